This design comes from an exercise in tuning for small area and a short achievable clock period on the open sky130 flow, not from production work.
RTL that was checked went through simulation tests only; none was proved equivalent to the original.
Runs are listed by start time; runs that overlapped did not see each other's results, and the first one shown may already differ from the original design.
Some runs may be left out. An edit can pass the tests and still lose a function that they never use.
Only the layout flow was run in runs 3 to 9, 11 and 15; the RTL was not checked for function there.

$ cat design/flow/design.v
`timescale 1ns/10ps
`default_nettype none
module cacc_lsd #(
  parameter WIDTH = 36
) (
  input  wire [WIDTH-1:0] value,
  output reg  [5:0]       cnt
);
  wire [WIDTH-2:0] diff;
  integer i;
  assign diff = value[WIDTH-2:0] ^ {(WIDTH-1){value[WIDTH-1]}};
  always @(*) begin
    cnt = WIDTH - 1;
    for (i = 0; i < WIDTH - 1; i = i + 1) begin
      if (diff[i]) begin
        cnt = WIDTH - 2 - i;
      end
    end
  end
endmodule
`default_nettype wire
`timescale 1ns/10ps
`default_nettype none
module cacc_fp48_align (
  input  wire        nvdla_core_clk,
  input  wire        nvdla_core_rstn,
  input  wire        in_valid,
  input  wire        in_sel,
  input  wire        in_op_valid,
  input  wire [43:0] in_data,
  input  wire [47:0] in_op,
  output reg         rec_valid,
  output reg         rec_fin,
  output reg         rec_nan,
  output reg  [7:0]  rec_expo,
  output reg  [39:0] rec_di_mant,
  output reg  [39:0] rec_oi_mant,
  output reg  [2:0]  rec_cut
);
  wire [5:0]  in_data_expo;
  wire [37:0] in_data_mant;
  wire [7:0]  op_expo;
  wire [39:0] op_mant;
  wire [35:0] di_mant;
  wire [5:0]  di_lead;
  wire [6:0]  di_expm;
  wire [35:0] di_manm;
  wire        di_zero;
  wire        di_nan;
  wire        oi_zero;
  wire        oi_nan;
  wire        in_nan;
  wire [39:0] di_mans;
  wire [39:0] oi_mans;
  wire [7:0]  di_expo;
  wire [7:0]  oi_expo;
  wire [7:0]  max_expo;
  wire [7:0]  di_sh;
  wire [7:0]  oi_sh;
  wire [79:0] di_wide;
  wire [79:0] oi_wide;
  wire [42:0] di_align;
  wire [42:0] oi_align;
  wire [2:0]  cut_nxt;
  assign in_data_expo = in_data[43:38];
  assign in_data_mant = in_data[37:0];
  assign op_expo = in_op_valid ? in_op[47:40] : 8'd0;
  assign op_mant = in_op_valid ? in_op[39:0] : 40'd0;
  assign di_zero = ~(|in_data_mant);
  assign di_nan  = &in_data_expo;
  assign oi_zero = ~(|op_mant);
  assign oi_nan  = &op_expo;
  assign in_nan  = di_nan | oi_nan;
  assign di_mant = in_data_mant[35:0];
  cacc_lsd #(.WIDTH(36)) u_lsd (
    .value (di_mant),
    .cnt   (di_lead)
  );
  assign di_manm = di_mant << di_lead;
  assign di_expm = {1'b0, in_data_expo} + 7'd47 - {1'b0, di_lead};
  assign di_mans = oi_nan ? 40'd0 :
                   di_nan ? {in_data_mant[37:27], 29'b0} :
                   {di_manm, 4'b0};
  assign oi_mans = oi_nan ? {op_mant[39:29], 29'b0} :
                   di_nan ? 40'd0 :
                   op_mant;
  assign di_expo = in_nan ? 8'hff : di_zero ? 8'd0 : {1'b0, di_expm};
  assign oi_expo = in_nan ? 8'hff : oi_zero ? 8'd0 : op_expo;
  assign max_expo = (di_expo > oi_expo) ? di_expo : oi_expo;
  assign di_sh    = max_expo - di_expo;
  assign oi_sh    = max_expo - oi_expo;
  assign di_wide  = $signed({di_mans, 40'd0}) >>> di_sh;
  assign oi_wide  = $signed({oi_mans, 40'd0}) >>> oi_sh;
  assign di_align = {di_wide[79:40], di_wide[39:38], |di_wide[37:0]};
  assign oi_align = {oi_wide[79:40], oi_wide[39:38], |oi_wide[37:0]};
  assign cut_nxt = (di_expo > oi_expo) ? oi_align[2:0] :
                   (di_expo < oi_expo) ? di_align[2:0] : 3'd0;
  always @(posedge nvdla_core_clk or negedge nvdla_core_rstn) begin
    if (!nvdla_core_rstn) begin
      rec_valid <= 1'b0;
      rec_fin   <= 1'b0;
    end else begin
      rec_valid <= in_valid;
      rec_fin   <= in_valid & in_sel;
    end
  end
  always @(posedge nvdla_core_clk) begin
    if (in_valid) begin
      rec_nan     <= in_nan;
      rec_expo    <= max_expo;
      rec_di_mant <= di_align[42:3];
      rec_oi_mant <= oi_align[42:3];
      rec_cut     <= cut_nxt;
    end
  end
endmodule
`default_nettype wire
`timescale 1ns/10ps
`default_nettype none
module cacc_fp48_sum_nrml (
  input  wire        nvdla_core_clk,
  input  wire        nvdla_core_rstn,
  input  wire        in_valid,
  input  wire        in_fin,
  input  wire        in_nan,
  input  wire [7:0]  in_expo,
  input  wire [39:0] in_di_mant,
  input  wire [39:0] in_oi_mant,
  input  wire [2:0]  in_cut,
  output reg         rec_valid,
  output reg         rec_fin,
  output reg         rec_nan,
  output reg  [7:0]  rec_expo,
  output reg  [41:0] rec_sum
);
  wire signed [40:0] mant_sum;
  wire [43:0]        sum_total;
  wire [5:0]         sum_lead;
  wire [7:0]         expo_nrml;
  wire signed [44:0] sum_comp;
  wire [44:0]        sum_shift;
  wire [41:0]        sum_nxt;
  assign mant_sum  = $signed(in_di_mant) + $signed(in_oi_mant);
  assign sum_total = {mant_sum, in_cut};
  cacc_lsd #(.WIDTH(44)) u_lsd (
    .value (sum_total),
    .cnt   (sum_lead)
  );
  assign expo_nrml = in_expo + 8'd1 - {2'b00, sum_lead};
  assign sum_comp = {sum_total, 1'b0};
  assign sum_shift = (sum_lead != 6'd0) ? (sum_comp <<< (sum_lead - 6'd1)) :
                                          (sum_comp >>> 1);
  assign sum_nxt = in_nan ? {mant_sum[39:0], 2'b00} :
                            {sum_shift[43:3], |sum_shift[2:0]};
  always @(posedge nvdla_core_clk or negedge nvdla_core_rstn) begin
    if (!nvdla_core_rstn) begin
      rec_valid <= 1'b0;
      rec_fin   <= 1'b0;
    end else begin
      rec_valid <= in_valid;
      rec_fin   <= in_fin;
    end
  end
  always @(posedge nvdla_core_clk) begin
    if (in_valid) begin
      rec_nan  <= in_nan;
      rec_expo <= expo_nrml;
      rec_sum  <= sum_nxt;
    end
  end
endmodule
`default_nettype wire
`timescale 1ns/10ps
`default_nettype none
module cacc_fp48_round (
  input  wire        nvdla_core_clk,
  input  wire        nvdla_core_rstn,
  input  wire        in_valid,
  input  wire        in_fin,
  input  wire        in_nan,
  input  wire [7:0]  in_expo,
  input  wire [41:0] in_sum,
  output wire [47:0] out_partial_data,
  output reg         out_partial_valid,
  output reg         final_take
);
  wire               sum_sign;
  wire [39:0]        sum_effect;
  wire               sum_guard;
  wire               sum_stick;
  wire               point5;
  wire signed [40:0] sum_round;
  wire               carry_pos;
  wire               carry_neg;
  wire [39:0]        mant_nmlz;
  wire               mant_zero;
  wire [7:0]         expo_nmlz;
  wire [7:0]         expo_nxt;
  reg  [7:0]         expo_q;
  reg  [39:0]        mant_q;
  assign sum_sign   = in_sum[41];
  assign sum_effect = in_sum[41:2];
  assign sum_guard  = in_sum[1];
  assign sum_stick  = in_sum[0];
  assign point5    = sum_guard & (~sum_sign | sum_stick);
  assign sum_round = $signed(sum_effect) + $signed({1'b0, point5});
  assign carry_pos = ~sum_sign & (&sum_effect[38:0]) & point5;
  assign carry_neg = sum_sign & ~sum_effect[38] & (&sum_effect[37:0]) & point5;
  assign mant_nmlz = carry_neg ? {sum_round[38:0], 1'b0} :
                     carry_pos ? sum_round[40:1] :
                                 sum_round[39:0];
  assign mant_zero = ~(|mant_nmlz);
  assign expo_nmlz = carry_neg ? in_expo - 8'd1 : in_expo + {7'd0, carry_pos};
  assign expo_nxt  = in_nan ? 8'hff : mant_zero ? 8'd0 : expo_nmlz;
  always @(posedge nvdla_core_clk or negedge nvdla_core_rstn) begin
    if (!nvdla_core_rstn) begin
      out_partial_valid <= 1'b0;
      final_take        <= 1'b0;
    end else begin
      out_partial_valid <= in_valid & ~in_fin;
      final_take        <= in_fin;
    end
  end
  always @(posedge nvdla_core_clk) begin
    if (in_valid) begin
      expo_q <= expo_nxt;
      mant_q <= mant_nmlz;
    end
  end
  assign out_partial_data = {expo_q, mant_q};
endmodule
`default_nettype wire
`timescale 1ns/10ps
`default_nettype none
module cacc_fp32_convert (
  input  wire        nvdla_core_clk,
  input  wire        nvdla_core_rstn,
  input  wire [47:0] partial,
  input  wire        final_take,
  output reg  [31:0] out_final_data,
  output reg         out_final_valid
);
  wire [7:0]  partial_expo;
  wire        partial_sign;
  wire [38:0] partial_umant;
  wire        partial_neg2;
  wire        partial_nan;
  wire        partial_zero;
  wire [38:0] mant_abs;
  wire [23:0] mant_effect;
  wire        point5;
  wire        carry;
  wire [24:0] mant_round;
  wire [24:0] mant_shift;
  wire [22:0] frac;
  wire [7:0]  expo_round;
  wire [7:0]  expo_nxt;
  wire [31:0] result;
  assign partial_expo  = partial[47:40];
  assign partial_sign  = partial[39];
  assign partial_umant = partial[38:0];
  assign partial_neg2  = partial_sign & ~(|partial_umant);
  assign partial_nan   = &partial_expo;
  assign partial_zero  = ~(|partial[39:0]);
  assign mant_abs = partial_sign ? (~partial_umant + 39'd1) : partial_umant;
  assign mant_effect = mant_abs[38:15];
  assign point5      = mant_abs[14];
  assign carry       = (&mant_effect) & point5;
  assign mant_round  = {1'b0, mant_effect} + {24'd0, point5};
  assign mant_shift  = mant_round >> carry;
  assign frac = partial_nan ? {13'b0, partial_umant[38:29]} : mant_shift[22:0];
  assign expo_round = partial_expo + 8'd64 + {7'd0, carry | partial_neg2};
  assign expo_nxt   = partial_zero ? 8'd0 : partial_nan ? 8'hff : expo_round;
  assign result = {partial_sign, expo_nxt, frac};
  always @(posedge nvdla_core_clk or negedge nvdla_core_rstn) begin
    if (!nvdla_core_rstn) begin
      out_final_valid <= 1'b0;
    end else begin
      out_final_valid <= final_take;
    end
  end
  always @(posedge nvdla_core_clk) begin
    if (final_take) begin
      out_final_data <= result;
    end
  end
endmodule
`default_nettype wire
`timescale 1ns/10ps
`default_nettype none
module cacc_fp48_calc (
  input  wire        nvdla_core_clk,
  input  wire        nvdla_core_rstn,
  input  wire        in_valid,
  input  wire        in_sel,
  input  wire [43:0] in_data,
  input  wire [47:0] in_op,
  input  wire        in_op_valid,
  output wire [47:0] out_partial_data,
  output wire        out_partial_valid,
  output wire [31:0] out_final_data,
  output wire        out_final_valid
);
  wire        a_valid;
  wire        a_fin;
  wire        a_nan;
  wire [7:0]  a_expo;
  wire [39:0] a_di_mant;
  wire [39:0] a_oi_mant;
  wire [2:0]  a_cut;
  wire        s_valid;
  wire        s_fin;
  wire        s_nan;
  wire [7:0]  s_expo;
  wire [41:0] s_sum;
  wire        final_take;
  cacc_fp48_align u_align (
    .nvdla_core_clk  (nvdla_core_clk),
    .nvdla_core_rstn (nvdla_core_rstn),
    .in_valid        (in_valid),
    .in_sel          (in_sel),
    .in_op_valid     (in_op_valid),
    .in_data         (in_data),
    .in_op           (in_op),
    .rec_valid       (a_valid),
    .rec_fin         (a_fin),
    .rec_nan         (a_nan),
    .rec_expo        (a_expo),
    .rec_di_mant     (a_di_mant),
    .rec_oi_mant     (a_oi_mant),
    .rec_cut         (a_cut)
  );
  cacc_fp48_sum_nrml u_sum_nrml (
    .nvdla_core_clk  (nvdla_core_clk),
    .nvdla_core_rstn (nvdla_core_rstn),
    .in_valid        (a_valid),
    .in_fin          (a_fin),
    .in_nan          (a_nan),
    .in_expo         (a_expo),
    .in_di_mant      (a_di_mant),
    .in_oi_mant      (a_oi_mant),
    .in_cut          (a_cut),
    .rec_valid       (s_valid),
    .rec_fin         (s_fin),
    .rec_nan         (s_nan),
    .rec_expo        (s_expo),
    .rec_sum         (s_sum)
  );
  cacc_fp48_round u_round (
    .nvdla_core_clk    (nvdla_core_clk),
    .nvdla_core_rstn   (nvdla_core_rstn),
    .in_valid          (s_valid),
    .in_fin            (s_fin),
    .in_nan            (s_nan),
    .in_expo           (s_expo),
    .in_sum            (s_sum),
    .out_partial_data  (out_partial_data),
    .out_partial_valid (out_partial_valid),
    .final_take        (final_take)
  );
  cacc_fp32_convert u_convert (
    .nvdla_core_clk  (nvdla_core_clk),
    .nvdla_core_rstn (nvdla_core_rstn),
    .partial         (out_partial_data),
    .final_take      (final_take),
    .out_final_data  (out_final_data),
    .out_final_valid (out_final_valid)
  );
endmodule
`default_nettype wire
$ cat design/flow/run.sh
#!/bin/bash
# synth_recipe.tcl (not shown) runs the flow's synth.tcl, then flattens the netlist and writes it again
# the make line also repeats each setting of config.mk as NAME=value (left out here)
make -C /OpenROAD-flow-scripts/flow DESIGN_CONFIG=/design/flow/config.mk WORK_HOME=/design/flow/orfs CLKGATE_MAP_FILE= SYNTH_SCRIPT=/design/flow/synth_recipe.tcl finish
$ cat design/flow/config.mk
export PLATFORM = sky130hd
export DESIGN_NAME = cacc_fp48_calc
export DESIGN_NICKNAME = cacc_fp48_calc
export VERILOG_FILES = /design/flow/design.v
export SDC_FILE = /design/flow/constraint.sdc
export NUM_CORES = 4
export LEC_CHECK = 0
export CAP_MARGIN = 20
export CORE_MARGIN = 2
export CORE_UTILIZATION = 40
export SLEW_MARGIN = 20
$ cat design/flow/constraint.sdc
create_clock -name core_clock -period 10.0 [get_ports {nvdla_core_clk}]
set_input_delay 2.0000 -clock core_clock [delete_from_list [all_inputs] [get_ports {nvdla_core_clk}]]
set_output_delay 2.0000 -clock core_clock [all_outputs]
set_load 0.01 [all_outputs]
==> results.sh, run 1 <==
export IMPL_run_status="no timing/DRC/antenna violations"
export IMPL_cts_htree_levels=1
export IMPL_yosysWarnings=6
export IMPL_synth_area_mm2=0.0315
export IMPL_cts_buffer_depth=3
export IMPL_tritoncts="built"
export IMPL_hp_class="reg2reg"
export IMPL_crit_arrival_ns=9.93
export IMPL_gr_total_overflow=0
export IMPL_initial_core_util=0.405
export IMPL_worst_path_most_repeated_cell="buf_4"
export IMPL_grt_usage=0.323
export IMPL_fin_crit_ns=9.64
export IMPL_worstSetupStartpointType="primary input"
export IMPL_multiInputGateArea_mm2=0.0234
export IMPL_die_x_um=284
export IMPL_fin_crit_sh=0.964
export IMPL_setup_violations=0
export IMPL_synth_compound_area_share=0.323
export IMPL_cp_slowest_cell="or4_1"
export IMPL_synth_comb_area_leader="compound AO/OA/AOI/OAI gates"
export IMPL_cts_sinks=230
export IMPL_drt_wirelength_per_cell_um=24.2
export IMPL_coreArea_mm2=0.0777
export IMPL_final_area_mm2=0.0393
export IMPL_dieArea_mm2=0.0809
export IMPL_fin_util=0.505
export IMPL_clkTransAtPathRegs_ns=0.06
export IMPL_fin_skew_ns=0.0267
export IMPL_post_dp_hpwl_um=109000
export IMPL_grt_max_degree=86
export IMPL_drv_slew=0
export IMPL_port_buffers=178
export IMPL_drt_total_wl_um=137000
export IMPL_tns_ns=0
export IMPL_grt_pass1_wl_um=206000
export IMPL_io_pins=179
export IMPL_die_h_um=284
export IMPL_cap_violations=0
export IMPL_drt_initial_drc_count=4259
export IMPL_fillers=7640
export IMPL_crit_required_ns=10.29
export IMPL_gp_congestion=1.00
export IMPL_ys_seq_elements=230
export IMPL_holdWs_ns=0.362
export IMPL_via_count=36400
export IMPL_grt_pass1_vias=33400
export IMPL_num_rows=102
export IMPL_ant_nets=0
export IMPL_antenna_cells=0
export IMPL_slowest_delay_ns=0.48
export IMPL_yosys_most_used_dff="edfxtp_1"
export IMPL_routed_via_density=6.44
export IMPL_synthCells=4105
export IMPL_postSynth_asyncResetShare=0.0304
export IMPL_crit_type="in2reg"
export IMPL_synthMuxAreaShare=0.0777
export IMPL_yosys_cell_types_count=133
export IMPL_relSlewSlack=0.216
export IMPL_numCtsBuffers=25
export IMPL_dr_pass1_iters=8
export IMPL_final_nets=4790
export IMPL_end_kind="flop"
export IMPL_clock_fmax_ghz=0.104
export IMPL_regArea_mm2=0.00687
export IMPL_synth_edff_count=223
export IMPL_r2r_slack_ns=1.48
export IMPL_yosys_area_share_adder=0.0439
export IMPL_clockRootBuffer="clkbuf_16"
export IMPL_drive_gt1_frac=0.196
export IMPL_ys_seq_area_frac=0.218
export IMPL_timing_hold_violations_final=0
export IMPL_areaGrowthSynthToFinish_pct=24.8
export IMPL_synth_simple_gate_area_share=0.234
export IMPL_dpl_cell_area_mm2=0.0380
export IMPL_crit_fanout=13
export IMPL_antenna_found_initial=0
export IMPL_yosys_area_share_xor_xnor=0.0477
export IMPL_synthesis_nets=4307
export IMPL_drc=0
export IMPL_synth_area_per_cell_um2=7.67
export IMPL_clkLatencyLatePin_ns=0.56
export IMPL_worstMarginPinSlew_ns=1.17
==> per-layer routing <==
layer / GRT usage / vias to the layer above / wire length (um)
li1: - / 16800 / -
met5: 0 / - / 0
met3: 0.0330 / 340 / 10800
met1: 0.442 / 17300 / 57600
met4: 0.119 / 0 / 5770
met2: 0.525 / 1909 / 62700
==> stage by stage <==
| stage | std cells | setup WS (ns) |
|---|---|---|
| floorplan | 4105 | 0.0176 |
| global placement | 5594 | -0.348 |
| CTS | 5640 | 0.148 |
| finish | 5647 | 0.359 |
| detailed placement | 5594 | -0.376 |
| global route | 5647 | -0.00540 |
==> area by class of cell <==
type	count	share of cell area
Tap cell	1040	0.0331
Clock inverter	14	0.00503
Inverter	102	0.00994
Timing Repair Buffer	763	0.163
Multi-Input combinational cell	3466	0.597
Sequential cell	230	0.175
Clock buffer	32	0.0176
==> cell usage in the layout, fill, tap and decap left out, types with 17 or more instances in the layout <==
cell and n:
nand2_1 451, o21ai_0 219, nand3_1 194, a22oi_1 30
o31ai_1 40, nor2b_1 33, buf_4 569, or4_1 20
a31oi_1 67, mux2_2 33, a221o_1 21, a211oi_1 58
clkbuf_16 26, and3_1 41, a21oi_1 397, nor4_1 44
inv_1 89, xnor2_1 83, o21a_1 29, nor3_1 84
or3_1 26, o211ai_1 77, and2_1 40, o21ai_1 42
edfxtp_1 223, o22ai_1 51, nand4_1 90, a221oi_1 41
mux2i_1 112, mux4_2 38, ha_1 96, nor2_1 353
xor2_1 65, nand2b_1 29, clkdlybuf4s50_1 172, or2_2 17
a21o_1 59
==> sequential cells by signal, summed over array words and instances, names as in the netlist, 3 cells and up <==
| register | flops |
|---|---|
| u_round.expo_q | 8 |
| u_align.rec_expo | 8 |
| u_sum_nrml.rec_expo | 8 |
| u_sum_nrml.rec_sum | 42 |
| u_align.rec_oi_mant | 40 |
| u_align.rec_di_mant | 40 |
| u_round.mant_q | 40 |
| u_convert.out_final_data | 32 |
| u_align.rec_cut | 3 |
==> synthesized netlist by cell type (17+ instances only) <==
library cell | instances | area share
nand2_1 | 453 | 0.054
a21oi_1 | 406 | 0.065
nor2_1 | 359 | 0.043
o21ai_0 | 239 | 0.038
edfxtp_1 | 223 | 0.21
clkbuf_1 | 201 | 0.024
nand3_1 | 194 | 0.031
mux2i_1 | 118 | 0.038
ha_1 | 100 | 0.040
xnor2_1 | 95 | 0.026
inv_1 | 92 | 0.011
nand4_1 | 90 | 0.018
nor3_1 | 86 | 0.014
o211ai_1 | 77 | 0.018
a31oi_1 | 71 | 0.014
xor2_1 | 69 | 0.019
buf_2 | 63 | 0.010
a211oi_1 | 60 | 0.014
a21o_1 | 59 | 0.014
o22ai_1 | 53 | 0.011
nor4_1 | 51 | 0.010
a221oi_1 | 41 | 0.011
and3_1 | 41 | 0.0082
o31ai_1 | 41 | 0.0098
and2_1 | 40 | 0.0080
mux4_2 | 38 | 0.027
mux2_2 | 33 | 0.012
nor2b_1 | 33 | 0.0066
a22oi_1 | 30 | 0.0072
nand2b_1 | 29 | 0.0058
o21a_1 | 29 | 0.0069
or3_1 | 26 | 0.0052
o21ai_1 | 25 | 0.0040
a221o_1 | 21 | 0.0067
or4_1 | 21 | 0.0050
buf_1 | 18 | 0.0021
or2_2 | 17 | 0.0034
==> logic make-up (layout without fill, tap and decap cells) <==
group	after synthesis	after routing
DFF	230	230
muxes	192	192
adders and majority gates	108	108
AOI/OAI and AO/OA	1480	1480
buffers and inverters	409	911
and+or+nand+nor	1518	1518
xor gates and xnor gates	168	168
==> worst max-delay path: cells and delay by family <==
| kind | cells | cell delay, ns |
|---|---|---|
| compound gates | 18 | 3.16 |
| buf+inv | 11 | 1.92 |
| fa+ha+maj | 5 | 1.43 |
| simple gates | 7 | 1.14 |
| xor+xnor | 1 | 0.26 |
==> what timing repair did <==
item / 4_1_cts / 5_1_grt
setup endpoints to repair: 0 / 2
hold buffers: 0 / 0
gates resized for setup: 0 / 79
setup buffers: 0 / 6
==> final timing paths <==
path / startpoint / endpoint / cells after the start
worst max-delay path: in_data[23] / u_align.rec_cut[0] / 42
worst min-delay path: u_align.rec_fin / u_sum_nrml.rec_fin / 0
worst max register to register: u_align.rec_oi_mant[17] / u_sum_nrml.rec_sum[28] / 25
worst min register to register: u_align.rec_fin / u_sum_nrml.rec_fin / 0
max in group asynchronous: nvdla_core_rstn / u_sum_nrml.rec_valid / 1
min in group asynchronous: nvdla_core_rstn / u_round.final_take / 1
Power of run 1 is left out: the tool's default activity adds up to more than one toggle a clock period on the data nets, which glitch-free logic cannot reach.
==> run 2: changes to the inputs <==
==> design/flow/design.v (replaced) <==
`timescale 1ns/10ps
`default_nettype none
module cacc_lsd #(
  parameter WIDTH = 36
) (
  input  wire [WIDTH-1:0] value,
  output reg  [5:0]       cnt
);
  wire [WIDTH-2:0] diff;
  integer i;
  assign diff = value[WIDTH-2:0] ^ {(WIDTH-1){value[WIDTH-1]}};
  always @(*) begin
    cnt = WIDTH - 1;
    for (i = 0; i < WIDTH - 1; i = i + 1) begin
      if (diff[i]) begin
        cnt = WIDTH - 2 - i;
      end
    end
  end
endmodule
`default_nettype wire
`timescale 1ns/10ps
`default_nettype none
module cacc_fp48_calc (
  input  wire        nvdla_core_clk,
  input  wire        nvdla_core_rstn,
  input  wire        in_valid,
  input  wire        in_sel,
  input  wire [43:0] in_data,
  input  wire [47:0] in_op,
  input  wire        in_op_valid,
  output wire [47:0] out_partial_data,
  output reg         out_partial_valid,
  output reg  [31:0] out_final_data,
  output reg         out_final_valid
);
  reg r1_valid, r1_fin;
  reg r2_valid, r2_fin;
  reg r3_fin;
  always @(posedge nvdla_core_clk or negedge nvdla_core_rstn) begin
    if (!nvdla_core_rstn) begin
      r1_valid          <= 1'b0;
      r1_fin            <= 1'b0;
      r2_valid          <= 1'b0;
      r2_fin            <= 1'b0;
      r3_fin            <= 1'b0;
      out_partial_valid <= 1'b0;
      out_final_valid   <= 1'b0;
    end else begin
      r1_valid          <= in_valid;
      r1_fin            <= in_valid & in_sel;
      r2_valid          <= r1_valid;
      r2_fin            <= r1_fin;
      r3_fin            <= r2_fin;
      out_partial_valid <= r2_valid & ~r2_fin;
      out_final_valid   <= r3_fin;
    end
  end
  wire [5:0]  d_expo = in_data[43:38];
  wire [37:0] d_mant = in_data[37:0];
  wire [7:0]  o_expo = in_op_valid ? in_op[47:40] : 8'd0;
  wire [39:0] o_mant = in_op_valid ? in_op[39:0] : 40'd0;
  wire d_zero = ~(|d_mant);
  wire d_nan  = &d_expo;
  wire o_zero = ~(|o_mant);
  wire o_nan  = &o_expo;
  wire [5:0] d_lead;
  cacc_lsd #(.WIDTH(36)) u_lsd36 (
    .value (d_mant[35:0]),
    .cnt   (d_lead)
  );
  reg [35:0] r1_dm;
  reg [5:0]  r1_lead;
  reg [5:0]  r1_de;
  reg        r1_dzero;
  reg [7:0]  r1_oe;
  reg [39:0] r1_om;
  reg        r1_nan;
  always @(posedge nvdla_core_clk) begin
    r1_dm    <= d_mant[35:0];
    r1_lead  <= d_lead;
    r1_de    <= d_expo;
    r1_dzero <= d_zero;
    r1_oe    <= o_zero ? 8'd0 : o_expo;
    r1_om    <= {(d_nan & ~o_nan) ? d_mant[37:27] : o_mant[39:29], o_mant[28:0]};
    r1_nan   <= d_nan | o_nan;
  end
  wire [35:0] x_norm = r1_dm << r1_lead;
  wire [39:0] x_mant = {x_norm, 4'b0};
  wire [6:0]  x_em   = {1'b0, r1_de} + 7'd47 - {1'b0, r1_lead};
  wire [7:0]  x_expo = r1_dzero ? 8'd0 : {1'b0, x_em};
  wire [7:0]  y_expo = r1_oe;
  wire [8:0]  xy_diff = {1'b0, x_expo} - {1'b0, y_expo};
  wire [8:0]  yx_diff = {1'b0, y_expo} - {1'b0, x_expo};
  wire        x_ge    = ~xy_diff[8];
  wire [7:0]  sh_amt  = x_ge ? xy_diff[7:0] : yx_diff[7:0];
  wire [7:0]  max_e   = x_ge ? x_expo : y_expo;
  wire [39:0] bg   = x_ge ? x_mant : r1_om;
  wire [39:0] sml = x_ge ? r1_om  : x_mant;
  wire [79:0] s_wide = $signed({sml, 40'd0}) >>> sh_amt;
  reg [39:0] r2_big;
  reg [39:0] r2_small;
  reg [2:0]  r2_cut;
  reg [7:0]  r2_expo;
  reg        r2_nan;
  reg [10:0] r2_pay;
  always @(posedge nvdla_core_clk) begin
    r2_big   <= bg;
    r2_small <= s_wide[79:40];
    r2_cut   <= {s_wide[39:38], |s_wide[37:0]};
    r2_expo  <= max_e;
    r2_nan   <= r1_nan;
    r2_pay   <= r1_om[39:29];
  end
  wire [40:0] m_sum = {r2_big[39], r2_big} + {r2_small[39], r2_small};
  wire [43:0] s_tot = {m_sum, r2_cut};
  wire        s_zero = ~(|s_tot);
  wire [5:0] s_lead;
  cacc_lsd #(.WIDTH(44)) u_lsd44 (
    .value (s_tot),
    .cnt   (s_lead)
  );
  wire [43:0] s_shift = s_tot << s_lead;
  wire [7:0]  s_expo  = r2_expo + 8'd1 - {2'b00, s_lead};
  reg [41:0] r3_sum;
  reg [7:0]  r3_expo;
  always @(posedge nvdla_core_clk) begin
    r3_sum  <= r2_nan ? {r2_pay, 31'd0} : {s_shift[43:3], |s_shift[2:0]};
    r3_expo <= r2_nan ? 8'hff : s_zero ? 8'd0 : s_expo;
  end
  wire        r_sign  = r3_sum[41];
  wire [39:0] r_eff   = r3_sum[41:2];
  wire        r_p5    = r3_sum[1] & (~r_sign | r3_sum[0]);
  wire [40:0] r_round = {r_eff[39], r_eff} + {40'd0, r_p5};
  wire        r_cpos  = ~r_sign & (&r_eff[38:0]) & r_p5;
  wire        r_cneg  = r_sign & ~r_eff[38] & (&r_eff[37:0]) & r_p5;
  wire [39:0] r_mant  = r_cneg ? {r_round[38:0], 1'b0} :
                        r_cpos ? r_round[40:1] :
                                 r_round[39:0];
  wire [7:0]  r_expo  = r_cneg ? r3_expo - 8'd1 : r3_expo + {7'd0, r_cpos};
  assign out_partial_data = {r_expo, r_mant};
  wire        p_sign  = r_mant[39];
  wire [38:0] p_umant = r_mant[38:0];
  wire        p_neg2  = p_sign & ~(|p_umant);
  wire        p_nan   = &r_expo;
  wire        p_zero  = ~(|r_mant);
  wire [38:0] p_abs   = p_sign ? (~p_umant + 39'd1) : p_umant;
  wire [23:0] p_eff   = p_abs[38:15];
  wire        p_p5    = p_abs[14];
  wire        p_carry = (&p_eff) & p_p5;
  wire [24:0] p_round = {1'b0, p_eff} + {24'd0, p_p5};
  wire [24:0] p_shift = p_round >> p_carry;
  wire [22:0] p_frac  = p_nan ? {13'b0, p_umant[38:29]} : p_shift[22:0];
  wire [7:0]  p_er    = r_expo + 8'd64 + {7'd0, p_carry | p_neg2};
  wire [7:0]  p_expo  = p_zero ? 8'd0 : p_nan ? 8'hff : p_er;
  always @(posedge nvdla_core_clk) begin
    out_final_data <= {p_sign, p_expo, p_frac};
  end
endmodule
`default_nettype wire
==> run 2 against run 1 <==
Compared with the run above: still clean; core utilization fell by 4.5 points; clock skew rose by 0.012 ns; die area fell by 19%; cell area fell by 26%; sequential share of layout area rose by 2.7 points; global-route usage fell by 6.1 points; synthesized cell count fell by 22%; hold slack got worse by 0.021 ns; register-to-register slack improved by 0.90 ns; critical path type is now reg2reg; highest routed layer unchanged.
==> results.sh, run 2 <==
export IMPL_grt_pass1_wl_um=138000
export IMPL_run_status="no timing/DRC/antenna violations"
export IMPL_synth_top_cell_by_area="dfxtp_1"
export IMPL_yosys_area_share_xor_xnor=0.0501
export IMPL_ant_nets=0
export IMPL_grt_setup_unrepaired="no"
export IMPL_synth_comb_area_leader="simple AND/OR/NAND/NOR gates"
export IMPL_met2WireLength_um=41600
export IMPL_synthMuxAreaShare=0.175
export IMPL_largest_reg_flops=42
export IMPL_routed_via_density=6.02
export IMPL_final_area_mm2=0.0289
export IMPL_cts_buffer_depth=3
export IMPL_end_kind="flop"
export IMPL_hp_class="reg2reg"
export IMPL_post_cts_buffers=0
export IMPL_coreArea_mm2=0.0629
export IMPL_numCtsBuffers=31
export IMPL_dieArea_mm2=0.0654
export IMPL_synth_area_top_cells="dfxtp_1, mux2i_1, nand2_1, mux4_2, ha_1"
export IMPL_fin_crit_ns=7.62
export IMPL_setup_violations=0
export IMPL_r2r_slack_ns=2.38
export IMPL_die_h_um=256
export IMPL_synth_area_per_cell_um2=7.96
export IMPL_ctsResizeCount=0
export IMPL_die_x_um=256
export IMPL_r2r_end="r2_cut[0]"
export IMPL_crit_arrival_ns=8.10
export IMPL_worstSetupStartpointType="flop"
export IMPL_synth_most_common_cell="nand2_1"
export IMPL_startpoint="r1_lead[1]"
export IMPL_drv_slew=0
export IMPL_r2r_start="r1_lead[1]"
export IMPL_wl_met1_um=38900
export IMPL_clkTransAtPathRegs_ns=0.06
export IMPL_synthesis_nets=3380
export IMPL_ys_seq_elements=290
export IMPL_top_register="r3_sum"
export IMPL_antenna_found_initial=0
export IMPL_worst_path_stages=26
export IMPL_critPathBufInv=5
export IMPL_layout_commonest_cell="nand2_1"
export IMPL_synthTopCellsByCount="nand2_1, dfxtp_1, mux2i_1"
export IMPL_yosys_cell_types_count=118
export IMPL_clockRootBuffer="clkbuf_16"
export IMPL_postSynth_asyncResetShare=0.0241
export IMPL_worstMarginPinSlew_ns=1.04
export IMPL_highest_layer="met4"
export IMPL_relSlewSlack=0.303
export IMPL_dpl_cell_area_mm2=0.0277
export IMPL_crit_required_ns=10.47
export IMPL_synthCells=3186
export IMPL_fin_skew_ns=0.0392
export IMPL_post_dp_hpwl_um=72000
export IMPL_port_buffers=178
export IMPL_drc=0
export IMPL_r2r_cells=26
export IMPL_grt_pass1_vias=23300
export IMPL_cts_htree_levels=1
export IMPL_tns_ns=0
export IMPL_grt_usage=0.262
export IMPL_dr_pass1_iters=6
export IMPL_grt_max_degree=60
export IMPL_crit_fanout=59
export IMPL_drive_gt1_frac=0.0940
export IMPL_yosys_area_share_adder=0.0497
export IMPL_synth_compound_area_share=0.218
export IMPL_yosysTopAreaCellShare=0.224
export IMPL_slowest_delay_ns=0.62
export IMPL_synth_edff_count=0
export IMPL_fin_crit_sh=0.762
export IMPL_drt_initial_drc_count=2447
export IMPL_cpLargestDelayFamily="compound AO/OA/AOI/OAI gates"
export IMPL_via_count=24800
export IMPL_drt_wirelength_per_cell_um=21.8
export IMPL_cp_slowest_cell="buf_4"
export IMPL_timing_hold_violations_final=0
export IMPL_cap_violations=0
export IMPL_areaGrowthSynthToFinish_pct=14.0
export IMPL_io_pins=179
export IMPL_antenna_cells=0
export IMPL_final_nets=3447
export IMPL_synth_simple_gate_area_share=0.226
export IMPL_crit_type="reg2reg"
export IMPL_num_rows=92
export IMPL_yosysWarnings=3
export IMPL_gp_congestion=1.02
export IMPL_ys_seq_area_frac=0.230
export IMPL_crit_end="r2_cut[0]"
export IMPL_synth_area_mm2=0.0253
export IMPL_mostFrequentLayoutCells="nand2_1, dfxtp_1, mux2i_1"
export IMPL_gr_total_overflow=0
export IMPL_cts_hold_fix_buffers=0
export IMPL_yosys_most_used_dff="dfxtp_1"
export IMPL_tritoncts="built"
export IMPL_cts_sinks=290
export IMPL_clock_fmax_ghz=0.131
export IMPL_fillers=6366
export IMPL_initial_core_util=0.403
export IMPL_clkLatencyLatePin_ns=0.61
export IMPL_route_met3_wl_um=5570
export IMPL_drt_total_wl_um=89900
run 2: final cells by class:
type                    count  area, um2  share of cell area
clock buffers              42        887              0.0307
clock inverters            16        278             0.00961
flip-flops and latches    290       5840               0.202
multi-input cells        2597      18300               0.633
well taps                 846       1060              0.0366
inverters                 111        427              0.0148
repair buffers            222       2110              0.0731
run 2: worst min-delay path by stage:
stage | from | endpoint | slack (ns) | cells past startpoint
2_1_floorplan | r1_nan | r2_nan | 0.31 | 0
3_3_place_gp | r1_nan | r2_nan | 0.32 | 0
3_5_place_dp | r1_nan | r2_nan | 0.33 | 0
4_1_cts | r1_nan | r2_nan | 0.34 | 0
5_1_grt | r1_nan | r2_nan | 0.35 | 0
6_report | r1_nan | r2_nan | 0.34 | 0
run 2: cell families (layout without fill, tap and decap cells):
group,after synthesis,count (layout)
mux,355,355
compound gates,824,824
buf+inv,299,391
xor+xnor,144,144
flops,290,290
simple gates,1177,1177
fa+ha+maj,97,97
run 2: through the flow:
step	hold WS, ns	instances	utilization	setup slack [ns]
CTS	0.344	4124	0.460	2.48
floorplan	0.310	3186	-	3.33
finish	0.340	4124	0.460	2.38
detailed placement	0.329	4066	0.441	2.50
global route	0.355	4124	0.460	1.92
global placement	0.315	4066	0.441	2.67
run 2: layer usage:
layer / GRT usage / up-vias
met5: 0 / -
met4: 0.101 / 0
met3: 0.0274 / 208
met2: 0.436 / 1006
met1: 0.350 / 11800
li1: - / 11900
Power of run 2 is not shown: the default activity estimate is doubtful for this run.
==> run 3: changes to the inputs <==
--- a/design/flow/design.v
+++ b/design/flow/design.v
@@ -77,10 +77,15 @@
   reg [39:0] r1_om;
   reg        r1_nan;
+  reg [8:0]  r1_adiff;
+  wire [7:0] o_expz = o_zero ? 8'd0 : o_expo;
+  wire [8:0] a_diff = d_zero ? 9'd35 - {1'b0, o_expz} :
+                               {3'b0, d_expo} + 9'd47 - {1'b0, o_expz};
   always @(posedge nvdla_core_clk) begin
+    r1_adiff <= a_diff;
     r1_dm    <= d_mant[35:0];
     r1_lead  <= d_lead;
     r1_de    <= d_expo;
     r1_dzero <= d_zero;
-    r1_oe    <= o_zero ? 8'd0 : o_expo;
+    r1_oe    <= o_expz;
     r1_om    <= {(d_nan & ~o_nan) ? d_mant[37:27] : o_mant[39:29], o_mant[28:0]};
     r1_nan   <= d_nan | o_nan;
@@ -91,6 +96,6 @@
   wire [7:0]  x_expo = r1_dzero ? 8'd0 : {1'b0, x_em};
   wire [7:0]  y_expo = r1_oe;
-  wire [8:0]  xy_diff = {1'b0, x_expo} - {1'b0, y_expo};
-  wire [8:0]  yx_diff = {1'b0, y_expo} - {1'b0, x_expo};
+  wire [8:0]  xy_diff = r1_adiff - {3'b0, r1_lead};
+  wire [8:0]  yx_diff = {3'b0, r1_lead} - r1_adiff;
   wire        x_ge    = ~xy_diff[8];
   wire [7:0]  sh_amt  = x_ge ? xy_diff[7:0] : yx_diff[7:0];
@@ -98,5 +103,15 @@
   wire [39:0] bg   = x_ge ? x_mant : r1_om;
   wire [39:0] sml = x_ge ? r1_om  : x_mant;
-  wire [79:0] s_wide = $signed({sml, 40'd0}) >>> sh_amt;
+  wire [41:0] s_wide = $signed({sml, 2'd0}) >>> sh_amt;
+  reg s_stick;
+  integer j;
+  always @(*) begin
+    s_stick = sml[39] & (sh_amt >= 8'd43);
+    for (j = 0; j < 40; j = j + 1) begin
+      if (sml[j] && ({1'b0, sh_amt} >= j + 3) && ({1'b0, sh_amt} <= j + 40)) begin
+        s_stick = 1'b1;
+      end
+    end
+  end
   reg [39:0] r2_big;
   reg [39:0] r2_small;
@@ -107,6 +122,6 @@
   always @(posedge nvdla_core_clk) begin
     r2_big   <= bg;
-    r2_small <= s_wide[79:40];
-    r2_cut   <= {s_wide[39:38], |s_wide[37:0]};
+    r2_small <= s_wide[41:2];
+    r2_cut   <= {s_wide[1:0], s_stick};
     r2_expo  <= max_e;
     r2_nan   <= r1_nan;
@@ -132,10 +147,8 @@
   wire [39:0] r_eff   = r3_sum[41:2];
   wire        r_p5    = r3_sum[1] & (~r_sign | r3_sum[0]);
-  wire [40:0] r_round = {r_eff[39], r_eff} + {40'd0, r_p5};
+  wire [39:0] r_round = r_eff + {39'd0, r_p5};
   wire        r_cpos  = ~r_sign & (&r_eff[38:0]) & r_p5;
   wire        r_cneg  = r_sign & ~r_eff[38] & (&r_eff[37:0]) & r_p5;
-  wire [39:0] r_mant  = r_cneg ? {r_round[38:0], 1'b0} :
-                        r_cpos ? r_round[40:1] :
-                                 r_round[39:0];
+  wire [39:0] r_mant  = {r_round[39] & ~r_cpos, r_round[38] ^ (r_cpos | r_cneg), r_round[37:0]};
   wire [7:0]  r_expo  = r_cneg ? r3_expo - 8'd1 : r3_expo + {7'd0, r_cpos};
   assign out_partial_data = {r_expo, r_mant};
@@ -145,11 +158,10 @@
   wire        p_nan   = &r_expo;
   wire        p_zero  = ~(|r_mant);
-  wire [38:0] p_abs   = p_sign ? (~p_umant + 39'd1) : p_umant;
-  wire [23:0] p_eff   = p_abs[38:15];
-  wire        p_p5    = p_abs[14];
-  wire        p_carry = (&p_eff) & p_p5;
-  wire [24:0] p_round = {1'b0, p_eff} + {24'd0, p_p5};
-  wire [24:0] p_shift = p_round >> p_carry;
-  wire [22:0] p_frac  = p_nan ? {13'b0, p_umant[38:29]} : p_shift[22:0];
+  wire        p_z14   = ~(|p_umant[13:0]);
+  wire        p_c     = p_sign & p_z14;
+  wire [24:0] p_b     = p_umant[38:14] ^ {25{p_sign}};
+  wire        p_carry = (&p_b[24:1]) & (p_b[0] ^ p_c);
+  wire [22:0] p_inc   = p_b[23:1] + {22'd0, p_b[0] | p_c};
+  wire [22:0] p_frac  = p_nan ? {13'b0, p_umant[38:29]} : p_inc;
   wire [7:0]  p_er    = r_expo + 8'd64 + {7'd0, p_carry | p_neg2};
   wire [7:0]  p_expo  = p_zero ? 8'd0 : p_nan ? 8'hff : p_er;
--- a/design/flow/config.mk
+++ b/design/flow/config.mk
@@ -6,6 +6,8 @@
 export NUM_CORES = 4
 export LEC_CHECK = 0
+export ABC_AREA = 1
 export CAP_MARGIN = 20
 export CORE_MARGIN = 2
 export CORE_UTILIZATION = 40
+export SETUP_SLACK_MARGIN = 3.5
 export SLEW_MARGIN = 20
==> run 3 against run 2 <==
Compared with the run above: hold slack got worse by 0.0040 ns; synthesized cell count increased by 18%; critical path type unchanged; highest routed layer unchanged; largest cell class unchanged; setup slack improved by 1.2 ns; sequential cell count increased by 9.
==> results.sh, run 3 <==
export IMPL_run_status="no timing/DRC/antenna violations"
export IMPL_routed_via_density=5.48
export IMPL_wl_met1_um=41100
export IMPL_clkLatencyLatePin_ns=0.57
export IMPL_synth_most_common_cell="nand2_1"
export IMPL_hold_path_depth=0
export IMPL_worstMarginPinSlew_ns=1.18
export IMPL_startpoint="r2_small[2]"
export IMPL_fin_skew_ns=0.0376
export IMPL_r2r_cells=45
export IMPL_clock_fmax_ghz=0.155
export IMPL_critPathBufInv=7
export IMPL_grt_setup_unrepaired="yes"
export IMPL_highest_layer="met4"
export IMPL_drt_wirelength_per_cell_um=19.0
export IMPL_r2r_start="r2_small[2]"
export IMPL_yosys_cell_types_count=73
export IMPL_crit_end="r3_expo[7]"
export IMPL_areaGrowthSynthToFinish_pct=19.5
export IMPL_cts_htree_levels=2
export IMPL_layout_commonest_cell="nand2_1"
export IMPL_postSynth_asyncResetShare=0.0234
export IMPL_cap_violations=0
export IMPL_final_area_mm2=0.0286
export IMPL_post_dp_hpwl_um=70300
export IMPL_fillers=6144
export IMPL_crit_required_ns=10.42
export IMPL_cpLargestDelayFamily="compound AO/OA/AOI/OAI gates"
export IMPL_cts_sinks=299
export IMPL_synth_area_top_cells="dfxtp_1, nand2_1, nand3_1, o21ai_0, inv_1"
export IMPL_yosysWarnings=3
export IMPL_tns_ns=0
export IMPL_r2r_slack_ns=3.55
export IMPL_gr_total_overflow=0
export IMPL_ys_seq_elements=299
export IMPL_port_buffers=178
export IMPL_synth_area_per_cell_um2=6.39
export IMPL_dieArea_mm2=0.0619
export IMPL_grt_pass1_vias=23500
export IMPL_tritoncts="built"
export IMPL_relSlewSlack=0.204
export IMPL_final_nets=4115
export IMPL_timing_hold_violations_final=0
export IMPL_synth_area_mm2=0.0240
export IMPL_numCtsBuffers=36
export IMPL_slowest_delay_ns=0.37
export IMPL_worst_path_stages=45
export IMPL_coreArea_mm2=0.0591
export IMPL_clockRootBuffer="clkbuf_16"
export IMPL_via_count=25800
export IMPL_antenna_cells=0
export IMPL_setup_violations=0
export IMPL_synth_edff_count=0
export IMPL_hp_class="reg2reg"
export IMPL_yosysTopAreaCellShare=0.244
export IMPL_ant_nets=0
export IMPL_fin_crit_ns=6.45
export IMPL_dr_pass1_iters=7
export IMPL_cts_buffer_depth=3
export IMPL_dpl_cell_area_mm2=0.0261
export IMPL_clkTransAtPathRegs_ns=0.06
export IMPL_initial_core_util=0.405
export IMPL_drc=0
export IMPL_regArea_mm2=0.00603
export IMPL_fin_crit_sh=0.645
export IMPL_holdWs_ns=0.336
export IMPL_worstSetupStartpointType="flop"
export IMPL_grt_pass1_wl_um=135000
export IMPL_antenna_found_initial=2
export IMPL_yosys_most_used_dff="dfxtp_1"
export IMPL_drive_gt1_frac=0.0910
export IMPL_multiInputGateArea_mm2=0.0159
export IMPL_mostFrequentLayoutCells="nand2_1, inv_1, nand3_1"
export IMPL_num_rows=89
export IMPL_synthTopCellsByCount="nand2_1, inv_1, nand3_1"
export IMPL_die_x_um=249
export IMPL_die_h_um=249
export IMPL_drt_initial_drc_count=2471
export IMPL_synthCells=3751
export IMPL_route_met3_wl_um=7070
export IMPL_crit_arrival_ns=6.87
export IMPL_synthesis_nets=3959
export IMPL_grt_max_degree=87
export IMPL_r2r_end="r3_expo[7]"
export IMPL_synth_top_cell_by_area="dfxtp_1"
export IMPL_fin_util=0.484
export IMPL_cp_slowest_cell="ha_1"
export IMPL_met2WireLength_um=39100
export IMPL_ys_seq_area_frac=0.251
export IMPL_drv_slew=0
export IMPL_gp_congestion=0.979
export IMPL_end_kind="flop"
export IMPL_largest_reg_flops=42
export IMPL_io_pins=179
export IMPL_grt_usage=0.275
export IMPL_drt_total_wl_um=89400
export IMPL_crit_fanout=5
export IMPL_crit_type="reg2reg"
export IMPL_top_register="r3_sum"
[run 3: changes by cell type after synthesis, moves of 35 or more]
| cell | before | now |
|---|---|---|
| mux4_2 | 64 | 0 |
| nor3_1 | 86 | 40 |
| a21o_1 | 40 | 3 |
| a21oi_1 | 203 | 150 |
| xor2_1 | 57 | 137 |
| mux2i_1 | 226 | 31 |
| inv_1 | 103 | 434 |
| o21ai_0 | 161 | 351 |
| and2_1 | 74 | 3 |
| mux2_2 | 62 | 0 |
| or3_1 | 36 | 1 |
| nand3_1 | 68 | 352 |
| nand2_1 | 425 | 976 |
[run 3: kinds of logic after synthesis]
kind of cell,synth area share
multiplexers,0.0129
AND/OR/NAND/NOR,0.325
XOR/XNOR,0.0725
flip-flops,0.251
AO/OA/AOI/OAI,0.171
buffers and inverters,0.107
adder cells (fa/ha/maj),0.0601
[run 3: repair_timing]
| item | 4_1_cts | 5_1_grt |
|---|---|---|
| hold buffers | 0 | 0 |
| pin swaps | 12 | 53 |
| gates cloned | 4 | 12 |
| setup buffers | 14 | 48 |
| endpoints found under the setup margin | 83 | 104 |
| gates resized for setup | 41 | 87 |
[run 3: per-layer routing]
| layer | vias up | track usage |
|---|---|---|
| met5 | - | 0 |
| met4 | 0 | 0.0660 |
| met3 | 137 | 0.0429 |
| met2 | 964 | 0.437 |
| met1 | 12000 | 0.389 |
| li1 | 12700 | - |
[run 3: how the worst min path moves through the flow]
stage | slack [ns] | end | from
floorplan | 0.31 | r2_nan | r1_nan
global placement | 0.31 | r2_nan | r1_nan
detailed placement | 0.32 | r2_nan | r1_nan
CTS | 0.34 | r2_nan | r1_nan
global route | 0.35 | r2_nan | r1_nan
finish | 0.34 | r2_nan | r1_nan
[run 3: final cells by class]
class | instances | share of cell area
multi-input combinational | 2836 | 0.557
sequential | 299 | 0.210
timing repair buffer | 275 | 0.0943
inverter | 455 | 0.0613
clock buffer | 49 | 0.0371
tap | 773 | 0.0338
clock inverter | 17 | 0.00555
timing repair inverter | 4 | 0.000961
[run 3: metrics by stage]
step | cells | setup slack (ns)
3_3_place_gp | 4564 | 2.48
3_5_place_dp | 4564 | 2.36
6_report | 4708 | 3.55
2_1_floorplan | 3751 | 3.72
4_1_cts | 4648 | 3.38
5_1_grt | 4708 | 3.14
Power of run 3 is left out: the tool's default activity adds up to more than one toggle a clock period on the data nets, which glitch-free logic cannot reach.
==> run 4: changes to the inputs <==
--- a/design/flow/config.mk
+++ b/design/flow/config.mk
@@ -10,4 +10,3 @@
 export CORE_MARGIN = 2
 export CORE_UTILIZATION = 40
-export SETUP_SLACK_MARGIN = 3.5
 export SLEW_MARGIN = 20
==> run 4 against run 3 <==
Compared with the run above: first-iteration DRC count down 7.8%; still clean on timing, DRC and antenna; via count down 2.8%; setup slack worse by 1.2 ns.
==> results.sh, run 4 <==
export IMPL_run_status="no timing/DRC/antenna violations"
export IMPL_holdWs_ns=0.335
export IMPL_drt_initial_drc_count=2279
export IMPL_post_cts_buffers=0
export IMPL_crit_arrival_ns=8.08
export IMPL_dp_slack_ns=2.36
export IMPL_clkLatencyLatePin_ns=0.57
export IMPL_yosys_most_used_dff="dfxtp_1"
export IMPL_drc=0
export IMPL_ctsResizeCount=0
export IMPL_r2r_slack_ns=2.33
export IMPL_final_area_mm2=0.0273
export IMPL_largest_reg_flops=42
export IMPL_post_dp_hpwl_um=70300
export IMPL_grt_pass1_wl_um=134000
export IMPL_synthTopCellsByCount="nand2_1, inv_1, nand3_1"
export IMPL_yosys_cell_types_count=73
export IMPL_cts_htree_levels=2
export IMPL_io_pins=179
export IMPL_yosysWarnings=3
export IMPL_grt_setup_unrepaired="no"
export IMPL_synth_area_per_cell_um2=6.39
export IMPL_postSynth_asyncResetShare=0.0234
export IMPL_startpoint="r2_big[2]"
export IMPL_drv_slew=0
export IMPL_top_register="r3_sum"
export IMPL_fin_crit_ns=7.67
export IMPL_clockRootBuffer="clkbuf_16"
export IMPL_mostFrequentLayoutCells="nand2_1, inv_1, nand3_1"
export IMPL_worstSetupStartpointType="flop"
export IMPL_worstMarginPinSlew_ns=1.06
export IMPL_coreArea_mm2=0.0591
export IMPL_gp_congestion=0.979
export IMPL_cts_buffer_depth=3
export IMPL_antenna_cells=0
export IMPL_fillers=6270
export IMPL_antenna_found_initial=2
export IMPL_r2r_end="r3_expo[7]"
export IMPL_cap_violations=0
export IMPL_gr_total_overflow=0
export IMPL_grt_usage=0.273
export IMPL_crit_fanout=42
export IMPL_crit_end="r3_expo[7]"
export IMPL_fin_crit_sh=0.767
export IMPL_tns_ns=0
export IMPL_clock_fmax_ghz=0.130
export IMPL_dr_pass1_iters=5
export IMPL_areaGrowthSynthToFinish_pct=14.0
export IMPL_grt_pass1_vias=23300
export IMPL_clkTransAtPathRegs_ns=0.06
export IMPL_die_x_um=249
export IMPL_ant_nets=0
export IMPL_fin_skew_ns=0.0378
export IMPL_relSlewSlack=0.288
export IMPL_via_count=25100
export IMPL_synth_edff_count=0
export IMPL_r2r_start="r2_big[2]"
export IMPL_final_nets=4037
export IMPL_grt_max_degree=87
export IMPL_drive_gt1_frac=0.0521
export IMPL_synth_area_top_cells="dfxtp_1, nand2_1, nand3_1, o21ai_0, inv_1"
export IMPL_num_rows=89
export IMPL_synth_area_mm2=0.0240
export IMPL_cp_slowest_cell="nor2_2"
export IMPL_tritoncts="built"
export IMPL_dieArea_mm2=0.0619
export IMPL_port_buffers=178
export IMPL_synth_most_common_cell="nand2_1"
export IMPL_hp_class="reg2reg"
export IMPL_crit_required_ns=10.41
export IMPL_drt_wirelength_per_cell_um=18.7
export IMPL_layout_commonest_cell="nand2_1"
export IMPL_routed_via_density=5.41
export IMPL_dpl_cell_area_mm2=0.0261
export IMPL_drt_total_wl_um=86400
export IMPL_numCtsBuffers=36
export IMPL_multiInputGateArea_mm2=0.0154
export IMPL_timing_hold_violations_final=0
export IMPL_synthesis_nets=3959
export IMPL_ys_seq_elements=299
export IMPL_r2r_cells=45
export IMPL_cts_sinks=299
export IMPL_worst_path_most_repeated_cell="nand2_1"
export IMPL_worst_slack_ns=2.33
export IMPL_synthCells=3751
export IMPL_end_kind="flop"
export IMPL_synth_top_cell_by_area="dfxtp_1"
export IMPL_cts_hold_fix_buffers=0
export IMPL_initial_core_util=0.405
export IMPL_yosysTopAreaCellShare=0.244
export IMPL_setup_violations=0
export IMPL_regArea_mm2=0.00602
export IMPL_crit_type="reg2reg"
export IMPL_die_h_um=249
export IMPL_ys_seq_area_frac=0.251
export IMPL_slowest_delay_ns=0.44
[run 4: cell families after synthesis]
kind of cell / Yosys count / synth area share
multiplexers: 31 / 0.0129
AO/OA/AOI/OAI: 702 / 0.171
XOR/XNOR: 195 / 0.0725
adder cells (fa/ha/maj): 111 / 0.0601
buffers and inverters: 622 / 0.107
AND/OR/NAND/NOR: 1791 / 0.325
flip-flops: 299 / 0.251
[run 4: stage by stage]
stage               cells   util
floorplan            3751      -
global placement     4564  0.441
detailed placement   4564  0.441
CTS                  4630  0.462
global route         4630  0.462
finish               4630  0.462
[run 4: layout make-up]
cell class,count,area share
multi-input combinational,2830,0.564
tap,773,0.0354
clock inverter,17,0.00582
inverter,455,0.0628
clock buffer,49,0.0389
timing repair buffer,207,0.0730
sequential,299,0.220
[run 4: metal layers]
layer / part of all wire / vias up / global-route usage / routed length (um)
met4: 0.022 / 0 / 0.0639 / 1900
li1: - / 12500 / - / -
met5: 0 / - / 0 / 0
met3: 0.072 / 110 / 0.0418 / 6260
met2: 0.44 / 850 / 0.434 / 37800
met1: 0.47 / 11500 / 0.385 / 40400
[run 4: how the worst min path moves through the flow]
stage               startpoint  endpoint  slack [ns]  depth (start not counted)
global route            r1_nan    r2_nan        0.35                          0
global placement        r1_nan    r2_nan        0.31                          0
finish                  r1_nan    r2_nan        0.34                          0
CTS                     r1_nan    r2_nan        0.34                          0
detailed placement      r1_nan    r2_nan        0.32                          0
floorplan               r1_nan    r2_nan        0.31                          0
[run 4: critical path, delay by kind of cell, from the launching register on]
family	cells	cell delay [ns]
AOI/OAI and AO/OA	17	2.30
xor gates and xnor gates	1	0.26
adders and majority gates	4	1.33
buffers and inverters	6	0.91
DFF	1	0.30
and+or+nand+nor	17	2.38
Power of run 4 is left out for the same reason.
==> run 5: changes to the inputs <==
--- a/design/flow/config.mk
+++ b/design/flow/config.mk
@@ -10,3 +10,4 @@
 export CORE_MARGIN = 2
 export CORE_UTILIZATION = 40
+export SETUP_SLACK_MARGIN = 5
 export SLEW_MARGIN = 20
==> run 5 against run 4 <==
Compared with the run above: non-clock buffer count is 362 higher; clock skew is 0.0029 ns lower; cell area is 30% higher; area after synthesis stayed put; still clean; core utilization is 14 points higher; hold slack worse by 0.0089 ns.
==> results.sh, run 5 <==
export IMPL_run_status="no timing/DRC/antenna violations"
export IMPL_synthTopCellsByCount="nand2_1, inv_1, nand3_1"
export IMPL_worst_path_most_repeated_cell="nand2_2"
export IMPL_initial_core_util=0.405
export IMPL_mostFrequentLayoutCells="nand2_1, inv_1, o21ai_0"
export IMPL_layout_commonest_cell="nand2_1"
export IMPL_grt_usage=0.301
export IMPL_slowest_delay_ns=0.33
export IMPL_die_h_um=249
export IMPL_end_kind="flop"
export IMPL_port_buffers=178
export IMPL_cap_violations=0
export IMPL_ys_seq_area_frac=0.251
export IMPL_synth_area_per_cell_um2=6.39
export IMPL_hp_class="reg2reg"
export IMPL_drive_gt1_frac=0.306
export IMPL_io_pins=179
export IMPL_synth_edff_count=0
export IMPL_ant_nets=0
export IMPL_yosysWarnings=3
export IMPL_worstMarginPinSlew_ns=1.28
export IMPL_die_x_um=249
export IMPL_yosysTopAreaCellShare=0.244
export IMPL_fin_skew_ns=0.0348
export IMPL_crit_type="reg2reg"
export IMPL_synthCells=3751
export IMPL_drt_initial_drc_count=3605
export IMPL_worstSetupStartpointType="flop"
export IMPL_tritoncts="built"
export IMPL_cts_buffer_depth=3
export IMPL_drc=0
export IMPL_via_count=29000
export IMPL_crit_arrival_ns=6.59
export IMPL_antenna_found_initial=5
export IMPL_holdWs_ns=0.326
export IMPL_cts_htree_levels=2
export IMPL_crit_required_ns=10.44
export IMPL_top_register="r3_sum"
export IMPL_tns_ns=0
export IMPL_largest_reg_flops=42
export IMPL_clkTransAtPathRegs_ns=0.06
export IMPL_synth_top_cell_by_area="dfxtp_1"
export IMPL_clkLatencyLatePin_ns=0.57
export IMPL_routed_via_density=5.77
export IMPL_yosys_cell_types_count=73
export IMPL_grt_pass1_vias=26100
export IMPL_synth_area_top_cells="dfxtp_1, nand2_1, nand3_1, o21ai_0, inv_1"
export IMPL_dr_pass1_iters=9
export IMPL_clockRootBuffer="clkbuf_16"
export IMPL_drt_total_wl_um=107000
export IMPL_cp_slowest_cell="dfxtp_2"
export IMPL_post_dp_hpwl_um=69200
export IMPL_fin_crit_ns=6.15
export IMPL_cts_hold_fix_buffers=0
export IMPL_cts_sinks=299
export IMPL_cpLargestDelayFamily="compound AO/OA/AOI/OAI gates"
export IMPL_critPathBufInv=6
export IMPL_worst_slack_ns=3.85
export IMPL_drt_wirelength_per_cell_um=21.3
export IMPL_synth_most_common_cell="nand2_1"
export IMPL_final_nets=4429
export IMPL_relSlewSlack=0.139
export IMPL_grt_max_degree=51
export IMPL_gp_congestion=1.02
export IMPL_gr_total_overflow=0
export IMPL_setup_violations=0
export IMPL_drv_slew=0
export IMPL_fin_crit_sh=0.615
export IMPL_synthesis_nets=3959
export IMPL_ys_seq_elements=299
export IMPL_postSynth_asyncResetShare=0.0234
export IMPL_dieArea_mm2=0.0619
export IMPL_num_rows=89
export IMPL_timing_hold_violations_final=0
export IMPL_crit_fanout=3
export IMPL_yosys_most_used_dff="dfxtp_1"
export IMPL_areaGrowthSynthToFinish_pct=48.6
export IMPL_dp_slack_ns=2.91
export IMPL_synth_area_mm2=0.0240
export IMPL_clock_fmax_ghz=0.163
export IMPL_grt_pass1_wl_um=149000
export IMPL_coreArea_mm2=0.0591
export IMPL_grt_setup_unrepaired="yes"
export IMPL_numCtsBuffers=35
[run 5: per-stage QoR]
stage,cells,util,area [um2]
detailed placement,4564,0.443,26200
global placement,4564,0.443,26200
finish,5021,0.602,35600
CTS,4871,0.533,31500
floorplan,3751,-,24100
global route,5020,0.602,35600
[run 5: routing by layer]
| metal | up-vias | track usage | part of all wire |
|---|---|---|---|
| li1 | 13400 | - | - |
| met1 | 13400 | 0.397 | 0.40 |
| met2 | 1686 | 0.489 | 0.45 |
| met3 | 500 | 0.0496 | 0.092 |
| met4 | 2 | 0.125 | 0.058 |
| met5 | - | 0 | 0.00012 |
[run 5: cell families after synthesis]
group,Yosys count,share of synthesized area
DFF,299,0.251
buffers and inverters,622,0.107
and+or+nand+nor,1791,0.325
adders and majority gates,111,0.0601
AOI/OAI and AO/OA,702,0.171
xor gates and xnor gates,195,0.0725
muxes,31,0.0129
[run 5: what timing repair did]
| action | CTS | global route |
|---|---|---|
| pin swaps | 130 | 248 |
| cloned | 32 | 13 |
| setup endpoints to repair | 163 | 159 |
| gates resized for setup | 600 | 709 |
| setup buffers | 212 | 136 |
| endpoints found under the hold margin | 0 | 0 |
[run 5: layout make-up]
type | instances | area (um2)
antenna | 1 | 2.50
clock buffer | 44 | 970
clock inverter | 19 | 234
fill | 5097 | 23500
inverter | 455 | 1830
multi-input combinational | 2848 | 19900
sequential | 299 | 6100
tap | 773 | 967
timing repair buffer | 569 | 5510
timing repair inverter | 13 | 92.6
[run 5: final timing paths]
check | to | depth (start not counted) | slack (ns) | start
setup / recovery | r3_expo[7] | 45 | 3.85 | r2_small[2]
max in group asynchronous | r3_fin | 1 | 8.09 | nvdla_core_rstn
hold / removal | r2_nan | 0 | 0.33 | r1_nan
setup reg to reg | r3_expo[7] | 45 | 3.85 | r2_small[2]
min in group asynchronous | out_final_valid | 1 | 1.68 | nvdla_core_rstn
hold reg to reg | r2_nan | 0 | 0.33 | r1_nan
Power of run 5 is left out for the same reason.
==> run 6: changes to the inputs <==
--- a/design/flow/config.mk
+++ b/design/flow/config.mk
@@ -6,5 +6,5 @@
 export NUM_CORES = 4
 export LEC_CHECK = 0
-export ABC_AREA = 1
+export ABC_AREA = 0
 export CAP_MARGIN = 20
 export CORE_MARGIN = 2
==> run 6 against run 5 <==
Compared with the run above: still clean on timing, DRC and antenna; synthesized cell count shrank 9.3%; area after synthesis grew 6.6%; maximum frequency grew 10%; critical path type is now reg2out; critical endpoint is now out_partial_data[43]; largest cell class unchanged.
==> results.sh, run 6 <==
export IMPL_areaGrowthSynthToFinish_pct=42.0
export IMPL_crit_required_ns=8.00
export IMPL_drive_gt1_frac=0.292
export IMPL_drc=0
export IMPL_postSynth_asyncResetShare=0.0234
export IMPL_synth_area_per_cell_um2=7.52
export IMPL_relSlewSlack=0.256
export IMPL_via_count=30000
export IMPL_ys_seq_area_frac=0.236
export IMPL_grt_setup_unrepaired="yes"
export IMPL_synth_area_mm2=0.0256
export IMPL_top_register="r3_sum"
export IMPL_crit_fanout=5
export IMPL_fillers=5625
export IMPL_grt_usage=0.325
export IMPL_largest_reg_flops=42
export IMPL_worstMarginPinSlew_ns=1.11
export IMPL_timing_hold_violations_final=0
export IMPL_final_nets=3987
export IMPL_hp_class="reg2reg"
export IMPL_run_status="no timing/DRC/antenna violations"
export IMPL_cp_slowest_cell="clkdlybuf4s50_1"
export IMPL_hold_path_depth=0
export IMPL_num_rows=92
export IMPL_cap_violations=0
export IMPL_coreArea_mm2=0.0631
export IMPL_r2r_slack_ns=4.52
export IMPL_fin_crit_ns=5.59
export IMPL_layout_commonest_cell="nand2_1"
export IMPL_post_dp_hpwl_um=75800
export IMPL_crit_type="reg2out"
export IMPL_synth_most_common_cell="nand2_1"
export IMPL_die_x_um=257
export IMPL_ys_seq_elements=299
export IMPL_synthTopCellsByCount="nand2_1, nor2_1, dfxtp_1"
export IMPL_worst_path_most_repeated_cell="a21o_1"
export IMPL_r2r_end="r3_sum[30]"
export IMPL_clockRootBuffer="clkbuf_16"
export IMPL_setup_violations=0
export IMPL_grt_pass1_vias=27800
export IMPL_tritoncts="built"
export IMPL_cts_sinks=299
export IMPL_fin_crit_sh=0.559
export IMPL_synthesis_nets=3609
export IMPL_worstSetupStartpointType="flop"
export IMPL_crit_arrival_ns=3.59
export IMPL_clkTransAtPathRegs_ns=0.06
export IMPL_yosys_most_used_dff="dfxtp_1"
export IMPL_fin_skew_ns=0.0291
export IMPL_gr_total_overflow=0
export IMPL_holdPathEnd="r2_nan"
export IMPL_yosysWarnings=3
export IMPL_initial_core_util=0.405
export IMPL_slowest_delay_ns=0.63
export IMPL_synth_area_top_cells="dfxtp_1, mux2i_1, nand2_1, a21oi_1, ha_1"
export IMPL_grt_max_degree=48
export IMPL_numCtsBuffers=36
export IMPL_r2r_start="r2_big[35]"
export IMPL_ant_nets=0
export IMPL_clock_fmax_ghz=0.179
export IMPL_holdWs_ns=0.335
export IMPL_dr_pass1_iters=10
export IMPL_io_pins=179
export IMPL_dieArea_mm2=0.0659
export IMPL_end_kind="primary output"
export IMPL_mostFrequentLayoutCells="nand2_1, nor2_1, buf_4"
export IMPL_yosys_cell_types_count=97
export IMPL_synth_edff_count=0
export IMPL_gp_congestion=1.01
export IMPL_drt_total_wl_um=118000
export IMPL_drt_wirelength_per_cell_um=25.4
export IMPL_port_buffers=178
export IMPL_routed_via_density=6.45
export IMPL_cts_buffer_depth=3
export IMPL_path_cells="nand4_1 -> nor3_4 -> nand3_2 -> or2_4 -> ha_4 -> a21o_1 -> a21o_1 -> xor2_1 -> clkdlybuf4s50_1"
export IMPL_r2r_cells=22
export IMPL_cts_htree_levels=2
export IMPL_die_h_um=257
export IMPL_antenna_found_initial=0
export IMPL_drv_slew=0
export IMPL_synthCells=3401
export IMPL_grt_pass1_wl_um=169000
export IMPL_synth_top_cell_by_area="dfxtp_1"
export IMPL_tns_ns=0
export IMPL_drt_initial_drc_count=3798
export IMPL_min_delay_start="r1_nan"
export IMPL_yosysTopAreaCellShare=0.229
export IMPL_clkLatencyLatePin_ns=0.57
-- run 6: cell count changes in the layout (fill, tap and decap cells not counted), moves of 90 or more --
cell,previous run,this run
inv_1,379,94
nand3_1,175,85
nand2_1,800,379
mux2i_1,31,124
nand3_2,115,7
nand2_2,116,7
o21ai_0,298,165
-- run 6: timing repair --
action                                  in CTS  in global routing
gates cloned                                23                 10
endpoints found under the setup margin     164                135
hold buffers                                 0                  0
gates resized for setup                    641                326
pin swaps                                  148                148
setup buffers                              194                114
endpoints found under the hold margin        0                  0
-- run 6: kinds of logic (layout without fill, tap and decap cells) --
family	Yosys count	count (layout)	share of synthesized area
simple gates	1214	1219	0.223
fa+ha+maj	111	111	0.0564
xor+xnor	145	147	0.0497
other cells	0	1	0
mux	243	243	0.112
buf+inv	343	735	0.0522
compound gates	1046	1048	0.271
flops	299	299	0.236
-- run 6: worst max-delay path by stage --
stage                           endpoint         start  cells after the start  slack [ns]
floorplan                     r3_expo[7]  r2_small[16]                     32        4.49
global placement               r2_cut[2]    r1_lead[1]                     18        3.20
detailed placement             r2_cut[2]    r1_lead[1]                     18        3.11
CTS                 out_partial_data[47]    r3_sum[20]                     15        4.41
global route        out_partial_data[47]     r3_sum[8]                     15        4.28
finish              out_partial_data[43]    r3_sum[21]                      9        4.41
-- run 6: layout make-up --
class                      instances  area, um2  share of cell area
antenna                            1       2.50           0.0000689
inverter                         120        523              0.0144
multi-input combinational       2768      21900               0.602
clock inverter                    16        221             0.00610
tap                              846       1060              0.0292
sequential                       299       6110               0.168
timing repair buffer             549       5480               0.151
timing repair inverter             5       45.0             0.00124
clock buffer                      45        996              0.0274
-- run 6: critical path: cells and delay by family, from the launching register on --
kind	cells	cell delay, ns
simple gates	4	0.90
buf+inv	1	0.63
flops	1	0.54
compound gates	2	0.36
xor+xnor	1	0.36
fa+ha+maj	1	0.22
-- run 6: layer usage --
| metal | routed length (um) | global-route usage | up-vias | share of wire |
|---|---|---|---|---|
| met1 | 45700 | 0.418 | 14000 | 0.39 |
| met5 | 0 | 0 | - | 0 |
| met3 | 11300 | 0.0582 | 617 | 0.096 |
| li1 | - | - | 13300 | - |
| met2 | 51300 | 0.503 | 2025 | 0.43 |
| met4 | 9680 | 0.208 | 0 | 0.082 |
-- run 6: stage by stage --
stage	utilization	worst slack [ns]	instances	instance area [um2]
after floorplan	-	4.49	3401	25800
after global placement	0.447	3.20	4246	28200
after detailed placement	0.447	3.11	4246	28200
after CTS	0.536	4.41	4524	33800
after global routing	0.575	4.28	4648	36300
final	0.575	4.41	4649	36300
Power of run 6 is left out for the same reason.
==> run 7: changes to the inputs <==
--- a/design/flow/design.v
+++ b/design/flow/design.v
@@ -18,4 +18,39 @@
     end
   end
+endmodule
+`default_nettype wire
+`timescale 1ns/10ps
+`default_nettype none
+module cacc_add #(
+  parameter WIDTH = 41
+) (
+  input  wire [WIDTH-1:0] a,
+  input  wire [WIDTH-1:0] b,
+  input  wire             cin,
+  output wire [WIDTH-1:0] sum
+);
+  localparam LEVELS = $clog2(WIDTH + 1);
+  wire [WIDTH:0] g0 = {a & b, cin};
+  wire [WIDTH:0] p0 = {a ^ b, 1'b0};
+  reg [WIDTH:0] g, p, gn, pn;
+  integer l, i, k;
+  always @(*) begin
+    g = g0;
+    p = p0;
+    for (l = 0; l < LEVELS; l = l + 1) begin
+      gn = g;
+      pn = p;
+      for (i = 0; i <= WIDTH; i = i + 1) begin
+        if ((i >> l) & 1) begin
+          k = ((i >> l) << l) - 1;
+          gn[i] = g[i] | (p[i] & g[k]);
+          pn[i] = p[i] & p[k];
+        end
+      end
+      g = gn;
+      p = pn;
+    end
+  end
+  assign sum = p0[WIDTH:1] ^ g[WIDTH-1:0];
 endmodule
 `default_nettype wire
@@ -72,6 +107,4 @@
   reg [35:0] r1_dm;
   reg [5:0]  r1_lead;
-  reg [5:0]  r1_de;
-  reg        r1_dzero;
   reg [7:0]  r1_oe;
   reg [39:0] r1_om;
@@ -79,12 +112,13 @@
   reg [8:0]  r1_adiff;
   wire [7:0] o_expz = o_zero ? 8'd0 : o_expo;
-  wire [8:0] a_diff = d_zero ? 9'd35 - {1'b0, o_expz} :
-                               {3'b0, d_expo} + 9'd47 - {1'b0, o_expz};
+  wire [8:0] a_dd   = {3'b0, d_expo} + 9'd47;
+  wire [8:0] a_do   = a_dd - {1'b0, o_expo};
+  wire [8:0] a_zo   = 9'd35 - {1'b0, o_expo};
+  wire [8:0] a_diff = d_zero ? (o_zero ? 9'd35 : a_zo) :
+                               (o_zero ? a_dd  : a_do);
   always @(posedge nvdla_core_clk) begin
     r1_adiff <= a_diff;
     r1_dm    <= d_mant[35:0];
     r1_lead  <= d_lead;
-    r1_de    <= d_expo;
-    r1_dzero <= d_zero;
     r1_oe    <= o_expz;
     r1_om    <= {(d_nan & ~o_nan) ? d_mant[37:27] : o_mant[39:29], o_mant[28:0]};
@@ -93,6 +127,4 @@
   wire [35:0] x_norm = r1_dm << r1_lead;
   wire [39:0] x_mant = {x_norm, 4'b0};
-  wire [6:0]  x_em   = {1'b0, r1_de} + 7'd47 - {1'b0, r1_lead};
-  wire [7:0]  x_expo = r1_dzero ? 8'd0 : {1'b0, x_em};
   wire [7:0]  y_expo = r1_oe;
   wire [8:0]  xy_diff = r1_adiff - {3'b0, r1_lead};
@@ -100,5 +132,5 @@
   wire        x_ge    = ~xy_diff[8];
   wire [7:0]  sh_amt  = x_ge ? xy_diff[7:0] : yx_diff[7:0];
-  wire [7:0]  max_e   = x_ge ? x_expo : y_expo;
+  wire [7:0]  max_e   = y_expo + (x_ge ? xy_diff[7:0] : 8'd0);
   wire [39:0] bg   = x_ge ? x_mant : r1_om;
   wire [39:0] sml = x_ge ? r1_om  : x_mant;
@@ -128,5 +160,11 @@
     r2_pay   <= r1_om[39:29];
   end
-  wire [40:0] m_sum = {r2_big[39], r2_big} + {r2_small[39], r2_small};
+  wire [40:0] m_sum;
+  cacc_add #(.WIDTH(41)) u_add (
+    .a   ({r2_big[39], r2_big}),
+    .b   ({r2_small[39], r2_small}),
+    .cin (1'b0),
+    .sum (m_sum)
+  );
   wire [43:0] s_tot = {m_sum, r2_cut};
   wire        s_zero = ~(|s_tot);
--- a/design/flow/config.mk
+++ b/design/flow/config.mk
@@ -6,8 +6,8 @@
 export NUM_CORES = 4
 export LEC_CHECK = 0
-export ABC_AREA = 0
+export ABC_AREA = 1
 export CAP_MARGIN = 20
 export CORE_MARGIN = 2
 export CORE_UTILIZATION = 40
-export SETUP_SLACK_MARGIN = 5
+export SETUP_SLACK_MARGIN = 4.0
 export SLEW_MARGIN = 20
==> run 7 against run 6 <==
Compared with the run above: core utilization fell by 8.1 points; cell count rose by 1.1%; synthesized cell count is 11% higher; setup slack lost 0.32 ns; clock skew down 0.0048 ns; die area is 8.2% lower; critical endpoint is now out_partial_data[37].
==> results.sh, run 7 <==
export IMPL_run_status="no timing/DRC/antenna violations"
export IMPL_grt_pass1_wl_um=136000
export IMPL_worstMarginPinSlew_ns=1.09
export IMPL_min_delay_start="r1_nan"
export IMPL_routed_via_density=5.45
export IMPL_gp_congestion=1.02
export IMPL_yosysTopAreaCellShare=0.243
export IMPL_drv_slew=0
export IMPL_synth_area_top_cells="dfxtp_1, nand2_1, nand3_1, o21ai_0, inv_1"
export IMPL_layout_commonest_cell="nand2_1"
export IMPL_slowest_delay_ns=0.47
export IMPL_ant_nets=0
export IMPL_synthCells=3763
export IMPL_path_cells="inv_2 -> o21a_4 -> ha_2 -> nand3_2 -> inv_1 -> nand4_1 -> or4_4 -> nor3_4 -> nand4_1 -> buf_4 -> nor4_4 -> nand3_2 -> or4_4 -> xor2_4 -> inv_1 -> dlygate4sd2_1"
export IMPL_synth_edff_count=0
export IMPL_drt_wirelength_per_cell_um=19.4
export IMPL_fin_skew_ns=0.0243
export IMPL_tritoncts="built"
export IMPL_yosysWarnings=4
export IMPL_timing_hold_violations_final=0
export IMPL_synth_area_per_cell_um2=6.23
export IMPL_initial_core_util=0.405
export IMPL_postSynth_asyncResetShare=0.0240
export IMPL_io_pins=179
export IMPL_clock_fmax_ghz=0.169
export IMPL_layout_cells_non_filler=4698
export IMPL_clkLatencyLatePin_ns=0.55
export IMPL_final_nets=4114
export IMPL_worstSetupStartpointType="flop"
export IMPL_relSlewSlack=0.268
export IMPL_synthesis_nets=3969
export IMPL_multiInputGateArea_mm2=0.0162
export IMPL_cp_slowest_cell="or4_4"
export IMPL_dp_slack_ns=3.18
export IMPL_drive_gt1_frac=0.105
export IMPL_startpoint="r3_sum[41]"
export IMPL_antenna_found_initial=6
export IMPL_synthTopCellsByCount="nand2_1, inv_1, nand3_1"
export IMPL_cts_sinks=292
export IMPL_numCtsBuffers=36
export IMPL_clockRootBuffer="clkbuf_16"
export IMPL_ys_seq_elements=292
export IMPL_drc=0
export IMPL_crit_required_ns=8.00
export IMPL_fin_crit_sh=0.591
export IMPL_port_buffers=178
export IMPL_dpl_cell_count=4579
export IMPL_dieArea_mm2=0.0605
export IMPL_fillers=5979
export IMPL_die_h_um=246
export IMPL_fin_crit_ns=5.91
export IMPL_clkTransAtPathRegs_ns=0.06
export IMPL_crit_arrival_ns=3.91
export IMPL_drt_initial_drc_count=2711
export IMPL_coreArea_mm2=0.0578
export IMPL_cap_violations=0
export IMPL_grt_pass1_vias=23400
export IMPL_drt_total_wl_um=91100
export IMPL_die_x_um=246
export IMPL_grt_max_degree=79
export IMPL_synth_most_common_cell="nand2_1"
export IMPL_cts_htree_levels=2
export IMPL_synth_top_cell_by_area="dfxtp_1"
export IMPL_yosys_most_used_dff="dfxtp_1"
export IMPL_mostFrequentLayoutCells="nand2_1, inv_1, nand3_1"
export IMPL_areaGrowthSynthToFinish_pct=22.0
export IMPL_worst_slack_ns=4.09
export IMPL_regArea_mm2=0.00592
export IMPL_final_area_mm2=0.0286
export IMPL_crit_type="reg2out"
export IMPL_via_count=25600
export IMPL_synth_area_mm2=0.0234
export IMPL_grt_usage=0.290
export IMPL_tns_ns=0
export IMPL_dr_pass1_iters=6
export IMPL_hp_class="reg2reg"
export IMPL_grt_setup_unrepaired="yes"
export IMPL_end_kind="primary output"
export IMPL_gr_total_overflow=0
export IMPL_cts_buffer_depth=3
export IMPL_largest_reg_flops=42
export IMPL_post_dp_hpwl_um=72600
export IMPL_r2r_start="r2_big[11]"
export IMPL_setup_violations=0
export IMPL_top_register="r3_sum"
export IMPL_ys_seq_area_frac=0.251
export IMPL_num_rows=88
export IMPL_crit_fanout=3
export IMPL_yosys_cell_types_count=64
export IMPL_dpl_cell_area_mm2=0.0258
-- run 7: through the flow --
step,hold WS [ns],util
floorplan,0.310,-
global placement,0.312,0.446
detailed placement,0.315,0.446
CTS,0.329,0.474
global route,0.332,0.494
finish,0.326,0.494
-- run 7: path summary, 6_finish.rpt --
path	to	slack, ns	cells past startpoint
max reg2reg	r3_expo[7]	4.15	38
max in group asynchronous	out_final_valid	8.04	1
max	out_partial_data[37]	4.09	16
min reg2reg	r2_nan	0.33	0
min in group asynchronous	r2_valid	1.72	1
min	r2_nan	0.33	0
-- run 7: worst max-delay path: cells and delay by family, from the launching register on --
kind,cells,cell delay [ns]
compound gates,1,0.18
xor+xnor,1,0.18
fa+ha+maj,1,0.21
buf+inv,5,0.73
flops,1,0.34
simple gates,8,1.72
-- run 7: cell families after synthesis --
kind of cell | synth area share
AOI/OAI and AO/OA | 0.158
xor gates and xnor gates | 0.0725
adders and majority gates | 0.0617
buffers and inverters | 0.106
DFF | 0.251
muxes | 0.0154
and+or+nand+nor | 0.335
-- run 7: timing repair --
action	CTS	global route
endpoints found under the setup margin	74	102
pin swaps	12	63
hold buffers	0	0
gates resized for setup	68	205
cloned	1	5
setup buffers	23	27
-- run 7: area by class of cell --
cell class	count	area share
Timing Repair inverter	2	0.000350
Inverter	488	0.0646
Antenna cell	2	0.000175
Clock inverter	9	0.00355
Multi-Input combinational cell	2827	0.568
Clock buffer	52	0.0368
Tap cell	765	0.0335
Timing Repair Buffer	261	0.0856
Sequential cell	292	0.207
-- run 7: routing by layer --
layer,wire length (um),track usage,vias up
met5,10,0,-
met4,2320,0.0816,2
met3,7140,0.0411,150
met2,40600,0.462,1060
met1,41100,0.407,11800
li1,-,-,12600
Power of run 7 is left out for the same reason.
==> run 8: changes to the inputs <==
--- a/design/flow/config.mk
+++ b/design/flow/config.mk
@@ -10,4 +10,4 @@
 export CORE_MARGIN = 2
 export CORE_UTILIZATION = 40
-export SETUP_SLACK_MARGIN = 4.0
+export SETUP_SLACK_MARGIN = 3.0
 export SLEW_MARGIN = 20
==> run 8 against run 7 <==
Compared with the run above: register-to-register slack worse by 0.63 ns; non-clock buffer count down 47; still clean; first-iteration DRC count down 0.66%; maximum frequency down 13%; cell count down 1.1%; cell area down 5.5%; core utilization down 2.7 points; global-route usage down 0.15 points; area after synthesis unchanged; synthesized cell count unchanged; sequential cell count unchanged.
==> results.sh, run 8 <==
export IMPL_slowest_delay_ns=0.50
export IMPL_initial_core_util=0.405
export IMPL_gr_total_overflow=0
export IMPL_tritoncts="built"
export IMPL_postSynth_asyncResetShare=0.0240
export IMPL_crit_type="reg2out"
export IMPL_fin_crit_ns=6.79
export IMPL_dieArea_mm2=0.0605
export IMPL_ys_seq_area_frac=0.251
export IMPL_drt_total_wl_um=88700
export IMPL_cts_sinks=292
export IMPL_gp_congestion=1.02
export IMPL_fin_crit_sh=0.679
export IMPL_critPathBufInv=4
export IMPL_layout_commonest_cell="nand2_1"
export IMPL_yosys_most_used_dff="dfxtp_1"
export IMPL_num_rows=88
export IMPL_synthTopCellsByCount="nand2_1, inv_1, nand3_1"
export IMPL_yosysTopAreaCellShare=0.243
export IMPL_drc=0
export IMPL_setup_violations=0
export IMPL_synthesis_nets=3969
export IMPL_coreArea_mm2=0.0578
export IMPL_yosys_cell_types_count=64
export IMPL_worstSetupStartpointType="flop"
export IMPL_clkLatencyLatePin_ns=0.56
export IMPL_die_x_um=246
export IMPL_drt_initial_drc_count=2693
export IMPL_fin_skew_ns=0.0245
export IMPL_synth_area_top_cells="dfxtp_1, nand2_1, nand3_1, o21ai_0, inv_1"
export IMPL_crit_required_ns=8.00
export IMPL_end_kind="primary output"
export IMPL_grt_pass1_vias=23200
export IMPL_cap_violations=0
export IMPL_cts_buffer_depth=3
export IMPL_timing_hold_violations_final=0
export IMPL_grt_pass1_wl_um=136000
export IMPL_port_buffers=178
export IMPL_tns_ns=0
export IMPL_dr_pass1_iters=8
export IMPL_routed_via_density=5.44
export IMPL_final_nets=4061
export IMPL_crit_fanout=3
export IMPL_r2r_start="r2_big[5]"
export IMPL_ant_nets=0
export IMPL_hold_path_depth=0
export IMPL_die_h_um=246
export IMPL_cts_hold_fix_buffers=0
export IMPL_path_cells="inv_1 -> o21a_1 -> ha_1 -> nand3_1 -> inv_1 -> nand4_1 -> or4_1 -> nor3_1 -> nand4_1 -> nor4_2 -> nand3_1 -> or4_1 -> xor2_1 -> inv_1 -> clkdlybuf4s50_1"
export IMPL_grt_setup_unrepaired="yes"
export IMPL_ys_seq_elements=292
export IMPL_r2r_end="r3_expo[7]"
export IMPL_antenna_found_initial=6
export IMPL_yosysWarnings=4
export IMPL_drive_gt1_frac=0.0446
export IMPL_r2r_slack_ns=3.52
export IMPL_r2r_cells=40
export IMPL_clock_fmax_ghz=0.147
export IMPL_clkTransAtPathRegs_ns=0.06
export IMPL_crit_arrival_ns=4.79
export IMPL_cp_slowest_cell="clkdlybuf4s50_1"
export IMPL_synth_area_mm2=0.0234
export IMPL_run_status="no timing/DRC/antenna violations"
export IMPL_numCtsBuffers=36
export IMPL_fillers=6161
export IMPL_grt_usage=0.289
export IMPL_fin_util=0.467
export IMPL_largest_reg_flops=42
export IMPL_cts_htree_levels=2
export IMPL_areaGrowthSynthToFinish_pct=15.3
export IMPL_mostFrequentLayoutCells="nand2_1, inv_1, nand3_1"
export IMPL_worstMarginPinSlew_ns=1.09
export IMPL_min_delay_start="r1_nan"
export IMPL_relSlewSlack=0.269
export IMPL_synthCells=3763
export IMPL_synth_edff_count=0
export IMPL_grt_max_degree=79
export IMPL_drv_slew=0
export IMPL_worst_path_most_repeated_cell="inv_1"
export IMPL_clockRootBuffer="clkbuf_16"
export IMPL_io_pins=179
export IMPL_synth_top_cell_by_area="dfxtp_1"
export IMPL_holdPathEnd="r2_nan"
export IMPL_drt_wirelength_per_cell_um=19.1
export IMPL_top_register="r3_sum"
export IMPL_cpLargestDelayFamily="simple AND/OR/NAND/NOR gates"
export IMPL_holdWs_ns=0.327
export IMPL_post_dp_hpwl_um=72600
export IMPL_hp_class="reg2reg"
export IMPL_via_count=25300
export IMPL_synth_area_per_cell_um2=6.23
export IMPL_synth_most_common_cell="nand2_1"
## run 8: cell families (layout without fill, tap and decap cells)
logic type	after synthesis	in the layout	synth area share
AO/OA/AOI/OAI	661	661	0.158
XOR/XNOR	193	193	0.0725
adder cells (fa/ha/maj)	109	109	0.0617
buffers and inverters	648	763	0.106
flip-flops	292	292	0.251
multiplexers	36	36	0.0154
other	0	2	0
AND/OR/NAND/NOR	1824	1824	0.335
## run 8: per-layer routing
metal	global-route usage	share of wire	vias up	wire length, um
li1	-	-	12500	-
met1	0.407	0.46	11600	40700
met2	0.456	0.44	1004	39000
met3	0.0411	0.076	129	6700
met4	0.0829	0.025	2	2230
met5	0	0.00011	-	10
## run 8: area by class of cell
cell class	instances	area [um2]	area share
Clock inverter	9	101	0.00375
Timing Repair Buffer	214	2050	0.0757
Antenna cell	2	5.00	0.000185
Clock buffer	52	1050	0.0389
Tap cell	765	957	0.0354
Sequential cell	292	5880	0.218
Inverter	488	1830	0.0678
Multi-Input combinational cell	2823	15100	0.560
## run 8: worst register-to-register path: cells and delay by family, from the launching register on
family	cells	cell delay, ns
and+or+nand+nor	16	1.68
adders and majority gates	4	1.14
buffers and inverters	5	1.05
DFF	1	0.30
AOI/OAI and AO/OA	14	2.05
xor gates and xnor gates	1	0.15
## run 8: what timing repair did
action,in CTS,in global routing
setup buffers,3,0
endpoints found under the setup margin,1,27
gates resized for setup,0,10
pin swaps,1,0
## run 8: how the worst max path moves through the flow
stage	start	to	cells after the start
after floorplan	r3_sum[41]	out_final_data[22]	37
after global placement	r1_lead[2]	r2_cut[0]	22
after detailed placement	r1_lead[2]	r2_small[5]	28
after CTS	r3_sum[41]	out_partial_data[37]	15
after global routing	r3_sum[41]	out_partial_data[38]	17
final	r3_sum[41]	out_partial_data[37]	15
## run 8: through the flow
step                instance area (um2)  setup slack [ns]  std cells
global placement                  25800              3.16       4579
detailed placement                25800              3.18       4579
CTS                               27000              3.04       4643
floorplan                         23400              4.75       3763
global route                      27000              2.97       4645
finish                            27000              3.21       4645
Power of run 8 is left out for the same reason.
==> run 9: changes to the inputs <==
--- a/design/flow/design.v
+++ b/design/flow/design.v
@@ -5,17 +5,22 @@
 ) (
   input  wire [WIDTH-1:0] value,
-  output reg  [5:0]       cnt
+  output wire [5:0]       cnt
 );
-  wire [WIDTH-2:0] diff;
-  integer i;
-  assign diff = value[WIDTH-2:0] ^ {(WIDTH-1){value[WIDTH-1]}};
+  localparam N = 64;
+  wire [N-1:0] x = {value[WIDTH-2:0] ^ {(WIDTH-1){value[WIDTH-1]}}, 1'b1, {(N-WIDTH){1'b0}}};
+  reg [N-1:0]   z;
+  reg [6*N-1:0] c;
+  integer l, b;
   always @(*) begin
-    cnt = WIDTH - 1;
-    for (i = 0; i < WIDTH - 1; i = i + 1) begin
-      if (diff[i]) begin
-        cnt = WIDTH - 2 - i;
+    z = ~x;
+    c = {(6*N){1'b0}};
+    for (l = 1; l <= 6; l = l + 1) begin
+      for (b = 0; b < (N >> l); b = b + 1) begin
+        c[6*b +: 6] = z[2*b+1] ? (c[6*(2*b) +: 6] | (6'd1 << (l - 1))) : c[6*(2*b+1) +: 6];
+        z[b]        = z[2*b+1] & z[2*b];
       end
     end
   end
+  assign cnt = c[5:0];
 endmodule
 `default_nettype wire
@@ -110,5 +115,6 @@
   reg [39:0] r1_om;
   reg        r1_nan;
-  reg [8:0]  r1_adiff;
+  reg [7:0]  r1_sh;
+  reg        r1_xge;
   wire [7:0] o_expz = o_zero ? 8'd0 : o_expo;
   wire [8:0] a_dd   = {3'b0, d_expo} + 9'd47;
@@ -117,6 +123,10 @@
   wire [8:0] a_diff = d_zero ? (o_zero ? 9'd35 : a_zo) :
                                (o_zero ? a_dd  : a_do);
-  always @(posedge nvdla_core_clk) begin
-    r1_adiff <= a_diff;
+  wire [8:0] xy_diff = a_diff - {3'b0, d_lead};
+  wire [8:0] yx_diff = {3'b0, d_lead} - a_diff;
+  wire       a_ge    = ~xy_diff[8];
+  always @(posedge nvdla_core_clk) begin
+    r1_sh    <= a_ge ? xy_diff[7:0] : yx_diff[7:0];
+    r1_xge   <= a_ge;
     r1_dm    <= d_mant[35:0];
     r1_lead  <= d_lead;
@@ -128,9 +138,7 @@
   wire [39:0] x_mant = {x_norm, 4'b0};
   wire [7:0]  y_expo = r1_oe;
-  wire [8:0]  xy_diff = r1_adiff - {3'b0, r1_lead};
-  wire [8:0]  yx_diff = {3'b0, r1_lead} - r1_adiff;
-  wire        x_ge    = ~xy_diff[8];
-  wire [7:0]  sh_amt  = x_ge ? xy_diff[7:0] : yx_diff[7:0];
-  wire [7:0]  max_e   = y_expo + (x_ge ? xy_diff[7:0] : 8'd0);
+  wire        x_ge    = r1_xge;
+  wire [7:0]  sh_amt  = r1_sh;
+  wire [7:0]  max_e   = y_expo + (x_ge ? sh_amt : 8'd0);
   wire [39:0] bg   = x_ge ? x_mant : r1_om;
   wire [39:0] sml = x_ge ? r1_om  : x_mant;
--- a/design/flow/config.mk
+++ b/design/flow/config.mk
@@ -10,4 +10,4 @@
 export CORE_MARGIN = 2
 export CORE_UTILIZATION = 40
-export SETUP_SLACK_MARGIN = 3.0
+export SETUP_SLACK_MARGIN = 4.0
 export SLEW_MARGIN = 20
==> run 9 against run 8 <==
Compared with the run above: synthesized cell count up 9.3%; clock skew about the same; die area up 5.5%; highest routed layer is now met4; first-iteration DRC count down 5.9%; sequential cell count unchanged.
==> results.sh, run 9 <==
export IMPL_synth_area_top_cells="dfxtp_1, nand2_1, nand3_1, inv_1, o21ai_0"
export IMPL_dr_pass1_iters=8
export IMPL_fin_skew_ns=0.0242
export IMPL_clock_fmax_ghz=0.172
export IMPL_gr_total_overflow=0
export IMPL_cts_hold_fix_buffers=0
export IMPL_clkTransAtPathRegs_ns=0.06
export IMPL_grt_usage=0.281
export IMPL_dieArea_mm2=0.0638
export IMPL_mostFrequentLayoutCells="nand2_1, nand3_1, inv_1"
export IMPL_timing_hold_violations_final=0
export IMPL_end_kind="primary output"
export IMPL_worstSetupStartpointType="flop"
export IMPL_layout_commonest_cell="nand2_1"
export IMPL_run_status="no timing/DRC/antenna violations"
export IMPL_grt_pass1_wl_um=141000
export IMPL_initial_core_util=0.403
export IMPL_cap_violations=0
export IMPL_routed_via_density=5.49
export IMPL_antenna_cells=0
export IMPL_final_nets=4442
export IMPL_met2WireLength_um=42900
export IMPL_fin_crit_sh=0.582
export IMPL_hp_class="reg2reg"
export IMPL_drt_total_wl_um=93900
export IMPL_synth_most_common_cell="nand2_1"
export IMPL_setup_violations=0
export IMPL_worstMarginPinSlew_ns=1.05
export IMPL_grt_setup_unrepaired="yes"
export IMPL_fin_util=0.476
export IMPL_grt_pass1_vias=25100
export IMPL_io_pins=179
export IMPL_drc=0
export IMPL_highest_layer="met4"
export IMPL_yosys_most_used_dff="dfxtp_1"
export IMPL_post_dp_hpwl_um=71800
export IMPL_ys_seq_area_frac=0.238
export IMPL_yosys_cell_types_count=71
export IMPL_wl_met1_um=39500
export IMPL_port_buffers=178
export IMPL_numCtsBuffers=36
export IMPL_num_rows=91
export IMPL_ys_seq_elements=292
export IMPL_synth_area_mm2=0.0247
export IMPL_yosysTopAreaCellShare=0.231
export IMPL_synthesis_nets=4320
export IMPL_grt_max_degree=90
export IMPL_cts_buffer_depth=3
export IMPL_drive_gt1_frac=0.0798
export IMPL_synth_area_per_cell_um2=6.01
export IMPL_synthCells=4113
export IMPL_dpl_cell_count=4934
export IMPL_gp_congestion=1.00
export IMPL_top_register="r3_sum"
export IMPL_clkLatencyLatePin_ns=0.58
export IMPL_coreArea_mm2=0.0614
export IMPL_crit_fanout=4
export IMPL_relSlewSlack=0.297
export IMPL_synth_top_cell_by_area="dfxtp_1"
export IMPL_areaGrowthSynthToFinish_pct=18.2
export IMPL_postSynth_asyncResetShare=0.0240
export IMPL_dp_slack_ns=2.52
export IMPL_cts_sinks=292
export IMPL_crit_required_ns=8.00
export IMPL_die_x_um=253
export IMPL_antenna_found_initial=0
export IMPL_drt_wirelength_per_cell_um=18.6
export IMPL_synth_edff_count=0
export IMPL_ant_nets=0
export IMPL_drt_initial_drc_count=2534
export IMPL_drv_slew=0
export IMPL_crit_type="reg2out"
export IMPL_fin_crit_ns=5.82
export IMPL_synthTopCellsByCount="nand2_1, nand3_1, inv_1"
export IMPL_clockRootBuffer="clkbuf_16"
export IMPL_yosysWarnings=4
export IMPL_worst_slack_ns=4.18
export IMPL_layout_cells_non_filler=5053
export IMPL_cts_htree_levels=2
export IMPL_route_met3_wl_um=6450
export IMPL_tritoncts="built"
export IMPL_die_h_um=253
export IMPL_via_count=27800
export IMPL_crit_arrival_ns=3.82
export IMPL_largest_reg_flops=42
export IMPL_tns_ns=0
## run 9: area by class of cell
cell class	count	area [um2]
clock buffer	47	992
multi-input combinational	3140	16700
inverter	503	1970
tap	790	988
sequential	292	5900
timing repair inverter	4	36.3
clock inverter	19	185
timing repair buffer	258	2510
fill	6511	32100
## run 9: repair_timing
item                                    CTS  global route
endpoints found under the hold margin     0             0
cloned                                    4             7
gates resized for setup                  82            88
endpoints found under the setup margin   56            48
setup buffers                            13            29
pin swaps                                15            27
## run 9: cell families (layout without fill, tap and decap cells)
group	Yosys count	count (layout)	share of synthesized area
compound gates	628	628	0.143
xor+xnor	111	111	0.0393
fa+ha+maj	110	110	0.0590
buf+inv	684	831	0.110
flops	292	292	0.238
mux	14	14	0.00567
simple gates	2274	2277	0.405
## run 9: worst max-delay path: stages (launching register included)
cell and delay (ns):
dfxtp_1 0.32, inv_1 0.09, nor2_1 0.06, nor2_2 0.15
ha_2 0.22, nand3_2 0.11, inv_2 0.09, nand2_2 0.07
nor2_4 0.13, nand3_2 0.08, or2_1 0.25, nor2_2 0.11
nand3_1 0.12, or2_4 0.28, nor2_4 0.15, nand4_1 0.14
nor2_1 0.15, inv_1 0.06, nand2_2 0.14, inv_1 0.06
clkdlybuf4s50_1 0.49
## run 9: routing by layer
metal,track usage,vias up
met4,0.136,0
met3,0.0352,268
met1,0.362,12500
met2,0.462,1180
li1,-,13800
met5,0,-
## run 9: worst paths after layout
check,from,end,slack [ns],cells past startpoint
worst max-delay path,r3_sum[41],out_partial_data[35],4.18,20
worst max register to register,r2_small[14],r3_expo[7],4.38,35
worst min register to register,r1_nan,r2_nan,0.33,0
min in group asynchronous,nvdla_core_rstn,r2_valid,1.69,1
max in group asynchronous,nvdla_core_rstn,out_final_valid,8.08,1
worst min-delay path,r1_nan,r2_nan,0.33,0
## run 9: metrics by stage
step | instance area, um2 | hold WS [ns]
2_1_floorplan | 24700 | 0.310
3_3_place_gp | 26900 | 0.311
3_5_place_dp | 26900 | 0.312
4_1_cts | 28600 | 0.325
5_1_grt | 29200 | 0.331
6_report | 29200 | 0.326
Power of run 9 is left out for the same reason.
==> run 10: changes to the inputs <==
--- a/design/flow/design.v
+++ b/design/flow/design.v
@@ -5,22 +5,17 @@
 ) (
   input  wire [WIDTH-1:0] value,
-  output wire [5:0]       cnt
+  output reg  [5:0]       cnt
 );
-  localparam N = 64;
-  wire [N-1:0] x = {value[WIDTH-2:0] ^ {(WIDTH-1){value[WIDTH-1]}}, 1'b1, {(N-WIDTH){1'b0}}};
-  reg [N-1:0]   z;
-  reg [6*N-1:0] c;
-  integer l, b;
+  wire [WIDTH-2:0] diff;
+  integer i;
+  assign diff = value[WIDTH-2:0] ^ {(WIDTH-1){value[WIDTH-1]}};
   always @(*) begin
-    z = ~x;
-    c = {(6*N){1'b0}};
-    for (l = 1; l <= 6; l = l + 1) begin
-      for (b = 0; b < (N >> l); b = b + 1) begin
-        c[6*b +: 6] = z[2*b+1] ? (c[6*(2*b) +: 6] | (6'd1 << (l - 1))) : c[6*(2*b+1) +: 6];
-        z[b]        = z[2*b+1] & z[2*b];
+    cnt = WIDTH - 1;
+    for (i = 0; i < WIDTH - 1; i = i + 1) begin
+      if (diff[i]) begin
+        cnt = WIDTH - 2 - i;
       end
     end
   end
-  assign cnt = c[5:0];
 endmodule
 `default_nettype wire
@@ -35,5 +30,5 @@
   output wire [WIDTH-1:0] sum
 );
-  localparam LEVELS = $clog2(WIDTH + 1);
+  localparam LEVELS = 6;
   wire [WIDTH:0] g0 = {a & b, cin};
   wire [WIDTH:0] p0 = {a ^ b, 1'b0};
@@ -115,6 +110,5 @@
   reg [39:0] r1_om;
   reg        r1_nan;
-  reg [7:0]  r1_sh;
-  reg        r1_xge;
+  reg [8:0]  r1_adiff;
   wire [7:0] o_expz = o_zero ? 8'd0 : o_expo;
   wire [8:0] a_dd   = {3'b0, d_expo} + 9'd47;
@@ -123,10 +117,6 @@
   wire [8:0] a_diff = d_zero ? (o_zero ? 9'd35 : a_zo) :
                                (o_zero ? a_dd  : a_do);
-  wire [8:0] xy_diff = a_diff - {3'b0, d_lead};
-  wire [8:0] yx_diff = {3'b0, d_lead} - a_diff;
-  wire       a_ge    = ~xy_diff[8];
-  always @(posedge nvdla_core_clk) begin
-    r1_sh    <= a_ge ? xy_diff[7:0] : yx_diff[7:0];
-    r1_xge   <= a_ge;
+  always @(posedge nvdla_core_clk) begin
+    r1_adiff <= a_diff;
     r1_dm    <= d_mant[35:0];
     r1_lead  <= d_lead;
@@ -138,7 +128,9 @@
   wire [39:0] x_mant = {x_norm, 4'b0};
   wire [7:0]  y_expo = r1_oe;
-  wire        x_ge    = r1_xge;
-  wire [7:0]  sh_amt  = r1_sh;
-  wire [7:0]  max_e   = y_expo + (x_ge ? sh_amt : 8'd0);
+  wire [8:0]  xy_diff = r1_adiff - {3'b0, r1_lead};
+  wire [8:0]  yx_diff = {3'b0, r1_lead} - r1_adiff;
+  wire        x_ge    = ~xy_diff[8];
+  wire [7:0]  sh_amt  = x_ge ? xy_diff[7:0] : yx_diff[7:0];
+  wire [7:0]  max_e   = y_expo + (x_ge ? xy_diff[7:0] : 8'd0);
   wire [39:0] bg   = x_ge ? x_mant : r1_om;
   wire [39:0] sml = x_ge ? r1_om  : x_mant;
==> run 10 against run 9 <==
Compared with the run above: sequential cell count is the same; core utilization is 1.8 points higher; cell count decreased by 7.0%; highest routed layer is now met5; routed wire length down 2.9%; critical path depth fell by 4; largest cell class unchanged; still clean on timing, DRC and antenna; synthesized cell count shrank 8.5%; cell area is 2.2% lower; non-clock buffer count is 3 higher; maximum frequency fell by 1.5%; first-iteration DRC count increased by 7.0%.
==> results.sh, run 10 <==
export IMPL_yosysTopAreaCellShare=0.243
export IMPL_grt_setup_unrepaired="yes"
export IMPL_tritoncts="built"
export IMPL_drt_total_wl_um=91100
export IMPL_end_kind="primary output"
export IMPL_num_rows=88
export IMPL_timing_hold_violations_final=0
export IMPL_yosys_cell_types_count=64
export IMPL_drt_initial_drc_count=2711
export IMPL_synth_area_mm2=0.0234
export IMPL_postSynth_asyncResetShare=0.0240
export IMPL_mostFrequentLayoutCells="nand2_1, inv_1, nand3_1"
export IMPL_drt_wirelength_per_cell_um=19.4
export IMPL_grt_max_degree=79
export IMPL_synth_top_cell_by_area="dfxtp_1"
export IMPL_relSlewSlack=0.268
export IMPL_fin_crit_ns=5.91
export IMPL_dr_pass1_iters=6
export IMPL_via_count=25600
export IMPL_grt_usage=0.290
export IMPL_drv_slew=0
export IMPL_synth_area_per_cell_um2=6.23
export IMPL_initial_core_util=0.405
export IMPL_largest_reg_flops=42
export IMPL_yosysWarnings=4
export IMPL_ant_nets=0
export IMPL_gr_total_overflow=0
export IMPL_numCtsBuffers=36
export IMPL_min_delay_start="r1_nan"
export IMPL_setup_violations=0
export IMPL_fin_util=0.494
export IMPL_clockRootBuffer="clkbuf_16"
export IMPL_post_dp_hpwl_um=72600
export IMPL_cts_sinks=292
export IMPL_ys_seq_area_frac=0.251
export IMPL_clkLatencyLatePin_ns=0.55
export IMPL_worstSetupStartpointType="flop"
export IMPL_hold_path_depth=0
export IMPL_synthCells=3763
export IMPL_areaGrowthSynthToFinish_pct=22.0
export IMPL_synthesis_nets=3969
export IMPL_cts_hold_fix_buffers=0
export IMPL_crit_required_ns=8.00
export IMPL_worstMarginPinSlew_ns=1.09
export IMPL_layout_commonest_cell="nand2_1"
export IMPL_fin_crit_sh=0.591
export IMPL_routed_via_density=5.45
export IMPL_worst_slack_ns=4.09
export IMPL_final_nets=4114
export IMPL_holdPathEnd="r2_nan"
export IMPL_r2r_slack_ns=4.15
export IMPL_r2r_cells=38
export IMPL_r2r_end="r3_expo[7]"
export IMPL_fillers=5979
export IMPL_coreArea_mm2=0.0578
export IMPL_crit_fanout=3
export IMPL_port_buffers=178
export IMPL_cts_htree_levels=2
export IMPL_holdWs_ns=0.326
export IMPL_die_x_um=246
export IMPL_top_register="r3_sum"
export IMPL_synth_edff_count=0
export IMPL_yosys_most_used_dff="dfxtp_1"
export IMPL_cap_violations=0
export IMPL_drive_gt1_frac=0.105
export IMPL_tns_ns=0
export IMPL_r2r_start="r2_big[11]"
export IMPL_ys_seq_elements=292
export IMPL_grt_pass1_wl_um=136000
export IMPL_run_status="no timing/DRC/antenna violations"
export IMPL_crit_arrival_ns=3.91
export IMPL_dieArea_mm2=0.0605
export IMPL_synth_most_common_cell="nand2_1"
export IMPL_clkTransAtPathRegs_ns=0.06
export IMPL_synthTopCellsByCount="nand2_1, inv_1, nand3_1"
export IMPL_drc=0
export IMPL_dp_slack_ns=3.18
export IMPL_die_h_um=246
export IMPL_io_pins=179
export IMPL_gp_congestion=1.02
export IMPL_antenna_found_initial=6
export IMPL_grt_pass1_vias=23400
export IMPL_synth_area_top_cells="dfxtp_1, nand2_1, nand3_1, o21ai_0, inv_1"
export IMPL_cts_buffer_depth=3
export IMPL_crit_type="reg2out"
export IMPL_clock_fmax_ghz=0.169
export IMPL_hp_class="reg2reg"
export IMPL_fin_skew_ns=0.0243
## run 10: changes by cell type in the layout (fill, tap and decap cells not counted), moves of 37 or more
cell,delta
xor2_1,+37
nor2_1,-44
nand3_1,-143
o21ai_0,+63
nand2_1,-217
nand4_1,-44
## run 10: layer usage
layer | routed length (um) | track usage | up-vias
li1 | - | - | 12600
met1 | 41100 | 0.407 | 11800
met2 | 40600 | 0.462 | 1060
met3 | 7140 | 0.0411 | 150
met4 | 2320 | 0.0816 | 2
met5 | 10 | 0 | -
## run 10: cell type report
class | count | area, um2 | area share
repair inverters | 2 | 10.0 | 0.000350
clock inverters | 9 | 101 | 0.00355
multi-input cells | 2827 | 16200 | 0.568
diodes | 2 | 5.00 | 0.000175
inverters | 488 | 1850 | 0.0646
well taps | 765 | 957 | 0.0335
flip-flops and latches | 292 | 5920 | 0.207
clock buffers | 52 | 1050 | 0.0368
repair buffers | 261 | 2450 | 0.0856
## run 10: worst max-delay path, cell delays in order, from the launching register on
cell and delay, ns:
dfxtp_2 0.34, inv_2 0.09, o21a_4 0.18, ha_2 0.21, nand3_2 0.09, inv_1 0.08, nand4_1 0.11, or4_4 0.47
nor3_4 0.14, nand4_1 0.15, buf_4 0.18, nor4_4 0.19, nand3_2 0.11, or4_4 0.46, xor2_4 0.18, inv_1 0.09
dlygate4sd2_1 0.29
## run 10: cell families after synthesis
family,share of synthesized area
AOI/OAI and AO/OA,0.158
xor gates and xnor gates,0.0725
adders and majority gates,0.0617
buffers and inverters,0.106
DFF,0.251
muxes,0.0154
and+or+nand+nor,0.335
## run 10: through the flow
stage	instance area, um2	std cells
after floorplan	23400	3763
after global placement	25800	4579
after detailed placement	25800	4579
after CTS	27400	4664
after global routing	28600	4698
final	28600	4698
## run 10: worst max path at each step
stage,slack [ns],to,startpoint
after floorplan,4.75,out_final_data[22],r3_sum[41]
after global placement,3.16,r2_cut[0],r1_lead[2]
after detailed placement,3.18,r2_small[5],r1_lead[2]
after CTS,3.94,out_partial_data[47],r3_sum[26]
after global routing,3.74,r3_expo[7],r2_big[25]
final,4.09,out_partial_data[37],r3_sum[41]
## run 10: repair_timing
| item | in CTS | in global routing |
|---|---|---|
| setup buffers | 23 | 27 |
| endpoints found under the setup margin | 74 | 102 |
| pin swaps | 12 | 63 |
| gates resized for setup | 68 | 205 |
| cloned | 1 | 5 |
Power of run 10 is left out for the same reason.
==> run 11: changes to the inputs <==
--- a/design/flow/design.v
+++ b/design/flow/design.v
@@ -5,17 +5,22 @@
 ) (
   input  wire [WIDTH-1:0] value,
-  output reg  [5:0]       cnt
+  output wire [5:0]       cnt
 );
-  wire [WIDTH-2:0] diff;
-  integer i;
-  assign diff = value[WIDTH-2:0] ^ {(WIDTH-1){value[WIDTH-1]}};
+  localparam N = 64;
+  wire [N-1:0] x = {value[WIDTH-2:0] ^ {(WIDTH-1){value[WIDTH-1]}}, 1'b1, {(N-WIDTH){1'b0}}};
+  reg [N-1:0]   z;
+  reg [6*N-1:0] c;
+  integer l, b;
   always @(*) begin
-    cnt = WIDTH - 1;
-    for (i = 0; i < WIDTH - 1; i = i + 1) begin
-      if (diff[i]) begin
-        cnt = WIDTH - 2 - i;
+    z = ~x;
+    c = {(6*N){1'b0}};
+    for (l = 1; l <= 6; l = l + 1) begin
+      for (b = 0; b < (N >> l); b = b + 1) begin
+        c[6*b +: 6] = z[2*b+1] ? (c[6*(2*b) +: 6] | (6'd1 << (l - 1))) : c[6*(2*b+1) +: 6];
+        z[b]        = z[2*b+1] & z[2*b];
       end
     end
   end
+  assign cnt = c[5:0];
 endmodule
 `default_nettype wire
@@ -110,5 +115,6 @@
   reg [39:0] r1_om;
   reg        r1_nan;
-  reg [8:0]  r1_adiff;
+  reg [7:0]  r1_sh;
+  reg        r1_xge;
   wire [7:0] o_expz = o_zero ? 8'd0 : o_expo;
   wire [8:0] a_dd   = {3'b0, d_expo} + 9'd47;
@@ -117,6 +123,10 @@
   wire [8:0] a_diff = d_zero ? (o_zero ? 9'd35 : a_zo) :
                                (o_zero ? a_dd  : a_do);
-  always @(posedge nvdla_core_clk) begin
-    r1_adiff <= a_diff;
+  wire [8:0] xy_diff = a_diff - {3'b0, d_lead};
+  wire [8:0] yx_diff = {3'b0, d_lead} - a_diff;
+  wire       a_ge    = ~xy_diff[8];
+  always @(posedge nvdla_core_clk) begin
+    r1_sh    <= a_ge ? xy_diff[7:0] : yx_diff[7:0];
+    r1_xge   <= a_ge;
     r1_dm    <= d_mant[35:0];
     r1_lead  <= d_lead;
@@ -128,9 +138,7 @@
   wire [39:0] x_mant = {x_norm, 4'b0};
   wire [7:0]  y_expo = r1_oe;
-  wire [8:0]  xy_diff = r1_adiff - {3'b0, r1_lead};
-  wire [8:0]  yx_diff = {3'b0, r1_lead} - r1_adiff;
-  wire        x_ge    = ~xy_diff[8];
-  wire [7:0]  sh_amt  = x_ge ? xy_diff[7:0] : yx_diff[7:0];
-  wire [7:0]  max_e   = y_expo + (x_ge ? xy_diff[7:0] : 8'd0);
+  wire        x_ge    = r1_xge;
+  wire [7:0]  sh_amt  = r1_sh;
+  wire [7:0]  max_e   = y_expo + (x_ge ? sh_amt : 8'd0);
   wire [39:0] bg   = x_ge ? x_mant : r1_om;
   wire [39:0] sml = x_ge ? r1_om  : x_mant;
--- a/design/flow/config.mk
+++ b/design/flow/config.mk
@@ -9,5 +9,5 @@
 export CAP_MARGIN = 20
 export CORE_MARGIN = 2
-export CORE_UTILIZATION = 40
+export CORE_UTILIZATION = 60
 export SETUP_SLACK_MARGIN = 4.0
 export SLEW_MARGIN = 20
==> run 11 against run 10 <==
Compared with the run above: still clean on timing, DRC and antenna; area after synthesis up 5.5%; critical path depth grew 1; cell area up 0.51%; largest cell class unchanged.
==> results.sh, run 11 <==
export IMPL_fillers=3608
export IMPL_relSlewSlack=0.283
export IMPL_cts_htree_levels=1
export IMPL_worstSetupStartpointType="flop"
export IMPL_yosysTopAreaCellShare=0.231
export IMPL_drv_slew=0
export IMPL_grt_setup_unrepaired="yes"
export IMPL_crit_required_ns=8.00
export IMPL_setup_violations=0
export IMPL_drt_wirelength_per_cell_um=18.7
export IMPL_yosysWarnings=4
export IMPL_routed_via_density=6.03
export IMPL_synth_area_mm2=0.0247
export IMPL_tns_ns=0
export IMPL_die_x_um=207
export IMPL_crit_fanout=4
export IMPL_antenna_found_initial=1
export IMPL_grt_pass1_wl_um=136000
export IMPL_synth_most_common_cell="nand2_1"
export IMPL_io_pins=179
export IMPL_ys_seq_area_frac=0.238
export IMPL_antenna_cells=0
export IMPL_gr_total_overflow=0
export IMPL_largest_reg_flops=42
export IMPL_hp_class="reg2reg"
export IMPL_fin_crit_sh=0.604
export IMPL_layout_commonest_cell="nand2_1"
export IMPL_clkTransAtPathRegs_ns=0.06
export IMPL_via_count=28800
export IMPL_post_dp_hpwl_um=66600
export IMPL_tritoncts="built"
export IMPL_mostFrequentLayoutCells="nand2_1, nand3_1, inv_1"
export IMPL_drt_total_wl_um=89300
export IMPL_synth_edff_count=0
export IMPL_dr_pass1_iters=12
export IMPL_multiInputGateArea_mm2=0.0166
export IMPL_yosys_most_used_dff="dfxtp_1"
export IMPL_cts_sinks=292
export IMPL_cts_hold_fix_buffers=0
export IMPL_yosys_cell_types_count=71
export IMPL_fin_crit_ns=6.04
export IMPL_grt_max_degree=91
export IMPL_clock_fmax_ghz=0.165
export IMPL_initial_core_util=0.607
export IMPL_drt_initial_drc_count=3598
export IMPL_synthCells=4113
export IMPL_cap_violations=0
export IMPL_fin_skew_ns=0.0254
export IMPL_numCtsBuffers=31
export IMPL_crit_arrival_ns=4.04
export IMPL_run_status="no timing/DRC/antenna violations"
export IMPL_drive_gt1_frac=0.0749
export IMPL_final_nets=4429
export IMPL_coreArea_mm2=0.0407
export IMPL_worstMarginPinSlew_ns=1.07
export IMPL_synthesis_nets=4320
export IMPL_synth_area_per_cell_um2=6.01
export IMPL_synth_top_cell_by_area="dfxtp_1"
export IMPL_clkLatencyLatePin_ns=0.60
export IMPL_dieArea_mm2=0.0429
export IMPL_grt_usage=0.389
export IMPL_ant_nets=0
export IMPL_timing_hold_violations_final=0
export IMPL_synthTopCellsByCount="nand2_1, nand3_1, inv_1"
export IMPL_grt_pass1_vias=25800
export IMPL_end_kind="primary output"
export IMPL_num_rows=74
export IMPL_crit_type="reg2out"
export IMPL_clockRootBuffer="clkbuf_16"
export IMPL_synth_area_top_cells="dfxtp_1, nand2_1, nand3_1, inv_1, o21ai_0"
export IMPL_port_buffers=178
export IMPL_gp_congestion=1.02
export IMPL_die_h_um=207
export IMPL_top_register="r3_sum"
export IMPL_postSynth_asyncResetShare=0.0240
export IMPL_ys_seq_elements=292
export IMPL_drc=0
export IMPL_cts_buffer_depth=3
export IMPL_areaGrowthSynthToFinish_pct=16.2
export IMPL_regArea_mm2=0.00590
-- run 11: cell count changes after synthesis, sizes merged, moves of 22 or more --
cell   before   now
a21oi     134   164
nand4      54    98
mux2i      36    14
xor2      138    93
buf        49    85
nor2      255   310
o21ai     382   319
xnor2      55    18
nand3     386   523
nand2     990  1198
-- run 11: cells by family after synthesis --
| kind of cell | after synthesis | synth area share |
|---|---|---|
| AND/OR/NAND/NOR | 2274 | 0.405 |
| adder cells (fa/ha/maj) | 110 | 0.0590 |
| flip-flops | 292 | 0.238 |
| AO/OA/AOI/OAI | 628 | 0.143 |
| XOR/XNOR | 111 | 0.0393 |
| multiplexers | 14 | 0.00567 |
| buffers and inverters | 684 | 0.110 |
-- run 11: critical path: stages, from the launching register on --
cell and delay [ns]:
dfxtp_1 0.45, nand2_1 0.14, nor3_2 0.19, inv_1 0.10
nor4_2 0.36, inv_1 0.15, a211oi_4 0.25, ha_2 0.24
inv_1 0.05, fa_2 0.37, nand3_2 0.12, nand2_1 0.07
nand2_1 0.11, nand2_1 0.09, a21oi_2 0.19, xor2_2 0.18
inv_1 0.11, dlygate4sd2_1 0.30
-- run 11: timing repair --
item	4_1_cts	5_1_grt
setup endpoints to repair	30	44
pin swaps	9	25
gates cloned	4	7
setup buffers	7	29
gates resized for setup	59	92
-- run 11: final timing paths --
| check | slack, ns | depth (start not counted) | startpoint | end |
|---|---|---|---|---|
| worst max-delay path | 3.96 | 17 | r3_sum[31] | out_partial_data[46] |
| worst min-delay path | 0.35 | 0 | r1_valid | r2_valid |
| worst max register to register | 4.20 | 37 | r2_big[7] | r3_expo[7] |
| worst min register to register | 0.35 | 0 | r1_valid | r2_valid |
| max in group asynchronous | 8.08 | 1 | nvdla_core_rstn | r2_fin |
| min in group asynchronous | 1.67 | 1 | nvdla_core_rstn | out_partial_valid |
-- run 11: stage by stage --
stage | area, um2 | utilization | setup slack, ns | hold slack, ns | instances
CTS | 28000 | 0.686 | 4.01 | 0.353 | 4743
global route | 28700 | 0.705 | 3.89 | 0.355 | 4779
global placement | 26600 | 0.653 | 2.64 | 0.332 | 4674
detailed placement | 26600 | 0.653 | 2.55 | 0.339 | 4674
finish | 28700 | 0.705 | 3.96 | 0.352 | 4779
floorplan | 24700 | - | 4.04 | 0.310 | 4113
-- run 11: cell type report --
cell class / instances / share of cell area
timing repair inverter: 3 / 0.000915
multi-input combinational: 3140 / 0.579
inverter: 503 / 0.0679
clock buffer: 43 / 0.0307
clock inverter: 15 / 0.00662
tap: 532 / 0.0232
timing repair buffer: 251 / 0.0860
sequential: 292 / 0.205
-- run 11: metal layers --
metal	track usage	up-vias	routed length, um
li1	-	13800	-
met1	0.480	12800	33700
met2	0.647	1843	40600
met3	0.0559	438	8540
met4	0.231	0	6380
met5	0	-	0
Power of run 11 is left out for the same reason.
==> run 12: changes to the inputs <==
--- a/design/flow/design.v
+++ b/design/flow/design.v
@@ -182,5 +182,14 @@
     .cnt   (s_lead)
   );
-  wire [43:0] s_shift = s_tot << s_lead;
+  reg [43:0] s_shift;
+  always @(*) begin
+    s_shift = s_tot;
+    if (s_lead[5]) s_shift = s_shift << 32;
+    if (s_lead[4]) s_shift = s_shift << 16;
+    if (s_lead[3]) s_shift = s_shift << 8;
+    if (s_lead[2]) s_shift = s_shift << 4;
+    if (s_lead[1]) s_shift = s_shift << 2;
+    if (s_lead[0]) s_shift = s_shift << 1;
+  end
   wire [7:0]  s_expo  = r2_expo + 8'd1 - {2'b00, s_lead};
   reg [41:0] r3_sum;
--- a/design/flow/config.mk
+++ b/design/flow/config.mk
@@ -9,5 +9,5 @@
 export CAP_MARGIN = 20
 export CORE_MARGIN = 2
-export CORE_UTILIZATION = 60
+export CORE_UTILIZATION = 40
 export SETUP_SLACK_MARGIN = 4.0
 export SLEW_MARGIN = 20
==> run 12 against run 11 <==
Compared with the run above: cell area down 1.1%; first-iteration DRC count down 30%; routed wire length up 0.49%; clock skew up 0.016 ns; global-route usage down 11 points; sequential share of layout area up 0.20 points; cell count up 4.2%; area after synthesis down 0.96%; sequential cell count unchanged; largest cell class unchanged.
==> results.sh, run 12 <==
export IMPL_crit_required_ns=8.00
export IMPL_die_h_um=251
export IMPL_cts_htree_levels=2
export IMPL_r2r_slack_ns=4.38
export IMPL_clkLatencyLatePin_ns=0.58
export IMPL_postSynth_asyncResetShare=0.0240
export IMPL_post_dp_hpwl_um=71200
export IMPL_fin_util=0.470
export IMPL_yosys_most_used_dff="dfxtp_1"
export IMPL_crit_fanout=3
export IMPL_synth_area_mm2=0.0245
export IMPL_cts_buffer_depth=3
export IMPL_grt_pass1_vias=24700
export IMPL_synth_top_cell_by_area="dfxtp_1"
export IMPL_num_rows=90
export IMPL_die_x_um=251
export IMPL_final_nets=4376
export IMPL_ys_seq_elements=292
export IMPL_relSlewSlack=0.241
export IMPL_drc=0
export IMPL_synthesis_nets=4277
export IMPL_grt_pass1_wl_um=138000
export IMPL_numCtsBuffers=37
export IMPL_coreArea_mm2=0.0605
export IMPL_antenna_cells=0
export IMPL_largest_reg_flops=42
export IMPL_antenna_found_initial=2
export IMPL_ant_nets=0
export IMPL_dp_slack_ns=2.97
export IMPL_synth_area_per_cell_um2=6.02
export IMPL_top_register="r3_sum"
export IMPL_grt_setup_unrepaired="yes"
export IMPL_drt_wirelength_per_cell_um=18.0
export IMPL_run_status="no timing/DRC/antenna violations"
export IMPL_worstMarginPinSlew_ns=1.13
export IMPL_mostFrequentLayoutCells="nand2_1, nand3_1, inv_1"
export IMPL_drt_initial_drc_count=2513
export IMPL_worst_slack_ns=4.23
export IMPL_worstSetupStartpointType="flop"
export IMPL_dr_pass1_iters=6
export IMPL_tns_ns=0
export IMPL_dpl_cell_area_mm2=0.0266
export IMPL_cts_sinks=292
export IMPL_via_count=26900
export IMPL_dieArea_mm2=0.0632
export IMPL_final_area_mm2=0.0284
export IMPL_areaGrowthSynthToFinish_pct=16.0
export IMPL_hp_class="reg2reg"
export IMPL_tritoncts="built"
export IMPL_end_kind="primary output"
export IMPL_layout_commonest_cell="nand2_1"
export IMPL_synth_area_top_cells="dfxtp_1, nand2_1, nand3_1, inv_1, o21ai_0"
export IMPL_fin_skew_ns=0.0411
export IMPL_synth_edff_count=0
export IMPL_yosysTopAreaCellShare=0.233
export IMPL_clkTransAtPathRegs_ns=0.06
export IMPL_clock_fmax_ghz=0.173
export IMPL_crit_arrival_ns=3.77
export IMPL_ys_seq_area_frac=0.240
export IMPL_gr_total_overflow=0
export IMPL_port_buffers=178
export IMPL_io_pins=179
export IMPL_yosysWarnings=4
export IMPL_gp_congestion=1.02
export IMPL_drt_total_wl_um=89700
export IMPL_setup_violations=0
export IMPL_drive_gt1_frac=0.0638
export IMPL_fin_crit_ns=5.77
export IMPL_yosys_cell_types_count=71
export IMPL_grt_max_degree=75
export IMPL_cap_violations=0
export IMPL_routed_via_density=5.40
export IMPL_fin_crit_sh=0.577
export IMPL_synth_most_common_cell="nand2_1"
export IMPL_synthTopCellsByCount="nand2_1, nand3_1, inv_1"
export IMPL_initial_core_util=0.405
export IMPL_timing_hold_violations_final=0
export IMPL_grt_usage=0.275
export IMPL_drv_slew=0
export IMPL_synthCells=4070
export IMPL_clockRootBuffer="clkbuf_16"
export IMPL_crit_type="reg2out"
[run 12: metal layers]
layer / track usage / part of all wire
met1: 0.364 / 0.44
met2: 0.451 / 0.45
met3: 0.0343 / 0.070
met4: 0.120 / 0.046
met5: 0 / 0
[run 12: logic make-up after synthesis]
group	share of synthesized area
simple gates	0.416
buf+inv	0.107
compound gates	0.131
flops	0.240
xor+xnor	0.0404
fa+ha+maj	0.0596
mux	0.00531
[run 12: area by class of cell]
type / instances / area, um2
multi-input cells: 3141 / 16200
well taps: 782 / 978
fillers: 6469 / 32100
repair buffers: 236 / 2310
clock buffers: 44 / 1020
clock inverters: 24 / 220
flip-flops and latches: 292 / 5890
inverters: 461 / 1750
[run 12: path summary, 6_finish.rpt]
path,start,end,cells after the start
max,r3_sum[36],out_partial_data[46],18
min,r1_valid,r2_valid,0
max reg2reg,r2_big[10],r3_expo[7],34
min reg2reg,r1_valid,r2_valid,0
max in group asynchronous,nvdla_core_rstn,r2_fin,1
min in group asynchronous,nvdla_core_rstn,out_final_valid,1
[run 12: worst max-delay path: stages, from the launching register on]
cell and delay, ns:
dfxtp_2 0.38, nand2_2 0.10, nor2_2 0.15, nand3_2 0.15
nor3_1 0.22, nand4_1 0.14, buf_4 0.18, a21oi_4 0.21
ha_4 0.17, inv_1 0.05, fa_1 0.42, nand3_1 0.11
nand2_1 0.06, nand2_1 0.08, nand2_1 0.06, a21oi_1 0.15
xor2_1 0.23, inv_1 0.10, clkdlybuf4s15_1 0.27
[run 12: timing repair]
item / in CTS / in global routing
gates cloned: 2 / 3
setup buffers: 8 / 15
resized for setup: 30 / 43
hold buffers: 0 / 0
pin swaps: 4 / 10
setup endpoints to repair: 25 / 26
[run 12: per-stage QoR]
step,cells,hold slack (ns)
finish,4980,0.350
global route,4980,0.352
CTS,4962,0.352
detailed placement,4884,0.337
global placement,4884,0.313
floorplan,4070,0.310
Power of run 12 is not shown: the default activity estimate is doubtful for this run.
==> run 13: changes to the inputs <==
--- a/design/flow/config.mk
+++ b/design/flow/config.mk
@@ -10,4 +10,4 @@
 export CORE_MARGIN = 2
 export CORE_UTILIZATION = 40
-export SETUP_SLACK_MARGIN = 4.0
+export SETUP_SLACK_MARGIN = 4.25
 export SLEW_MARGIN = 20
==> run 13 against run 12 <==
Compared with the run above: cell count grew 0.40%; non-clock buffer count increased by 18; synthesized cell count unchanged; maximum frequency is 3.4% higher; setup slack better by 0.19 ns; cell area is 1.3% higher; core utilization up 0.62 points; sequential cell count did not move; sequential share of layout area fell by 0.26 points; first-iteration DRC count grew 5.7%.
==> results.sh, run 13 <==
export IMPL_cp_slowest_cell="fa_2"
export IMPL_worstSetupStartpointType="flop"
export IMPL_drive_gt1_frac=0.0752
export IMPL_dr_pass1_iters=6
export IMPL_fillers=6439
export IMPL_synth_top_cell_by_area="dfxtp_1"
export IMPL_drt_total_wl_um=90200
export IMPL_clock_fmax_ghz=0.179
export IMPL_holdPathEnd="r2_valid"
export IMPL_end_kind="primary output"
export IMPL_areaGrowthSynthToFinish_pct=17.5
export IMPL_clockRootBuffer="clkbuf_16"
export IMPL_synth_area_mm2=0.0245
export IMPL_grt_use_met3=0.0330
export IMPL_grt_pass1_vias=24800
export IMPL_crit_required_ns=8.00
export IMPL_cts_sinks=292
export IMPL_die_h_um=251
export IMPL_yosysWarnings=4
export IMPL_cap_violations=0
export IMPL_dieArea_mm2=0.0632
export IMPL_setup_violations=0
export IMPL_tritoncts="built"
export IMPL_regArea_mm2=0.00589
export IMPL_run_status="no timing/DRC/antenna violations"
export IMPL_num_rows=90
export IMPL_gp_congestion=1.02
export IMPL_coreArea_mm2=0.0605
export IMPL_drt_wirelength_per_cell_um=18.0
export IMPL_numCtsBuffers=37
export IMPL_initial_core_util=0.405
export IMPL_io_pins=179
export IMPL_gr_total_overflow=0
export IMPL_hold_path_depth=0
export IMPL_final_area_mm2=0.0288
export IMPL_via_count=27000
export IMPL_synthTopCellsByCount="nand2_1, nand3_1, inv_1"
export IMPL_path_cells="inv_1 -> nor4_2 -> inv_1 -> nor3_2 -> nand4_1 -> buf_4 -> a21oi_4 -> ha_4 -> inv_1 -> fa_2 -> nand3_1 -> nand2_1 -> nand2_1 -> nand2_1 -> a21oi_2 -> xor2_1 -> inv_1 -> buf_2"
export IMPL_grt_pass1_wl_um=138000
export IMPL_r2r_slack_ns=4.55
export IMPL_layout_commonest_cell="nand2_1"
export IMPL_yosysTopAreaCellShare=0.233
export IMPL_ys_seq_area_frac=0.240
export IMPL_antenna_found_initial=2
export IMPL_crit_type="reg2out"
export IMPL_min_delay_start="r1_valid"
export IMPL_drc=0
export IMPL_post_dp_hpwl_um=71200
export IMPL_worst_path_most_repeated_cell="inv_1"
export IMPL_mostFrequentLayoutCells="nand2_1, nand3_1, inv_1"
export IMPL_gr_max_usage_layer="met2"
export IMPL_synth_most_common_cell="nand2_1"
export IMPL_synth_area_top_cells="dfxtp_1, nand2_1, nand3_1, inv_1, o21ai_0"
export IMPL_met1_usage=0.367
export IMPL_r2r_cells=34
export IMPL_routed_via_density=5.41
export IMPL_r2r_end="r3_expo[7]"
export IMPL_fin_crit_ns=5.58
export IMPL_layout_cells_non_filler=5000
export IMPL_fin_skew_ns=0.0435
export IMPL_crit_arrival_ns=3.58
export IMPL_final_nets=4395
export IMPL_drv_slew=0
export IMPL_synthCells=4070
export IMPL_crit_fanout=3
export IMPL_r2r_start="r2_big[10]"
export IMPL_clkLatencyLatePin_ns=0.58
export IMPL_slowest_delay_ns=0.39
export IMPL_ant_nets=0
export IMPL_synth_edff_count=0
export IMPL_top_register="r3_sum"
export IMPL_grt_usage=0.277
export IMPL_yosys_most_used_dff="dfxtp_1"
export IMPL_cts_htree_levels=2
export IMPL_drt_initial_drc_count=2656
export IMPL_multiInputGateArea_mm2=0.0165
export IMPL_synth_area_per_cell_um2=6.02
export IMPL_postSynth_asyncResetShare=0.0240
export IMPL_grt_use_met2=0.452
export IMPL_dpl_cell_count=4884
export IMPL_cts_hold_fix_buffers=0
export IMPL_die_x_um=251
export IMPL_relSlewSlack=0.252
export IMPL_cts_buffer_depth=3
export IMPL_port_buffers=178
export IMPL_ys_seq_elements=292
export IMPL_timing_hold_violations_final=0
export IMPL_tns_ns=0
export IMPL_fin_crit_sh=0.558
export IMPL_grt_max_degree=75
export IMPL_grt_setup_unrepaired="yes"
export IMPL_largest_reg_flops=42
export IMPL_hp_class="reg2reg"
export IMPL_synthesis_nets=4277
export IMPL_dpl_cell_area_mm2=0.0266
export IMPL_yosys_cell_types_count=71
export IMPL_clkTransAtPathRegs_ns=0.06
export IMPL_worstMarginPinSlew_ns=1.12
[run 13: cell counts after synthesis]
No cell type changed its count.
[run 13: worst max path at each step]
stage,end,slack [ns],from,depth (start not counted)
global placement,r1_sh[7],3.06,in_data[35],24
floorplan,r1_sh[7],4.33,in_data[35],26
global route,r3_expo[7],4.11,r2_big[6],38
finish,out_partial_data[46],4.42,r3_sum[20],18
CTS,r3_expo[7],4.21,r2_big[6],38
detailed placement,r1_sh[7],2.97,in_data[35],24
[run 13: cell type report]
type,instances,share of cell area
Multi-Input combinational cell,3142,0.572
Sequential cell,292,0.205
Clock buffer,44,0.0356
Tap cell,782,0.0340
Clock inverter,24,0.00765
Timing Repair Buffer,254,0.0850
Antenna cell,1,0.0000869
Inverter,461,0.0610
[run 13: layer usage]
layer | up-vias | share of wire | wire [um]
met5 | - | 0 | 0
met4 | 0 | 0.044 | 4000
met3 | 221 | 0.067 | 6040
met2 | 1099 | 0.45 | 40400
met1 | 12100 | 0.44 | 39700
li1 | 13600 | - | -
[run 13: cell families (layout without fill, tap and decap cells)]
group / count (synthesis) / after routing / synth area share
DFF: 292 / 292 / 0.240
muxes: 13 / 13 / 0.00531
other: 0 / 1 / 0
and+or+nand+nor: 2338 / 2341 / 0.416
xor gates and xnor gates: 113 / 113 / 0.0404
buffers and inverters: 639 / 783 / 0.107
AOI/OAI and AO/OA: 565 / 565 / 0.131
adders and majority gates: 110 / 110 / 0.0596
[run 13: critical path, delay by kind of cell (launching register included)]
| family | cells | cell delay, ns |
|---|---|---|
| AND/OR/NAND/NOR | 7 | 0.86 |
| AO/OA/AOI/OAI | 2 | 0.36 |
| XOR/XNOR | 1 | 0.23 |
| flip-flops | 1 | 0.35 |
| adder cells (fa/ha/maj) | 2 | 0.56 |
| buffers and inverters | 6 | 0.66 |
[run 13: timing repair]
item                                    4_1_cts  5_1_grt
setup buffers                                21       20
pin swaps                                    12       15
gates resized for setup                      61       71
endpoints found under the setup margin       29       30
cloned                                        2        4
[run 13: stage by stage]
step	utilization	hold slack, ns	setup WS [ns]
4_1_cts	0.467	0.352	4.21
2_1_floorplan	-	0.310	4.33
3_5_place_dp	0.440	0.337	2.97
5_1_grt	0.476	0.352	4.11
3_3_place_gp	0.440	0.313	3.06
6_report	0.476	0.350	4.42
Power of run 13 is not shown: the default activity estimate is doubtful for this run.
==> run 14: changes to the inputs <==
--- a/design/flow/design.v
+++ b/design/flow/design.v
@@ -143,5 +143,9 @@
   wire [39:0] bg   = x_ge ? x_mant : r1_om;
   wire [39:0] sml = x_ge ? r1_om  : x_mant;
-  wire [41:0] s_wide = $signed({sml, 2'd0}) >>> sh_amt;
+  reg [41:0] s_wide;
+  always @(*) begin
+    s_wide = $signed({sml, 2'd0}) >>> sh_amt[5:0];
+    if (sh_amt[7] | sh_amt[6]) s_wide = {42{sml[39]}};
+  end
   reg s_stick;
   integer j;
--- a/design/flow/config.mk
+++ b/design/flow/config.mk
@@ -10,4 +10,4 @@
 export CORE_MARGIN = 2
 export CORE_UTILIZATION = 40
-export SETUP_SLACK_MARGIN = 4.25
+export SETUP_SLACK_MARGIN = 4.0
 export SLEW_MARGIN = 20
==> run 14 against run 13 <==
Compared with the run above: still clean on timing, DRC and antenna; setup slack got worse by 0.30 ns; sequential share of layout area rose by 0.27 points; cell count fell by 0.88%; area after synthesis fell by 0.81%; global-route usage fell by 0.12 points; die area fell by 0.80%; synthesized cell count fell by 0.74%; maximum frequency fell by 5.0%; sequential cell count did not move.
==> results.sh, run 14 <==
export IMPL_cts_buffer_depth=3
export IMPL_worst_path_most_repeated_cell="buf_4"
export IMPL_worstSetupStartpointType="flop"
export IMPL_route_met3_wl_um=6240
export IMPL_io_pins=179
export IMPL_clock_fmax_ghz=0.170
export IMPL_yosysWarnings=4
export IMPL_routed_via_density=5.34
export IMPL_crit_fanout=5
export IMPL_grt_pass1_vias=24200
export IMPL_postSynth_asyncResetShare=0.0240
export IMPL_synth_simple_gate_area_share=0.406
export IMPL_cts_sinks=292
export IMPL_layout_commonest_cell="nand2_1"
export IMPL_areaGrowthSynthToFinish_pct=16.8
export IMPL_synthMuxAreaShare=0.00664
export IMPL_synthCells=4040
export IMPL_num_rows=90
export IMPL_highest_layer="met5"
export IMPL_coreArea_mm2=0.0602
export IMPL_grt_usage=0.275
export IMPL_yosysTopAreaCellShare=0.235
export IMPL_cap_violations=0
export IMPL_dr_pass1_iters=6
export IMPL_yosys_cell_types_count=70
export IMPL_port_buffers=178
export IMPL_synth_compound_area_share=0.139
export IMPL_relSlewSlack=0.241
export IMPL_r2r_end="r3_expo[7]"
export IMPL_ys_seq_area_frac=0.242
export IMPL_end_kind="primary output"
export IMPL_final_nets=4350
export IMPL_drt_initial_drc_count=2503
export IMPL_final_area_mm2=0.0284
export IMPL_tns_ns=0
export IMPL_die_h_um=250
export IMPL_clockRootBuffer="clkbuf_16"
export IMPL_fin_skew_ns=0.0288
export IMPL_synth_area_mm2=0.0243
export IMPL_holdWs_ns=0.345
export IMPL_drv_slew=0
export IMPL_r2r_start="r2_big[16]"
export IMPL_r2r_cells=32
export IMPL_grt_pass1_wl_um=137000
export IMPL_largest_reg_flops=42
export IMPL_run_status="no timing/DRC/antenna violations"
export IMPL_dieArea_mm2=0.0627
export IMPL_crit_arrival_ns=3.88
export IMPL_path_cells="nand2_2 -> nor3_4 -> and3_4 -> nand4_1 -> nor4_4 -> nand2_4 -> buf_4 -> buf_4 -> ha_2 -> a21oi_2 -> o21ai_2 -> xor2_1 -> inv_1 -> clkdlybuf4s50_1"
export IMPL_wl_met1_um=40100
export IMPL_cp_slowest_cell="clkdlybuf4s50_1"
export IMPL_synth_comb_area_leader="simple AND/OR/NAND/NOR gates"
export IMPL_slowest_delay_ns=0.48
export IMPL_crit_type="reg2out"
export IMPL_die_x_um=250
export IMPL_numCtsBuffers=37
export IMPL_antenna_found_initial=7
export IMPL_fin_crit_ns=5.88
export IMPL_drive_gt1_frac=0.0726
export IMPL_clkTransAtPathRegs_ns=0.05
export IMPL_initial_core_util=0.403
export IMPL_gr_total_overflow=0
export IMPL_mostFrequentLayoutCells="nand2_1, nand3_1, inv_1"
export IMPL_post_dp_hpwl_um=70400
export IMPL_ys_seq_elements=292
export IMPL_cts_htree_levels=2
export IMPL_setup_violations=0
export IMPL_synth_top_cell_by_area="dfxtp_1"
export IMPL_yosys_area_share_adder=0.0600
export IMPL_synthTopCellsByCount="nand2_1, nand3_1, inv_1"
export IMPL_drc=0
export IMPL_grt_setup_unrepaired="yes"
export IMPL_ant_nets=0
export IMPL_r2r_slack_ns=4.41
export IMPL_crit_end="out_partial_data[45]"
export IMPL_tritoncts="built"
export IMPL_yosys_area_share_xor_xnor=0.0377
export IMPL_synth_most_common_cell="nand2_1"
export IMPL_timing_hold_violations_final=0
export IMPL_synth_edff_count=0
export IMPL_dpl_cell_area_mm2=0.0264
export IMPL_worstMarginPinSlew_ns=1.14
export IMPL_crit_required_ns=8.00
export IMPL_hp_class="reg2reg"
export IMPL_drt_wirelength_per_cell_um=17.9
export IMPL_yosys_most_used_dff="dfxtp_1"
export IMPL_fin_crit_sh=0.588
export IMPL_top_register="r3_sum"
export IMPL_worst_path_stages=14
export IMPL_gp_congestion=1.01
export IMPL_clkLatencyLatePin_ns=0.56
export IMPL_synth_area_per_cell_um2=6.01
export IMPL_met2WireLength_um=38800
export IMPL_via_count=26400
export IMPL_cpLargestDelayFamily="simple AND/OR/NAND/NOR gates"
export IMPL_critPathBufInv=4
export IMPL_drt_total_wl_um=88800
export IMPL_synth_area_top_cells="dfxtp_1, nand2_1, nand3_1, inv_1, o21ai_0"
export IMPL_startpoint="r3_sum[35]"
export IMPL_synthesis_nets=4247
export IMPL_grt_max_degree=90
run 14: area by class of cell:
cell class / count / area, um2
clock inverters: 17 / 131
flip-flops and latches: 292 / 5890
inverters: 484 / 1820
well taps: 782 / 978
repair buffers: 238 / 2270
fillers: 6500 / 31900
clock buffers: 50 / 1090
multi-input cells: 3090 / 16200
diodes: 3 / 7.51
run 14: metal layers:
metal	up-vias	track usage
li1	13400	-
met1	12000	0.380
met2	900	0.433
met3	173	0.0365
met4	2	0.111
met5	-	0
run 14: metrics by stage:
stage	instances	worst slack (ns)	util
2_1_floorplan	4040	4.09	-
3_3_place_gp	4852	2.64	0.439
3_5_place_dp	4852	2.61	0.439
4_1_cts	4928	3.97	0.463
5_1_grt	4953	3.93	0.471
6_report	4956	4.12	0.471
run 14: kinds of logic after synthesis:
family          count (synthesis)
compound gates                583
simple gates                 2277
fa+ha+maj                     110
buf+inv                       659
mux                            16
flops                         292
xor+xnor                      103
run 14: how the worst min path moves through the flow:
stage	start	slack, ns	cells past startpoint	endpoint
global route	r3_fin	0.35	0	out_final_valid
floorplan	r1_nan	0.31	0	r2_nan
global placement	r1_fin	0.33	0	r2_fin
finish	r3_fin	0.35	0	out_final_valid
detailed placement	r3_fin	0.34	0	out_final_valid
CTS	r3_fin	0.35	0	out_final_valid
run 14: what timing repair did:
action | CTS | global route
setup buffers | 9 | 22
cloned | 0 | 2
resized for setup | 43 | 61
pin swaps | 9 | 24
hold endpoints to repair | 0 | 0
hold buffers | 0 | 0
setup endpoints to repair | 25 | 27
Power of run 14 is not shown: the default activity estimate is doubtful for this run.
==> run 15: changes to the inputs <==
--- a/design/flow/design.v
+++ b/design/flow/design.v
@@ -8,5 +8,5 @@
 );
   localparam N = 64;
-  wire [N-1:0] x = {value[WIDTH-2:0] ^ {(WIDTH-1){value[WIDTH-1]}}, 1'b1, {(N-WIDTH){1'b0}}};
+  wire [N-1:0] x = {value[WIDTH-1:1] ^ value[WIDTH-2:0], 1'b1, {(N-WIDTH){1'b0}}};
   reg [N-1:0]   z;
   reg [6*N-1:0] c;
@@ -115,5 +115,5 @@
   reg [39:0] r1_om;
   reg        r1_nan;
-  reg [7:0]  r1_sh;
+  reg [8:0]  r1_adiff;
   reg        r1_xge;
   wire [7:0] o_expz = o_zero ? 8'd0 : o_expo;
@@ -123,9 +123,7 @@
   wire [8:0] a_diff = d_zero ? (o_zero ? 9'd35 : a_zo) :
                                (o_zero ? a_dd  : a_do);
-  wire [8:0] xy_diff = a_diff - {3'b0, d_lead};
-  wire [8:0] yx_diff = {3'b0, d_lead} - a_diff;
-  wire       a_ge    = ~xy_diff[8];
-  always @(posedge nvdla_core_clk) begin
-    r1_sh    <= a_ge ? xy_diff[7:0] : yx_diff[7:0];
+  wire       a_ge = ~a_diff[8] & (a_diff[7] | a_diff[6] | (a_diff[5:0] >= d_lead));
+  always @(posedge nvdla_core_clk) begin
+    r1_adiff <= a_diff;
     r1_xge   <= a_ge;
     r1_dm    <= d_mant[35:0];
@@ -139,5 +137,7 @@
   wire [7:0]  y_expo = r1_oe;
   wire        x_ge    = r1_xge;
-  wire [7:0]  sh_amt  = r1_sh;
+  wire [8:0]  xy_diff = r1_adiff - {3'b0, r1_lead};
+  wire [8:0]  yx_diff = {3'b0, r1_lead} - r1_adiff;
+  wire [7:0]  sh_amt  = x_ge ? xy_diff[7:0] : yx_diff[7:0];
   wire [7:0]  max_e   = y_expo + (x_ge ? sh_amt : 8'd0);
   wire [39:0] bg   = x_ge ? x_mant : r1_om;
@@ -196,10 +196,12 @@
     if (s_lead[0]) s_shift = s_shift << 1;
   end
-  wire [7:0]  s_expo  = r2_expo + 8'd1 - {2'b00, s_lead};
+  wire [7:0]  s_e1    = r2_expo + 8'd1;
   reg [41:0] r3_sum;
-  reg [7:0]  r3_expo;
+  reg [7:0]  r3_e1;
+  reg [5:0]  r3_lead;
   always @(posedge nvdla_core_clk) begin
     r3_sum  <= r2_nan ? {r2_pay, 31'd0} : {s_shift[43:3], |s_shift[2:0]};
-    r3_expo <= r2_nan ? 8'hff : s_zero ? 8'd0 : s_expo;
+    r3_e1   <= r2_nan ? 8'hff : s_zero ? 8'd0 : s_e1;
+    r3_lead <= (r2_nan | s_zero) ? 6'd0 : s_lead;
   end
   wire        r_sign  = r3_sum[41];
@@ -210,5 +212,8 @@
   wire        r_cneg  = r_sign & ~r_eff[38] & (&r_eff[37:0]) & r_p5;
   wire [39:0] r_mant  = {r_round[39] & ~r_cpos, r_round[38] ^ (r_cpos | r_cneg), r_round[37:0]};
-  wire [7:0]  r_expo  = r_cneg ? r3_expo - 8'd1 : r3_expo + {7'd0, r_cpos};
+  wire [7:0]  r_e0    = r3_e1 - {2'b00, r3_lead};
+  wire [7:0]  r_em    = r_e0 - 8'd1;
+  wire [7:0]  r_ep    = r_e0 + 8'd1;
+  wire [7:0]  r_expo  = r_cneg ? r_em : r_cpos ? r_ep : r_e0;
   assign out_partial_data = {r_expo, r_mant};
   wire        p_sign  = r_mant[39];
--- a/design/flow/config.mk
+++ b/design/flow/config.mk
@@ -10,4 +10,4 @@
 export CORE_MARGIN = 2
 export CORE_UTILIZATION = 40
-export SETUP_SLACK_MARGIN = 4.0
+export SETUP_SLACK_MARGIN = 4.25
 export SLEW_MARGIN = 20
==> run 15 against run 14 <==
Compared with the run above: still clean on timing, DRC and antenna; count of clock-buffer cells in the layout did not move; sequential cell count up 6; via count shrank 0.77%; synthesized cell count down 0.27%; critical path type unchanged; highest routed layer unchanged.
==> results.sh, run 15 <==
export IMPL_run_status="no timing/DRC/antenna violations"
export IMPL_synthTopCellsByCount="nand2_1, inv_1, nand3_1"
export IMPL_cts_sinks=298
export IMPL_post_dp_hpwl_um=71000
export IMPL_crit_required_ns=8.00
export IMPL_drive_gt1_frac=0.0584
export IMPL_yosys_cell_types_count=67
export IMPL_numCtsBuffers=36
export IMPL_antenna_found_initial=7
export IMPL_drt_wirelength_per_cell_um=18.0
export IMPL_grt_pass1_vias=24300
export IMPL_ys_seq_area_frac=0.243
export IMPL_num_rows=91
export IMPL_yosys_most_used_dff="dfxtp_1"
export IMPL_clkLatencyLatePin_ns=0.57
export IMPL_fin_skew_ns=0.0505
export IMPL_end_kind="primary output"
export IMPL_min_delay_start="r1_nan"
export IMPL_crit_type="reg2out"
export IMPL_cts_htree_levels=2
export IMPL_yosysWarnings=4
export IMPL_postSynth_asyncResetShare=0.0235
export IMPL_cts_hold_fix_buffers=0
export IMPL_drt_initial_drc_count=2486
export IMPL_setup_violations=0
export IMPL_drc=0
export IMPL_cpLargestDelayFamily="simple AND/OR/NAND/NOR gates"
export IMPL_hp_class="reg2reg"
export IMPL_drv_slew=0
export IMPL_coreArea_mm2=0.0614
export IMPL_worstMarginPinSlew_ns=0.948
export IMPL_largest_reg_flops=42
export IMPL_ant_nets=0
export IMPL_mostFrequentLayoutCells="nand2_1, inv_1, nand3_1"
export IMPL_crit_arrival_ns=3.57
export IMPL_yosysTopAreaCellShare=0.236
export IMPL_port_buffers=178
export IMPL_clockRootBuffer="clkbuf_16"
export IMPL_synth_most_common_cell="nand2_1"
export IMPL_cts_buffer_depth=3
export IMPL_ys_seq_elements=298
export IMPL_grt_usage=0.271
export IMPL_startpoint="r3_sum[34]"
export IMPL_antenna_cells=0
export IMPL_routed_via_density=5.32
export IMPL_top_register="r3_sum"
export IMPL_cap_violations=0
export IMPL_critPathBufInv=2
export IMPL_layout_commonest_cell="nand2_1"
export IMPL_synth_top_cell_by_area="dfxtp_1"
export IMPL_timing_hold_violations_final=0
export IMPL_synth_area_per_cell_um2=6.13
export IMPL_worstSetupStartpointType="flop"
export IMPL_grt_setup_unrepaired="no"
export IMPL_fin_crit_sh=0.557
export IMPL_via_count=26200
export IMPL_grt_pass1_wl_um=135000
export IMPL_gp_congestion=1.01
export IMPL_die_h_um=253
export IMPL_die_x_um=253
export IMPL_clkTransAtPathRegs_ns=0.05
export IMPL_tritoncts="built"
export IMPL_io_pins=179
export IMPL_drt_total_wl_um=88700
export IMPL_areaGrowthSynthToFinish_pct=15.7
export IMPL_fin_crit_ns=5.57
export IMPL_path_cells="nand2_1 -> nor2_1 -> nand3_1 -> nor2_1 -> inv_1 -> nor3_2 -> nand2_1 -> nor2_4 -> nand4_1 -> o22ai_2 -> xor2_1 -> clkdlybuf4s50_1"
export IMPL_gr_total_overflow=0
export IMPL_dieArea_mm2=0.0638
export IMPL_crit_fanout=7
export IMPL_synthesis_nets=4269
export IMPL_cp_slowest_cell="clkdlybuf4s50_1"
export IMPL_relSlewSlack=0.361
export IMPL_synth_area_top_cells="dfxtp_1, nand2_1, nand3_1, inv_1, ha_1"
export IMPL_synth_edff_count=0
export IMPL_tns_ns=0
export IMPL_grt_max_degree=77
export IMPL_dr_pass1_iters=7
export IMPL_final_nets=4362
export IMPL_r2r_start="r2_big[2]"
export IMPL_initial_core_util=0.403
export IMPL_synthCells=4029
export IMPL_slowest_delay_ns=0.64
export IMPL_synth_area_mm2=0.0247
export IMPL_clock_fmax_ghz=0.180
==> run 15: changes by cell type in the layout (fill, tap and decap cells not counted), sizes merged, moves of 15 or more <==
| cell | change |
|---|---|
| o21ai | +22 |
| buf | -15 |
| ha | +34 |
| nand4 | +21 |
| nand3 | -68 |
| or2 | -20 |
| nand2 | -60 |
| inv | +34 |
==> run 15: cells by family (layout without fill, tap and decap cells) <==
| group | after synthesis | count (layout) | synth area share |
|---|---|---|---|
| DFF | 298 | 298 | 0.243 |
| adders and majority gates | 143 | 143 | 0.0755 |
| buffers and inverters | 691 | 805 | 0.112 |
| AOI/OAI and AO/OA | 638 | 638 | 0.149 |
| and+or+nand+nor | 2117 | 2121 | 0.370 |
| muxes | 15 | 15 | 0.00608 |
| xor gates and xnor gates | 127 | 127 | 0.0450 |
==> run 15: worst paths after layout <==
kind                                        end  slack, ns  cells past startpoint
max                        out_partial_data[45]       4.43                     12
min                                      r2_nan       0.33                      0
max reg2reg                          r3_sum[12]       4.70                     27
min reg2reg                              r2_nan       0.33                      0
max in group asynchronous     out_partial_valid       8.08                      1
min in group asynchronous              r1_valid       1.69                      1
==> run 15: area by class of cell <==
class	instances	area, um2
inverters	520	1980
multi-input cells	3044	16300
clock buffers	50	1070
flip-flops and latches	298	6000
fillers	6499	32800
clock inverters	13	121
well taps	790	988
repair buffers	222	2130
==> run 15: through the flow <==
step	setup WS, ns	cells	hold slack (ns)	util	instance area (um2)
2_1_floorplan	4.86	4029	0.310	-	24700
3_3_place_gp	3.38	4851	0.312	0.438	26900
3_5_place_dp	3.34	4851	0.320	0.438	26900
4_1_cts	4.22	4922	0.333	0.460	28200
5_1_grt	4.23	4937	0.338	0.466	28600
6_report	4.43	4937	0.331	0.466	28600
==> run 15: timing repair <==
action                     in CTS  in global routing
gates cloned                    2                  2
setup endpoints to repair     102                 93
setup buffers                   6                 13
resized for setup              26                 48
pin swaps                       7                 11
==> run 15: routing by layer <==
metal  vias to the layer above  share of wire  track usage
met3                       264          0.061       0.0370
met4                        10          0.060        0.145
met2                       994           0.46        0.455
met5                         -        0.00055            0
li1                      13300              -            -
met1                     11600           0.42        0.335
Power of run 15 is not shown: the default activity estimate is doubtful for this run.
==> run 16: changes to the inputs <==
--- a/design/flow/design.v
+++ b/design/flow/design.v
@@ -136,5 +136,5 @@
   wire [39:0] x_mant = {x_norm, 4'b0};
   wire [7:0]  y_expo = r1_oe;
-  wire        x_ge    = r1_xge;
+  wire        x_ge    = r1_xge & ~r1_nan;
   wire [8:0]  xy_diff = r1_adiff - {3'b0, r1_lead};
   wire [8:0]  yx_diff = {3'b0, r1_lead} - r1_adiff;
@@ -163,5 +163,4 @@
   reg [7:0]  r2_expo;
   reg        r2_nan;
-  reg [10:0] r2_pay;
   always @(posedge nvdla_core_clk) begin
     r2_big   <= bg;
@@ -170,5 +169,4 @@
     r2_expo  <= max_e;
     r2_nan   <= r1_nan;
-    r2_pay   <= r1_om[39:29];
   end
   wire [40:0] m_sum;
@@ -201,5 +199,5 @@
   reg [5:0]  r3_lead;
   always @(posedge nvdla_core_clk) begin
-    r3_sum  <= r2_nan ? {r2_pay, 31'd0} : {s_shift[43:3], |s_shift[2:0]};
+    r3_sum  <= r2_nan ? {r2_big[39:29], 31'd0} : {s_shift[43:3], |s_shift[2:0]};
     r3_e1   <= r2_nan ? 8'hff : s_zero ? 8'd0 : s_e1;
     r3_lead <= (r2_nan | s_zero) ? 6'd0 : s_lead;
==> run 16 against run 15 <==
Compared with the run above: still clean on timing, DRC and antenna; routed wire length shrank 0.18%; core utilization grew 0.28 points; area after synthesis shrank 0.77%; synthesized cell count shrank 0.67%; critical path depth is the same; sequential cell count shrank 11; clock skew shrank 0.011 ns; sequential share of layout area shrank 0.61 points; register-to-register slack lost 0.08 ns; hold slack gained 0.013 ns; cell area shrank 0.88%; highest routed layer is now met4.
==> results.sh, run 16 <==
export IMPL_synth_area_per_cell_um2=6.13
export IMPL_cts_hold_fix_buffers=0
export IMPL_end_kind="primary output"
export IMPL_ys_seq_elements=287
export IMPL_drt_wirelength_per_cell_um=18.0
export IMPL_cts_sinks=287
export IMPL_clockRootBuffer="clkbuf_16"
export IMPL_synthesis_nets=4242
export IMPL_grt_setup_unrepaired="no"
export IMPL_met1_usage=0.340
export IMPL_postSynth_asyncResetShare=0.0244
export IMPL_yosysTopAreaCellShare=0.229
export IMPL_cts_buffer_depth=3
export IMPL_yosys_most_used_dff="dfxtp_1"
export IMPL_cts_htree_levels=2
export IMPL_port_buffers=178
export IMPL_synthCells=4002
export IMPL_gr_max_usage_layer="met2"
export IMPL_fin_crit_ns=5.54
export IMPL_drc=0
export IMPL_r2r_start="r2_big[2]"
export IMPL_fillers=6530
export IMPL_clkTransAtPathRegs_ns=0.06
export IMPL_drive_gt1_frac=0.0611
export IMPL_ant_nets=0
export IMPL_synth_most_common_cell="nand2_1"
export IMPL_clkLatencyLatePin_ns=0.57
export IMPL_synth_area_mm2=0.0245
export IMPL_synth_edff_count=0
export IMPL_relSlewSlack=0.355
export IMPL_regArea_mm2=0.00578
export IMPL_cap_violations=0
export IMPL_gr_total_overflow=0
export IMPL_synthTopCellsByCount="nand2_1, inv_1, nand3_1"
export IMPL_hp_class="reg2reg"
export IMPL_post_dp_hpwl_um=71600
export IMPL_initial_core_util=0.405
export IMPL_dpl_cell_area_mm2=0.0268
export IMPL_io_pins=179
export IMPL_yosys_cell_types_count=66
export IMPL_grt_pass1_wl_um=137000
export IMPL_r2r_end="r3_sum[0]"
export IMPL_grt_usage=0.276
export IMPL_drv_slew=0
export IMPL_grt_pass1_vias=24600
export IMPL_tns_ns=0
export IMPL_r2r_cells=28
export IMPL_final_area_mm2=0.0283
export IMPL_worstMarginPinSlew_ns=0.966
export IMPL_gp_congestion=1.00
export IMPL_r2r_slack_ns=4.62
export IMPL_crit_required_ns=8.00
export IMPL_top_register="r3_sum"
export IMPL_multiInputGateArea_mm2=0.0163
export IMPL_via_count=26100
export IMPL_yosysWarnings=4
export IMPL_worstSetupStartpointType="flop"
export IMPL_clock_fmax_ghz=0.181
export IMPL_dieArea_mm2=0.0633
export IMPL_grt_use_met2=0.472
export IMPL_crit_arrival_ns=3.54
export IMPL_run_status="no timing/DRC/antenna violations"
export IMPL_dr_pass1_iters=6
export IMPL_crit_fanout=5
export IMPL_holdPathEnd="out_final_valid"
export IMPL_die_h_um=252
export IMPL_tritoncts="built"
export IMPL_drt_total_wl_um=88600
export IMPL_areaGrowthSynthToFinish_pct=15.5
export IMPL_final_nets=4340
export IMPL_routed_via_density=5.33
export IMPL_fin_skew_ns=0.0390
export IMPL_timing_hold_violations_final=0
export IMPL_synth_top_cell_by_area="dfxtp_1"
export IMPL_coreArea_mm2=0.0605
export IMPL_grt_max_degree=111
export IMPL_largest_reg_flops=42
export IMPL_layout_commonest_cell="nand2_1"
export IMPL_mostFrequentLayoutCells="nand2_1, inv_1, nand3_1"
export IMPL_antenna_found_initial=0
export IMPL_crit_type="reg2out"
export IMPL_min_delay_start="r3_fin"
export IMPL_die_x_um=252
export IMPL_hold_path_depth=0
export IMPL_fin_crit_sh=0.554
export IMPL_grt_use_met3=0.0311
export IMPL_setup_violations=0
export IMPL_num_rows=90
export IMPL_numCtsBuffers=36
export IMPL_synth_area_top_cells="dfxtp_1, nand2_1, nand3_1, inv_1, ha_1"
export IMPL_drt_initial_drc_count=2091
export IMPL_ys_seq_area_frac=0.236
-- run 16: changes by cell type after synthesis, sizes merged, moves of 5 or more --
cell,delta
o31ai,+6
nand2,-26
dfxtp,-11
nand4,-7
o2111ai,-5
nand3,-12
xor2,-5
o21ai,+13
a21oi,-5
or2,+10
o21bai,+15
mux2i,+6
clkbuf,-10
-- run 16: cells by family (layout without fill, tap and decap cells) --
kind of cell               Yosys count  count (layout)  synth area share
other                                0               1                 0
muxes                               21              21           0.00858
xor gates and xnor gates           125             125            0.0456
buffers and inverters              684             807             0.110
AOI/OAI and AO/OA                  656             656             0.154
DFF                                287             287             0.236
and+or+nand+nor                   2086            2086             0.370
adders and majority gates          143             143            0.0761
-- run 16: through the flow --
step                worst slack, ns  utilization  std cells  hold WS (ns)
floorplan                      4.88            -       4002         0.331
finish                         4.46        0.468       4908         0.344
CTS                            4.17        0.464       4894         0.348
detailed placement             3.78        0.443       4830         0.339
global route                   4.25        0.468       4907         0.357
global placement               3.79        0.443       4830         0.333
-- run 16: metal layers --
| metal | wire (um) | part of all wire |
|---|---|---|
| met1 | 37500 | 0.42 |
| met3 | 4610 | 0.052 |
| met4 | 4730 | 0.053 |
| met2 | 41800 | 0.47 |
| met5 | 0 | 0 |
-- run 16: layout make-up --
type / instances / area share
antenna: 1 / 0.0000884
clock buffer: 43 / 0.0345
clock inverter: 20 / 0.00742
inverter: 524 / 0.0701
multi-input combinational: 3031 / 0.575
sequential: 287 / 0.204
tap: 782 / 0.0345
timing repair buffer: 220 / 0.0742
-- run 16: how the worst max path moves through the flow --
stage | from | to | slack [ns] | cells past startpoint
floorplan | in_op_valid | r1_xge | 4.88 | 18
global placement | in_op[2] | r1_xge | 3.79 | 17
detailed placement | in_op[2] | r1_xge | 3.78 | 17
CTS | r3_sum[1] | out_partial_data[31] | 4.17 | 11
global route | r3_sum[1] | out_partial_data[36] | 4.25 | 12
finish | r3_sum[41] | out_partial_data[35] | 4.46 | 12
-- run 16: worst max-delay path: stages, from the launching register on --
cell	delay, ns
dfxtp_1	0.36
o21ai_4	0.22
ha_1	0.25
nand3_2	0.16
nor3_2	0.24
nand3_2	0.22
inv_1	0.13
nand2_1	0.12
nor3_2	0.24
nand2_1	0.13
xor2_2	0.28
inv_1	0.13
clkdlybuf4s50_1	0.49
-- run 16: timing repair --
| action | CTS | global route |
|---|---|---|
| gates resized for setup | 14 | 42 |
| setup buffers | 1 | 13 |
| pin swaps | 1 | 11 |
| setup endpoints to repair | 60 | 65 |
Power of run 16 is not shown: the default activity estimate is doubtful for this run.
==> run 17: changes to the inputs <==
--- a/design/flow/config.mk
+++ b/design/flow/config.mk
@@ -10,4 +10,4 @@
 export CORE_MARGIN = 2
 export CORE_UTILIZATION = 40
-export SETUP_SLACK_MARGIN = 4.25
+export SETUP_SLACK_MARGIN = 4.5
 export SLEW_MARGIN = 20
==> run 17 against run 16 <==
Compared with the run above: still clean; critical path depth up 1; die area is the same; sequential share of layout area down 0.35 points; core utilization increased by 0.81 points; highest routed layer unchanged.
==> results.sh, run 17 <==
export IMPL_run_status="no timing/DRC/antenna violations"
export IMPL_cts_htree_levels=2
export IMPL_final_nets=4374
export IMPL_synthTopCellsByCount="nand2_1, inv_1, nand3_1"
export IMPL_holdPathEnd="out_final_valid"
export IMPL_fin_crit_sh=0.546
export IMPL_top_register="r3_sum"
export IMPL_mostFrequentLayoutCells="nand2_1, inv_1, nand3_1"
export IMPL_path_cells="inv_1 -> o21ai_4 -> ha_4 -> nand3_2 -> nor3_2 -> nand3_2 -> inv_1 -> nand2_1 -> nor3_4 -> nand2_1 -> xor2_2 -> inv_1 -> clkdlybuf4s50_1"
export IMPL_die_x_um=252
export IMPL_synth_most_common_cell="nand2_1"
export IMPL_drt_wirelength_per_cell_um=18.2
export IMPL_yosys_most_used_dff="dfxtp_1"
export IMPL_cts_hold_fix_buffers=0
export IMPL_worst_path_most_repeated_cell="inv_1"
export IMPL_coreArea_mm2=0.0605
export IMPL_numCtsBuffers=36
export IMPL_cap_violations=0
export IMPL_cp_slowest_cell="clkdlybuf4s50_1"
export IMPL_min_delay_start="r3_fin"
export IMPL_drt_initial_drc_count=2204
export IMPL_crit_fanout=4
export IMPL_synthCells=4002
export IMPL_clockRootBuffer="clkbuf_16"
export IMPL_grt_pass1_wl_um=138000
export IMPL_initial_core_util=0.405
export IMPL_io_pins=179
export IMPL_synth_area_per_cell_um2=6.13
export IMPL_worstMarginPinSlew_ns=0.955
export IMPL_drt_total_wl_um=90100
export IMPL_synth_area_top_cells="dfxtp_1, nand2_1, nand3_1, inv_1, ha_1"
export IMPL_port_buffers=178
export IMPL_hp_class="reg2reg"
export IMPL_antenna_cells=0
export IMPL_grt_use_met3=0.0315
export IMPL_timing_hold_violations_final=0
export IMPL_grt_use_met2=0.475
export IMPL_gr_max_usage_layer="met2"
export IMPL_setup_violations=0
export IMPL_clock_fmax_ghz=0.183
export IMPL_yosysTopAreaCellShare=0.229
export IMPL_cts_sinks=287
export IMPL_hold_path_depth=0
export IMPL_tns_ns=0
export IMPL_crit_type="reg2out"
export IMPL_r2r_cells=25
export IMPL_grt_max_degree=111
export IMPL_synthesis_nets=4242
export IMPL_gr_total_overflow=0
export IMPL_met1_usage=0.341
export IMPL_ys_seq_elements=287
export IMPL_critPathBufInv=4
export IMPL_ys_seq_area_frac=0.236
export IMPL_die_h_um=252
export IMPL_fin_crit_ns=5.46
export IMPL_cpLargestDelayFamily="simple AND/OR/NAND/NOR gates"
export IMPL_drv_slew=0
export IMPL_end_kind="primary output"
export IMPL_slowest_delay_ns=0.49
export IMPL_tritoncts="built"
export IMPL_synth_edff_count=0
export IMPL_ant_nets=0
export IMPL_r2r_start="r1_lead[0]"
export IMPL_yosys_cell_types_count=66
export IMPL_postSynth_asyncResetShare=0.0244
export IMPL_post_dp_hpwl_um=71600
export IMPL_num_rows=90
export IMPL_drc=0
export IMPL_drive_gt1_frac=0.0753
export IMPL_crit_arrival_ns=3.46
export IMPL_synth_area_mm2=0.0245
export IMPL_fin_skew_ns=0.0375
export IMPL_gp_congestion=1.00
export IMPL_dieArea_mm2=0.0633
export IMPL_crit_required_ns=8.00
export IMPL_r2r_end="r2_cut[2]"
export IMPL_areaGrowthSynthToFinish_pct=17.5
export IMPL_worstSetupStartpointType="flop"
export IMPL_clkLatencyLatePin_ns=0.57
export IMPL_synth_top_cell_by_area="dfxtp_1"
export IMPL_via_count=26400
export IMPL_routed_via_density=5.35
export IMPL_antenna_found_initial=0
export IMPL_grt_pass1_vias=24700
export IMPL_grt_usage=0.276
export IMPL_layout_commonest_cell="nand2_1"
export IMPL_relSlewSlack=0.362
export IMPL_grt_setup_unrepaired="yes"
export IMPL_clkTransAtPathRegs_ns=0.06
export IMPL_holdWs_ns=0.344
export IMPL_cts_buffer_depth=3
export IMPL_yosysWarnings=4
export IMPL_dr_pass1_iters=6
export IMPL_r2r_slack_ns=4.83
export IMPL_largest_reg_flops=42
[run 17: layer usage]
| metal | routed length (um) | part of all wire | vias up |
|---|---|---|---|
| met5 | 0 | 0 | - |
| met3 | 5170 | 0.057 | 254 |
| met1 | 37800 | 0.42 | 11900 |
| li1 | - | - | 13300 |
| met2 | 42200 | 0.47 | 959 |
| met4 | 4870 | 0.054 | 0 |
[run 17: stage by stage]
stage | worst slack, ns | instance area (um2) | util | instances
floorplan | 4.88 | 24500 | - | 4002
global placement | 3.79 | 26800 | 0.443 | 4830
detailed placement | 3.78 | 26800 | 0.443 | 4830
CTS | 4.43 | 28200 | 0.467 | 4904
global route | 4.36 | 28800 | 0.476 | 4941
finish | 4.54 | 28800 | 0.476 | 4941
[run 17: area by class of cell]
class	count	area [um2]
timing repair buffer	250	2340
sequential	287	5780
fill	6465	31700
timing repair inverter	1	8.76
inverter	524	1990
tap	782	978
multi-input combinational	3034	16500
clock buffer	43	978
clock inverter	20	210
[run 17: cell families after synthesis]
family / synth area share
compound gates: 0.154
simple gates: 0.370
fa+ha+maj: 0.0761
flops: 0.236
xor+xnor: 0.0456
buf+inv: 0.110
mux: 0.00858
[run 17: worst max-delay path by stage]
stage	startpoint	end	slack, ns	cells after the start
after CTS	r3_sum[11]	out_partial_data[42]	4.43	10
after detailed placement	in_op[2]	r1_xge	3.78	17
after floorplan	in_op_valid	r1_xge	4.88	18
after global placement	in_op[2]	r1_xge	3.79	17
final	r3_sum[1]	out_partial_data[35]	4.54	13
after global routing	r3_sum[1]	out_partial_data[35]	4.36	13
[run 17: worst reg2reg max path, stage by stage, from the launching register on]
cell     delay, ns
dfxtp_1       0.30
buf_4         0.24
inv_1         0.21
buf_4         0.30
nand2_1       0.08
nand2_1       0.07
inv_1         0.05
nand2_1       0.04
o21ai_0       0.11
nor2_1        0.13
a31oi_1       0.07
nand2_1       0.08
o21ai_0       0.20
o22ai_1       0.37
inv_1         0.11
o21ai_0       0.68
o21ai_0       0.33
nand2_1       0.12
o21ai_0       0.31
nand2_1       0.14
o21ai_0       0.26
o21ai_0       0.47
nand2_1       0.10
nand2_1       0.09
nand2_1       0.06
nand3_1       0.18
[run 17: timing repair]
action,CTS,global route
cloned,0,4
setup buffers,11,33
pin swaps,11,23
setup endpoints to repair,75,87
resized for setup,46,59
Power of run 17 is not shown: the default activity estimate is doubtful for this run.
==> run 18: changes to the inputs <==
==> design/flow/flow/run.sh (new file) <==
#!/bin/bash
set -e
export BUFFER_PORTS_ARGS="-buffer_cell sky130_fd_sc_hd__buf_2"
bash standard.sh > standard.log 2>&1
==> design/flow/standard.sh (new file) <==
#!/bin/bash
# synth_recipe.tcl (not shown) runs the flow's synth.tcl, then flattens the netlist and writes it again
# the make line also repeats each setting of config.mk as NAME=value (left out here)
make -C /OpenROAD-flow-scripts/flow DESIGN_CONFIG=/design/flow/config.mk WORK_HOME=/design/flow/orfs CLKGATE_MAP_FILE= SYNTH_SCRIPT=/design/flow/synth_recipe.tcl "${@:-finish}"
--- a/design/flow/config.mk
+++ b/design/flow/config.mk
@@ -10,4 +10,4 @@
 export CORE_MARGIN = 2
 export CORE_UTILIZATION = 40
-export SETUP_SLACK_MARGIN = 4.5
+export SETUP_SLACK_MARGIN = 4.25
 export SLEW_MARGIN = 20
removed: design/flow/run.sh
==> run 18 against run 17 <==
Compared with the run above: still clean on timing, DRC and antenna; non-clock buffer count decreased by 36; die area stayed put; sequential cell count unchanged; register-to-register slack worse by 0.22 ns; setup slack worse by 0.14 ns; count of clock-buffer cells in the layout grew 1; core utilization is 2.7 points lower; synthesized cell count unchanged; via count is 0.97% lower; cell area decreased by 5.7%; critical path type unchanged.
==> results.sh, run 18 <==
export IMPL_min_delay_start="r3_fin"
export IMPL_worstSetupStartpointType="flop"
export IMPL_ys_seq_elements=287
export IMPL_io_pins=179
export IMPL_ys_seq_area_frac=0.236
export IMPL_drive_gt1_frac=0.0954
export IMPL_drt_initial_drc_count=2173
export IMPL_relSlewSlack=0.351
export IMPL_clkTransAtPathRegs_ns=0.05
export IMPL_holdPathEnd="out_final_valid"
export IMPL_num_rows=90
export IMPL_run_status="no timing/DRC/antenna violations"
export IMPL_gr_max_usage_layer="met2"
export IMPL_r2r_end="r2_cut[0]"
export IMPL_hp_class="reg2reg"
export IMPL_drc=0
export IMPL_r2r_start="r1_lead[2]"
export IMPL_grt_setup_unrepaired="no"
export IMPL_crit_fanout=5
export IMPL_met1_usage=0.339
export IMPL_yosysTopAreaCellShare=0.229
export IMPL_setup_violations=0
export IMPL_die_h_um=252
export IMPL_die_x_um=252
export IMPL_fillers=6558
export IMPL_largest_reg_flops=42
export IMPL_via_count=26200
export IMPL_drv_slew=0
export IMPL_port_buffers=178
export IMPL_crit_arrival_ns=3.60
export IMPL_drt_total_wl_um=87900
export IMPL_synth_area_mm2=0.0245
export IMPL_cap_violations=0
export IMPL_hold_path_depth=0
export IMPL_fin_skew_ns=0.0283
export IMPL_routed_via_density=5.34
export IMPL_tritoncts="built"
export IMPL_timing_hold_violations_final=0
export IMPL_end_kind="primary output"
export IMPL_synthTopCellsByCount="nand2_1, inv_1, nand3_1"
export IMPL_synth_edff_count=0
export IMPL_dr_pass1_iters=9
export IMPL_grt_usage=0.273
export IMPL_fin_crit_sh=0.560
export IMPL_clock_fmax_ghz=0.179
export IMPL_yosys_cell_types_count=66
export IMPL_areaGrowthSynthToFinish_pct=10.8
export IMPL_layout_commonest_cell="nand2_1"
export IMPL_crit_type="reg2out"
export IMPL_final_nets=4333
export IMPL_tns_ns=0
export IMPL_grt_max_degree=111
export IMPL_grt_pass1_wl_um=136000
export IMPL_cts_hold_fix_buffers=0
export IMPL_synth_area_per_cell_um2=6.13
export IMPL_grt_use_met2=0.472
export IMPL_cts_buffer_depth=3
export IMPL_gr_total_overflow=0
export IMPL_yosys_most_used_dff="dfxtp_1"
export IMPL_fin_crit_ns=5.60
export IMPL_clockRootBuffer="clkbuf_16"
export IMPL_numCtsBuffers=35
export IMPL_r2r_cells=21
export IMPL_initial_core_util=0.405
export IMPL_synth_area_top_cells="dfxtp_1, nand2_1, nand3_1, inv_1, ha_1"
export IMPL_dieArea_mm2=0.0633
export IMPL_postSynth_asyncResetShare=0.0244
export IMPL_gp_congestion=1.07
export IMPL_synth_most_common_cell="nand2_1"
export IMPL_cts_sinks=287
export IMPL_antenna_found_initial=2
export IMPL_grt_use_met3=0.0265
export IMPL_synthesis_nets=4242
export IMPL_synth_top_cell_by_area="dfxtp_1"
export IMPL_crit_required_ns=8.00
export IMPL_drt_wirelength_per_cell_um=17.9
export IMPL_worstMarginPinSlew_ns=0.974
export IMPL_r2r_slack_ns=4.61
export IMPL_cts_htree_levels=2
export IMPL_yosysWarnings=4
export IMPL_clkLatencyLatePin_ns=0.55
export IMPL_post_dp_hpwl_um=70700
export IMPL_top_register="r3_sum"
export IMPL_synthCells=4002
export IMPL_ant_nets=0
export IMPL_mostFrequentLayoutCells="nand2_1, inv_1, nand3_1"
export IMPL_grt_pass1_vias=24600
export IMPL_coreArea_mm2=0.0605
## run 18: final cells by class
type / instances / area (um2) / share of cell area
Tap cell: 782 / 978 / 0.0360
Timing Repair Buffer: 214 / 1160 / 0.0429
Antenna cell: 1 / 2.50 / 0.0000921
Clock buffer: 44 / 972 / 0.0358
Inverter: 524 / 1990 / 0.0733
Sequential cell: 287 / 5780 / 0.213
Multi-Input combinational cell: 3031 / 16100 / 0.593
Clock inverter: 18 / 165 / 0.00608
## run 18: how the worst max path moves through the flow
stage,startpoint,to,slack (ns),cells past startpoint
2_1_floorplan,in_op_valid,r1_xge,4.88,18
3_3_place_gp,in_op_valid,r1_xge,3.62,17
3_5_place_dp,in_op_valid,r1_xge,3.56,18
4_1_cts,r3_sum[1],out_partial_data[36],4.18,12
5_1_grt,r3_sum[1],out_partial_data[34],4.25,12
6_report,r3_sum[1],out_partial_data[34],4.40,12
## run 18: metal layers
metal / vias to the layer above / wire (um)
li1: 13300 / -
met1: 11800 / 36900
met2: 925 / 41500
met3: 208 / 4970
met4: 0 / 4480
met5: - / 0
## run 18: stage by stage
| step | instance area, um2 | hold slack (ns) | worst slack (ns) | utilization | std cells |
|---|---|---|---|---|---|
| global placement | 25900 | 0.333 | 3.62 | 0.428 | 4830 |
| global route | 27200 | 0.355 | 4.25 | 0.449 | 4900 |
| finish | 27200 | 0.347 | 4.40 | 0.449 | 4901 |
| detailed placement | 25900 | 0.337 | 3.56 | 0.428 | 4830 |
| CTS | 27000 | 0.349 | 4.18 | 0.447 | 4892 |
| floorplan | 24500 | 0.331 | 4.88 | - | 4002 |
## run 18: worst max-delay path, cell delays in order, from the launching register on
cell     delay [ns]
dfxtp_1        0.33
inv_1          0.07
o21ai_2        0.28
ha_1           0.28
ha_1           0.25
nand4_1        0.26
nor4_4         0.34
nand3_1        0.21
nor2_1         0.21
nand4_1        0.12
xor2_1         0.47
inv_1          0.08
buf_2          0.16
## run 18: logic make-up (layout without fill, tap and decap cells)
group	after synthesis	in the layout	synth area share
and+or+nand+nor	2086	2086	0.370
buffers and inverters	684	800	0.110
AOI/OAI and AO/OA	656	656	0.154
DFF	287	287	0.236
adders and majority gates	143	143	0.0761
xor gates and xnor gates	125	125	0.0456
muxes	21	21	0.00858
other	0	1	0
## run 18: repair_timing
action                                  4_1_cts  5_1_grt
pin swaps                                     0        2
gates cloned                                  0        0
setup buffers                                 0        8
hold endpoints to repair                      0        0
gates resized for setup                       3       17
endpoints found under the setup margin        8       53
Power of run 18 is not shown: the default activity estimate is doubtful for this run.
==> run 19: changes to the inputs <==
--- a/design/flow/config.mk
+++ b/design/flow/config.mk
@@ -10,4 +10,4 @@
 export CORE_MARGIN = 2
 export CORE_UTILIZATION = 40
-export SETUP_SLACK_MARGIN = 4.25
+export SETUP_SLACK_MARGIN = 4.5
 export SLEW_MARGIN = 20
==> run 19 against run 18 <==
Compared with the run above: still clean on timing, DRC and antenna; cell count grew 0.18%; first-iteration DRC count increased by 8.1%; routed wire length up 1.2%.
==> results.sh, run 19 <==
export IMPL_clkLatencyLatePin_ns=0.55
export IMPL_gp_congestion=1.07
export IMPL_initial_core_util=0.405
export IMPL_dieArea_mm2=0.0633
export IMPL_port_buffers=178
export IMPL_num_rows=90
export IMPL_cts_htree_levels=2
export IMPL_critPathBufInv=3
export IMPL_mostFrequentLayoutCells="nand2_1, inv_1, nand3_1"
export IMPL_fin_skew_ns=0.0275
export IMPL_dp_slack_ns=3.56
export IMPL_post_dp_hpwl_um=70700
export IMPL_gr_total_overflow=0
export IMPL_startpoint="r3_sum[1]"
export IMPL_r2r_start="r1_lead[2]"
export IMPL_ys_seq_area_frac=0.236
export IMPL_tns_ns=0
export IMPL_r2r_slack_ns=4.80
export IMPL_slowest_delay_ns=0.36
export IMPL_layout_commonest_cell="nand2_1"
export IMPL_tritoncts="built"
export IMPL_clockRootBuffer="clkbuf_16"
export IMPL_cp_slowest_cell="nor4_4"
export IMPL_setup_violations=0
export IMPL_yosys_cell_types_count=66
export IMPL_relSlewSlack=0.384
export IMPL_fin_crit_ns=5.32
export IMPL_worst_path_stages=12
export IMPL_cts_sinks=287
export IMPL_crit_arrival_ns=3.32
export IMPL_crit_required_ns=8.00
export IMPL_areaGrowthSynthToFinish_pct=11.6
export IMPL_clkTransAtPathRegs_ns=0.06
export IMPL_grt_pass1_wl_um=137000
export IMPL_holdWs_ns=0.347
export IMPL_synthTopCellsByCount="nand2_1, inv_1, nand3_1"
export IMPL_synth_area_top_cells="dfxtp_1, nand2_1, nand3_1, inv_1, ha_1"
export IMPL_grt_max_degree=111
export IMPL_synth_area_mm2=0.0245
export IMPL_fin_crit_sh=0.532
export IMPL_largest_reg_flops=42
export IMPL_synthCells=4002
export IMPL_drt_total_wl_um=88900
export IMPL_final_nets=4342
export IMPL_synth_area_per_cell_um2=6.13
export IMPL_drt_wirelength_per_cell_um=18.1
export IMPL_yosys_most_used_dff="dfxtp_1"
export IMPL_worst_slack_ns=4.68
export IMPL_run_status="no timing/DRC/antenna violations"
export IMPL_coreArea_mm2=0.0605
export IMPL_synth_top_cell_by_area="dfxtp_1"
export IMPL_worstSetupStartpointType="flop"
export IMPL_die_h_um=252
export IMPL_synth_edff_count=0
export IMPL_dr_pass1_iters=6
export IMPL_yosysTopAreaCellShare=0.229
export IMPL_synthesis_nets=4242
export IMPL_synth_most_common_cell="nand2_1"
export IMPL_postSynth_asyncResetShare=0.0244
export IMPL_drc=0
export IMPL_cpLargestDelayFamily="simple AND/OR/NAND/NOR gates"
export IMPL_ys_seq_elements=287
export IMPL_cts_buffer_depth=3
export IMPL_drt_initial_drc_count=2350
export IMPL_hp_class="reg2reg"
export IMPL_drv_slew=0
export IMPL_io_pins=179
export IMPL_path_cells="inv_1 -> o21ai_4 -> ha_2 -> ha_1 -> nand4_1 -> nor4_4 -> nand3_1 -> nor2_2 -> nand4_1 -> xor2_4 -> inv_1 -> buf_2"
export IMPL_worstMarginPinSlew_ns=0.925
export IMPL_timing_hold_violations_final=0
export IMPL_r2r_cells=21
export IMPL_die_x_um=252
export IMPL_crit_type="reg2out"
export IMPL_cts_hold_fix_buffers=0
export IMPL_cap_violations=0
export IMPL_via_count=26400
export IMPL_yosysWarnings=4
export IMPL_numCtsBuffers=35
export IMPL_grt_pass1_vias=24600
export IMPL_clock_fmax_ghz=0.188
export IMPL_top_register="r3_sum"
export IMPL_grt_usage=0.274
export IMPL_routed_via_density=5.38
export IMPL_crit_fanout=4
export IMPL_antenna_found_initial=2
export IMPL_r2r_end="r2_cut[0]"
export IMPL_crit_end="out_partial_data[34]"
export IMPL_ant_nets=0
export IMPL_drive_gt1_frac=0.102
export IMPL_grt_setup_unrepaired="yes"
export IMPL_end_kind="primary output"
-- run 19: cell counts after synthesis --
No cell type changed its count.
-- run 19: cells by family (layout without fill, tap and decap cells) --
| family | count (synthesis) | after routing | share of synthesized area |
|---|---|---|---|
| buf+inv | 684 | 805 | 0.110 |
| flops | 287 | 287 | 0.236 |
| simple gates | 2086 | 2089 | 0.370 |
| xor+xnor | 125 | 125 | 0.0456 |
| other cells | 0 | 1 | 0 |
| compound gates | 656 | 657 | 0.154 |
| mux | 21 | 21 | 0.00858 |
| fa+ha+maj | 143 | 143 | 0.0761 |
-- run 19: worst min-delay path by stage --
stage / start / endpoint / slack (ns) / cells past startpoint
2_1_floorplan: r3_fin / out_final_valid / 0.33 / 0
3_3_place_gp: r1_fin / r2_fin / 0.33 / 0
3_5_place_dp: r3_fin / out_final_valid / 0.34 / 0
4_1_cts: r3_fin / out_final_valid / 0.35 / 0
5_1_grt: r3_fin / out_final_valid / 0.36 / 0
6_report: r3_fin / out_final_valid / 0.35 / 0
-- run 19: metrics by stage --
stage	instances	utilization	instance area (um2)
after floorplan	4002	-	24500
after global placement	4830	0.428	25900
after detailed placement	4830	0.428	25900
after CTS	4894	0.448	27100
after global routing	4909	0.452	27400
final	4910	0.453	27400
-- run 19: area by class of cell --
class,count,area [um2]
timing repair buffer,219,1220
fill,6537,33100
sequential,287,5780
inverter,524,2000
antenna,1,2.50
tap,782,978
clock inverter,18,165
clock buffer,44,972
multi-input combinational,3035,16200
-- run 19: routing by layer --
layer	vias to the layer above	wire (um)	track usage
met5	-	0	0
met4	0	4610	0.135
met2	965	42000	0.474
met1	11900	37500	0.340
met3	221	4830	0.0266
li1	13300	-	-
-- run 19: repair_timing --
action / 4_1_cts / 5_1_grt
setup buffers: 0 / 13
endpoints found under the hold margin: 0 / 0
pin swaps: 1 / 9
gates resized for setup: 15 / 35
gates cloned: 2 / 2
setup endpoints to repair: 54 / 59
Power of run 19 is not shown: the default activity estimate is doubtful for this run.
==> run 20: changes to the inputs <==
--- a/design/flow/config.mk
+++ b/design/flow/config.mk
@@ -10,4 +10,4 @@
 export CORE_MARGIN = 2
 export CORE_UTILIZATION = 40
-export SETUP_SLACK_MARGIN = 4.5
+export SETUP_SLACK_MARGIN = 5.0
 export SLEW_MARGIN = 20
==> run 20 against run 19 <==
Compared with the run above: area after synthesis did not move; setup slack better by 0.33 ns; critical path depth increased by 1; highest routed layer unchanged.
==> results.sh, run 20 <==
export IMPL_synth_edff_count=0
export IMPL_routed_via_density=5.36
export IMPL_relSlewSlack=0.393
export IMPL_die_x_um=252
export IMPL_holdWs_ns=0.348
export IMPL_crit_type="reg2out"
export IMPL_r2r_slack_ns=5.22
export IMPL_drt_wirelength_per_cell_um=18.3
export IMPL_top_register="r3_sum"
export IMPL_worstMarginPinSlew_ns=0.909
export IMPL_yosys_most_used_dff="dfxtp_1"
export IMPL_grt_setup_unrepaired="yes"
export IMPL_coreArea_mm2=0.0605
export IMPL_synthCells=4002
export IMPL_drive_gt1_frac=0.148
export IMPL_ant_nets=0
export IMPL_ys_seq_elements=287
export IMPL_dpl_cell_count=4831
export IMPL_layout_cells_non_filler=4977
export IMPL_cts_sinks=287
export IMPL_drv_slew=0
export IMPL_die_h_um=252
export IMPL_synthTopCellsByCount="nand2_1, inv_1, nand3_1"
export IMPL_drc=0
export IMPL_initial_core_util=0.405
export IMPL_numCtsBuffers=38
export IMPL_crit_end="out_partial_data[47]"
export IMPL_clkTransAtPathRegs_ns=0.06
export IMPL_yosysWarnings=4
export IMPL_port_buffers=178
export IMPL_clock_fmax_ghz=0.200
export IMPL_io_pins=179
export IMPL_fin_skew_ns=0.0391
export IMPL_largest_reg_flops=42
export IMPL_gp_congestion=1.05
export IMPL_num_rows=90
export IMPL_layout_commonest_cell="nand2_1"
export IMPL_antenna_cells=0
export IMPL_drt_initial_drc_count=2288
export IMPL_grt_max_degree=78
export IMPL_ys_seq_area_frac=0.236
export IMPL_clkLatencyLatePin_ns=0.57
export IMPL_clockRootBuffer="clkbuf_16"
export IMPL_drt_total_wl_um=91000
export IMPL_fillers=6328
export IMPL_grt_pass1_vias=25300
export IMPL_final_nets=4409
export IMPL_dp_slack_ns=3.72
export IMPL_post_dp_hpwl_um=70000
export IMPL_tritoncts="built"
export IMPL_run_status="no timing/DRC/antenna violations"
export IMPL_crit_arrival_ns=2.99
export IMPL_tns_ns=0
export IMPL_synth_area_per_cell_um2=6.13
export IMPL_gr_total_overflow=0
export IMPL_synth_top_cell_by_area="dfxtp_1"
export IMPL_via_count=26700
export IMPL_cap_violations=0
export IMPL_cts_htree_levels=2
export IMPL_crit_required_ns=8.00
export IMPL_antenna_found_initial=1
export IMPL_timing_hold_violations_final=0
export IMPL_worst_slack_ns=5.01
export IMPL_fin_crit_ns=4.99
export IMPL_synth_area_mm2=0.0245
export IMPL_grt_pass1_wl_um=139000
export IMPL_cts_buffer_depth=3
export IMPL_fin_crit_sh=0.499
export IMPL_yosys_cell_types_count=66
export IMPL_startpoint="r3_e1[0]"
export IMPL_synth_most_common_cell="nand2_1"
export IMPL_r2r_start="r1_lead[2]"
export IMPL_yosysTopAreaCellShare=0.229
export IMPL_crit_fanout=2
export IMPL_mostFrequentLayoutCells="nand2_1, inv_1, nand3_1"
export IMPL_r2r_end="r2_cut[0]"
export IMPL_dieArea_mm2=0.0633
export IMPL_synthesis_nets=4242
export IMPL_synth_area_top_cells="dfxtp_1, nand2_1, nand3_1, inv_1, ha_1"
export IMPL_dr_pass1_iters=8
export IMPL_grt_usage=0.278
export IMPL_r2r_cells=21
export IMPL_areaGrowthSynthToFinish_pct=18.2
export IMPL_worstSetupStartpointType="flop"
export IMPL_setup_violations=0
export IMPL_end_kind="primary output"
export IMPL_hp_class="reg2reg"
export IMPL_postSynth_asyncResetShare=0.0244
-- run 20: worst min path at each step --
stage	start	end	slack, ns	cells past startpoint
final	r3_fin	out_final_valid	0.35	0
after global placement	r1_fin	r2_fin	0.33	0
after global routing	r1_fin	r2_fin	0.37	0
after floorplan	r3_fin	out_final_valid	0.33	0
after CTS	r3_fin	out_final_valid	0.35	0
after detailed placement	r3_fin	out_final_valid	0.34	0
-- run 20: worst max-delay path, stage by stage (launching register included) --
cell and delay, ns:
dfxtp_2 0.32, inv_2 0.06, ha_4 0.12, inv_2 0.04, fa_2 0.35, buf_4 0.15, xor2_2 0.16, inv_2 0.08
nor3_4 0.15, nand3_2 0.13, o31ai_4 0.31, o2111ai_2 0.16, xor2_1 0.23, buf_2 0.18
-- run 20: routing by layer --
layer / global-route usage / vias to the layer above / part of all wire
met2: 0.479 / 945 / 0.47
met1: 0.340 / 12100 / 0.42
met3: 0.0365 / 271 / 0.058
met5: 0 / - / 0
met4: 0.141 / 0 / 0.055
li1: - / 13400 / -
-- run 20: stage by stage --
step,instance area [um2],util
2_1_floorplan,24500,-
3_3_place_gp,25900,0.428
3_5_place_dp,25900,0.428
4_1_cts,27800,0.460
5_1_grt,29000,0.479
6_report,29000,0.479
-- run 20: cells by family after synthesis --
group           Yosys count  synth area share
buf+inv                 684             0.110
flops                   287             0.236
simple gates           2086             0.370
compound gates          656             0.154
xor+xnor                125            0.0456
mux                      21           0.00858
fa+ha+maj               143            0.0761
-- run 20: area by class of cell --
cell class              instances  area [um2]  area share
flip-flops and latches        287        5810       0.201
well taps                     782         978      0.0338
repair buffers                279        1810      0.0625
inverters                     524        2030      0.0701
clock buffers                  48        1070      0.0369
clock inverters                18         194     0.00670
multi-input cells            3039       17100       0.589
-- run 20: what timing repair did --
item / CTS / global route
setup buffers: 26 / 42
pin swaps: 24 / 66
endpoints found under the setup margin: 108 / 102
resized for setup: 90 / 186
hold buffers: 0 / 0
cloned: 5 / 7
endpoints found under the hold margin: 0 / 0
Power of run 20 is not shown: the default activity estimate is doubtful for this run.
==> run 21: changes to the inputs <==
--- a/design/flow/config.mk
+++ b/design/flow/config.mk
@@ -10,4 +10,4 @@
 export CORE_MARGIN = 2
 export CORE_UTILIZATION = 40
-export SETUP_SLACK_MARGIN = 5.0
+export SETUP_SLACK_MARGIN = 4.75
 export SLEW_MARGIN = 20
==> run 21 against run 20 <==
Compared with the run above: cell area fell by 4.3%; global-route usage fell by 0.41 points; hold slack got worse by 0.0010 ns; synthesized cell count did not move; critical path type unchanged.
==> results.sh, run 21 <==
export IMPL_crit_fanout=4
export IMPL_mostFrequentLayoutCells="nand2_1, inv_1, nand3_1"
export IMPL_yosys_most_used_dff="dfxtp_1"
export IMPL_cts_htree_levels=2
export IMPL_run_status="no timing/DRC/antenna violations"
export IMPL_initial_core_util=0.405
export IMPL_hold_path_depth=0
export IMPL_die_h_um=252
export IMPL_r2r_start="r2_big[2]"
export IMPL_synth_top_cell_by_area="dfxtp_1"
export IMPL_drv_slew=0
export IMPL_fin_util=0.459
export IMPL_yosysTopAreaCellShare=0.229
export IMPL_clkLatencyLatePin_ns=0.55
export IMPL_drive_gt1_frac=0.114
export IMPL_largest_reg_flops=42
export IMPL_cts_buffer_depth=3
export IMPL_top_register="r3_sum"
export IMPL_slowest_delay_ns=0.33
export IMPL_r2r_end="r3_sum[41]"
export IMPL_synth_most_common_cell="nand2_1"
export IMPL_synthesis_nets=4242
export IMPL_gr_total_overflow=0
export IMPL_antenna_cells=0
export IMPL_holdWs_ns=0.347
export IMPL_grt_usage=0.274
export IMPL_yosys_cell_types_count=66
export IMPL_gp_congestion=1.07
export IMPL_cts_hold_fix_buffers=0
export IMPL_relSlewSlack=0.371
export IMPL_end_kind="primary output"
export IMPL_synthTopCellsByCount="nand2_1, inv_1, nand3_1"
export IMPL_dr_pass1_iters=7
export IMPL_antenna_found_initial=2
export IMPL_setup_violations=0
export IMPL_worstSetupStartpointType="flop"
export IMPL_synthCells=4002
export IMPL_post_dp_hpwl_um=70700
export IMPL_layout_cells_non_filler=4922
export IMPL_cts_sinks=287
export IMPL_layout_commonest_cell="nand2_1"
export IMPL_min_delay_start="r3_fin"
export IMPL_tritoncts="built"
export IMPL_r2r_slack_ns=5.04
export IMPL_yosysWarnings=4
export IMPL_hp_class="reg2reg"
export IMPL_die_x_um=252
export IMPL_cap_violations=0
export IMPL_ant_nets=0
export IMPL_final_nets=4355
export IMPL_tns_ns=0
export IMPL_clkTransAtPathRegs_ns=0.06
export IMPL_num_rows=90
export IMPL_numCtsBuffers=35
export IMPL_cpLargestDelayFamily="simple AND/OR/NAND/NOR gates"
export IMPL_worstMarginPinSlew_ns=0.935
export IMPL_clockRootBuffer="clkbuf_16"
export IMPL_synth_area_per_cell_um2=6.13
export IMPL_areaGrowthSynthToFinish_pct=13.1
export IMPL_grt_pass1_vias=24700
export IMPL_synth_area_mm2=0.0245
export IMPL_clock_fmax_ghz=0.197
export IMPL_fin_skew_ns=0.0258
export IMPL_crit_required_ns=8.00
export IMPL_critPathBufInv=3
export IMPL_port_buffers=178
export IMPL_via_count=26500
export IMPL_postSynth_asyncResetShare=0.0244
export IMPL_routed_via_density=5.37
export IMPL_ys_seq_area_frac=0.236
export IMPL_timing_hold_violations_final=0
export IMPL_drt_wirelength_per_cell_um=18.1
export IMPL_fin_crit_ns=5.07
export IMPL_drc=0
export IMPL_io_pins=179
export IMPL_holdPathEnd="out_final_valid"
export IMPL_r2r_cells=24
export IMPL_crit_arrival_ns=3.07
export IMPL_drt_total_wl_um=89300
export IMPL_grt_max_degree=111
export IMPL_path_cells="inv_1 -> o21ai_4 -> ha_4 -> ha_2 -> nand4_1 -> nor4_4 -> nand3_1 -> nor2_2 -> nand4_1 -> xor2_2 -> inv_1 -> buf_2"
export IMPL_synth_area_top_cells="dfxtp_1, nand2_1, nand3_1, inv_1, ha_1"
export IMPL_coreArea_mm2=0.0605
export IMPL_drt_initial_drc_count=2250
export IMPL_ys_seq_elements=287
export IMPL_grt_setup_unrepaired="yes"
export IMPL_grt_pass1_wl_um=137000
export IMPL_crit_type="reg2out"
export IMPL_dieArea_mm2=0.0633
export IMPL_cp_slowest_cell="dfxtp_1"
export IMPL_dpl_cell_count=4830
export IMPL_synth_edff_count=0
export IMPL_fin_crit_sh=0.507
-- run 21: cell types whose count changed in the layout (fill, tap and decap cells not counted), sizes merged --
cell,delta
buf,-44
clkbuf,-8
clkinv,+8
clkinvlp,-4
inv,-3
bufinv,-1
nand2,-1
nand3,-1
nor2,-1
-- run 21: metrics by stage --
stage          worst slack (ns)  instance area [um2]
4_1_cts                    4.71                27200
3_3_place_gp               3.62                25900
2_1_floorplan              4.88                24500
5_1_grt                    4.71                27700
3_5_place_dp               3.56                25900
6_report                   4.93                27700
-- run 21: per-layer routing --
layer	wire (um)	up-vias	track usage
met2	42100	923	0.476
met1	37900	12000	0.339
met3	4670	218	0.0287
met5	0	-	0
met4	4580	0	0.131
li1	-	13300	-
-- run 21: what timing repair did --
item | in CTS | in global routing
hold endpoints to repair | 0 | 0
gates cloned | 2 | 3
gates resized for setup | 35 | 72
endpoints found under the setup margin | 73 | 87
pin swaps | 6 | 17
setup buffers | 5 | 20
-- run 21: worst max-delay path by stage --
stage | startpoint | endpoint | cells past startpoint
after floorplan | in_op_valid | r1_xge | 18
after global placement | in_op_valid | r1_xge | 17
after detailed placement | in_op_valid | r1_xge | 18
after CTS | r3_sum[1] | out_partial_data[31] | 11
after global routing | r3_sum[1] | out_partial_data[38] | 13
final | r3_sum[1] | out_partial_data[34] | 12
-- run 21: cells by family (layout without fill, tap and decap cells) --
kind of cell / after synthesis / after routing / share of synthesized area
AOI/OAI and AO/OA: 656 / 657 / 0.154
xor gates and xnor gates: 125 / 125 / 0.0456
adders and majority gates: 143 / 143 / 0.0761
buffers and inverters: 684 / 817 / 0.110
DFF: 287 / 287 / 0.236
muxes: 21 / 21 / 0.00858
and+or+nand+nor: 2086 / 2090 / 0.370
-- run 21: area by class of cell --
cell class,count,area [um2]
Fill cell,6505,32700
Multi-Input combinational cell,3036,16500
Sequential cell,287,5780
Inverter,524,2010
Timing Repair Buffer,231,1330
Tap cell,782,978
Clock buffer,44,972
Clock inverter,18,165
-- run 21: worst register-to-register path, stage by stage, from the launching register on --
cell and delay, ns:
dfxtp_1 0.30, ha_1 0.33, nand3_1 0.08, nand3_1 0.16, nand2_1 0.12, nand2_2 0.13, nand2_2 0.11, nand2_4 0.13
fa_1 0.41, xnor2_1 0.41, ha_1 0.33, nor2_1 0.21, nand2_1 0.13, nor2_1 0.23, nand3_4 0.23, nor2_4 0.24
buf_4 0.18, nand2_1 0.07, nand3_2 0.09, buf_6 0.30, inv_4 0.27, nand3_1 0.16, nand2_1 0.10, nand2_1 0.08
nand2_1 0.05
Power of run 21 is not shown: the default activity estimate is doubtful for this run.

-- afterwards: timing with drivers on the ports --
No port has a modelled driver above. Below, the same layouts with a new extraction and two added sets of constraints. Step 1 assumes that a clkbuf_16 drives the clock port and a buf_2 every other input. Step 2 adds t to the input delays and takes it off the output delays; t is the mean of the earliest and latest rising clock arrival at the registers after step 1. Input paths then give back, and output paths get back, about the clock's delay inside the block. Three values: no drivers, after step 1, after step 2; two values: the first two.
run	t, ns	setup slack, ns	slew at the worst register clock pin (ns)
run 1	0.614	0.359 / 0.402 / -0.212	0.07 / 0.07
run 2	0.655	2.375 / 2.375 / 2.375	0.07 / 0.07
run 3	0.614	3.550 / 3.550 / 3.347	0.06 / 0.06
run 4	0.617	2.333 / 2.333 / 2.333	0.06 / 0.06
run 5	0.617	3.849 / 3.849 / 3.849	0.07 / 0.07
run 6	0.621	4.410 / 4.348 / 4.517	0.08 / 0.08
run 7	0.602	4.092 / 4.031 / 4.150	0.06 / 0.06
run 8	0.603	3.207 / 3.147 / 3.524	0.06 / 0.06
run 9	0.627	4.180 / 4.117 / 3.735	0.07 / 0.07
run 10	0.602	4.092 / 4.031 / 4.150	0.06 / 0.06
run 11	0.639	3.955 / 3.897 / 3.681	0.07 / 0.07
run 12	0.623	4.227 / 4.162 / 3.723	0.07 / 0.07
run 13	0.621	4.416 / 4.352 / 3.878	0.07 / 0.07
run 14	0.603	4.120 / 4.059 / 3.850	0.06 / 0.06
run 15	0.613	4.430 / 4.362 / 4.007	0.07 / 0.07
run 16	0.617	4.464 / 4.395 / 3.906	0.07 / 0.07
run 17	0.621	4.537 / 4.466 / 4.034	0.07 / 0.07
run 18	0.608	4.398 / 4.327 / 4.068	0.07 / 0.07
run 19	0.607	4.678 / 4.607 / 4.182	0.07 / 0.07
run 20	0.615	5.006 / 4.940 / 4.486	0.06 / 0.06
run 21	0.602	4.926 / 4.859 / 4.447	0.07 / 0.07
Met with ideal ports but missed after step 2: setup timing in run 1. The setup slack of run 1, which loses most, moves by +0.043 ns with the drivers and by -0.571 ns with both steps.
